Source: an optimization exercise on an open RTL-to-GDS flow (aim: small area, a short achievable clock period and few clock cycles). Production flows keep margins and buffers that such runs may drop.
Function was checked by simulation only, so behaviour that the tests miss may differ from the original.
Order is by start time. A run may have started before the one above it ended, and the first run may already hold edits.
Some runs may be left out. An edit can pass the tests and still lose a function that they never use.
The flow treats the clock pin as an ideal source, which a real chip does not have.
No activity file was given, so power comes from the tool's default toggle rates.

===== flow/config.mk =====
export PLATFORM = sky130hd
export DESIGN_NAME = dcache_top
export DESIGN_NICKNAME = dcache_top
export VERILOG_FILES = /design/flow/design.v
export SDC_FILE = /design/flow/constraint.sdc
export NUM_CORES = 4
export LEC_CHECK = 0
export CAP_MARGIN = 20
export CORE_MARGIN = 2
export CORE_UTILIZATION = 40
export SLEW_MARGIN = 20

===== flow/constraint.sdc =====
create_clock -name core_clock -period 6.5 [get_ports {CLK}]
set_input_delay 1.3000 -clock core_clock [delete_from_list [all_inputs] [get_ports {CLK}]]
set_output_delay 1.3000 -clock core_clock [all_outputs]
set_load 0.01 [all_outputs]

===== flow/design.v =====
package dcache_pkg;
    localparam int ADDR_W     = 16;
    localparam int WORD_W     = 32;
    localparam int STRB_W     = WORD_W / 8;
    localparam int LINE_WORDS = 4;
    localparam int LINE_W     = LINE_WORDS * WORD_W;
    localparam int LINES      = 16;
    localparam int OFFSET_W = $clog2(LINE_W / 8);
    localparam int INDEX_W  = $clog2(LINES);
    localparam int TAG_W    = ADDR_W - INDEX_W - OFFSET_W;
    localparam int LADDR_W  = TAG_W + INDEX_W;
    localparam int WSEL_W   = $clog2(LINE_WORDS);   
    typedef enum logic [1:0] {
        IDLE,
        WRITEBACK,
        REFILL,
        FILL
    } miss_state_t;
endpackage
`timescale 1ns/1ps
module line_ram #(
    parameter int WIDTH = 8
) (
    input  logic                           CLK,
    input  logic                           wren,
    input  logic [dcache_pkg::INDEX_W-1:0] waddr,
    input  logic [WIDTH-1:0]               wdata,
    input  logic [dcache_pkg::INDEX_W-1:0] raddr,
    output logic [WIDTH-1:0]               rdata
);
    logic [WIDTH-1:0] mem [dcache_pkg::LINES];
    always_ff @(posedge CLK) begin
        if (wren) begin
            mem[waddr] <= wdata;
        end
        rdata <= mem[raddr];   
    end
endmodule
`timescale 1ns/1ps
module state_bits (
    input  logic                           CLK,
    input  logic                           RST,
    input  logic                           wren,
    input  logic [dcache_pkg::INDEX_W-1:0] waddr,
    input  logic                           wbit,
    input  logic [dcache_pkg::INDEX_W-1:0] raddr,
    output logic                           rbit
);
    logic [dcache_pkg::LINES-1:0] bits;
    always_ff @(posedge CLK) begin
        if (RST) begin
            bits <= '0;
        end else if (wren) begin
            bits[waddr] <= wbit;
        end
    end
    always_ff @(posedge CLK) begin
        if (RST) begin
            rbit <= 1'b0;
        end else begin
            rbit <= bits[raddr];
        end
    end
endmodule
`timescale 1ns/1ps
module dcache_lookup (
    input  logic                           CLK,
    input  logic                           RST,
    input  logic                           req_valid,
    output logic                           req_ready,
    input  logic                           req_write,
    input  logic [dcache_pkg::ADDR_W-1:0]  req_addr,
    input  logic [dcache_pkg::WORD_W-1:0]  req_wdata,
    input  logic [dcache_pkg::STRB_W-1:0]  req_wstrb,
    output logic                           rsp_valid,
    output logic [dcache_pkg::WORD_W-1:0]  rsp_rdata,
    output logic [dcache_pkg::INDEX_W-1:0] rd_index,
    input  logic [dcache_pkg::LINE_W-1:0]  data_rd,
    input  logic [dcache_pkg::TAG_W-1:0]   tag_rd,
    input  logic                           valid_rd,
    input  logic                           dirty_rd,
    output logic                           st_wren,
    output logic [dcache_pkg::INDEX_W-1:0] st_index,
    output logic [dcache_pkg::LINE_W-1:0]  st_line,
    output logic                           miss,
    output logic [dcache_pkg::TAG_W-1:0]   miss_tag,
    output logic [dcache_pkg::INDEX_W-1:0] miss_index,
    output logic [dcache_pkg::TAG_W-1:0]   victim_tag,
    output logic                           victim_dirty,   
    output logic [dcache_pkg::LINE_W-1:0]  victim_line,
    input  logic                           fill_done,
    input  logic [dcache_pkg::LINE_W-1:0]  fill_line
);
    logic                          s1_valid;
    logic                          s1_write;
    logic [dcache_pkg::ADDR_W-1:0] s1_addr;
    logic [dcache_pkg::WORD_W-1:0] s1_wdata;
    logic [dcache_pkg::STRB_W-1:0] s1_wstrb;
    logic                          s2_valid;
    logic                          s2_new;
    logic                          s2_write;
    logic [dcache_pkg::ADDR_W-1:0] s2_addr;
    logic [dcache_pkg::WORD_W-1:0] s2_wdata;
    logic [dcache_pkg::STRB_W-1:0] s2_wstrb;
    logic [dcache_pkg::WSEL_W-1:0] s2_word;
    logic                          miss_q;
    logic                          fill_q;
    logic                          fwd_q;
    logic [dcache_pkg::LINE_W-1:0] fwd_line;
    logic [dcache_pkg::LINE_W-1:0] line_s2;
    logic [dcache_pkg::LINE_W-1:0] merged;
    logic                          hit_now;
    logic                          advance;
    assign s2_word   = s2_addr[dcache_pkg::OFFSET_W-1 -: dcache_pkg::WSEL_W];
    assign line_s2   = fill_q ? fill_line : (fwd_q ? fwd_line : data_rd);
    assign hit_now   = valid_rd && (tag_rd == s2_addr[dcache_pkg::ADDR_W-1 -: dcache_pkg::TAG_W]);
    assign miss  = s2_valid && ((s2_new && !hit_now) || miss_q);
    assign advance   = !miss;
    assign req_ready = advance;
    assign rsp_valid = s2_valid && ((s2_new && hit_now) || fill_q);
    assign rsp_rdata = line_s2[s2_word*dcache_pkg::WORD_W +: dcache_pkg::WORD_W];
    assign rd_index = s1_addr[dcache_pkg::OFFSET_W +: dcache_pkg::INDEX_W];
    assign st_wren  = rsp_valid && s2_write;
    assign st_index = s2_addr[dcache_pkg::OFFSET_W +: dcache_pkg::INDEX_W];
    assign st_line  = merged;
    assign miss_tag     = s2_addr[dcache_pkg::ADDR_W-1 -: dcache_pkg::TAG_W];
    assign miss_index   = st_index;
    assign victim_tag   = tag_rd;
    assign victim_dirty = valid_rd && (fwd_q || dirty_rd);   
    assign victim_line  = line_s2;
    always_comb begin
        merged = line_s2;
        for (int b = 0; b < dcache_pkg::STRB_W; b++) begin
            if (s2_wstrb[b]) begin
                merged[s2_word*dcache_pkg::WORD_W + b*8 +: 8] = s2_wdata[b*8 +: 8];
            end
        end
    end
    always_ff @(posedge CLK) begin
        if (RST) begin
            s1_valid <= 1'b0;
            s2_valid <= 1'b0;
            s2_new   <= 1'b0;
            miss_q   <= 1'b0;
            fill_q   <= 1'b0;
            fwd_q    <= 1'b0;
        end else begin
            fill_q <= fill_done;
            fwd_q  <= st_wren && (st_index == rd_index);   
            s2_new <= advance;
            if (advance) begin
                s1_valid <= req_valid;
                s2_valid <= s1_valid;
            end
            if (fill_done) begin
                miss_q <= 1'b0;
            end else if (s2_valid && s2_new && !hit_now) begin
                miss_q <= 1'b1;
            end
        end
    end
    always_ff @(posedge CLK) begin
        if (advance) begin
            s1_write <= req_write;
            s1_addr  <= req_addr;
            s1_wdata <= req_wdata;
            s1_wstrb <= req_wstrb;
            s2_write <= s1_write;
            s2_addr  <= s1_addr;
            s2_wdata <= s1_wdata;
            s2_wstrb <= s1_wstrb;
        end
        fwd_line <= merged;
    end
endmodule
`timescale 1ns/1ps
module dcache_miss_ctrl (
    input  logic                           CLK,
    input  logic                           RST,
    input  logic                           miss,
    input  logic [dcache_pkg::TAG_W-1:0]   miss_tag,
    input  logic [dcache_pkg::INDEX_W-1:0] miss_index,
    input  logic [dcache_pkg::TAG_W-1:0]   victim_tag,
    input  logic                           victim_dirty,   
    input  logic [dcache_pkg::LINE_W-1:0]  victim_line,
    output logic                           fill_done,
    output logic [dcache_pkg::LINE_W-1:0]  fill_line,
    output logic                           l2_req_valid,
    output logic [dcache_pkg::LADDR_W-1:0] l2_req_addr,
    input  logic                           l2_rsp_valid,
    input  logic [dcache_pkg::LINE_W-1:0]  l2_rsp_line,
    output logic                           l2_wb_valid,
    output logic [dcache_pkg::LADDR_W-1:0] l2_wb_addr,
    output logic [dcache_pkg::LINE_W-1:0]  l2_wb_line,
    input  logic                           l2_wb_done,
    output logic                           fill_wren,
    output logic [dcache_pkg::INDEX_W-1:0] fill_index,
    output logic [dcache_pkg::TAG_W-1:0]   fill_tag
);
    dcache_pkg::miss_state_t       state;
    logic [dcache_pkg::LINE_W-1:0] fill_line_q;
    always_ff @(posedge CLK) begin
        if (RST) begin
            state <= dcache_pkg::IDLE;
        end else begin
            case (state)
                dcache_pkg::IDLE: begin
                    if (miss) begin
                        state <= victim_dirty ? dcache_pkg::WRITEBACK : dcache_pkg::REFILL;
                    end
                end
                dcache_pkg::WRITEBACK: begin
                    if (l2_wb_done) begin
                        state <= dcache_pkg::REFILL;
                    end
                end
                dcache_pkg::REFILL: begin
                    if (l2_rsp_valid) begin
                        state <= dcache_pkg::FILL;
                    end
                end
                default: state <= dcache_pkg::IDLE;   
            endcase
        end
    end
    always_ff @(posedge CLK) begin
        if (state == dcache_pkg::IDLE && miss) begin
            l2_wb_addr <= {victim_tag, miss_index};
            l2_wb_line <= victim_line;
        end
        if (state == dcache_pkg::REFILL && l2_rsp_valid) begin
            fill_line_q <= l2_rsp_line;
        end
    end
    assign l2_wb_valid   = (state == dcache_pkg::WRITEBACK);
    assign l2_req_valid  = (state == dcache_pkg::REFILL);
    assign l2_req_addr   = {miss_tag, miss_index};   
    assign fill_wren     = (state == dcache_pkg::FILL);
    assign fill_index    = miss_index;
    assign fill_tag      = miss_tag;
    assign fill_done = fill_wren;
    assign fill_line = fill_line_q;   
endmodule
`timescale 1ns/1ps
module dcache_top (
    input  logic                           CLK,
    input  logic                           RST,
    input  logic                           req_valid,
    output logic                           req_ready,
    input  logic                           req_write,
    input  logic [dcache_pkg::ADDR_W-1:0]  req_addr,
    input  logic [dcache_pkg::WORD_W-1:0]  req_wdata,
    input  logic [dcache_pkg::STRB_W-1:0]  req_wstrb,
    output logic                           rsp_valid,
    output logic [dcache_pkg::WORD_W-1:0]  rsp_rdata,
    output logic                           l2_req_valid,
    output logic [dcache_pkg::LADDR_W-1:0] l2_req_addr,
    input  logic                           l2_rsp_valid,
    input  logic [dcache_pkg::LINE_W-1:0]  l2_rsp_line,
    output logic                           l2_wb_valid,
    output logic [dcache_pkg::LADDR_W-1:0] l2_wb_addr,
    output logic [dcache_pkg::LINE_W-1:0]  l2_wb_line,
    input  logic                           l2_wb_done
);
    logic [dcache_pkg::INDEX_W-1:0] rd_index;
    logic [dcache_pkg::LINE_W-1:0]  data_rd;
    logic [dcache_pkg::TAG_W-1:0]   tag_rd;
    logic                           valid_rd;
    logic                           dirty_rd;
    logic                           st_wren;
    logic [dcache_pkg::INDEX_W-1:0] st_index;
    logic [dcache_pkg::LINE_W-1:0]  st_line;
    logic                           fill_wren;
    logic [dcache_pkg::INDEX_W-1:0] fill_index;
    logic [dcache_pkg::TAG_W-1:0]   fill_tag;
    logic                           data_wren;
    logic [dcache_pkg::INDEX_W-1:0] data_waddr;
    logic [dcache_pkg::LINE_W-1:0]  data_wdata;
    logic                           miss;
    logic [dcache_pkg::TAG_W-1:0]   miss_tag;
    logic [dcache_pkg::INDEX_W-1:0] miss_index;
    logic [dcache_pkg::TAG_W-1:0]   victim_tag;
    logic                           victim_dirty;
    logic [dcache_pkg::LINE_W-1:0]  victim_line;
    logic                           fill_done;
    logic [dcache_pkg::LINE_W-1:0]  fill_line;
    assign data_wren  = fill_wren | st_wren;
    assign data_waddr = st_index;   
    assign data_wdata = fill_wren ? fill_line : st_line;
    dcache_lookup u_lookup (
        .CLK(CLK), .RST(RST),
        .req_valid(req_valid), .req_ready(req_ready), .req_write(req_write),
        .req_addr(req_addr), .req_wdata(req_wdata), .req_wstrb(req_wstrb),
        .rsp_valid(rsp_valid), .rsp_rdata(rsp_rdata),
        .rd_index(rd_index), .data_rd(data_rd), .tag_rd(tag_rd),
        .valid_rd(valid_rd), .dirty_rd(dirty_rd),
        .st_wren(st_wren), .st_index(st_index), .st_line(st_line),
        .miss(miss), .miss_tag(miss_tag), .miss_index(miss_index),
        .victim_tag(victim_tag), .victim_dirty(victim_dirty), .victim_line(victim_line),
        .fill_done(fill_done), .fill_line(fill_line)
    );
    dcache_miss_ctrl u_miss_ctrl (
        .CLK(CLK), .RST(RST),
        .miss(miss), .miss_tag(miss_tag), .miss_index(miss_index),
        .victim_tag(victim_tag), .victim_dirty(victim_dirty), .victim_line(victim_line),
        .fill_done(fill_done), .fill_line(fill_line),
        .l2_req_valid(l2_req_valid), .l2_req_addr(l2_req_addr),
        .l2_rsp_valid(l2_rsp_valid), .l2_rsp_line(l2_rsp_line),
        .l2_wb_valid(l2_wb_valid), .l2_wb_addr(l2_wb_addr),
        .l2_wb_line(l2_wb_line), .l2_wb_done(l2_wb_done),
        .fill_wren(fill_wren), .fill_index(fill_index), .fill_tag(fill_tag)
    );
    line_ram #(.WIDTH(dcache_pkg::LINE_W)) u_data_ram (
        .CLK(CLK), .wren(data_wren), .waddr(data_waddr), .wdata(data_wdata),
        .raddr(rd_index), .rdata(data_rd)
    );
    line_ram #(.WIDTH(dcache_pkg::TAG_W)) u_tag_ram (
        .CLK(CLK), .wren(fill_wren), .waddr(fill_index), .wdata(fill_tag),
        .raddr(rd_index), .rdata(tag_rd)
    );
    state_bits u_valid_bits (
        .CLK(CLK), .RST(RST), .wren(fill_wren), .waddr(fill_index), .wbit(1'b1),
        .raddr(rd_index), .rbit(valid_rd)
    );
    state_bits u_dirty_bits (
        .CLK(CLK), .RST(RST), .wren(data_wren), .waddr(data_waddr), .wbit(~fill_wren),
        .raddr(rd_index), .rbit(dirty_rd)
    );
endmodule

===== flow/run.sh =====
#!/bin/bash
# synth_recipe.tcl (not shown) runs the flow's synth.tcl, then flattens the netlist and writes it again
# the make line also repeats each setting of config.mk as NAME=value (left out here)
make -C /OpenROAD-flow-scripts/flow DESIGN_CONFIG=/design/flow/config.mk WORK_HOME=/design/flow/orfs CLKGATE_MAP_FILE= SYNTH_SCRIPT=/design/flow/synth_recipe.tcl finish

==> results of run 1 <==
==> layout make-up <==
class	instances	share of cell area, %
clock buffer	407	6.67
sequential	2852	66.1
inverter	26	0.0831
antenna	14	0.0280
clock inverter	127	1.03
timing repair buffer	490	4.18
tap	3533	3.54
multi-input combinational	1685	18.4
==> cell usage after synthesis, types with 2 or more instances <==
library cell     n  share of area [%]
buf_2           86               0.40
o32ai_1         12              0.098
inv_1           25              0.088
or3_1            2              0.012
o21ai_0        130               0.61
o31a_1           2              0.016
a22o_1         128                1.0
or2_2            2              0.012
o21a_1           2              0.014
nand3_1          5              0.023
and2_1           9              0.053
buf_1           24              0.084
nand2b_1         3              0.018
a21oi_1         37               0.17
xnor2_1         11              0.090
mux2i_1        156                1.5
a311oi_1         2              0.016
clkbuf_1       132               0.46
nor3_1           3              0.014
o31ai_1          2              0.014
edfxtp_1      2546                 72
ha_1            13               0.15
nor2_1          42               0.15
nand2_1        159               0.56
buf_6           16               0.17
nand4_1          3              0.018
and3_1          31               0.18
mux4_2         695                 15
a31oi_1         16              0.094
nor4_1           2              0.012
a41oi_1          2              0.016
a211oi_1        41               0.29
buf_4           14              0.098
nor2b_1         33               0.19
dfxtp_1        306                5.7
mux2_2         128                1.3
==> metrics by stage <==
| step | hold slack, ns | instance area [um^2] | setup slack (ns) | std cells | util, % |
|---|---|---|---|---|---|
| 2_1_floorplan | 0.400 | 107000 | 0.575 | 4835 | - |
| 3_3_place_gp | 0.405 | 115000 | 1.76 | 8586 | 43.4 |
| 3_5_place_dp | 0.405 | 115000 | 1.88 | 8586 | 43.4 |
| 4_1_cts | 0.400 | 125000 | 0.945 | 9120 | 47.1 |
| 5_1_grt | 0.405 | 125000 | 0.946 | 9127 | 47.1 |
| 6_report | 0.403 | 125000 | 1.01 | 9134 | 47.1 |
==> metal layers <==
metal / vias to the layer above / wire length (um)
li1: 21300 / -
met1: 28500 / 117000
met2: 1883 / 147000
met3: 364 / 15300
met4: 0 / 13200
met5: - / 0
==> power by group <==
| group | switching [mW] | internal, mW | total [mW] |
|---|---|---|---|
| sequential | 0.395 | 21.1 | 21.5 |
| clock | 6.90 | 9.92 | 16.8 |
| combinational | 2.04 | 1.31 | 3.35 |
| total | 9.33 | 32.3 | 41.7 |
==> sequential cells by signal (all words and copies together) (netlist names), 8 cells and up <==
signal	count
u_lookup.s2_addr	14
u_lookup.s1_wdata	32
u_tag_ram.mem	128
u_miss_ctrl.l2_wb_addr	12
u_dirty_bits.bits	16
u_valid_bits.bits	16
u_lookup.fwd_line	128
u_lookup.s1_addr	14
u_lookup.s2_wdata	32
u_tag_ram.rdata	8
u_data_ram.rdata	128
u_miss_ctrl.fill_line_q	128
u_miss_ctrl.l2_wb_line	128
u_data_ram.mem	2048
==> critical path, stage by stage (launching register included) <==
cell	delay [ns]
dfxtp_4	0.93
buf_4	0.64
mux2i_1	0.15
o21ai_0	0.57
mux4_2	0.37
clkdlybuf4s50_1	0.58
==> path summary, 6_finish.rpt <==
path	from	end	depth (start not counted)
setup / recovery	u_lookup.fwd_q	rsp_rdata[26]	5
hold reg to reg	u_lookup.s1_addr[3]	u_lookup.s2_addr[3]	0
hold / removal	u_lookup.s1_addr[3]	u_lookup.s2_addr[3]	0
setup reg to reg	u_lookup.s2_addr[15]	u_data_ram.mem[4][31]	6
==> placed cells by master, fill, tap and decap left out, types with 14 or more instances in the layout <==
cell type        Yosys  final
o21ai_0            130    125
buf_12               0     49
clkbuf_16            0    307
bufinv_16            0     23
edfxtp_1          2546   2546
a22o_1             128    128
mux2_2             128    128
nor2b_1             33     33
mux4_2             695    695
a211oi_1            41     41
nand2_1            159    159
clkdlybuf4s50_1      0    371
a21oi_1             37     36
buf_4               14     70
dfxtp_1            306    304
and3_4               0     15
clkinv_2             0     55
a31oi_1             16     16
diode_2              0     14
and3_1              31     16
clkinv_1             0     27
clkbuf_8             0     28
nor2_1              42     42
inv_1               25     23
mux2i_1            156    156
clkbuf_1           132     72
==> cell families (layout without fill, tap and decap cells) <==
kind of cell / after synthesis / in the layout / share of synthesized area [%]
AO/OA/AOI/OAI: 382 / 382 / 2.46
flip-flops: 2852 / 2852 / 77.2
other: 0 / 14 / 0
AND/OR/NAND/NOR: 299 / 299 / 1.28
adder cells (fa/ha/maj): 13 / 13 / 0.152
buffers and inverters: 298 / 1050 / 1.31
multiplexers: 979 / 979 / 17.5
XOR/XNOR: 12 / 12 / 0.0983
==> results by group, run 1 <==
Synth
  – Synthesized area: 107000 um^2
  – Distinct cell type count after synthesis: 51
  – Seq cells post-synth: roughly 2900
  – Post-Syn Instances: around 4800
  – Asr flop ratio synth: 0%
  – Post-synthesis average cell area: 22.1 um^2
  – Warnings, synthesis: 5
  – Syn_nets: between 5000 and 6000
  – Main synth FF type: edfxtp_1
  – Sequential share of the synthesized area: approximately 77%
  – EDFF count, synth: 2546

Drt
  – Router iterations before antenna repair: 5
  – Routed WL: 292 mm
  – Initial drt markers: roughly 5400
  – Wirelength per Cell: between 30 and 40 um
  – Routed Antenna Nets: 0
  – Detailed-route DRC error count: 0
  – Via density: ~5.7
  – Vias: between 50000 and 60000

Timing
  – Hold Vio Cnt, Final: 0
  – Final count of pins violating max slew: 0
  – Fin crit share: roughly 84%
  – Max-Slew Margin vs Limit: between 10% and 20%
  – Slew @ Worst Pin: roughly 1.3 ns
  – Setup Viol. Count Final: 0
  – RSZ-0062 raised after global routing: false
  – Clk_skew: 0.0369 ns
  – Fin crit period: 5.49 ns
  – Setup TNS: 0 ns
  – Max Clk Rate: 182 MHz

Power
  – Power Total: 41.7 mW
  – PD cells: around 330 nW/um^2
  – Leakage power: 39.2 nW
  – Peak VDD IR: roughly 0.00020 V

Floorplan
  – Die ar.: around 270000 um^2
  – Die width: roughly 520 um
  – Initial core utilization: around two fifths
  – Core Footprint: ~270000 um^2
  – Site Rows: 189
  – Die H: ~520 um
  – I/O pin count: around 370

CTS
  – Postcts setup bufs: 0
  – CTS tree: done
  – Clock transition at path regs: ~0.060 ns
  – Clock network latency to the later pin of the worst-skew pair: between 0.8 and 0.9 ns
  – Sink Count: ~2900
  – Post-CTS Resized: 0
  – CTS Hold Bufs: 0
  – Num CTS Buffers: about 300
  – Clk buf depth: 4
  – H-tree levels: 5
  – Clock root buffer: clkbuf_16

Placed design
  – Post-DP HPWL: approximately 170 mm
  – Number of buffers added on ports: 371
  – Gp weighted congestion: between 0.8 and 0.9

Outcome
  – Outcome: finished clean

Final layout
  – Footprint of the multi-input gates: about 23000 um^2
  – Flip-flop and latch area: between 80000 and 90000 um^2
  – Fillers: 21600
  – Nets@finish: 5549
  – Fraction of layout cells with a size suffix above 1: approximately a quarter
  – Area delta synth->final: 16.9%

Setup path
  – Crit Path Max Fanout: 36
  – Critical Path RT: between 5 and 6 ns
  – Worst Path Arrival: 4.19 ns
  – Critical Path Sink Type: output port
  – Reg2Reg Setup Slack: about 2 ns
  – Critical path type: register to output port
  – Startpoint class of the critical path: register

Global routing
  – Gr busiest metal: met2
  – Grt met1 use: 28.0%
  – GRT Resource Usage Total: around a fifth
  – First-pass GRT wire length: 406 mm
  – Largest net degree at the start of global routing: 147
  – Routing usage on met2: a little over a third
  – Initial antenna violation count: 12
  – M3 GR Usage: under 10%
  – Grt ovf: 0
  – Vias in the first global route: between 50000 and 60000

Worst hold path
  – Worst min-delay path class: register to register

Run
  – Max-cap violations: 0
Testbench counts, summed over its fixed seeds: cycles 35,745.
==> run 2: changes to the inputs <==
==> flow/design.v (replaced) <==
package dcache_pkg;
    localparam int ADDR_W     = 16;
    localparam int WORD_W     = 32;
    localparam int STRB_W     = WORD_W / 8;
    localparam int LINE_WORDS = 4;
    localparam int LINE_W     = LINE_WORDS * WORD_W;
    localparam int LINES      = 16;
    localparam int OFFSET_W = $clog2(LINE_W / 8);
    localparam int INDEX_W  = $clog2(LINES);
    localparam int TAG_W    = ADDR_W - INDEX_W - OFFSET_W;
    localparam int LADDR_W  = TAG_W + INDEX_W;
    localparam int WSEL_W   = $clog2(LINE_WORDS);   
    typedef enum logic [1:0] {
        IDLE,
        WRITEBACK,
        REFILL,
        FILL
    } miss_state_t;
endpackage
`timescale 1ns/1ps
`timescale 1ns/1ps
`timescale 1ns/1ps
`timescale 1ns/1ps
`timescale 1ns/1ps
module dcache_top (
    input  logic                           CLK,
    input  logic                           RST,
    input  logic                           req_valid,
    output logic                           req_ready,
    input  logic                           req_write,
    input  logic [dcache_pkg::ADDR_W-1:0]  req_addr,
    input  logic [dcache_pkg::WORD_W-1:0]  req_wdata,
    input  logic [dcache_pkg::STRB_W-1:0]  req_wstrb,
    output logic                           rsp_valid,
    output logic [dcache_pkg::WORD_W-1:0]  rsp_rdata,
    output logic                           l2_req_valid,
    output logic [dcache_pkg::LADDR_W-1:0] l2_req_addr,
    input  logic                           l2_rsp_valid,
    input  logic [dcache_pkg::LINE_W-1:0]  l2_rsp_line,
    output logic                           l2_wb_valid,
    output logic [dcache_pkg::LADDR_W-1:0] l2_wb_addr,
    output logic [dcache_pkg::LINE_W-1:0]  l2_wb_line,
    input  logic                           l2_wb_done
);
    localparam int LINES  = dcache_pkg::LINES;
    localparam int WORDS  = dcache_pkg::LINE_WORDS;
    localparam int STRB_W = dcache_pkg::STRB_W;
    localparam int WORD_W = dcache_pkg::WORD_W;
    localparam int LINE_W = dcache_pkg::LINE_W;
    localparam int TAG_W  = dcache_pkg::TAG_W;
    localparam int IDX_W  = dcache_pkg::INDEX_W;
    localparam int WSEL_W = dcache_pkg::WSEL_W;
    logic [LINE_W-1:0] data_q [LINES];
    logic [TAG_W-1:0]  tag_q  [LINES];
    logic [LINES-1:0]  valid_q;
    logic [LINES-1:0]  dirty_q;
    logic              s1_valid;
    logic              s1_write;
    logic [TAG_W-1:0]  s1_tag;
    logic [IDX_W-1:0]  s1_idx;
    logic [WSEL_W-1:0] s1_word;
    logic [WORD_W-1:0] s1_wdata;
    logic [STRB_W-1:0] s1_wstrb;
    logic              wb_busy;
    logic              rf_busy;
    logic [LINE_W-1:0] line;
    logic [TAG_W-1:0]  vtag;
    logic              vdirty;
    logic              hit;
    logic              lookup;
    logic              miss;
    logic              fill;
    logic              st_hit;
    assign line   = data_q[s1_idx];
    assign vtag   = tag_q[s1_idx];
    assign vdirty = valid_q[s1_idx] && dirty_q[s1_idx];
    assign hit    = valid_q[s1_idx] && (vtag == s1_tag);
    assign lookup = s1_valid && !wb_busy && !rf_busy;
    assign miss   = lookup && !hit;
    assign fill   = rf_busy && l2_rsp_valid;
    assign st_hit = lookup && hit && s1_write;
    assign rsp_valid = (lookup && hit) || fill;
    assign rsp_rdata = fill ? l2_rsp_line[s1_word*WORD_W +: WORD_W] : line[s1_word*WORD_W +: WORD_W];
    assign req_ready = !s1_valid || rsp_valid;
    assign l2_wb_valid  = wb_busy || (miss && vdirty);
    assign l2_wb_addr   = {vtag, s1_idx};
    assign l2_wb_line   = line;
    assign l2_req_valid = rf_busy || (miss && !vdirty);
    assign l2_req_addr  = {s1_tag, s1_idx};
    always_ff @(posedge CLK) begin
        if (RST) begin
            s1_valid <= 1'b0;
            wb_busy  <= 1'b0;
            rf_busy  <= 1'b0;
        end else begin
            if (req_ready) begin
                s1_valid <= req_valid;
            end
            if (miss) begin
                wb_busy <= vdirty;
                rf_busy <= !vdirty;
            end else if (wb_busy && l2_wb_done) begin
                wb_busy <= 1'b0;
                rf_busy <= 1'b1;
            end else if (fill) begin
                rf_busy <= 1'b0;
            end
        end
    end
    always_ff @(posedge CLK) begin
        if (req_ready) begin
            s1_write <= req_write;
            s1_tag   <= req_addr[dcache_pkg::ADDR_W-1 -: TAG_W];
            s1_idx   <= req_addr[dcache_pkg::OFFSET_W +: IDX_W];
            s1_word  <= req_addr[dcache_pkg::OFFSET_W-1 -: WSEL_W];
            s1_wdata <= req_wdata;
            s1_wstrb <= req_wstrb;
        end
    end
    always_ff @(posedge CLK) begin
        for (int i = 0; i < LINES; i++) begin
            for (int w = 0; w < WORDS; w++) begin
                for (int b = 0; b < STRB_W; b++) begin
                    if (s1_idx == i && (fill || (st_hit && s1_word == w && s1_wstrb[b]))) begin
                        data_q[i][w*WORD_W + b*8 +: 8] <=
                            (s1_write && s1_word == w && s1_wstrb[b]) ? s1_wdata[b*8 +: 8]
                                                                      : l2_rsp_line[w*WORD_W + b*8 +: 8];
                    end
                end
            end
            if (s1_idx == i && fill) begin
                tag_q[i] <= s1_tag;
            end
            if (s1_idx == i && (fill || st_hit)) begin
                dirty_q[i] <= s1_write;
            end
        end
    end
    always_ff @(posedge CLK) begin
        if (RST) begin
            valid_q <= '0;
        end else if (fill) begin
            valid_q[s1_idx] <= 1'b1;
        end
    end
endmodule
==> run 2 against run 1 <==
  * Critical path type unchanged
  * Non-clock buffer count is 470 higher
  * Count of clock-buffer cells in the layout decreased by 135
  * Worst hold slack improved by 0.064 ns
  * Clock power fell by 24%
  * Largest cell class unchanged
  * First-iteration DRC count increased by 81%
  * Critical endpoint is now rsp_rdata[6]
==> results by group, run 2 <==
Timing
  – Max-Slew Margin vs Limit: about 17%
  – Fin crit period: between 6 and 7 ns
  – Setup Viol. Count Final: 0
  – Max Clk Rate: approximately 150 MHz
  – Final count of pins violating max slew: 0
  – Fin crit share: between 90 and 100%
  – Hold Vio Cnt, Final: 0
  – Clk_skew: about 0.056 ns
  – Slew @ Worst Pin: between 1 and 1.5 ns
  – RSZ-0062 raised after global routing: true
  – Setup ws final: 0.0474 ns

Global routing
  – First-pass GRT wire length: 470 mm
  – GRT Resource Usage Total: a little under a third
  – Initial antenna violation count: 26
  – Largest net degree at the start of global routing: between 90 and 100
  – Vias in the first global route: ~56000
  – Grt ovf: 0

Final layout
  – Footprint of the multi-input gates: about 20000 um^2
  – Area delta synth->final: 20.5%
  – Fraction of layout cells with a size suffix above 1: between 20 and 25%
  – Final core utilization: between 40% and 50%
  – Largest Register: data_q
  – Fillers: 18600
  – Most frequent cells in the layout: edfxtp_1 (2243), buf_4 (535), clkdlybuf4s50_1 (365), nor3_1 (256), a22oi_1 (254)
  – Finished Layout Cells: 9274
  – Flip-flop count of the largest register after layout: approximately 2000
  – Largest registers: data_q x2048, tag_q x128, s1_wdata x32
  – Flip-flop and latch area: roughly 68000 um^2
  – Nets@finish: 6296
  – Most common cell after layout, fill and taps aside: edfxtp_1

Placed design
  – Placed instance count: 8810
  – Gp weighted congestion: between 0.9 and 1
  – Number of buffers added on ports: ~370
  – Place WS: around 0.43 ns
  – Post-DP HPWL: roughly 230 mm

Setup path
  – Critical Path Sink Type: output port
  – Worst Setup SP: s1_idx[3]
  – Worst flop-to-flop path startpoint: s1_idx[0]
  – WP depth: 12
  – Reg2Reg Setup Slack: 1.01 ns
  – Buf/Inv on CP: 5
  – CP top delay family: buffers and inverters
  – Crit Path Max Fanout: 62
  – Worst R2R End: data_q[8][40]
  – Worst R2R Path Depth: 11
  – Startpoint class of the critical path: register
  – Critical Path Max Stage Delay: roughly 0.57 ns
  – Worst Path Arrival: just over 5 ns
  – Critical Path RT: 5.20 ns
  – Crit-path cells: buf_12 > buf_12 > buf_4 > and2_1 > buf_4 > a22oi_1 > a31oi_1 > a2111oi_0 > a21oi_1 > mux2i_1 > o221ai_1 > clkdlybuf4s50_1
  – Crit path to: rsp_rdata[6]
  – Crit-path slowest cell: clkdlybuf4s50_1
  – Critical path type: register to output port

Synth
  – EDFF count, synth: 2243
  – Share of the synthesized area in the top cell type: between 70% and 80%
  – Syn_nets: around 5500
  – Sequential share of the synthesized area: 76.0%
  – Warnings, synthesis: 3
  – Largest family of logic cells by synthesized area: compound AO/OA/AOI/OAI gates
  – Commonest cells post-synth: edfxtp_1 (2243), nor3_1 (257), nand2_1 (256)
  – Seq cells post-synth: 2262
  – Fraction of the mapped netlist area in adder cells: 0.0983%
  – XOR/XNOR Fraction of Synth Area: less than 1%
  – Synthesized area: 89100 um^2
  – Compound-cell area share of the yosys netlist: a little under an eighth
  – Simple logic cell fraction of the synthesized area: ~5%
  – Asr flop ratio synth: 0%
  – Post-synthesis average cell area: between 15 and 20 um^2
  – Distinct cell type count after synthesis: 80
  – Count leader, synth: edfxtp_1
  – Main synth FF type: edfxtp_1
  – Synth area leader: edfxtp_1
  – Mux contribution to synthesized area: under 10%
  – Post-Syn Instances: between 5000 and 6000
  – Synth area leaders: edfxtp_1 (76%), mux2_2 (2.2%), a22oi_1 (2.1%)

Drt
  – Detailed-route DRC error count: 0
  – Routed WL: between 300 and 400 mm
  – Via density: 6.45
  – Router iterations before antenna repair: 9
  – Vias: between 50000 and 60000
  – Initial drt markers: between 9000 and 10000
  – Routed Antenna Nets: 0
  – Wirelength per Cell: ~38 um

Power
  – PD cells: roughly 300 nW/um^2
  – Power Total: 33.1 mW
  – Leakage power: ~35 nW
  – Peak VDD IR: roughly 0.00026 V

CTS
  – Clk buf depth: 3
  – CTS tree: done
  – CTS Hold Bufs: 0
  – Sink Count: approximately 2300
  – Num CTS Buffers: roughly 230
  – Clock network latency to the later pin of the worst-skew pair: ~0.9 ns
  – Clock root buffer: clkbuf_16
  – Clock transition at path regs: roughly 0.060 ns
  – H-tree levels: 4

Floorplan
  – Core Footprint: around 220000 um^2
  – Initial core utilization: between 40% and 50%
  – Die ar.: between 200000 and 250000 um^2
  – I/O pin count: 374
  – Die H: ~480 um
  – Site Rows: roughly 170
  – Die width: 476 um

Worst hold path
  – Worst min-delay path class: register to register

Outcome
  – Outcome: finished clean

Run
  – Max-cap violations: 0
run 2: final cells by class:
class,instances,share of cell area [%]
flip-flops and latches,2262,63.1
clock buffers,272,5.51
inverters,21,0.0816
diodes,20,0.0466
clock inverters,134,1.12
well taps,2975,3.47
repair buffers,960,8.23
multi-input cells,2630,18.4
run 2: power by group:
part	internal [mW]	total, mW	switching [mW]
clock	7.07	12.7	5.68
combinational	1.45	4.14	2.69
sequential	16.2	16.2	0.0828
total	24.7	33.1	8.46
run 2: worst min-delay path by stage:
stage / startpoint / endpoint / cells after the start
2_1_floorplan: valid_q[10] / valid_q[10] / 2
3_3_place_gp: valid_q[14] / valid_q[14] / 2
3_5_place_dp: valid_q[9] / valid_q[9] / 2
4_1_cts: valid_q[9] / valid_q[9] / 2
5_1_grt: valid_q[13] / valid_q[13] / 2
6_report: valid_q[10] / valid_q[10] / 2
run 2: kinds of logic (layout without fill, tap and decap cells):
group / Yosys count / in the layout
DFF: 2262 / 2262
AOI/OAI and AO/OA: 1319 / 1319
and+or+nand+nor: 921 / 922
buffers and inverters: 445 / 1387
muxes: 378 / 378
adders and majority gates: 7 / 7
xor gates and xnor gates: 4 / 4
other: 0 / 20
run 2: per-stage QoR:
step	hold WS [ns]	area (um^2)	setup TNS [ns]
finish	0.467	107000	0
global route	0.499	107000	-0.0117
CTS	0.471	107000	-0.0523
detailed placement	0.456	99600	0
global placement	0.445	99600	0
floorplan	0.431	89100	0
run 2: repair_timing:
item	in CTS	in global routing
pin swaps	7	4
resized for setup	20	23
setup buffers	28	9
cloned	1	0
endpoints found under the setup margin	39	27
run 2: metal layers:
metal | global-route usage, % | share of wire, % | vias up
li1 | - | - | 23600
met1 | 40.0 | 36 | 30700
met2 | 45.5 | 44 | 4630
met3 | 7.43 | 13 | 872
met4 | 18.1 | 7.0 | 8
met5 | 0 | 0.016 | -
run 2: tightest hold or removal path: stages, from the launching register on:
cell	delay (ns)
dfxtp_1	0.32
a21oi_1	0.04
nor2_1	0.07
Testbench counts for the RTL of run 2, summed over its fixed seeds: cycles 28,336.
==> run 3: changes to the inputs <==
==> flow/design.v (replaced) <==
package dcache_pkg;
    localparam int ADDR_W     = 16;
    localparam int WORD_W     = 32;
    localparam int STRB_W     = WORD_W / 8;
    localparam int LINE_WORDS = 4;
    localparam int LINE_W     = LINE_WORDS * WORD_W;
    localparam int LINES      = 16;
    localparam int OFFSET_W = $clog2(LINE_W / 8);
    localparam int INDEX_W  = $clog2(LINES);
    localparam int TAG_W    = ADDR_W - INDEX_W - OFFSET_W;
    localparam int LADDR_W  = TAG_W + INDEX_W;
    localparam int WSEL_W   = $clog2(LINE_WORDS);   
    typedef enum logic [1:0] {
        IDLE,
        WRITEBACK,
        REFILL,
        FILL
    } miss_state_t;
endpackage
`timescale 1ns/1ps
`timescale 1ns/1ps
`timescale 1ns/1ps
`timescale 1ns/1ps
`timescale 1ns/1ps
module dcache_top (
    input  logic                           CLK,
    input  logic                           RST,
    input  logic                           req_valid,
    output logic                           req_ready,
    input  logic                           req_write,
    input  logic [dcache_pkg::ADDR_W-1:0]  req_addr,
    input  logic [dcache_pkg::WORD_W-1:0]  req_wdata,
    input  logic [dcache_pkg::STRB_W-1:0]  req_wstrb,
    output logic                           rsp_valid,
    output logic [dcache_pkg::WORD_W-1:0]  rsp_rdata,
    output logic                           l2_req_valid,
    output logic [dcache_pkg::LADDR_W-1:0] l2_req_addr,
    input  logic                           l2_rsp_valid,
    input  logic [dcache_pkg::LINE_W-1:0]  l2_rsp_line,
    output logic                           l2_wb_valid,
    output logic [dcache_pkg::LADDR_W-1:0] l2_wb_addr,
    output logic [dcache_pkg::LINE_W-1:0]  l2_wb_line,
    input  logic                           l2_wb_done
);
    localparam int LINES  = dcache_pkg::LINES;
    localparam int WORDS  = dcache_pkg::LINE_WORDS;
    localparam int STRB_W = dcache_pkg::STRB_W;
    localparam int WORD_W = dcache_pkg::WORD_W;
    localparam int LINE_W = dcache_pkg::LINE_W;
    localparam int TAG_W  = dcache_pkg::TAG_W;
    localparam int IDX_W  = dcache_pkg::INDEX_W;
    localparam int WSEL_W = dcache_pkg::WSEL_W;
    logic [LINE_W-1:0] data_q [LINES];
    logic [TAG_W-1:0]  tag_q  [LINES];
    logic [LINES-1:0]  valid_q;
    logic [LINES-1:0]  dirty_q;
    logic              s1_valid;
    logic              s1_hit;      
    logic              wb_busy;     
    logic              rf_busy;     
    logic              s1_write;
    logic [TAG_W-1:0]  s1_tag;
    logic [IDX_W-1:0]  s1_idx;
    logic [WSEL_W-1:0] s1_word;
    logic [WORD_W-1:0] s1_wdata;
    logic [STRB_W-1:0] s1_wstrb;
    logic [TAG_W-1:0]  s1_vtag;     
    logic [LINE_W-1:0] s1_line;     
    logic              fill;
    logic              s1_done;
    logic              s1_wr_arr;
    logic [LINE_W-1:0] merged;
    logic [TAG_W-1:0]  r_tag;
    logic [IDX_W-1:0]  r_idx;
    logic              r_same;
    logic [TAG_W-1:0]  r_vtag;
    logic              r_hit;
    logic              r_vdirty;
    logic [LINE_W-1:0] r_line;
    assign fill      = rf_busy && l2_rsp_valid;
    assign s1_done   = s1_hit || fill;
    assign s1_wr_arr = (s1_hit && s1_write) || fill;
    assign rsp_valid = s1_done;
    assign rsp_rdata = rf_busy ? l2_rsp_line[s1_word*WORD_W +: WORD_W] : s1_line[s1_word*WORD_W +: WORD_W];
    assign req_ready = !s1_valid || s1_done;
    assign l2_wb_valid  = wb_busy;
    assign l2_wb_addr   = {s1_vtag, s1_idx};
    assign l2_wb_line   = s1_line;
    assign l2_req_valid = rf_busy;
    assign l2_req_addr  = {s1_tag, s1_idx};
    always_comb begin
        merged = rf_busy ? l2_rsp_line : s1_line;
        for (int b = 0; b < STRB_W; b++) begin
            if (s1_write && s1_wstrb[b]) begin
                merged[s1_word*WORD_W + b*8 +: 8] = s1_wdata[b*8 +: 8];
            end
        end
    end
    assign r_tag  = req_addr[dcache_pkg::ADDR_W-1 -: TAG_W];
    assign r_idx  = req_addr[dcache_pkg::OFFSET_W +: IDX_W];
    assign r_same = s1_done && (r_idx == s1_idx);
    always_comb begin
        if (r_same) begin
            r_vtag   = s1_tag;
            r_hit    = (s1_tag == r_tag);
            r_vdirty = s1_write || (!rf_busy && dirty_q[r_idx]);
            r_line   = merged;
        end else begin
            r_vtag   = tag_q[r_idx];
            r_hit    = valid_q[r_idx] && (tag_q[r_idx] == r_tag);
            r_vdirty = valid_q[r_idx] && dirty_q[r_idx];
            r_line   = data_q[r_idx];
        end
    end
    always_ff @(posedge CLK) begin
        if (RST) begin
            s1_valid <= 1'b0;
            s1_hit   <= 1'b0;
            wb_busy  <= 1'b0;
            rf_busy  <= 1'b0;
        end else if (req_ready) begin
            s1_valid <= req_valid;
            s1_hit   <= req_valid && r_hit;
            wb_busy  <= req_valid && !r_hit && r_vdirty;
            rf_busy  <= req_valid && !r_hit && !r_vdirty;
        end else if (wb_busy && l2_wb_done) begin
            wb_busy <= 1'b0;
            rf_busy <= 1'b1;
        end
    end
    always_ff @(posedge CLK) begin
        if (req_ready) begin
            s1_write <= req_write;
            s1_tag   <= r_tag;
            s1_idx   <= r_idx;
            s1_word  <= req_addr[dcache_pkg::OFFSET_W-1 -: WSEL_W];
            s1_wdata <= req_wdata;
            s1_wstrb <= req_wstrb;
            s1_vtag  <= r_vtag;
            s1_line  <= r_line;
        end
    end
    always_ff @(posedge CLK) begin
        for (int i = 0; i < LINES; i++) begin
            if (s1_wr_arr && s1_idx == i) begin
                data_q[i]  <= merged;
                dirty_q[i] <= s1_write;
            end
            if (fill && s1_idx == i) begin
                tag_q[i] <= s1_tag;
            end
        end
    end
    always_ff @(posedge CLK) begin
        if (RST) begin
            valid_q <= '0;
        end else if (fill) begin
            valid_q[s1_idx] <= 1'b1;
        end
    end
endmodule
==> run 3 against run 2 <==
  * Non-clock buffer count is 352 lower
  * Clock power is 4% higher
  * Routed wire length is 9.5% lower
  * Clock skew is 0.050 ns higher
  * Sequential share of layout area is 3.6 points higher
  * Final cell count is 2.0% lower
  * Core utilization is 0.97 points lower
  * First-iteration DRC count is 18% lower
  * Flip-flop and latch count is 137 higher
==> results by group, run 3 <==
Placed design
  – Placed inst area: roughly 100000 um^2
  – Placed instance count: ~8600
  – Gp weighted congestion: 0.913
  – Number of buffers added on ports: 371
  – Post-DP HPWL: between 150 and 200 mm

Timing
  – Slew @ Worst Pin: 1.15 ns
  – RSZ-0062 raised after global routing: false
  – Final count of pins violating max slew: 0
  – Fin crit share: between 80% and 90%
  – Hold Vio Cnt, Final: 0
  – Max-Slew Margin vs Limit: about 23%
  – Max Clk Rate: around 190 MHz
  – Clk_skew: ~0.11 ns
  – Fin crit period: approximately 5.4 ns
  – Setup Viol. Count Final: 0
  – Worst hold slack: approximately 0.48 ns

CTS
  – Clock root buffer: clkbuf_16
  – Sink Count: roughly 2400
  – Clock network latency to the later pin of the worst-skew pair: 0.92 ns
  – CTS tree: done
  – Clk buf depth: 3
  – CTS Hold Bufs: 0
  – H-tree levels: 4
  – Num CTS Buffers: approximately 240
  – Post-CTS Resized: 0
  – Clock transition at path regs: approximately 0.06 ns
  – Postcts setup bufs: 0

Global routing
  – First-pass GRT wire length: between 400 and 500 mm
  – Vias in the first global route: 54600
  – Initial antenna violation count: 15
  – Routing usage on met2: between 40% and 50%
  – Grt ovf: 0
  – M3 GR Usage: 4.56%
  – Grt met1 use: between 30% and 40%
  – Largest net degree at the start of global routing: around 120
  – GRT Resource Usage Total: a little over a quarter
  – Gr busiest metal: met2

Power
  – PD cells: approximately 320 nW/um^2
  – Register share of total power: approximately 53%
  – Sw power: ~8.4 mW
  – Peak VDD IR: about 0.00026 V
  – Gate power share: 9.1%
  – Sw frac: between 20% and 30%
  – Leakage power: roughly 34 nW
  – Clk pwr share: 38.1%
  – Internal power: 26.3 mW

Synth
  – Seq cells post-synth: approximately 2400
  – Syn_nets: ~5600
  – Asr flop ratio synth: 0%
  – Count leader, synth: edfxtp_1
  – Share of the synthesized area in the top cell type: 78.3%
  – Commonest cells post-synth: edfxtp_1 (2379), a22oi_1 (752), a21oi_1 (289)
  – Post-Syn Instances: roughly 5400
  – Sequential share of the synthesized area: 78.7%
  – Synthesized area: approximately 91000 um^2
  – Synth area leader: edfxtp_1
  – Main synth FF type: edfxtp_1
  – Distinct cell type count after synthesis: just over 60
  – Synth area leaders: edfxtp_1 (78%), a22oi_1 (6.2%), mux4_2 (1.8%)
  – Post-synthesis average cell area: ~17 um^2
  – Warnings, synthesis: 3
  – EDFF count, synth: 2379

Final layout
  – Final Cell Area: around 110000 um^2
  – Largest Register: data_q
  – Largest registers: data_q x2048, s1_line x128, tag_q x128
  – Flip-flop and latch area: 71800 um^2
  – Finished Layout Cells: between 9000 and 10000
  – Flip-flop count of the largest register after layout: roughly 2000
  – Most frequent cells in the layout: edfxtp_1 (2379), a22oi_1 (752), clkdlybuf4s50_1 (367), a21oi_1 (285), nand2_1 (251)
  – Fillers: between 15000 and 20000
  – Footprint of the multi-input gates: 18300 um^2
  – Most common cell after layout, fill and taps aside: edfxtp_1
  – Nets@finish: between 6000 and 7000
  – Fraction of layout cells with a size suffix above 1: between 10% and 20%
  – Area delta synth->final: 18.0%

Drt
  – Initial drt markers: roughly 8000
  – Vias: between 50000 and 60000
  – Wirelength per Cell: around 35 um
  – Routed Antenna Nets: 0
  – Via density: 6.31
  – Router iterations before antenna repair: 6
  – Routed WL: ~320 mm
  – Detailed-route DRC error count: 0

Setup path
  – Reg2Reg Setup Slack: about 2.1 ns
  – Worst Setup SP: s1_word[0]
  – Crit-path slowest cell: inv_2
  – Worst Path Arrival: between 4 and 5 ns
  – Worst R2R End: s1_line[6]
  – Crit Path Max Fanout: 26
  – Critical Path Sink Type: output port
  – Critical Path RT: around 5.2 ns
  – Worst flop-to-flop path startpoint: s1_word[0]
  – Critical Path Max Stage Delay: roughly 0.68 ns
  – Worst R2R Path Depth: 7
  – Critical path type: register to output port
  – Startpoint class of the critical path: register
  – Crit-path cells: buf_4 > inv_2 > buf_4 > nand2_1 > nand2_1 > clkdlybuf4s50_1

Floorplan
  – Site Rows: between 150 and 200
  – Die ar.: 232000 um^2
  – Core Footprint: approximately 230000 um^2
  – Initial core utilization: roughly two fifths
  – Die width: 482 um
  – Die H: 482 um
  – I/O pin count: about 370

Worst hold path
  – Hold EP: valid_q[13]
  – Hold Path Cell Cnt: 2
  – Hold path start: valid_q[13]
  – Worst min-delay path class: register to register

Run
  – Max-cap violations: 0

Outcome
  – Outcome: finished clean
-- run 3: changes by cell type in the layout (fill, tap and decap cells not counted), moves of 53 or more --
cell,change
nand4_1,+179
a221oi_1,-133
edfxtp_1,+136
mux2_2,-165
a22o_1,-89
a222oi_1,-115
nor3_1,-242
o21ai_0,-53
a41oi_1,-61
o22ai_1,+104
buf_4,-357
a22oi_1,+498
a21oi_1,+149
-- run 3: cells by family after synthesis --
kind of cell	after synthesis	synth area share (%)
compound gates	1513	11.4
xor+xnor	23	0.221
fa+ha+maj	10	0.137
buf+inv	369	1.70
flops	2399	78.7
mux	233	3.56
simple gates	822	4.25
-- run 3: power by group through the flow --
stage	combinational [mW]	sequential, mW	clock, mW
2_1_floorplan	1.34	18.4	0
3_3_place_gp	3.04	18.6	0
3_5_place_dp	3.10	18.6	0
4_1_cts	3.11	18.3	13.3
5_1_grt	3.32	18.3	13.9
6_report	3.16	18.3	13.2
-- run 3: cell type report --
| cell class | count | area share, % |
|---|---|---|
| antenna | 17 | 0.0395 |
| clock buffer | 299 | 5.70 |
| clock inverter | 139 | 1.25 |
| inverter | 12 | 0.0418 |
| multi-input combinational | 2601 | 17.0 |
| sequential | 2399 | 66.7 |
| tap | 3009 | 3.50 |
| timing repair buffer | 608 | 5.76 |
-- run 3: worst max-delay path: cells and delay by family, from the launching register on --
kind          cells  cell delay, ns
flops             1            0.56
simple gates      2            0.51
buf+inv           4            2.02
-- run 3: worst max path at each step --
stage | cells past startpoint | endpoint | slack (ns)
after floorplan | 4 | data_q[15][0] | -1.17
after detailed placement | 5 | req_ready | 1.70
final | 6 | rsp_rdata[16] | 1.11
after global routing | 6 | rsp_rdata[16] | 1.21
after CTS | 6 | rsp_rdata[16] | 1.19
after global placement | 5 | req_ready | 1.70
-- run 3: per-stage QoR --
stage	util (%)	setup WS [ns]	setup TNS [ns]	power, mW
global placement	44.0	1.70	0	21.6
CTS	47.4	1.19	0	34.7
detailed placement	44.1	1.70	0	21.7
finish	47.4	1.11	0	34.6
global route	47.4	1.21	0	35.5
floorplan	-	-1.17	-2240.40	19.8
-- run 3: routing by layer --
metal  vias up  wire, um
li1      23100         -
met1     29900    120000
met2      3760    148000
met3       627     32100
met4         2     18200
met5         -        12
Testbench counts for the RTL of run 3, summed over its fixed seeds: cycles 28,336.
==> run 4: changes to the inputs <==
--- a/flow/config.mk
+++ b/flow/config.mk
@@ -8,4 +8,5 @@
 export CAP_MARGIN = 20
 export CORE_MARGIN = 2
 export CORE_UTILIZATION = 40
+export SETUP_SLACK_MARGIN = 3.2
 export SLEW_MARGIN = 20
==> run 4 against run 3 <==
  * Critical path depth down 1
  * Final area grew 4.0%
  * Still clean
  * Worst hold slack got worse by 0.0092 ns
  * Largest cell class unchanged
==> results by group, run 4 <==
Outcome
  – Outcome: finished clean

Synth
  – Main synth FF type: edfxtp_1
  – Distinct cell type count after synthesis: 62
  – Count leader, synth: edfxtp_1
  – Synthesized area: ~91000 um^2
  – Synth area leaders: edfxtp_1 (78%), a22oi_1 (6.2%), mux4_2 (1.8%)
  – Warnings, synthesis: 3
  – Asr flop ratio synth: 0%
  – Post-synthesis average cell area: about 17 um^2
  – Syn_nets: 5565
  – Sequential share of the synthesized area: a little under 80%
  – EDFF count, synth: approximately 2400
  – Seq cells post-synth: ~2400
  – Synth area leader: edfxtp_1
  – Post-Syn Instances: 5369
  – Commonest cells post-synth: edfxtp_1 (2379), a22oi_1 (752), a21oi_1 (289)
  – Share of the synthesized area in the top cell type: between 70% and 80%

Final layout
  – Most common cell after layout, fill and taps aside: edfxtp_1
  – Fraction of layout cells with a size suffix above 1: about a fifth
  – Finished Layout Cells: roughly 9400
  – Final Cell Area: about 110000 um^2
  – Largest Register: data_q
  – Most frequent cells in the layout: edfxtp_1 (2379), a22oi_1 (752), buf_4 (363), a21oi_1 (281), clkbuf_16 (237)
  – Area delta synth->final: 22.7%
  – Nets@finish: 6344
  – Largest registers: data_q x2048, s1_line x128, tag_q x128
  – Flip-flop count of the largest register after layout: a little over 2000
  – Fillers: roughly 19000

Floorplan
  – Core Footprint: about 230000 um^2
  – Die H: 482 um
  – Site Rows: ~180
  – Initial core utilization: 40.2%
  – Die ar.: between 200000 and 250000 um^2
  – I/O pin count: around 370
  – Die width: 482 um

Global routing
  – M3 GR Usage: roughly 5.2%
  – GRT Resource Usage Total: 27.7%
  – First-pass GRT wire length: 449 mm
  – Grt ovf: 0
  – Largest net degree at the start of global routing: 141
  – Gr busiest metal: met2
  – Vias in the first global route: between 50000 and 60000
  – Routing usage on met2: a little over two fifths
  – Initial antenna violation count: 27
  – Grt met1 use: a little under two fifths

Drt
  – Vias: a little under 60000
  – Routed Antenna Nets: 0
  – Detailed-route DRC error count: 0
  – Wirelength per Cell: around 35 um
  – Via density: 6.28
  – Routed WL: ~330 mm
  – Router iterations before antenna repair: 5
  – Initial drt markers: about 8900

Setup path
  – Crit-path slowest cell: mux4_2
  – Critical path type: primary input to output port
  – Worst R2R Path Depth: 14
  – Critical Path Max Stage Delay: around 0.53 ns
  – Worst Setup SP: l2_rsp_line[95]
  – Worst Path Arrival: roughly 2.7 ns
  – Critical Path RT: about 5.2 ns
  – Startpoint class of the critical path: primary input
  – Crit Path Max Fanout: 2
  – Critical Path Sink Type: output port
  – Reg2Reg Setup Slack: between 3 and 4 ns
  – Crit-path cells: clkdlybuf4s50_1 > mux4_2 > nand2_4 > nand2_8 > buf_6
  – Worst flop-to-flop path startpoint: rf_busy
  – Crit path to: rsp_rdata[31]
  – Worst R2R End: s1_line[81]

CTS
  – Num CTS Buffers: about 240
  – H-tree levels: 4
  – Sink Count: about 2400
  – CTS tree: done
  – Clock root buffer: clkbuf_16
  – Clock network latency to the later pin of the worst-skew pair: ~0.92 ns
  – Clock transition at path regs: ~0.050 ns
  – CTS Hold Bufs: 0
  – Clk buf depth: 3

Power
  – Leakage power: 36.3 nW
  – PD cells: 319 nW/um^2
  – Peak VDD IR: between 0.0002 and 0.0003 V

Placed design
  – Number of buffers added on ports: 371
  – Placed inst area: ~100000 um^2
  – Post-DP HPWL: around 180 mm
  – Gp weighted congestion: just over 0.9
  – Placed instance count: just under 9000

Run
  – Max-cap violations: 0

Timing
  – Clk_skew: 0.0953 ns
  – Worst hold slack: 0.466 ns
  – RSZ-0062 raised after global routing: true
  – Slew @ Worst Pin: ~1.1 ns
  – Max-Slew Margin vs Limit: 26.1%
  – Max Clk Rate: around 250 MHz
  – Setup Viol. Count Final: 0
  – Fin crit share: around three fifths
  – Final count of pins violating max slew: 0
  – Fin crit period: 3.96 ns
  – Setup TNS: 0 ns
  – Hold Vio Cnt, Final: 0

Worst hold path
  – Worst min-delay path class: register to register
run 4: cell counts after synthesis:
No cell type changed its count.
run 4: metrics by stage:
stage          util (%)  worst slack [ns]  power, mW
6_report           49.3              2.54       35.7
5_1_grt            49.3              2.50       36.5
4_1_cts            48.9              2.52       35.6
3_5_place_dp       44.3              1.53       21.7
3_3_place_gp       44.2              1.57       21.7
2_1_floorplan         -              2.53       19.8
run 4: worst max-delay path: cells and delay by family:
kind | cells | cell delay, ns
buf+inv | 2 | 0.59
mux | 1 | 0.53
simple gates | 2 | 0.23
run 4: worst min-delay path by stage:
stage	endpoint	slack (ns)	cells after the start	start
after floorplan	valid_q[10]	0.43	2	valid_q[10]
after global placement	valid_q[2]	0.44	2	valid_q[2]
after detailed placement	valid_q[10]	0.46	2	valid_q[10]
after CTS	valid_q[10]	0.47	2	valid_q[10]
after global routing	valid_q[10]	0.50	2	valid_q[10]
final	valid_q[10]	0.47	2	valid_q[10]
run 4: cell type report:
class	count	area, um^2	share of cell area [%]
Antenna cell	43	108	0.0961
Clock buffer	294	6160	5.51
Clock inverter	142	1650	1.47
Inverter	12	65.1	0.0581
Multi-Input combinational cell	2606	19200	17.2
Sequential cell	2399	71800	64.2
Tap cell	3009	3760	3.36
Timing Repair Buffer	892	9130	8.15
Timing Repair inverter	1	8.76	0.00782
run 4: layer usage:
layer | part of all wire (%) | routed length, um | vias up
met5 | 0.018 | 59 | -
met4 | 6.3 | 20700 | 8
li1 | - | - | 23700
met3 | 11 | 35200 | 703
met1 | 37 | 121000 | 30400
met2 | 46 | 151000 | 4160
run 4: cells by family after synthesis:
group | synth area share (%)
AOI/OAI and AO/OA | 11.4
xor gates and xnor gates | 0.221
adders and majority gates | 0.137
buffers and inverters | 1.70
DFF | 78.7
muxes | 3.56
and+or+nand+nor | 4.25
run 4: what timing repair did:
| action | 4_1_cts | 5_1_grt |
|---|---|---|
| gates cloned | 14 | 0 |
| pin swaps | 79 | 35 |
| setup buffers | 201 | 49 |
| endpoints found under the setup margin | 1613 | 286 |
| gates resized for setup | 600 | 74 |
run 4: where the power goes:
group | switching [mW] | leakage, nW | total [mW] | internal [mW]
clock | 5.95 | 3.78 | 13.7 | 7.78
sequential | 0.248 | 21.9 | 18.1 | 17.9
combinational | 2.47 | 10.7 | 3.82 | 1.35
total | 8.67 | 36.3 | 35.7 | 27.0
==> run 5: changes to the inputs <==
--- a/flow/design.v
+++ b/flow/design.v
@@ -66,6 +66,7 @@
     logic [STRB_W-1:0] s1_wstrb;
     logic [TAG_W-1:0]  s1_vtag;     
     logic [LINE_W-1:0] s1_line;     
+    logic [WORD_W-1:0] s1_rword;    
     logic              fill;
     logic              s1_done;
     logic              s1_wr_arr;
@@ -81,7 +82,7 @@
     assign s1_done   = s1_hit || fill;
     assign s1_wr_arr = (s1_hit && s1_write) || fill;
     assign rsp_valid = s1_done;
-    assign rsp_rdata = rf_busy ? l2_rsp_line[s1_word*WORD_W +: WORD_W] : s1_line[s1_word*WORD_W +: WORD_W];
+    assign rsp_rdata = rf_busy ? l2_rsp_line[s1_word*WORD_W +: WORD_W] : s1_rword;
     assign req_ready = !s1_valid || s1_done;
     assign l2_wb_valid  = wb_busy;
     assign l2_wb_addr   = {s1_vtag, s1_idx};
@@ -138,6 +139,7 @@
             s1_wstrb <= req_wstrb;
             s1_vtag  <= r_vtag;
             s1_line  <= r_line;
+            s1_rword <= r_line[req_addr[dcache_pkg::OFFSET_W-1 -: WSEL_W]*WORD_W +: WORD_W];
         end
     end
     always_ff @(posedge CLK) begin
--- a/flow/config.mk
+++ b/flow/config.mk
@@ -7,6 +7,6 @@
 export LEC_CHECK = 0
 export CAP_MARGIN = 20
 export CORE_MARGIN = 2
-export CORE_UTILIZATION = 40
-export SETUP_SLACK_MARGIN = 3.2
+export CORE_UTILIZATION = 60
+export SETUP_SLACK_MARGIN = 3.0
 export SLEW_MARGIN = 20
==> run 5 against run 4 <==
  * First-iteration DRC count is 1.0% lower
  * Largest cell class unchanged
  * Via count is 0.93% lower
  * Still clean
  * Worst setup slack got worse by 0.050 ns
==> results by group, run 5 <==
Synth
  – Post-Syn Instances: between 5000 and 6000
  – Warnings, synthesis: 3
  – Post-synthesis average cell area: roughly 17 um^2
  – Share of the synthesized area in the top cell type: about 78%
  – Synth area leaders: edfxtp_1 (78%), a22oi_1 (3.7%), a221oi_1 (2.1%)
  – Seq cells post-synth: about 2400
  – Distinct cell type count after synthesis: between 70 and 80
  – Synthesized area: 92600 um^2
  – EDFF count, synth: about 2400
  – Asr flop ratio synth: 0%
  – Main synth FF type: edfxtp_1
  – Commonest cells post-synth: edfxtp_1 (2411), a22oi_1 (461), nand2_1 (256)
  – Sequential share of the synthesized area: between 70% and 80%
  – Count leader, synth: edfxtp_1
  – Syn_nets: approximately 5500
  – Synth area leader: edfxtp_1

Floorplan
  – Die width: around 400 um
  – I/O pin count: 374
  – Site Rows: 144
  – Initial core utilization: between 60% and 70%
  – Core Footprint: between 150000 and 200000 um^2
  – Die ar.: between 150000 and 200000 um^2
  – Die H: between 300 and 400 um

Power
  – Clk pwr share: between 30% and 40%
  – Gate power share: roughly 10%
  – Sw frac: between 20% and 30%
  – Peak VDD IR: approximately 0.0003 V
  – Sw power: 8.09 mW
  – Internal power: ~27 mW
  – Power Total: ~35 mW
  – PD cells: ~320 nW/um^2
  – Leakage power: between 30 and 40 nW
  – Register share of total power: a little over half

Final layout
  – Most frequent cells in the layout: edfxtp_1 (2411), a22oi_1 (461), buf_4 (286), clkdlybuf4s50_1 (283), nand2_1 (246)
  – Flip-flop count of the largest register after layout: roughly 2000
  – Nets@finish: around 6200
  – Area delta synth->final: 19.1%
  – Fraction of layout cells with a size suffix above 1: 17.3%
  – Fillers: about 9800
  – Largest Register: data_q
  – Final Cell Area: 110000 um^2
  – Finished Layout Cells: 8246
  – Largest registers: data_q x2048, s1_line x128, tag_q x128
  – Most common cell after layout, fill and taps aside: edfxtp_1
  – Final core utilization: between 70% and 80%

CTS
  – Num CTS Buffers: between 200 and 250
  – CTS Hold Bufs: 0
  – Clk buf depth: 3
  – Clock transition at path regs: 0.06 ns
  – Clock network latency to the later pin of the worst-skew pair: roughly 0.86 ns
  – Clock root buffer: clkbuf_16
  – CTS tree: done
  – Sink Count: 2431
  – H-tree levels: 4

Timing
  – Setup ws final: approximately 2.5 ns
  – Slew @ Worst Pin: 1.19 ns
  – Final count of pins violating max slew: 0
  – RSZ-0062 raised after global routing: true
  – Setup TNS: 0 ns
  – Clk_skew: between 0.02 and 0.03 ns
  – Hold Vio Cnt, Final: 0
  – Max Clk Rate: 250 MHz
  – Worst hold slack: 0.472 ns
  – Fin crit share: between 60% and 70%
  – Max-Slew Margin vs Limit: between 20 and 25%
  – Fin crit period: around 4.0 ns
  – Setup Viol. Count Final: 0

Placed design
  – Place WS: between 1 and 1.5 ns
  – Placed inst area: ~100000 um^2
  – Number of buffers added on ports: approximately 370
  – Placed instance count: 7652
  – Gp weighted congestion: ~0.84
  – Post-DP HPWL: around 160 mm

Global routing
  – Initial antenna violation count: 11
  – Vias in the first global route: approximately 55000
  – Largest net degree at the start of global routing: between 100 and 150
  – GRT Resource Usage Total: 38.5%
  – Grt ovf: 0
  – First-pass GRT wire length: around 420 mm

Drt
  – Via density: around 7.1
  – Routed WL: roughly 300 mm
  – Router iterations before antenna repair: 9
  – Vias: approximately 58000
  – Routed Antenna Nets: 0
  – Detailed-route DRC error count: 0
  – Wirelength per Cell: 36.9 um
  – Initial drt markers: 8762

Setup path
  – Crit Path Max Fanout: 2
  – Worst R2R End: s1_rword[11]
  – Critical Path Sink Type: output port
  – Reg2Reg Setup Slack: around 3.0 ns
  – Worst Path Arrival: roughly 2.7 ns
  – Startpoint class of the critical path: primary input
  – Worst flop-to-flop path startpoint: s1_word[0]
  – Critical path type: primary input to output port
  – Critical Path RT: around 5.2 ns
  – Worst R2R Path Depth: 17

Outcome
  – Outcome: finished clean

Worst hold path
  – Worst min-delay path class: register to register
  – Hold Path Cell Cnt: 2
  – Hold path start: valid_q[11]
  – Hold EP: valid_q[11]

Run
  – Max-cap violations: 0
[run 5: changes by cell type after synthesis, moves of 34 or more]
cell      previous run  this run
a221oi_1            78       227
a22oi_1            752       461
a22o_1              80       220
o22ai_1            131       171
buf_2               62       113
a21oi_1            289       173
clkbuf_1           204       170
[run 5: worst max path at each step]
stage,start,endpoint,slack (ns),depth (start not counted)
after CTS,s1_word[0],rsp_rdata[14],2.50,6
after global placement,req_addr[7],s1_rword[20],1.36,11
after detailed placement,req_addr[7],s1_rword[20],1.34,11
final,l2_rsp_line[14],rsp_rdata[14],2.49,4
after floorplan,l2_rsp_valid,data_q[3][0],2.54,4
after global routing,s1_word[0],rsp_rdata[14],2.46,6
[run 5: power by group through the flow]
stage	combinational (mW)	clock [mW]	sequential (mW)
floorplan	1.38	0	18.7
global placement	2.98	0	18.7
detailed placement	3.04	0	18.7
CTS	3.30	13.0	18.3
global route	3.69	13.6	18.3
finish	3.53	13.0	18.3
[run 5: cell type report]
type                    instances  area [um^2]  share of cell area (%)
flip-flops and latches       2431        72800                    66.0
multi-input cells            2542        19500                    17.7
repair buffers                775         8150                    7.39
clock buffers                 296         6150                    5.57
well taps                    2044         2560                    2.32
clock inverters               135         1080                   0.979
inverters                      19         85.1                  0.0771
diodes                          4         10.0                 0.00907
[run 5: worst max-delay path: stages]
cell and delay, ns:
clkdlybuf4s50_1 0.43, mux4_2 0.51, mux2_4 0.31, buf_6 0.15
[run 5: cell families after synthesis]
group / count (synthesis) / synth area share (%)
AO/OA/AOI/OAI: 1411 / 11.1
XOR/XNOR: 19 / 0.180
adder cells (fa/ha/maj): 10 / 0.135
buffers and inverters: 382 / 1.83
flip-flops: 2431 / 78.6
multiplexers: 265 / 3.91
AND/OR/NAND/NOR: 824 / 4.23
[run 5: metal layers]
layer / GRT usage [%] / wire length [um] / vias up
li1: - / - / 23500
met4: 13.3 / 11300 / 14
met3: 10.8 / 42600 / 597
met1: 54.6 / 113000 / 29900
met5: 0 / 80 / -
met2: 58.0 / 138000 / 4427
[run 5: timing repair]
action,CTS,global route
resized for setup,429,74
gates cloned,21,0
setup buffers,56,80
pin swaps,14,3
endpoints found under the setup margin,1120,71
Testbench counts for the RTL of run 5, summed over its fixed seeds: cycles 28,336.
==> run 6: changes to the inputs <==
--- a/flow/design.v
+++ b/flow/design.v
@@ -67,12 +67,15 @@
     logic [TAG_W-1:0]  s1_vtag;     
     logic [LINE_W-1:0] s1_line;     
     logic [WORD_W-1:0] s1_rword;    
+    logic [WORDS-1:0]  rf_wsel;     
+    logic              s1_free;     
     logic              fill;
     logic              s1_done;
     logic              s1_wr_arr;
     logic [LINE_W-1:0] merged;
     logic [TAG_W-1:0]  r_tag;
     logic [IDX_W-1:0]  r_idx;
+    logic [WSEL_W-1:0] r_word;
     logic              r_same;
     logic [TAG_W-1:0]  r_vtag;
     logic              r_hit;
@@ -82,8 +85,13 @@
     assign s1_done   = s1_hit || fill;
     assign s1_wr_arr = (s1_hit && s1_write) || fill;
     assign rsp_valid = s1_done;
-    assign rsp_rdata = rf_busy ? l2_rsp_line[s1_word*WORD_W +: WORD_W] : s1_rword;
-    assign req_ready = !s1_valid || s1_done;
+    assign req_ready = s1_free || fill;
+    always_comb begin
+        rsp_rdata = s1_rword;
+        for (int w = 0; w < WORDS; w++) begin
+            rsp_rdata = rsp_rdata | ({WORD_W{rf_wsel[w]}} & l2_rsp_line[w*WORD_W +: WORD_W]);
+        end
+    end
     assign l2_wb_valid  = wb_busy;
     assign l2_wb_addr   = {s1_vtag, s1_idx};
     assign l2_wb_line   = s1_line;
@@ -99,6 +107,7 @@
     end
     assign r_tag  = req_addr[dcache_pkg::ADDR_W-1 -: TAG_W];
     assign r_idx  = req_addr[dcache_pkg::OFFSET_W +: IDX_W];
+    assign r_word = req_addr[dcache_pkg::OFFSET_W-1 -: WSEL_W];
     assign r_same = s1_done && (r_idx == s1_idx);
     always_comb begin
         if (r_same) begin
@@ -117,16 +126,25 @@
         if (RST) begin
             s1_valid <= 1'b0;
             s1_hit   <= 1'b0;
+            s1_free  <= 1'b1;
             wb_busy  <= 1'b0;
             rf_busy  <= 1'b0;
+            rf_wsel  <= '0;
         end else if (req_ready) begin
             s1_valid <= req_valid;
             s1_hit   <= req_valid && r_hit;
+            s1_free  <= !req_valid || r_hit;
             wb_busy  <= req_valid && !r_hit && r_vdirty;
             rf_busy  <= req_valid && !r_hit && !r_vdirty;
+            for (int w = 0; w < WORDS; w++) begin
+                rf_wsel[w] <= req_valid && !r_hit && !r_vdirty && r_word == w;
+            end
         end else if (wb_busy && l2_wb_done) begin
             wb_busy <= 1'b0;
             rf_busy <= 1'b1;
+            for (int w = 0; w < WORDS; w++) begin
+                rf_wsel[w] <= s1_word == w;
+            end
         end
     end
     always_ff @(posedge CLK) begin
@@ -134,12 +152,12 @@
             s1_write <= req_write;
             s1_tag   <= r_tag;
             s1_idx   <= r_idx;
-            s1_word  <= req_addr[dcache_pkg::OFFSET_W-1 -: WSEL_W];
+            s1_word  <= r_word;
             s1_wdata <= req_wdata;
             s1_wstrb <= req_wstrb;
             s1_vtag  <= r_vtag;
             s1_line  <= r_line;
-            s1_rword <= r_line[req_addr[dcache_pkg::OFFSET_W-1 -: WSEL_W]*WORD_W +: WORD_W];
+            s1_rword <= r_hit ? r_line[r_word*WORD_W +: WORD_W] : '0;
         end
     end
     always_ff @(posedge CLK) begin
--- a/flow/config.mk
+++ b/flow/config.mk
@@ -7,6 +7,6 @@
 export LEC_CHECK = 0
 export CAP_MARGIN = 20
 export CORE_MARGIN = 2
-export CORE_UTILIZATION = 60
-export SETUP_SLACK_MARGIN = 3.0
+export CORE_UTILIZATION = 55
+export SETUP_SLACK_MARGIN = 3.3
 export SLEW_MARGIN = 20
==> run 6 against run 5 <==
  * Still clean on timing, DRC and antenna
  * Count of clock-buffer cells in the layout increased by 3
  * Clock power about the same
  * Combinational power increased by 6%
  * Critical endpoint is now rsp_rdata[4]
==> results by group, run 6 <==
Drt
  – Detailed-route DRC error count: 0
  – Routed WL: around 320 mm
  – Routed Antenna Nets: 0
  – Via density: about 7.0
  – Vias: between 50000 and 60000
  – Initial drt markers: between 9000 and 10000
  – Router iterations before antenna repair: 7
  – Wirelength per Cell: about 38 um

Placed design
  – Placed instance count: 7902
  – Gp weighted congestion: ~0.89
  – Placed inst area: 101000 um^2
  – Number of buffers added on ports: between 300 and 400
  – Post-DP HPWL: 167 mm
  – Place WS: 1.07 ns

Timing
  – Setup Viol. Count Final: 0
  – Max-Slew Margin vs Limit: 20.6%
  – Hold Vio Cnt, Final: 0
  – Clk_skew: 0.0268 ns
  – RSZ-0062 raised after global routing: true
  – Max Clk Rate: about 280 MHz
  – Slew @ Worst Pin: approximately 1.2 ns
  – Final count of pins violating max slew: 0
  – Worst hold slack: about 0.47 ns
  – Setup TNS: 0 ns
  – Fin crit period: around 3.6 ns
  – Fin crit share: 55.9%
  – Setup ws final: between 2 and 3 ns

Setup path
  – Buf/Inv on CP: 3
  – Reg2Reg Setup Slack: between 3 and 4 ns
  – Crit-path cells: buf_12 > buf_4 > a222oi_1 > nand2_1 > buf_2
  – Crit Path Max Fanout: 5
  – Worst flop-to-flop path startpoint: s1_write
  – Critical Path Max Stage Delay: between 0.3 and 0.4 ns
  – Worst R2R End: s1_rword[10]
  – Critical path type: register to output port
  – Startpoint class of the critical path: register
  – Critical Path RT: between 5 and 6 ns
  – Worst R2R Path Depth: 8
  – Crit-path slowest cell: dfxtp_4
  – Worst Path Arrival: around 2.3 ns
  – CP top delay family: buffers and inverters
  – Critical Path Sink Type: output port

Power
  – PD cells: between 300 and 400 nW/um^2
  – Power Total: around 35 mW
  – Leakage power: roughly 37 nW
  – Peak VDD IR: slightly above 0.0003 V

CTS
  – Num CTS Buffers: 236
  – CTS Hold Bufs: 0
  – Clock transition at path regs: ~0.060 ns
  – Clock root buffer: clkbuf_16
  – Clock network latency to the later pin of the worst-skew pair: roughly 0.9 ns
  – CTS tree: done
  – Clk buf depth: 3
  – H-tree levels: 4
  – Sink Count: 2435

Floorplan
  – I/O pin count: roughly 370
  – Site Rows: 150
  – Die ar.: approximately 170000 um^2
  – Die H: between 400 and 500 um
  – Core Footprint: between 150000 and 200000 um^2
  – Initial core utilization: between 50% and 60%
  – Die width: 415 um

Final layout
  – Most frequent cells in the layout: edfxtp_1 (2411), a22oi_1 (437), a21oi_1 (290), buf_4 (263), nand3_1 (245)
  – Nets@finish: about 6300
  – Area delta synth->final: 20.0%
  – Most common cell after layout, fill and taps aside: edfxtp_1
  – Largest Register: data_q
  – Largest registers: data_q x2048, s1_line x128, tag_q x128
  – Flip-flop count of the largest register after layout: between 2000 and 2500
  – Fraction of layout cells with a size suffix above 1: 17.6%
  – Final Cell Area: about 110000 um^2
  – Final core utilization: about two thirds
  – Finished Layout Cells: 8502

Global routing
  – Initial antenna violation count: 13
  – Vias in the first global route: 56300
  – First-pass GRT wire length: around 440 mm
  – GRT Resource Usage Total: roughly 37%
  – Largest net degree at the start of global routing: between 100 and 150
  – Grt ovf: 0

Synth
  – Share of the synthesized area in the top cell type: 78.0%
  – Warnings, synthesis: 3
  – Synthesized area: roughly 93000 um^2
  – Count leader, synth: edfxtp_1
  – Main synth FF type: edfxtp_1
  – Seq cells post-synth: about 2400
  – Synth area leader: edfxtp_1
  – Post-Syn Instances: about 5500
  – EDFF count, synth: 2411
  – Sequential share of the synthesized area: between 70% and 80%
  – Syn_nets: ~5600
  – Commonest cells post-synth: edfxtp_1 (2411), a22oi_1 (437), a21oi_1 (314)
  – Post-synthesis average cell area: between 15 and 20 um^2
  – Synth area leaders: edfxtp_1 (78%), a22oi_1 (3.5%), a22o_1 (2.2%)
  – Distinct cell type count after synthesis: between 70 and 80
  – Asr flop ratio synth: 0%

Run
  – Max-cap violations: 0

Worst hold path
  – Hold Path Cell Cnt: 2
  – Worst min-delay path class: register to register
  – Hold path start: valid_q[11]
  – Hold EP: valid_q[11]

Outcome
  – Outcome: finished clean
[run 6: worst min-delay path: stages, from the launching register on]
cell and delay [ns]:
dfxtp_1 0.33, a21oi_1 0.04, nor2_1 0.07
[run 6: area by class of cell]
class / count / area, um^2
sequential: 2435 / 72900
fill: 11600 / 56000
multi-input combinational: 2625 / 20100
timing repair buffer: 774 / 8210
clock buffer: 299 / 6260
tap: 2204 / 2760
clock inverter: 138 / 1130
inverter: 18 / 80.1
antenna: 9 / 22.5
[run 6: layer usage]
layer	up-vias	GRT usage [%]	wire (um)	part of all wire (%)
met5	-	0	38	0.012
met4	6	19.0	18500	5.7
met3	718	5.98	34200	11
met2	4021	56.7	149000	46
met1	30900	51.7	122000	38
li1	24000	-	-	-
[run 6: power breakdown]
part	total (mW)	leakage [nW]	internal, mW	switching (mW)
Combinational	3.73	10.7	1.22	2.51
Clock	13.2	3.60	7.37	5.82
Sequential	18.5	22.3	18.3	0.215
Total	35.5	36.5	26.9	8.55
[run 6: cells by family after synthesis]
group / after synthesis / share of synthesized area, %
flops: 2435 / 78.5
compound gates: 1596 / 12.5
simple gates: 796 / 4.19
buf+inv: 398 / 1.79
mux: 199 / 2.74
xor+xnor: 18 / 0.170
fa+ha+maj: 10 / 0.135
[run 6: worst max-delay path by stage]
| stage | start | end | depth (start not counted) |
|---|---|---|---|
| floorplan | l2_rsp_valid | wb_busy | 7 |
| global route | rf_wsel[1] | rsp_rdata[9] | 6 |
| detailed placement | req_addr[7] | rf_wsel[0] | 10 |
| CTS | rf_wsel[1] | rsp_rdata[4] | 5 |
| global placement | req_addr[7] | s1_rword[20] | 11 |
| finish | rf_wsel[1] | rsp_rdata[4] | 5 |
[run 6: what timing repair did]
item / CTS / global route
pin swaps: 104 / 45
resized for setup: 679 / 63
hold endpoints to repair: 0 / 0
endpoints found under the setup margin: 1424 / 159
setup buffers: 111 / 20
gates cloned: 18 / 5
Testbench counts for the RTL of run 6, summed over its fixed seeds: cycles 28,336.
==> run 7: changes to the inputs <==
--- a/flow/config.mk
+++ b/flow/config.mk
@@ -8,5 +8,7 @@
 export CAP_MARGIN = 20
 export CORE_MARGIN = 2
 export CORE_UTILIZATION = 55
+export CTS_BUF_LIST = sky130_fd_sc_hd__clkbuf_8
+export CTS_CLUSTER_SIZE = 20
 export SETUP_SLACK_MARGIN = 3.3
 export SLEW_MARGIN = 20
==> run 7 against run 6 <==
  * Area after synthesis did not move
  * Largest power group unchanged
  * Highest routed layer unchanged
  * Routed wire length rose by 1.1%
  * Critical path type is now primary input to output port
  * Synthesized cell count did not move
  * Die area did not move
  * First-iteration DRC count fell by 3.9%
  * Clock skew rose by 0.040 ns
  * Worst setup slack got worse by 0.15 ns
==> results by group, run 7 <==
Outcome
  – Outcome: finished clean

CTS
  – CTS tree: done
  – Num CTS Buffers: 395
  – Clock network latency to the later pin of the worst-skew pair: ~1.1 ns
  – Clk buf depth: 4
  – H-tree levels: 5
  – Clock transition at path regs: 0.06 ns
  – Clock root buffer: clkbuf_8
  – Sink Count: around 2400

Power
  – Register share of total power: between 50% and 60%
  – Power Total: roughly 34 mW
  – Peak VDD IR: 0.000247 V
  – Leakage power: about 37 nW
  – Internal power: approximately 25 mW
  – Gate power share: 11.1%
  – Sw power: 8.63 mW
  – Clk pwr share: between 30% and 40%
  – PD cells: between 300 and 400 nW/um^2
  – Sw frac: approximately a quarter

Setup path
  – CP top delay family: buffers and inverters
  – Startpoint class of the critical path: primary input
  – Reg2Reg Setup Slack: roughly 3.3 ns
  – Critical Path Max Stage Delay: between 0.4 and 0.5 ns
  – Critical path type: primary input to output port
  – Critical Path RT: 5.20 ns
  – Buf/Inv on CP: 2
  – Worst Path Arrival: 2.49 ns
  – Crit-path cells: clkdlybuf4s15_2 > a222oi_1 > nand2_2 > buf_6
  – Crit-path slowest cell: a222oi_1
  – Critical Path Sink Type: output port
  – Crit Path Max Fanout: 2

Timing
  – RSZ-0062 raised after global routing: true
  – Fin crit share: 58.3%
  – Hold Vio Cnt, Final: 0
  – Clk_skew: ~0.067 ns
  – Setup Viol. Count Final: 0
  – Max-Slew Margin vs Limit: 20.6%
  – Final count of pins violating max slew: 0
  – Slew @ Worst Pin: approximately 1.2 ns
  – Fin crit period: around 3.8 ns
  – Max Clk Rate: between 200 and 300 MHz
  – Setup TNS: 0 ns

Drt
  – Vias: around 60000
  – Via density: 6.91
  – Detailed-route DRC error count: 0
  – Initial drt markers: 9366
  – Router iterations before antenna repair: 8
  – Routed Antenna Nets: 0
  – Wirelength per Cell: 37.4 um
  – Routed WL: ~330 mm

Placed design
  – Placed inst area: 101000 um^2
  – Gp weighted congestion: approximately 0.89
  – Post-DP HPWL: about 170 mm
  – Number of buffers added on ports: approximately 370

Synth
  – Syn_nets: between 5000 and 6000
  – Simple logic cell fraction of the synthesized area: under 10%
  – Count leader, synth: edfxtp_1
  – Compound-cell area share of the yosys netlist: 12.5%
  – Mux contribution to synthesized area: 2.74%
  – Distinct cell type count after synthesis: approximately 80
  – Commonest cells post-synth: edfxtp_1 (2411), a22oi_1 (437), a21oi_1 (314)
  – Seq cells post-synth: between 2000 and 2500
  – Post-Syn Instances: between 5000 and 6000
  – Asr flop ratio synth: 0%
  – Warnings, synthesis: 3
  – Sequential share of the synthesized area: between 70% and 80%
  – Largest family of logic cells by synthesized area: compound AO/OA/AOI/OAI gates
  – Synthesized area: roughly 93000 um^2
  – Synth area leaders: edfxtp_1 (78%), a22oi_1 (3.5%), a22o_1 (2.2%)
  – Post-synthesis average cell area: roughly 17 um^2
  – Share of the synthesized area in the top cell type: a little under 80%
  – Synth area leader: edfxtp_1
  – XOR/XNOR Fraction of Synth Area: less than 1%
  – EDFF count, synth: between 2000 and 2500
  – Fraction of the mapped netlist area in adder cells: less than 1%
  – Main synth FF type: edfxtp_1

Global routing
  – First-pass GRT wire length: 446 mm
  – Largest net degree at the start of global routing: between 100 and 150
  – Vias in the first global route: 57200
  – GRT Resource Usage Total: a little under two fifths
  – Initial antenna violation count: 18
  – Grt ovf: 0

Final layout
  – Area delta synth->final: 19.8%
  – Flip-flop count of the largest register after layout: 2048
  – Largest registers: data_q x2048, s1_line x128, tag_q x128
  – Most common cell after layout, fill and taps aside: edfxtp_1
  – Final core utilization: roughly 66%
  – Nets@finish: 6451
  – Most frequent cells in the layout: edfxtp_1 (2411), a22oi_1 (437), clkbuf_8 (410), a21oi_1 (282), buf_4 (260)
  – Fraction of layout cells with a size suffix above 1: 19.8%
  – Final Cell Area: approximately 110000 um^2
  – Largest Register: data_q

Floorplan
  – Initial core utilization: between 50% and 60%
  – Core Footprint: 167000 um^2
  – Die H: around 410 um
  – I/O pin count: approximately 370
  – Die width: slightly above 400 um
  – Site Rows: 150
  – Die ar.: 172000 um^2

Worst hold path
  – Worst min-delay path class: register to register

Run
  – Max-cap violations: 0
[run 7: cell counts after synthesis]
No cell type changed its count.
[run 7: through the flow]
step           std cells  hold slack [ns]  worst slack (ns)
6_report            8744            0.471              2.71
2_1_floorplan       5452            0.431             0.831
4_1_cts             8665            0.468              2.70
5_1_grt             8738            0.498              2.72
3_3_place_gp        7896            0.441              1.06
3_5_place_dp        7902            0.455              1.07
[run 7: power groups by stage]
| stage | clock [mW] | combinational (mW) | sequential [mW] |
|---|---|---|---|
| 6_report | 11.8 | 3.78 | 18.5 |
| 5_1_grt | 12.5 | 3.93 | 18.5 |
| 4_1_cts | 11.9 | 3.54 | 18.5 |
| 3_5_place_dp | 0 | 3.33 | 18.9 |
| 3_3_place_gp | 0 | 3.27 | 18.9 |
| 2_1_floorplan | 0 | 1.50 | 18.9 |
[run 7: cell type report]
cell class,count,area [um^2]
multi-input cells,2625,20400
clock buffers,410,5640
fillers,11800,56200
diodes,17,42.5
well taps,2204,2760
flip-flops and latches,2435,72900
inverters,18,80.1
repair buffers,780,8270
clock inverters,255,1100
[run 7: worst paths after layout]
path / start / to / cells past startpoint
setup / recovery: l2_rsp_line[50] / rsp_rdata[18] / 4
hold / removal: valid_q[11] / valid_q[11] / 2
setup reg to reg: s1_word[1] / s1_rword[3] / 11
hold reg to reg: valid_q[11] / valid_q[11] / 2
[run 7: worst reg2reg max path, delay by kind of cell, from the launching register on]
family          cells  cell delay (ns)
mux                 1             0.50
simple gates        3             0.68
flops               1             0.47
buf+inv             4             0.75
compound gates      2             0.23
fa+ha+maj           1             0.31
[run 7: cell families after synthesis]
family	count (synthesis)
compound gates	1596
mux	199
buf+inv	398
flops	2435
fa+ha+maj	10
xor+xnor	18
simple gates	796
[run 7: routing by layer]
metal	global-route usage [%]	routed length (um)	part of all wire (%)
met5	0	289	0.088
met3	7.34	37100	11
met1	51.4	122000	37
met2	56.0	149000	46
met4	19.9	19300	5.9
[run 7: timing repair]
| action | in CTS | in global routing |
|---|---|---|
| cloned | 12 | 15 |
| endpoints found under the setup margin | 1527 | 155 |
| pin swaps | 64 | 81 |
| gates resized for setup | 721 | 196 |
| hold buffers | 0 | 0 |
| setup buffers | 86 | 47 |
==> run 8: changes to the inputs <==
==> flow/flow/run.sh (new file) <==
#!/bin/bash
set -euo pipefail
bash standard.sh "BUFFER_PORTS_ARGS=-buffer_cell sky130_fd_sc_hd__buf_2" finish > flow_make.log 2>&1
==> flow/standard.sh (new file) <==
#!/bin/bash
# synth_recipe.tcl (not shown) runs the flow's synth.tcl, then flattens the netlist and writes it again
# the make line also repeats each setting of config.mk as NAME=value (left out here)
make -C /OpenROAD-flow-scripts/flow DESIGN_CONFIG=/design/flow/config.mk WORK_HOME=/design/flow/orfs CLKGATE_MAP_FILE= SYNTH_SCRIPT=/design/flow/synth_recipe.tcl "${@:-finish}"
--- a/flow/config.mk
+++ b/flow/config.mk
@@ -8,7 +8,5 @@
 export CAP_MARGIN = 20
 export CORE_MARGIN = 2
 export CORE_UTILIZATION = 55
-export CTS_BUF_LIST = sky130_fd_sc_hd__clkbuf_8
-export CTS_CLUSTER_SIZE = 20
 export SETUP_SLACK_MARGIN = 3.3
 export SLEW_MARGIN = 20
removed: flow/run.sh
==> run 8 against run 7 <==
  * Flip-flop and latch count is the same
  * Final area shrank 1.4%
  * Critical path type unchanged
  * Critical path depth is the same
  * Sequential share of layout area grew 0.91 points
  * Maximum frequency grew 6.4%
  * Area after synthesis is the same
  * Routed wire length shrank 1.4%
  * Clock skew shrank 0.040 ns
==> results by group, run 8 <==
Outcome
  – Outcome: finished clean

Floorplan
  – Core Footprint: between 150000 and 200000 um^2
  – Die ar.: around 170000 um^2
  – Die width: 415 um
  – Site Rows: 150
  – I/O pin count: roughly 370
  – Die H: 415 um
  – Initial core utilization: 55.5%

Setup path
  – Worst Setup SP: l2_rsp_line[82]
  – Critical path type: primary input to output port
  – Critical Path Sink Type: output port
  – Crit Path Max Fanout: 2
  – Worst Path Arrival: 2.26 ns
  – Startpoint class of the critical path: primary input
  – Critical Path RT: between 5 and 6 ns
  – Worst flop-to-flop path startpoint: s1_word[1]

Placed design
  – Number of buffers added on ports: around 370
  – Gp weighted congestion: around 0.97
  – Post-DP HPWL: approximately 170 mm
  – Placed inst area: just under 100000 um^2
  – Placed instance count: around 8000
  – Place WS: around 1.2 ns

Synth
  – Count leader, synth: edfxtp_1
  – Main synth FF type: edfxtp_1
  – Distinct cell type count after synthesis: 78
  – Share of the synthesized area in the top cell type: between 70 and 80%
  – Warnings, synthesis: 3
  – Post-Syn Instances: 5452
  – Sequential share of the synthesized area: 78.5%
  – Synth area leaders: edfxtp_1 (78%), a22oi_1 (3.5%), a22o_1 (2.2%)
  – EDFF count, synth: approximately 2400
  – Asr flop ratio synth: 0%
  – Syn_nets: approximately 5600
  – Seq cells post-synth: 2435
  – Commonest cells post-synth: edfxtp_1 (2411), a22oi_1 (437), a21oi_1 (314)
  – Post-synthesis average cell area: roughly 17 um^2
  – Synthesized area: between 90000 and 100000 um^2
  – Synth area leader: edfxtp_1

Timing
  – Setup Viol. Count Final: 0
  – Worst hold slack: 0.472 ns
  – Max-Slew Margin vs Limit: 22.5%
  – RSZ-0062 raised after global routing: true
  – Setup TNS: 0 ns
  – Hold Vio Cnt, Final: 0
  – Setup ws final: about 3 ns
  – Fin crit share: a little over half
  – Slew @ Worst Pin: ~1.2 ns
  – Fin crit period: 3.56 ns
  – Clk_skew: between 0.02 and 0.03 ns
  – Max Clk Rate: ~280 MHz
  – Final count of pins violating max slew: 0

Global routing
  – Initial antenna violation count: 10
  – Largest net degree at the start of global routing: between 100 and 150
  – Vias in the first global route: approximately 56000
  – First-pass GRT wire length: 442 mm
  – Grt ovf: 0
  – GRT Resource Usage Total: 36.7%

Final layout
  – Area delta synth->final: 18.1%
  – Finished Layout Cells: 8511
  – Footprint of the multi-input gates: approximately 20000 um^2
  – Fraction of layout cells with a size suffix above 1: between 20% and 30%
  – Nets@finish: 6286
  – Largest registers: data_q x2048, s1_line x128, tag_q x128
  – Flip-flop and latch area: approximately 73000 um^2
  – Most frequent cells in the layout: edfxtp_1 (2411), a22oi_1 (437), buf_2 (356), a21oi_1 (294), buf_4 (279)
  – Largest Register: data_q
  – Flip-flop count of the largest register after layout: between 2000 and 2500
  – Fillers: about 12000
  – Final Cell Area: around 110000 um^2
  – Most common cell after layout, fill and taps aside: edfxtp_1

Drt
  – Vias: 59800
  – Met3 routed WL: between 30 and 40 mm
  – Router iterations before antenna repair: 7
  – Met2 WL post-DR: around 150 mm
  – Detailed-route DRC error count: 0
  – DR top layer: met5
  – Via density: between 7 and 8
  – Wirelength per Cell: about 38 um
  – M1 WL: 120 mm
  – Routed WL: 323 mm
  – Routed Antenna Nets: 0
  – Initial drt markers: ~9300

Power
  – Peak VDD IR: 0.000315 V
  – Leakage power: 36.2 nW
  – PD cells: ~320 nW/um^2

Run
  – Max-cap violations: 0

CTS
  – CTS tree: done
  – Clk buf depth: 3
  – H-tree levels: 4
  – Clock transition at path regs: roughly 0.06 ns
  – Clock network latency to the later pin of the worst-skew pair: 0.87 ns
  – Num CTS Buffers: around 230
  – Sink Count: ~2400
  – Clock root buffer: clkbuf_16
  – CTS Hold Bufs: 0

Worst hold path
  – Hold path start: valid_q[1]
  – Worst min-delay path class: register to register
[run 8: cell counts after synthesis]
Identical to the previous run, type by type.
[run 8: power breakdown]
part / total [mW] / switching (mW) / internal (mW)
Clock: 13.2 / 5.85 / 7.31
Sequential: 18.6 / 0.236 / 18.3
Combinational: 3.55 / 2.47 / 1.08
Total: 35.3 / 8.55 / 26.7
[run 8: per-stage QoR]
step	util, %	total power, mW
global route	65.5	36.0
detailed placement	59.2	22.0
floorplan	-	20.4
CTS	64.9	35.1
global placement	59.1	21.9
finish	65.5	35.3
[run 8: final timing paths]
kind	to	slack [ns]	cells after the start
max reg2reg	s1_rword[11]	2.97	10
max	rsp_rdata[18]	2.94	4
min reg2reg	valid_q[1]	0.47	2
min	valid_q[1]	0.47	2
[run 8: critical path, stage by stage]
cell	delay, ns
buf_4	0.16
a222oi_1	0.36
nand2_2	0.24
buf_6	0.19
[run 8: routing by layer]
metal | GRT usage (%) | vias up
met5 | 0 | -
met4 | 19.4 | 4
met3 | 5.95 | 765
met2 | 56.3 | 4275
met1 | 51.1 | 30800
li1 | - | 24000
[run 8: logic make-up after synthesis]
group                    count (synthesis)  share of synthesized area (%)
flip-flops                            2435                           78.5
AO/OA/AOI/OAI                         1596                           12.5
AND/OR/NAND/NOR                        796                           4.19
buffers and inverters                  398                           1.79
multiplexers                           199                           2.74
XOR/XNOR                                18                          0.170
adder cells (fa/ha/maj)                 10                          0.135
[run 8: what timing repair did]
action / 4_1_cts / 5_1_grt
resized for setup: 206 / 109
pin swaps: 65 / 39
setup endpoints to repair: 1857 / 165
gates cloned: 24 / 4
setup buffers: 81 / 33
[run 8: layout make-up]
type | instances | area share, %
Tap cell | 2204 | 2.51
Multi-Input combinational cell | 2625 | 18.2
Clock buffer | 305 | 5.71
Inverter | 18 | 0.0684
Clock inverter | 139 | 0.960
Antenna cell | 9 | 0.0205
Sequential cell | 2435 | 66.4
Timing Repair Buffer | 776 | 6.07
==> run 9: changes to the inputs <==
==> flow/run.sh (new file) <==
#!/bin/bash
# synth_recipe.tcl (not shown) runs the flow's synth.tcl, then flattens the netlist and writes it again
# the make line also repeats each setting of config.mk as NAME=value (left out here)
make -C /OpenROAD-flow-scripts/flow DESIGN_CONFIG=/design/flow/config.mk WORK_HOME=/design/flow/orfs CLKGATE_MAP_FILE= SYNTH_SCRIPT=/design/flow/synth_recipe.tcl finish
--- a/flow/config.mk
+++ b/flow/config.mk
@@ -8,5 +8,7 @@
 export CAP_MARGIN = 20
 export CORE_MARGIN = 2
 export CORE_UTILIZATION = 55
+export CTS_CLUSTER_DIAMETER = 100
+export CTS_CLUSTER_SIZE = 30
 export SETUP_SLACK_MARGIN = 3.3
 export SLEW_MARGIN = 20
removed: flow/flow/run.sh
removed: flow/standard.sh
==> run 9 against run 8 <==
  * Still clean
  * Area after synthesis is the same
  * Routed wire length is essentially flat
  * Non-clock buffer count grew 20
  * First-iteration DRC count grew 6.5%
  * Clock skew grew 0.0053 ns
  * Largest cell class unchanged
  * Highest routed layer unchanged
==> results by group, run 9 <==
Outcome
  – Outcome: finished clean

Synth
  – Compound-cell area share of the yosys netlist: about an eighth
  – Seq cells post-synth: between 2000 and 2500
  – Asr flop ratio synth: 0%
  – Simple logic cell fraction of the synthesized area: under 10%
  – Synthesized area: 92900 um^2
  – Count leader, synth: edfxtp_1
  – Fraction of the mapped netlist area in adder cells: less than 1%
  – Synth area leaders: edfxtp_1 (78%), a22oi_1 (3.5%), a22o_1 (2.2%)
  – Sequential share of the synthesized area: about four fifths
  – Largest family of logic cells by synthesized area: compound AO/OA/AOI/OAI gates
  – Post-synthesis average cell area: between 15 and 20 um^2
  – Synth area leader: edfxtp_1
  – EDFF count, synth: about 2400
  – Commonest cells post-synth: edfxtp_1 (2411), a22oi_1 (437), a21oi_1 (314)
  – Main synth FF type: edfxtp_1
  – Syn_nets: between 5000 and 6000
  – Share of the synthesized area in the top cell type: 78.0%
  – Warnings, synthesis: 3
  – XOR/XNOR Fraction of Synth Area: less than 1%
  – Mux contribution to synthesized area: 2.74%
  – Post-Syn Instances: 5452
  – Distinct cell type count after synthesis: 78

CTS
  – H-tree levels: 3
  – Clock transition at path regs: roughly 0.11 ns
  – Clock network latency to the later pin of the worst-skew pair: roughly 0.78 ns
  – CTS Hold Bufs: 0
  – Num CTS Buffers: between 90 and 100
  – Sink Count: 2435
  – Clock root buffer: clkbuf_16
  – CTS tree: done
  – Clk buf depth: 3

Timing
  – Max Clk Rate: 279 MHz
  – Final count of pins violating max slew: 0
  – Setup TNS: 0 ns
  – RSZ-0062 raised after global routing: true
  – Worst hold slack: slightly below 0.5 ns
  – Fin crit period: between 3 and 4 ns
  – Slew @ Worst Pin: approximately 1.2 ns
  – Fin crit share: a little under three fifths
  – Clk_skew: approximately 0.033 ns
  – Max-Slew Margin vs Limit: 22.6%
  – Setup Viol. Count Final: 0
  – Setup ws final: between 2 and 3 ns
  – Hold Vio Cnt, Final: 0

Final layout
  – Final Cell Area: roughly 110000 um^2
  – Largest registers: data_q x2048, s1_line x128, tag_q x128
  – Fillers: around 12000
  – Area delta synth->final: 15.3%
  – Most common cell after layout, fill and taps aside: edfxtp_1
  – Most frequent cells in the layout: edfxtp_1 (2411), a22oi_1 (437), buf_4 (283), a21oi_1 (272), nand3_1 (247)
  – Finished Layout Cells: roughly 8000
  – Final core utilization: a little under two thirds
  – Flip-flop count of the largest register after layout: between 2000 and 2500
  – Nets@finish: 6165
  – Largest Register: data_q
  – Fraction of layout cells with a size suffix above 1: between 10% and 20%

Setup path
  – Reg2Reg Setup Slack: between 2 and 3 ns
  – Crit Path Max Fanout: 5
  – Startpoint class of the critical path: primary input
  – Worst Path Arrival: 4.22 ns
  – Buf/Inv on CP: 5
  – Critical Path Max Stage Delay: ~0.56 ns
  – Crit-path cells: buf_16 > buf_6 > mux2_4 > a32o_2 > nor4_4 > buf_4 > a221oi_4 > a2111oi_4 > o2111ai_4 > buf_12 > o41a_4 > clkbuf_16 > nor2b_1
  – Crit-path slowest cell: o41a_4
  – Critical Path Sink Type: register
  – CP top delay family: compound AO/OA/AOI/OAI gates
  – Critical Path RT: between 7 and 8 ns
  – Critical path type: primary input to register

Placed design
  – Post-DP HPWL: 167 mm
  – Place WS: approximately 1.1 ns
  – Placed instance count: roughly 7900
  – Number of buffers added on ports: approximately 370
  – Gp weighted congestion: just under 0.9
  – Placed inst area: between 100000 and 150000 um^2

Global routing
  – Grt ovf: 0
  – First-pass GRT wire length: between 400 and 500 mm
  – GRT Resource Usage Total: 36.6%
  – Largest net degree at the start of global routing: roughly 110
  – Vias in the first global route: 54700
  – Initial antenna violation count: 18

Run
  – Max-cap violations: 0

Floorplan
  – Site Rows: 150
  – Die width: 415 um
  – Die H: ~410 um
  – I/O pin count: between 300 and 400
  – Core Footprint: around 170000 um^2
  – Initial core utilization: roughly 55%
  – Die ar.: 172000 um^2

Drt
  – Via density: 7.13
  – Wirelength per Cell: between 30 and 40 um
  – Routed WL: between 300 and 400 mm
  – Routed Antenna Nets: 0
  – Initial drt markers: about 9900
  – Router iterations before antenna repair: 6
  – Detailed-route DRC error count: 0
  – Vias: ~59000

Power
  – Peak VDD IR: about 0.00025 V
  – Leakage power: approximately 34 nW
  – PD cells: 277 nW/um^2
  – Power Total: between 20 and 30 mW

Worst hold path
  – Worst min-delay path class: register to register
-- run 9: metal layers --
layer	GRT usage [%]	up-vias	wire length, um
met2	56.3	4046	148000
li1	-	23500	-
met4	17.8	6	18900
met5	0	-	35
met1	52.1	30400	121000
met3	5.31	662	35200
-- run 9: tightest hold or removal path: stages, from the launching register on --
cell and delay (ns):
dfxtp_1 0.34, a21oi_1 0.04, nor2_1 0.07
-- run 9: kinds of logic (layout without fill, tap and decap cells) --
kind of cell	count (synthesis)	after routing
compound gates	1596	1597
xor+xnor	18	18
fa+ha+maj	10	10
buf+inv	398	935
flops	2435	2435
mux	199	199
other cells	0	11
simple gates	796	802
-- run 9: area by class of cell --
class	count	area (um^2)	area share [%]
clock inverter	13	220	0.206
inverter	18	73.8	0.0690
tap	2204	2760	2.58
timing repair buffer	796	8460	7.90
antenna	11	27.5	0.0257
multi-input combinational	2626	20200	18.9
clock buffer	108	2380	2.23
sequential	2435	72900	68.1
-- run 9: path summary, 6_finish.rpt --
| check | cells past startpoint | start | to |
|---|---|---|---|
| max | 13 | req_addr[5] | s1_rword[18] |
| min | 2 | valid_q[11] | valid_q[11] |
| max reg2reg | 8 | s1_write | s1_rword[12] |
| min reg2reg | 2 | valid_q[11] | valid_q[11] |
-- run 9: repair_timing --
action / in CTS / in global routing
setup buffers: 109 / 40
pin swaps: 109 / 59
gates cloned: 23 / 5
resized for setup: 800 / 90
setup endpoints to repair: 1553 / 296
-- run 9: where the power goes --
part	leakage, nW	internal, mW	switching, mW	total, mW
Clock	1.27	2.76	4.63	7.39
Combinational	10.8	1.26	2.51	3.77
Sequential	22.3	18.3	0.217	18.5
Total	34.3	22.3	7.36	29.7
==> run 10: changes to the inputs <==
--- a/flow/design.v
+++ b/flow/design.v
@@ -66,7 +66,7 @@
     logic [STRB_W-1:0] s1_wstrb;
     logic [TAG_W-1:0]  s1_vtag;     
     logic [LINE_W-1:0] s1_line;     
-    logic [WORD_W-1:0] s1_rword;    
+    logic [WORDS-1:0]  hit_wsel;    
     logic [WORDS-1:0]  rf_wsel;     
     logic              s1_free;     
     logic              fill;
@@ -87,9 +87,10 @@
     assign rsp_valid = s1_done;
     assign req_ready = s1_free || fill;
     always_comb begin
-        rsp_rdata = s1_rword;
+        rsp_rdata = '0;
         for (int w = 0; w < WORDS; w++) begin
-            rsp_rdata = rsp_rdata | ({WORD_W{rf_wsel[w]}} & l2_rsp_line[w*WORD_W +: WORD_W]);
+            rsp_rdata = rsp_rdata | ({WORD_W{hit_wsel[w]}} & s1_line[w*WORD_W +: WORD_W])
+                                  | ({WORD_W{rf_wsel[w]}} & l2_rsp_line[w*WORD_W +: WORD_W]);
         end
     end
     assign l2_wb_valid  = wb_busy;
@@ -130,6 +131,7 @@
             wb_busy  <= 1'b0;
             rf_busy  <= 1'b0;
             rf_wsel  <= '0;
+            hit_wsel <= '0;
         end else if (req_ready) begin
             s1_valid <= req_valid;
             s1_hit   <= req_valid && r_hit;
@@ -137,7 +139,8 @@
             wb_busy  <= req_valid && !r_hit && r_vdirty;
             rf_busy  <= req_valid && !r_hit && !r_vdirty;
             for (int w = 0; w < WORDS; w++) begin
-                rf_wsel[w] <= req_valid && !r_hit && !r_vdirty && r_word == w;
+                rf_wsel[w]  <= req_valid && !r_hit && !r_vdirty && r_word == w;
+                hit_wsel[w] <= req_valid && r_hit && r_word == w;
             end
         end else if (wb_busy && l2_wb_done) begin
             wb_busy <= 1'b0;
@@ -157,7 +160,6 @@
             s1_wstrb <= req_wstrb;
             s1_vtag  <= r_vtag;
             s1_line  <= r_line;
-            s1_rword <= r_hit ? r_line[r_word*WORD_W +: WORD_W] : '0;
         end
     end
     always_ff @(posedge CLK) begin
==> flow/flow/run.sh (new file) <==
#!/bin/bash
set -euo pipefail
bash standard.sh "BUFFER_PORTS_ARGS=-buffer_cell sky130_fd_sc_hd__buf_2" finish > flow_make.log 2>&1
==> flow/standard.sh (new file) <==
#!/bin/bash
# synth_recipe.tcl (not shown) runs the flow's synth.tcl, then flattens the netlist and writes it again
# the make line also repeats each setting of config.mk as NAME=value (left out here)
make -C /OpenROAD-flow-scripts/flow DESIGN_CONFIG=/design/flow/config.mk WORK_HOME=/design/flow/orfs CLKGATE_MAP_FILE= SYNTH_SCRIPT=/design/flow/synth_recipe.tcl "${@:-finish}"
--- a/flow/config.mk
+++ b/flow/config.mk
@@ -8,7 +8,7 @@
 export CAP_MARGIN = 20
 export CORE_MARGIN = 2
 export CORE_UTILIZATION = 55
-export CTS_CLUSTER_DIAMETER = 100
-export CTS_CLUSTER_SIZE = 30
+export CTS_CLUSTER_DIAMETER = 80
+export CTS_CLUSTER_SIZE = 24
 export SETUP_SLACK_MARGIN = 3.3
 export SLEW_MARGIN = 20
removed: flow/run.sh
==> run 10 against run 9 <==
  * Core utilization fell by 0.72 points
  * Synthesized cell count shrank 0.18%
  * Register-to-register slack better by 0.31 ns
  * Largest power group unchanged
  * Critical path depth shrank 10
  * Combinational power decreased by 19%
  * Clock skew rose by 0.013 ns
  * Non-clock buffer count down 7
  * Global-route usage grew 1.7 points
  * Final cell count grew 0.32%
==> results by group, run 10 <==
Timing
  – RSZ-0062 raised after global routing: true
  – Fin crit share: slightly below 60%
  – Setup ws final: roughly 2.8 ns
  – Fin crit period: roughly 3.7 ns
  – Max-Slew Margin vs Limit: a little over a fifth
  – Max Clk Rate: ~270 MHz
  – Setup TNS: 0 ns
  – Slew @ Worst Pin: between 1 and 1.5 ns
  – Final count of pins violating max slew: 0
  – Hold Vio Cnt, Final: 0
  – Worst hold slack: 0.476 ns
  – Clk_skew: 0.0457 ns
  – Setup Viol. Count Final: 0

Setup path
  – Worst R2R Path Depth: 6
  – Startpoint class of the critical path: register
  – Critical Path Max Stage Delay: about 0.60 ns
  – Crit-path cells: a22oi_1 > nand4_1 > buf_2
  – Reg2Reg Setup Slack: approximately 3.3 ns
  – Crit Path Max Fanout: 4
  – Critical Path Sink Type: output port
  – CP top delay family: flip-flops
  – Crit-path slowest cell: edfxtp_1
  – Critical path type: register to output port
  – Worst flop-to-flop path startpoint: s1_write
  – Critical Path RT: between 5 and 6 ns
  – Worst R2R End: data_q[7][45]
  – Worst Path Arrival: about 2.5 ns
  – Worst Setup SP: s1_line[2]
  – Buf/Inv on CP: 1

CTS
  – H-tree levels: 3
  – Clock network latency to the later pin of the worst-skew pair: ~0.80 ns
  – Clk buf depth: 3
  – Num CTS Buffers: 120
  – CTS Hold Bufs: 0
  – Sink Count: about 2400
  – Clock transition at path regs: 0.09 ns
  – CTS tree: done
  – Clock root buffer: clkbuf_16

Placed design
  – Place WS: 1.75 ns
  – Gp weighted congestion: roughly 0.84
  – Number of buffers added on ports: between 300 and 400
  – Post-DP HPWL: approximately 170 mm

Drt
  – Routed Antenna Nets: 0
  – Wirelength per Cell: roughly 40 um
  – Detailed-route DRC error count: 0
  – Vias: 59200
  – Via density: approximately 7.2
  – Routed WL: about 330 mm
  – Initial drt markers: around 9600
  – Router iterations before antenna repair: 6

Floorplan
  – Die H: between 400 and 500 um
  – Core Footprint: roughly 160000 um^2
  – I/O pin count: between 300 and 400
  – Initial core utilization: 55.4%
  – Site Rows: 149
  – Die ar.: ~170000 um^2
  – Die width: ~410 um

Synth
  – EDFF count, synth: between 2000 and 2500
  – Synth area leaders: edfxtp_1 (78%), a22oi_1 (5.0%), a221oi_1 (2.1%)
  – Warnings, synthesis: 3
  – Syn_nets: 5638
  – Post-Syn Instances: between 5000 and 6000
  – Synth area leader: edfxtp_1
  – Seq cells post-synth: 2407
  – Distinct cell type count after synthesis: between 70 and 80
  – Count leader, synth: edfxtp_1
  – Commonest cells post-synth: edfxtp_1 (2379), a22oi_1 (607), nand2_1 (296)
  – Main synth FF type: edfxtp_1
  – Post-synthesis average cell area: approximately 17 um^2
  – Synthesized area: around 91000 um^2
  – Sequential share of the synthesized area: 78.9%
  – Asr flop ratio synth: 0%
  – Share of the synthesized area in the top cell type: about four fifths

Global routing
  – GRT Resource Usage Total: a little under two fifths
  – Gr busiest metal: met2
  – Initial antenna violation count: 21
  – First-pass GRT wire length: approximately 450 mm
  – Grt ovf: 0
  – Grt met1 use: between 50% and 60%
  – M3 GR Usage: 11.1%
  – Routing usage on met2: a little under three fifths
  – Largest net degree at the start of global routing: around 120
  – Vias in the first global route: 54300

Power
  – PD cells: ~290 nW/um^2
  – Leakage power: around 34 nW
  – Peak VDD IR: 0.000241 V

Final layout
  – Most common cell after layout, fill and taps aside: edfxtp_1
  – Nets@finish: 6182
  – Flip-flop and latch area: between 70000 and 80000 um^2
  – Largest registers: data_q x2048, s1_line x128, tag_q x128
  – Largest Register: data_q
  – Flip-flop count of the largest register after layout: slightly above 2000
  – Fraction of layout cells with a size suffix above 1: about a fifth
  – Fillers: about 12000
  – Area delta synth->final: 14.2%
  – Footprint of the multi-input gates: roughly 19000 um^2
  – Most frequent cells in the layout: edfxtp_1 (2379), a22oi_1 (545), buf_2 (352), nand2_1 (289), buf_4 (276)

Outcome
  – Outcome: finished clean

Worst hold path
  – Worst min-delay path class: register to register
  – Hold EP: valid_q[2]
  – Hold path start: valid_q[2]
  – Hold Path Cell Cnt: 2

Run
  – Max-cap violations: 0
run 10: final cells by class:
| type | count | area share, % |
|---|---|---|
| Antenna cell | 7 | 0.0168 |
| Clock buffer | 130 | 2.98 |
| Clock inverter | 47 | 0.477 |
| Inverter | 16 | 0.0829 |
| Multi-Input combinational cell | 2649 | 18.0 |
| Sequential cell | 2407 | 69.1 |
| Tap cell | 2189 | 2.63 |
| Timing Repair Buffer | 789 | 6.67 |
| Timing Repair inverter | 3 | 0.0420 |
run 10: worst max-delay path by stage:
stage                                to  slack (ns)  cells after the start
after floorplan            data_q[3][0]        2.53                      4
after global placement      hit_wsel[0]        1.74                     11
after detailed placement    hit_wsel[0]        1.75                     11
after CTS                 rsp_rdata[14]        2.85                      4
after global routing      rsp_rdata[31]        2.80                      4
final                      rsp_rdata[2]        2.75                      3
run 10: cell families (layout without fill, tap and decap cells):
kind of cell	Yosys count	count (layout)	synth area share, %
other	0	7	0
XOR/XNOR	22	22	0.211
AND/OR/NAND/NOR	924	928	4.83
adder cells (fa/ha/maj)	10	10	0.137
flip-flops	2407	2407	78.9
buffers and inverters	390	985	1.71
AO/OA/AOI/OAI	1526	1526	12.3
multiplexers	163	163	1.94
run 10: power by group:
part | internal (mW) | switching, mW
clock | 3.68 | 4.93
combinational | 0.919 | 2.14
sequential | 17.9 | 0.323
total | 22.5 | 7.40
run 10: timing repair:
item                       4_1_cts  5_1_grt
pin swaps                       77       44
resized for setup              215       78
cloned                          15        5
setup buffers                  112       38
setup endpoints to repair      874      405
run 10: worst register-to-register path: stages (launching register included):
cell and delay [ns]:
edfxtp_1 0.34, buf_4 0.40, nand2_1 0.39, nand2_8 0.25, nand2_8 0.10, nor2_4 0.44
buf_12 0.74
run 10: metal layers:
| metal | vias up | routed length (um) |
|---|---|---|
| met1 | 30700 | 122000 |
| met3 | 626 | 47600 |
| met5 | - | 129 |
| li1 | 23400 | - |
| met2 | 4440 | 146000 |
| met4 | 22 | 14400 |
run 10: through the flow:
step	std cells	util, %	area [um^2]	power (mW)
3_3_place_gp	7882	59.0	97300	21.2
4_1_cts	8187	62.7	103000	29.7
6_report	8237	63.2	104000	29.9
3_5_place_dp	7883	59.1	97300	21.3
2_1_floorplan	5442	-	91500	19.7
5_1_grt	8232	63.2	104000	30.5
Testbench counts for the RTL of run 10, summed over its fixed seeds: cycles 28,336.
==> run 11: changes to the inputs <==
--- a/flow/config.mk
+++ b/flow/config.mk
@@ -8,7 +8,7 @@
 export CAP_MARGIN = 20
 export CORE_MARGIN = 2
 export CORE_UTILIZATION = 55
-export CTS_CLUSTER_DIAMETER = 80
-export CTS_CLUSTER_SIZE = 24
+export CTS_CLUSTER_DIAMETER = 60
+export CTS_CLUSTER_SIZE = 30
 export SETUP_SLACK_MARGIN = 3.3
 export SLEW_MARGIN = 20
==> run 11 against run 10 <==
  * Synthesized cell count unchanged
  * Global-route usage up 0.32 points
  * Clock power up 23%
  * Total power up 6.7%
  * Die area unchanged
  * Sequential power about the same
  * Sequential share of layout area down 1.2 points
  * Combinational power about the same
  * Worst setup slack worse by 0.0065 ns
  * Worst hold slack worse by 0.0051 ns
  * Area after synthesis unchanged
  * Core utilization up 1.1 points
  * Highest routed layer unchanged
==> results by group, run 11 <==
Drt
  – Via density: 7.13
  – Initial drt markers: roughly 9800
  – Wirelength per Cell: between 30 and 40 um
  – Router iterations before antenna repair: 5
  – Routed WL: between 300 and 400 mm
  – Vias: 59600
  – Detailed-route DRC error count: 0
  – Routed Antenna Nets: 0

Final layout
  – Fillers: roughly 12000
  – Largest Register: data_q
  – Most common cell after layout, fill and taps aside: edfxtp_1
  – Flip-flop count of the largest register after layout: a little over 2000
  – Largest registers: data_q x2048, s1_line x128, tag_q x128
  – Most frequent cells in the layout: edfxtp_1 (2379), a22oi_1 (539), buf_2 (357), nand2_1 (290), buf_4 (282)
  – Footprint of the multi-input gates: between 15000 and 20000 um^2
  – Nets@finish: around 6200
  – Area delta synth->final: 16.2%
  – Finished Layout Cells: around 8400
  – Fraction of layout cells with a size suffix above 1: between 20% and 30%
  – Flip-flop and latch area: 72000 um^2

Power
  – Peak VDD IR: 0.000308 V
  – Power Total: between 30 and 40 mW
  – PD cells: ~300 nW/um^2
  – Leakage power: around 34 nW

Timing
  – Final count of pins violating max slew: 0
  – RSZ-0062 raised after global routing: true
  – Worst hold slack: 0.471 ns
  – Slew @ Worst Pin: 1.18 ns
  – Clk_skew: roughly 0.045 ns
  – Max-Slew Margin vs Limit: a little over a fifth
  – Setup TNS: 0 ns
  – Hold Vio Cnt, Final: 0
  – Setup Viol. Count Final: 0
  – Fin crit share: between 50 and 60%
  – Max Clk Rate: around 270 MHz
  – Fin crit period: 3.75 ns

Setup path
  – Startpoint class of the critical path: register
  – Crit Path Max Fanout: 3
  – Worst flop-to-flop path startpoint: s1_write
  – Critical Path RT: ~5.2 ns
  – Worst R2R End: data_q[7][77]
  – Reg2Reg Setup Slack: ~3.3 ns
  – Critical Path Sink Type: output port
  – Worst Setup SP: s1_line[2]
  – Critical path type: register to output port
  – Worst Path Arrival: between 2 and 2.5 ns
  – Worst R2R Path Depth: 6

Synth
  – Warnings, synthesis: 3
  – Fraction of the mapped netlist area in adder cells: less than 1%
  – Sequential share of the synthesized area: 78.9%
  – Post-synthesis average cell area: approximately 17 um^2
  – XOR/XNOR Fraction of Synth Area: 0.211%
  – Largest family of logic cells by synthesized area: compound AO/OA/AOI/OAI gates
  – Compound-cell area share of the yosys netlist: 12.3%
  – Post-Syn Instances: about 5400
  – Seq cells post-synth: around 2400
  – Simple logic cell fraction of the synthesized area: under 10%
  – Commonest cells post-synth: edfxtp_1 (2379), a22oi_1 (607), nand2_1 (296)
  – Synth area leader: edfxtp_1
  – Synthesized area: 91200 um^2
  – Syn_nets: roughly 5600
  – Synth area leaders: edfxtp_1 (78%), a22oi_1 (5.0%), a221oi_1 (2.1%)
  – Mux contribution to synthesized area: slightly below 2%
  – Main synth FF type: edfxtp_1
  – EDFF count, synth: about 2400
  – Count leader, synth: edfxtp_1
  – Share of the synthesized area in the top cell type: between 70 and 80%
  – Distinct cell type count after synthesis: 73
  – Asr flop ratio synth: 0%

Floorplan
  – Initial core utilization: between 50% and 60%
  – Die H: 411 um
  – Core Footprint: around 160000 um^2
  – I/O pin count: ~370
  – Die ar.: between 150000 and 200000 um^2
  – Site Rows: 149
  – Die width: around 410 um

Worst hold path
  – Hold Path Cell Cnt: 2
  – Hold path start: valid_q[2]
  – Worst min-delay path class: register to register
  – Hold EP: valid_q[2]

CTS
  – Clock transition at path regs: around 0.08 ns
  – Clk buf depth: 3
  – H-tree levels: 4
  – CTS tree: done
  – Clock root buffer: clkbuf_16
  – Sink Count: 2407
  – Clock network latency to the later pin of the worst-skew pair: around 0.85 ns
  – Num CTS Buffers: about 150

Placed design
  – Number of buffers added on ports: roughly 370
  – Gp weighted congestion: about 0.84
  – Placed instance count: 7883
  – Post-DP HPWL: 167 mm

Run
  – Max-cap violations: 0

Global routing
  – GRT Resource Usage Total: between 30% and 40%
  – Vias in the first global route: about 55000
  – First-pass GRT wire length: 448 mm
  – Initial antenna violation count: 33
  – Largest net degree at the start of global routing: 119
  – Grt ovf: 0

Outcome
  – Outcome: finished clean
[run 11: what timing repair did]
action / in CTS / in global routing
hold buffers: 0 / 0
gates resized for setup: 184 / 104
cloned: 15 / 5
pin swaps: 74 / 66
setup buffers: 109 / 63
setup endpoints to repair: 887 / 447
[run 11: cell families (layout without fill, tap and decap cells)]
group           Yosys count  after routing
flops                  2407           2407
compound gates         1526           1526
simple gates            924            928
buf+inv                 390           1107
mux                     163            163
xor+xnor                 22             22
fa+ha+maj                10             10
other cells               0             12
[run 11: cell type report]
type,count,area share (%)
multi-input cells,2649,17.6
inverters,16,0.0814
well taps,2189,2.58
clock inverters,116,1.31
diodes,12,0.0283
clock buffers,160,3.61
flip-flops and latches,2407,68.0
repair buffers,812,6.75
repair inverters,3,0.0413
[run 11: worst max-delay path by stage]
| stage | endpoint | slack [ns] | depth (start not counted) |
|---|---|---|---|
| 6_report | rsp_rdata[2] | 2.75 | 3 |
| 5_1_grt | rsp_rdata[31] | 2.76 | 5 |
| 4_1_cts | rsp_rdata[14] | 2.82 | 4 |
| 3_5_place_dp | hit_wsel[0] | 1.75 | 11 |
| 3_3_place_gp | hit_wsel[0] | 1.74 | 11 |
| 2_1_floorplan | data_q[3][0] | 2.53 | 4 |
[run 11: per-layer routing]
| layer | routed length [um] | part of all wire, % | GRT usage, % |
|---|---|---|---|
| met1 | 122000 | 37 | 54.0 |
| met2 | 147000 | 44 | 57.0 |
| met3 | 50000 | 15 | 12.8 |
| met4 | 14500 | 4.3 | 14.6 |
| met5 | 241 | 0.072 | 0 |
[run 11: stage by stage]
| step | utilization [%] | setup slack [ns] | cell area (um^2) |
|---|---|---|---|
| after global placement | 59.0 | 1.74 | 97300 |
| final | 64.3 | 2.75 | 106000 |
| after detailed placement | 59.1 | 1.75 | 97300 |
| after global routing | 64.3 | 2.76 | 106000 |
| after floorplan | - | 2.53 | 91500 |
| after CTS | 63.6 | 2.82 | 105000 |
[run 11: power by group]
part           switching, mW  internal [mW]
combinational           2.14          0.907
sequential             0.328           17.9
clock                   5.74           4.87
[run 11: critical path, cell delays in order, from the launching register on]
cell and delay (ns):
edfxtp_1 0.63, a22oi_2 0.26, nand4_1 0.43, buf_2 0.32
==> run 12: changes to the inputs <==
--- a/flow/config.mk
+++ b/flow/config.mk
@@ -7,8 +7,9 @@
 export LEC_CHECK = 0
 export CAP_MARGIN = 20
 export CORE_MARGIN = 2
-export CORE_UTILIZATION = 55
-export CTS_CLUSTER_DIAMETER = 60
-export CTS_CLUSTER_SIZE = 30
+export CORE_UTILIZATION = 70
+export CTS_CLUSTER_DIAMETER = 80
+export CTS_CLUSTER_SIZE = 24
+export PLACE_DENSITY = 0.75
 export SETUP_SLACK_MARGIN = 3.3
 export SLEW_MARGIN = 20
==> run 12 against run 11 <==
  * Maximum frequency fell by 1.4%
  * Combinational power fell by 4%
  * Non-clock buffer count fell by 67
  * Still clean
  * Highest routed layer unchanged
==> results by group, run 12 <==
Final layout
  – Largest Register: data_q
  – Nets@finish: slightly above 6000
  – Most common cell after layout, fill and taps aside: edfxtp_1
  – Largest registers: data_q x2048, s1_line x128, tag_q x128
  – Final Cell Area: 102000 um^2
  – Flip-flop count of the largest register after layout: 2048
  – Most frequent cells in the layout: edfxtp_1 (2379), a22oi_1 (530), buf_2 (352), nand2_1 (289), buf_4 (256)
  – Area delta synth->final: 12.3%
  – Fraction of layout cells with a size suffix above 1: a little under a fifth
  – Fillers: 7032

Drt
  – Routed Antenna Nets: 0
  – Router iterations before antenna repair: 8
  – Detailed-route DRC error count: 0
  – Wirelength per Cell: 39.8 um
  – Via density: 7.81
  – Initial drt markers: between 10000 and 15000
  – Vias: ~60000
  – Routed WL: just over 300 mm

Floorplan
  – Core Footprint: roughly 130000 um^2
  – I/O pin count: 374
  – Site Rows: between 100 and 150
  – Initial core utilization: a little over two thirds
  – Die H: approximately 370 um
  – Die ar.: around 130000 um^2
  – Die width: 365 um

Power
  – Sw frac: approximately 24%
  – Power Total: between 20 and 30 mW
  – Clk pwr share: 27.1%
  – Register share of total power: a little over three fifths
  – Sw power: between 6 and 7 mW
  – Leakage power: 33.0 nW
  – Peak VDD IR: 0.000289 V
  – PD cells: roughly 280 nW/um^2
  – Internal power: about 22 mW
  – Gate power share: 10.1%

Setup path
  – Critical Path Sink Type: output port
  – Crit-path slowest cell: nand4_1
  – Startpoint class of the critical path: primary input
  – Crit-path cells: buf_12 > a22oi_2 > nand4_1 > buf_2
  – Critical Path Max Stage Delay: roughly 0.45 ns
  – Critical path type: primary input to output port
  – Worst flop-to-flop path startpoint: s1_idx[0]
  – Worst Path Arrival: about 2.5 ns
  – Critical Path RT: 5.20 ns
  – Crit Path Max Fanout: 2
  – Worst Setup SP: l2_rsp_line[17]

Synth
  – Post-Syn Instances: about 5400
  – Share of the synthesized area in the top cell type: ~78%
  – Synth area leaders: edfxtp_1 (78%), a22oi_1 (5.0%), a221oi_1 (2.1%)
  – Seq cells post-synth: 2407
  – Commonest cells post-synth: edfxtp_1 (2379), a22oi_1 (607), nand2_1 (296)
  – Count leader, synth: edfxtp_1
  – Sequential share of the synthesized area: approximately 80%
  – Syn_nets: around 5600
  – Post-synthesis average cell area: 16.8 um^2
  – EDFF count, synth: 2379
  – Warnings, synthesis: 3
  – Synth area leader: edfxtp_1
  – Distinct cell type count after synthesis: 73
  – Synthesized area: between 90000 and 100000 um^2
  – Asr flop ratio synth: 0%
  – Main synth FF type: edfxtp_1

Global routing
  – GRT Resource Usage Total: 45.6%
  – Vias in the first global route: 56600
  – Largest net degree at the start of global routing: between 100 and 150
  – Initial antenna violation count: 31
  – Grt ovf: 0
  – First-pass GRT wire length: approximately 420 mm

Timing
  – Final count of pins violating max slew: 0
  – RSZ-0062 raised after global routing: true
  – Setup TNS: 0 ns
  – Setup ws final: between 2 and 3 ns
  – Clk_skew: ~0.043 ns
  – Hold Vio Cnt, Final: 0
  – Fin crit share: roughly three fifths
  – Slew @ Worst Pin: 1.28 ns
  – Max-Slew Margin vs Limit: about 15%
  – Max Clk Rate: between 200 and 300 MHz
  – Fin crit period: between 3 and 4 ns
  – Setup Viol. Count Final: 0

CTS
  – Clk buf depth: 3
  – Num CTS Buffers: 112
  – Clock transition at path regs: 0.08 ns
  – H-tree levels: 3
  – Sink Count: about 2400
  – Clock root buffer: clkbuf_16
  – CTS tree: done
  – Clock network latency to the later pin of the worst-skew pair: roughly 0.78 ns

Worst hold path
  – Hold path start: valid_q[3]
  – Worst min-delay path class: register to register

Outcome
  – Outcome: finished clean

Placed design
  – Post-DP HPWL: between 150 and 200 mm
  – Place WS: 1.47 ns
  – Number of buffers added on ports: about 370
  – Gp weighted congestion: ~0.89
  – Placed inst area: around 97000 um^2

Run
  – Max-cap violations: 0
==> run 12: cell count changes in the layout (fill, tap and decap cells not counted), moves of 8 or more <==
| cell | before | now |
|---|---|---|
| clkbuf_16 | 154 | 121 |
| a22oi_1 | 539 | 530 |
| buf_16 | 22 | 9 |
| inv_6 | 34 | 1 |
| clkinv_8 | 25 | 4 |
| buf_4 | 282 | 256 |
| a22oi_2 | 68 | 77 |
| clkinvlp_4 | 10 | 2 |
| inv_8 | 12 | 1 |
| clkinv_2 | 10 | 2 |
| buf_6 | 43 | 29 |
==> run 12: final cells by class <==
class,count,area [um^2],share of cell area [%]
sequential,2407,72000,70.3
multi-input combinational,2652,18700,18.3
timing repair buffer,745,6260,6.11
clock buffer,126,2940,2.87
tap,1742,2180,2.13
clock inverter,14,159,0.155
inverter,16,90.1,0.0879
timing repair inverter,3,48.8,0.0476
antenna,11,27.5,0.0269
==> run 12: worst max-delay path: cells and delay by family <==
family,cells,cell delay [ns]
AOI/OAI and AO/OA,1,0.33
buffers and inverters,2,0.41
and+or+nand+nor,1,0.45
==> run 12: cell families after synthesis <==
logic type / Yosys count / share of synthesized area, %
compound gates: 1526 / 12.3
xor+xnor: 22 / 0.211
fa+ha+maj: 10 / 0.137
buf+inv: 390 / 1.71
flops: 2407 / 78.9
mux: 163 / 1.94
simple gates: 924 / 4.83
==> run 12: power by group through the flow <==
stage          sequential [mW]  combinational [mW]  clock, mW
3_5_place_dp              18.6                2.55          0
4_1_cts                   18.2                2.72       7.81
5_1_grt                   18.3                3.04       8.28
2_1_floorplan             18.5                1.23          0
6_report                  18.3                2.94       7.88
3_3_place_gp              18.6                2.46          0
==> run 12: path summary, 6_finish.rpt <==
kind	endpoint	cells after the start	slack (ns)
max	rsp_rdata[17]	4	2.70
min	valid_q[3]	2	0.47
max reg2reg	data_q[4][76]	6	3.25
min reg2reg	valid_q[3]	2	0.47
==> run 12: layer usage <==
| layer | global-route usage, % | share of wire, % |
|---|---|---|
| met1 | 60.6 | 32 |
| met2 | 66.8 | 43 |
| met3 | 17.0 | 19 |
| met4 | 23.6 | 6.2 |
| met5 | 0 | 0.065 |
==> run 12: timing repair <==
action                                 in CTS  in global routing
setup endpoints to repair                 305                240
gates cloned                               16                  7
hold buffers                                0                  0
endpoints found under the hold margin       0                  0
gates resized for setup                   194                 80
setup buffers                              57                 26
pin swaps                                  58                 41
==> run 12: stage by stage <==
stage                     hold WS [ns]  util (%)  std cells
after floorplan                  0.430         -       5442
after global placement           0.441      74.8       7456
after detailed placement         0.451      74.8       7457
after CTS                        0.469      78.5       7670
after global routing             0.505      79.1       7706
final                            0.472      79.1       7716
==> run 13: changes to the inputs <==
--- a/flow/design.v
+++ b/flow/design.v
@@ -66,7 +66,7 @@
     logic [STRB_W-1:0] s1_wstrb;
     logic [TAG_W-1:0]  s1_vtag;     
     logic [LINE_W-1:0] s1_line;     
-    logic [WORDS-1:0]  hit_wsel;    
+    logic [WORD_W-1:0] s1_rword;    
     logic [WORDS-1:0]  rf_wsel;     
     logic              s1_free;     
     logic              fill;
@@ -87,10 +87,9 @@
     assign rsp_valid = s1_done;
     assign req_ready = s1_free || fill;
     always_comb begin
-        rsp_rdata = '0;
+        rsp_rdata = s1_rword;
         for (int w = 0; w < WORDS; w++) begin
-            rsp_rdata = rsp_rdata | ({WORD_W{hit_wsel[w]}} & s1_line[w*WORD_W +: WORD_W])
-                                  | ({WORD_W{rf_wsel[w]}} & l2_rsp_line[w*WORD_W +: WORD_W]);
+            rsp_rdata = rsp_rdata | ({WORD_W{rf_wsel[w]}} & l2_rsp_line[w*WORD_W +: WORD_W]);
         end
     end
     assign l2_wb_valid  = wb_busy;
@@ -131,7 +130,6 @@
             wb_busy  <= 1'b0;
             rf_busy  <= 1'b0;
             rf_wsel  <= '0;
-            hit_wsel <= '0;
         end else if (req_ready) begin
             s1_valid <= req_valid;
             s1_hit   <= req_valid && r_hit;
@@ -139,8 +137,7 @@
             wb_busy  <= req_valid && !r_hit && r_vdirty;
             rf_busy  <= req_valid && !r_hit && !r_vdirty;
             for (int w = 0; w < WORDS; w++) begin
-                rf_wsel[w]  <= req_valid && !r_hit && !r_vdirty && r_word == w;
-                hit_wsel[w] <= req_valid && r_hit && r_word == w;
+                rf_wsel[w] <= req_valid && !r_hit && !r_vdirty && r_word == w;
             end
         end else if (wb_busy && l2_wb_done) begin
             wb_busy <= 1'b0;
@@ -160,6 +157,7 @@
             s1_wstrb <= req_wstrb;
             s1_vtag  <= r_vtag;
             s1_line  <= r_line;
+            s1_rword <= r_hit ? r_line[r_word*WORD_W +: WORD_W] : '0;
         end
     end
     always_ff @(posedge CLK) begin
==> run 13 against run 12 <==
  * Still clean on timing, DRC and antenna
  * Non-clock buffer count is 46 higher
  * Flip-flop and latch count up 28
  * Maximum frequency rose by 6.2%
  * First-iteration DRC count rose by 1.2%
  * Global-route usage fell by 0.74 points
  * Routed wire length up 1.5%
  * Combinational power rose by 22%
  * Worst setup slack improved by 0.22 ns
==> results by group, run 13 <==
Outcome
  – Outcome: finished clean

Setup path
  – Reg2Reg Setup Slack: between 2 and 3 ns
  – Critical Path Sink Type: output port
  – Worst Setup SP: l2_rsp_line[68]
  – Critical Path RT: 5.20 ns
  – Startpoint class of the critical path: primary input
  – Worst R2R End: s1_rword[15]
  – Critical Path Max Stage Delay: roughly 0.46 ns
  – Worst R2R Path Depth: 9
  – Critical path type: primary input to output port
  – Crit-path cells: buf_6 > a222oi_1 > nand2_2 > buf_6
  – Worst flop-to-flop path startpoint: s1_write
  – Worst Path Arrival: between 2 and 2.5 ns
  – Critical path's most frequent cell: buf_6
  – Crit Path Max Fanout: 2
  – Crit-path slowest cell: a222oi_1

Synth
  – Count leader, synth: edfxtp_1
  – Syn_nets: 5648
  – Synthesized area: 92900 um^2
  – Warnings, synthesis: 3
  – Post-Syn Instances: around 5500
  – EDFF count, synth: 2411
  – Synth area leaders: edfxtp_1 (78%), a22oi_1 (3.5%), a22o_1 (2.2%)
  – Asr flop ratio synth: 0%
  – Post-synthesis average cell area: approximately 17 um^2
  – Synth area leader: edfxtp_1
  – Main synth FF type: edfxtp_1
  – Commonest cells post-synth: edfxtp_1 (2411), a22oi_1 (437), a21oi_1 (314)
  – Seq cells post-synth: about 2400
  – Distinct cell type count after synthesis: 78
  – Share of the synthesized area in the top cell type: roughly 78%
  – Sequential share of the synthesized area: ~80%

Power
  – PD cells: between 200 and 300 nW/um^2
  – Power Total: about 30 mW
  – Leakage power: 34.8 nW
  – Peak VDD IR: about 0.00024 V

Drt
  – Routed Antenna Nets: 0
  – Wirelength per Cell: about 40 um
  – Via density: about 7.9
  – Router iterations before antenna repair: 9
  – Initial drt markers: 11800
  – Detailed-route DRC error count: 0
  – Vias: between 60000 and 70000
  – Routed WL: approximately 310 mm

CTS
  – Sink Count: 2435
  – Clock network latency to the later pin of the worst-skew pair: a little over 0.8 ns
  – H-tree levels: 3
  – CTS tree: done
  – Clk buf depth: 3
  – Clock transition at path regs: about 0.080 ns
  – Clock root buffer: clkbuf_16
  – Num CTS Buffers: approximately 120

Final layout
  – Most frequent cells in the layout: edfxtp_1 (2411), a22oi_1 (436), buf_2 (344), a21oi_1 (274), buf_4 (254)
  – Largest registers: data_q x2048, s1_line x128, tag_q x128
  – Fraction of layout cells with a size suffix above 1: a little over a fifth
  – Most common cell after layout, fill and taps aside: edfxtp_1
  – Nets@finish: 6183
  – Flip-flop count of the largest register after layout: just over 2000
  – Largest Register: data_q
  – Area delta synth->final: 14.7%

Timing
  – Setup Viol. Count Final: 0
  – Setup ws final: between 2 and 3 ns
  – Hold Vio Cnt, Final: 0
  – Max Clk Rate: 279 MHz
  – Setup TNS: 0 ns
  – Clk_skew: ~0.036 ns
  – Max-Slew Margin vs Limit: 23.5%
  – RSZ-0062 raised after global routing: true
  – Final count of pins violating max slew: 0
  – Fin crit share: roughly 55%
  – Slew @ Worst Pin: between 1 and 1.5 ns
  – Fin crit period: around 3.6 ns

Floorplan
  – I/O pin count: 374
  – Die H: between 300 and 400 um
  – Die ar.: roughly 140000 um^2
  – Site Rows: ~130
  – Die width: ~370 um
  – Initial core utilization: a little over two thirds
  – Core Footprint: between 100000 and 150000 um^2

Worst hold path
  – Worst min-delay path class: register to register
  – Hold EP: valid_q[10]
  – Hold Path Cell Cnt: 2
  – Hold path start: valid_q[10]

Run
  – Max-cap violations: 0

Placed design
  – Gp weighted congestion: between 0.9 and 1
  – Number of buffers added on ports: between 300 and 400
  – Post-DP HPWL: 148 mm
  – Place WS: 1.35 ns

Global routing
  – Largest net degree at the start of global routing: between 100 and 150
  – First-pass GRT wire length: around 420 mm
  – Vias in the first global route: ~58000
  – Grt ovf: 0
  – GRT Resource Usage Total: 44.9%
  – Initial antenna violation count: 29
-- run 13: through the flow --
| step | hold slack, ns | util, % | std cells | cell area [um^2] |
|---|---|---|---|---|
| after floorplan | 0.431 | - | 5452 | 93100 |
| after CTS | 0.483 | 80.0 | 7726 | 105000 |
| after detailed placement | 0.458 | 74.6 | 7430 | 98200 |
| final | 0.478 | 80.9 | 7789 | 107000 |
| after global placement | 0.443 | 74.6 | 7428 | 98200 |
| after global routing | 0.499 | 80.9 | 7779 | 106000 |
-- run 13: cell families (layout without fill, tap and decap cells) --
group	Yosys count	in the layout	share of synthesized area [%]
flops	2435	2435	78.5
compound gates	1596	1597	12.5
simple gates	796	801	4.19
buf+inv	398	962	1.79
mux	199	199	2.74
xor+xnor	18	18	0.170
fa+ha+maj	10	10	0.135
other cells	0	12	0
-- run 13: power by group --
group          leakage, nW  switching (mW)  internal, mW  total (mW)
combinational         10.9            2.47          1.13        3.60
sequential            22.3           0.235          18.3        18.5
clock                 1.56            4.78          3.27        8.05
-- run 13: worst max-delay path by stage --
| stage | end | slack (ns) | depth (start not counted) |
|---|---|---|---|
| after floorplan | wb_busy | 0.83 | 7 |
| after global placement | s1_free | 1.38 | 11 |
| after detailed placement | s1_rword[17] | 1.35 | 9 |
| after CTS | rsp_rdata[21] | 2.99 | 4 |
| after global routing | rsp_rdata[21] | 2.91 | 4 |
| final | rsp_rdata[4] | 2.92 | 4 |
-- run 13: area by class of cell --
type                            instances  area, um^2
Sequential cell                      2435       72900
Fill cell                            6643       25100
Multi-Input combinational cell       2625       20400
Timing Repair Buffer                  791        7670
Clock buffer                          131        2940
Tap cell                             1755        2200
Clock inverter                         21         249
Inverter                               18        81.3
Antenna cell                           12        30.0
Timing Repair inverter                  1        5.00
-- run 13: what timing repair did --
| item | in CTS | in global routing |
|---|---|---|
| hold buffers | 0 | 0 |
| resized for setup | 363 | 102 |
| setup endpoints to repair | 1894 | 185 |
| setup buffers | 101 | 44 |
| cloned | 43 | 7 |
| pin swaps | 94 | 65 |
-- run 13: worst max-delay path: cells and delay by family --
family,cells,cell delay (ns)
and+or+nand+nor,1,0.22
AOI/OAI and AO/OA,1,0.46
buffers and inverters,2,0.30
-- run 13: layer usage --
layer  up-vias  GRT usage [%]  wire length, um
met5         -          0.677              317
met2      6466           66.4           138000
met1     30000           60.0            98100
li1      23600              -                -
met3      1308           15.7            56200
met4        48           22.4            19300
Testbench counts for the RTL of run 13, summed over its fixed seeds: cycles 28,336.
==> run 14: changes to the inputs <==
--- a/flow/design.v
+++ b/flow/design.v
@@ -66,7 +66,7 @@
     logic [STRB_W-1:0] s1_wstrb;
     logic [TAG_W-1:0]  s1_vtag;     
     logic [LINE_W-1:0] s1_line;     
-    logic [WORD_W-1:0] s1_rword;    
+    logic [WORDS-1:0]  hit_wsel;    
     logic [WORDS-1:0]  rf_wsel;     
     logic              s1_free;     
     logic              fill;
@@ -81,15 +81,17 @@
     logic              r_hit;
     logic              r_vdirty;
     logic [LINE_W-1:0] r_line;
+    logic [IDX_W-1:0]  rd_idx;      
     assign fill      = rf_busy && l2_rsp_valid;
     assign s1_done   = s1_hit || fill;
     assign s1_wr_arr = (s1_hit && s1_write) || fill;
     assign rsp_valid = s1_done;
     assign req_ready = s1_free || fill;
     always_comb begin
-        rsp_rdata = s1_rword;
+        rsp_rdata = '0;
         for (int w = 0; w < WORDS; w++) begin
-            rsp_rdata = rsp_rdata | ({WORD_W{rf_wsel[w]}} & l2_rsp_line[w*WORD_W +: WORD_W]);
+            rsp_rdata = rsp_rdata | ({WORD_W{hit_wsel[w]}} & s1_line[w*WORD_W +: WORD_W])
+                                  | ({WORD_W{rf_wsel[w]}} & l2_rsp_line[w*WORD_W +: WORD_W]);
         end
     end
     assign l2_wb_valid  = wb_busy;
@@ -109,6 +111,7 @@
     assign r_idx  = req_addr[dcache_pkg::OFFSET_W +: IDX_W];
     assign r_word = req_addr[dcache_pkg::OFFSET_W-1 -: WSEL_W];
     assign r_same = s1_done && (r_idx == s1_idx);
+    assign rd_idx = req_ready ? r_idx : s1_idx;
     always_comb begin
         if (r_same) begin
             r_vtag   = s1_tag;
@@ -119,7 +122,7 @@
             r_vtag   = tag_q[r_idx];
             r_hit    = valid_q[r_idx] && (tag_q[r_idx] == r_tag);
             r_vdirty = valid_q[r_idx] && dirty_q[r_idx];
-            r_line   = data_q[r_idx];
+            r_line   = data_q[rd_idx];
         end
     end
     always_ff @(posedge CLK) begin
@@ -130,6 +133,7 @@
             wb_busy  <= 1'b0;
             rf_busy  <= 1'b0;
             rf_wsel  <= '0;
+            hit_wsel <= '0;
         end else if (req_ready) begin
             s1_valid <= req_valid;
             s1_hit   <= req_valid && r_hit;
@@ -137,7 +141,8 @@
             wb_busy  <= req_valid && !r_hit && r_vdirty;
             rf_busy  <= req_valid && !r_hit && !r_vdirty;
             for (int w = 0; w < WORDS; w++) begin
-                rf_wsel[w] <= req_valid && !r_hit && !r_vdirty && r_word == w;
+                rf_wsel[w]  <= req_valid && !r_hit && !r_vdirty && r_word == w;
+                hit_wsel[w] <= req_valid && r_hit && r_word == w;
             end
         end else if (wb_busy && l2_wb_done) begin
             wb_busy <= 1'b0;
@@ -156,9 +161,10 @@
             s1_wdata <= req_wdata;
             s1_wstrb <= req_wstrb;
             s1_vtag  <= r_vtag;
-            s1_line  <= r_line;
-            s1_rword <= r_hit ? r_line[r_word*WORD_W +: WORD_W] : '0;
         end
+    end
+    always_ff @(posedge CLK) begin
+        s1_line <= r_line;
     end
     always_ff @(posedge CLK) begin
         for (int i = 0; i < LINES; i++) begin
==> run 14 against run 13 <==
  * Sequential power up 3%
  * Flip-flop and latch count down 28
  * Maximum frequency down 9.3%
  * Via count down 0.62%
  * Largest power group unchanged
==> results by group, run 14 <==
Outcome
  – Outcome: finished clean

Power
  – Leakage power: ~32 nW
  – Internal power: between 20 and 25 mW
  – Power Total: around 32 mW
  – Clk pwr share: 25.3%
  – Peak VDD IR: roughly 0.00026 V
  – Gate power share: between 10% and 20%
  – PD cells: 313 nW/um^2
  – Register share of total power: between 60 and 70%
  – Sw power: 8.75 mW
  – Sw frac: ~28%

Synth
  – EDFF count, synth: 2247
  – Synth area leader: edfxtp_1
  – Synth area leaders: edfxtp_1 (75%), a22oi_1 (6.9%), dfxtp_1 (3.6%)
  – Post-synthesis average cell area: approximately 16 um^2
  – Sequential share of the synthesized area: between 70% and 80%
  – Distinct cell type count after synthesis: 70
  – Count leader, synth: edfxtp_1
  – Warnings, synthesis: 3
  – Share of the synthesized area in the top cell type: around 75%
  – Commonest cells post-synth: edfxtp_1 (2247), a22oi_1 (826), nand2_1 (314)
  – Post-Syn Instances: roughly 5500
  – Seq cells post-synth: 2407
  – Main synth FF type: edfxtp_1
  – Syn_nets: 5686
  – Asr flop ratio synth: 0%
  – Synthesized area: 90100 um^2

Global routing
  – Largest net degree at the start of global routing: between 100 and 150
  – Grt ovf: 0
  – Initial antenna violation count: 28
  – GRT Resource Usage Total: between 40% and 50%
  – Vias in the first global route: 56600
  – First-pass GRT wire length: between 400 and 500 mm

Timing
  – Hold Vio Cnt, Final: 0
  – Setup Viol. Count Final: 0
  – Slew @ Worst Pin: about 1.2 ns
  – Setup TNS: 0 ns
  – Fin crit period: about 4 ns
  – Max Clk Rate: about 250 MHz
  – Final count of pins violating max slew: 0
  – Max-Slew Margin vs Limit: ~19%
  – RSZ-0062 raised after global routing: true
  – Clk_skew: 0.0340 ns
  – Fin crit share: between 60% and 70%

CTS
  – Clk buf depth: 3
  – H-tree levels: 3
  – Num CTS Buffers: between 100 and 150
  – CTS Hold Bufs: 0
  – CTS tree: done
  – Sink Count: between 2000 and 2500
  – Clock transition at path regs: roughly 0.10 ns
  – Clock root buffer: clkbuf_16
  – Clock network latency to the later pin of the worst-skew pair: approximately 0.8 ns

Drt
  – Initial drt markers: ~12000
  – Wirelength per Cell: a little over 40 um
  – Met3 routed WL: about 63 mm
  – Vias: 61000
  – Detailed-route DRC error count: 0
  – M1 WL: approximately 98 mm
  – Met2 WL post-DR: around 130 mm
  – Router iterations before antenna repair: 8
  – DR top layer: met5
  – Routed WL: between 300 and 400 mm
  – Routed Antenna Nets: 0
  – Via density: between 7 and 8

Final layout
  – Most common cell after layout, fill and taps aside: edfxtp_1
  – Largest Register: data_q
  – Final Cell Area: between 100000 and 150000 um^2
  – Area delta synth->final: 12.8%
  – Flip-flop and latch area: 70700 um^2
  – Fraction of layout cells with a size suffix above 1: between 10% and 20%
  – Flip-flop count of the largest register after layout: 2048
  – Most frequent cells in the layout: edfxtp_1 (2247), a22oi_1 (767), buf_2 (346), nand2_1 (307), o21ai_0 (233)
  – Largest registers: data_q x2048, s1_line x128, tag_q x128
  – Nets@finish: 6161
  – Fillers: around 6800
  – Footprint of the multi-input gates: roughly 19000 um^2

Placed design
  – Gp weighted congestion: between 0.9 and 1
  – Post-DP HPWL: 160 mm
  – Number of buffers added on ports: ~370
  – Placed inst area: 95300 um^2

Setup path
  – Critical Path Sink Type: output port
  – Worst Path Arrival: 2.65 ns
  – Crit Path Max Fanout: 2
  – Worst flop-to-flop path startpoint: s1_word[0]
  – Startpoint class of the critical path: primary input
  – Worst Setup SP: l2_rsp_line[11]
  – Crit path to: rsp_rdata[11]
  – Worst R2R Path Depth: 6
  – Reg2Reg Setup Slack: 3.27 ns
  – Critical Path RT: approximately 5.2 ns
  – Worst R2R End: s1_line[4]
  – Critical path type: primary input to output port

Floorplan
  – Die ar.: approximately 130000 um^2
  – Core Footprint: 128000 um^2
  – Die width: 363 um
  – I/O pin count: 374
  – Die H: ~360 um
  – Site Rows: around 130
  – Initial core utilization: between 70% and 80%

Run
  – Max-cap violations: 0

Worst hold path
  – Worst min-delay path class: register to register
## run 14: cell count changes in the layout (fill, tap and decap cells not counted), moves of 129 or more
| cell | previous run | this run |
|---|---|---|
| a22o_1 | 235 | 106 |
| a22oi_1 | 436 | 767 |
| edfxtp_1 | 2411 | 2247 |
| nand2_1 | 139 | 307 |
| nand4_1 | 35 | 191 |
| o21ai_0 | 67 | 233 |
## run 14: how the worst min path moves through the flow
stage                      from  cells past startpoint  slack (ns)     endpoint
floorplan           valid_q[10]                      2        0.43  valid_q[10]
global placement    valid_q[10]                      2        0.44  valid_q[10]
detailed placement   valid_q[2]                      2        0.45   valid_q[2]
CTS                  valid_q[2]                      2        0.48   valid_q[2]
global route         valid_q[9]                      2        0.50   valid_q[9]
finish               valid_q[2]                      2        0.47   valid_q[2]
## run 14: worst max-delay path, stage by stage
cell and delay, ns:
buf_6 0.10, a22oi_2 0.26, nand4_1 0.61, buf_2 0.38
## run 14: what timing repair did
action / in CTS / in global routing
pin swaps: 72 / 36
setup buffers: 67 / 22
endpoints found under the hold margin: 0 / 0
resized for setup: 229 / 93
setup endpoints to repair: 546 / 208
cloned: 20 / 12
## run 14: layout make-up
type | instances | area share, %
antenna | 23 | 0.0566
clock inverter | 13 | 0.156
tap | 1662 | 2.05
timing repair inverter | 2 | 0.0197
clock buffer | 190 | 3.08
inverter | 14 | 0.0775
sequential | 2407 | 69.6
multi-input combinational | 2687 | 18.6
timing repair buffer | 741 | 6.44
## run 14: kinds of logic after synthesis
kind of cell,Yosys count,synth area share (%)
AOI/OAI and AO/OA,1683,13.0
xor gates and xnor gates,23,0.224
adders and majority gates,10,0.139
buffers and inverters,398,1.85
DFF,2407,78.5
muxes,156,1.90
and+or+nand+nor,813,4.43
## run 14: metal layers
layer | global-route usage (%) | up-vias
li1 | - | 23400
met1 | 61.9 | 29600
met2 | 66.4 | 6700
met3 | 20.8 | 1367
met4 | 25.6 | 30
met5 | 2.00 | -
## run 14: power by group through the flow
stage | Sequential (mW) | Combinational, mW | Clock (mW)
after floorplan | 19.1 | 1.90 | 0
after global placement | 19.3 | 3.90 | 0
after detailed placement | 19.3 | 4.03 | 0
after CTS | 19.0 | 4.28 | 7.94
after global routing | 19.1 | 4.75 | 8.48
final | 19.1 | 4.63 | 8.04
## run 14: through the flow
step	setup WS [ns]	hold WS (ns)	std cells	utilization (%)
4_1_cts	2.77	0.476	7682	78.9
6_report	2.55	0.471	7739	79.6
2_1_floorplan	2.27	0.431	5490	-
3_3_place_gp	1.78	0.444	7389	74.6
3_5_place_dp	1.68	0.454	7392	74.7
5_1_grt	2.64	0.500	7719	79.6
Testbench counts for the RTL of run 14, summed over its fixed seeds: cycles 28,336.
==> run 15: changes to the inputs <==
==> flow/flow/run.sh (replaced) <==
#!/bin/bash
set -euo pipefail
B="BUFFER_PORTS_ARGS=-buffer_cell sky130_fd_sc_hd__buf_2"
bash standard.sh "$B" cts > flow_make_cts.log 2>&1
SIZE_RESULTS="$PWD/orfs/results/sky130hd/dcache_top/base" MAX_ITERS=300 \
    openroad -threads "${NUM_CORES:-4}" -no_init -exit flow/size.tcl > flow_size.log 2>&1
bash standard.sh "$B" finish > flow_make_finish.log 2>&1
==> flow/flow/size.tcl (new file) <==
# Greedy gate sizing on the placed, clock-tree-built design: over and over,
# take the worst setup path and try each larger drive strength of each cell on
# it, keeping the single change that raises the worst slack most. Ends when no
# change helps or after MAX_ITERS rounds, then legalizes the placement.
set P $::env(FLOW_HOME)/platforms/sky130hd
set R $::env(SIZE_RESULTS)
read_lef $P/lef/sky130_fd_sc_hd.tlef
read_lef $P/lef/sky130_fd_sc_hd_merged.lef
read_liberty $P/lib/sky130_fd_sc_hd__tt_025C_1v80.lib
read_db $R/4_cts.odb
read_sdc $R/4_cts.sdc
source $P/setRC.tcl
set_propagated_clock [all_clocks]
estimate_parasitics -placement

proc larger_cells {ref} {
  if {![regexp {^(sky130_fd_sc_hd__[a-z0-9]+)_([0-9]+)$} $ref -> fam sz]} { return {} }
  set res {}
  foreach c [get_lib_cells ${fam}_*] {
    set n [get_name $c]
    if {[regexp "^${fam}_(\[0-9\]+)\$" $n -> s2] && $s2 > $sz} { lappend res $n }
  }
  return $res
}

set max_iters $::env(MAX_ITERS)
set start [sta::worst_slack -max]
puts "start worst slack $start"
for {set it 0} {$it < $max_iters} {incr it} {
  set wns [sta::worst_slack -max]
  set p [lindex [find_timing_paths -sort_by_slack -group_path_count 1] 0]
  set insts {}
  foreach pt [get_property $p points] {
    set pin [get_property $pt pin]
    set iterm [sta::sta_to_db_pin $pin]
    if {$iterm eq "NULL" || $iterm eq ""} { continue }
    set inst [[$iterm getInst] getName]
    if {[lsearch -exact $insts $inst] < 0} { lappend insts $inst }
  }
  set best_s $wns
  set best_i ""
  set best_c ""
  foreach inst $insts {
    set cell [get_cells $inst]
    set ref [get_property $cell ref_name]
    foreach cand [larger_cells $ref] {
      replace_cell $cell $cand
      estimate_parasitics -placement
      set s [sta::worst_slack -max]
      if {$s > $best_s + 0.0005} { set best_s $s; set best_i $inst; set best_c $cand }
      replace_cell $cell $ref
    }
    estimate_parasitics -placement
  }
  if {$best_i eq ""} { puts "iter $it: no sizing helps at $wns"; break }
  replace_cell [get_cells $best_i] $best_c
  estimate_parasitics -placement
  puts "iter $it: $best_i -> $best_c, worst slack $wns -> $best_s"
}
puts "end worst slack [sta::worst_slack -max]"
report_design_area
detailed_placement
check_placement
estimate_parasitics -placement
puts "after legalizing worst slack [sta::worst_slack -max]"
write_db $R/4_cts.odb
==> run 15 against run 14 <==
  * Still clean on timing, DRC and antenna
  * Final area decreased by 0.34%
  * Count of clock-buffer cells in the layout unchanged
  * Core utilization decreased by 0.27 points
  * Register-to-register slack barely moved
  * Non-clock buffer count is 21 lower
  * Flip-flop and latch count did not move
  * Combinational power shrank 1%
  * Total power shrank 0.23%
  * Critical endpoint unchanged
  * Largest power group unchanged
  * Highest routed layer unchanged
==> results by group, run 15 <==
Outcome
  – Outcome: finished clean

CTS
  – Clock root buffer: clkbuf_16
  – H-tree levels: 3
  – CTS Hold Bufs: 0
  – Clk buf depth: 3
  – Clock network latency to the later pin of the worst-skew pair: 0.78 ns
  – Sink Count: around 2400
  – Num CTS Buffers: 112
  – CTS tree: done
  – Clock transition at path regs: around 0.1 ns

Floorplan
  – Die H: 363 um
  – Die width: around 360 um
  – Die ar.: between 100000 and 150000 um^2
  – Core Footprint: roughly 130000 um^2
  – I/O pin count: between 300 and 400
  – Site Rows: roughly 130
  – Initial core utilization: 70.5%

Drt
  – Routed Antenna Nets: 0
  – Detailed-route DRC error count: 0
  – Router iterations before antenna repair: 11
  – Routed WL: 312 mm
  – Vias: slightly above 60000
  – Via density: roughly 7.8
  – Wirelength per Cell: slightly above 40 um
  – Initial drt markers: around 12000

Setup path
  – Startpoint class of the critical path: primary input
  – Critical Path RT: around 5.2 ns
  – Critical Path Sink Type: output port
  – Crit-path cells: buf_6 > a22oi_4 > nand4_1 > buf_2
  – Crit-path slowest cell: nand4_1
  – Critical path type: primary input to output port
  – CP top delay family: simple AND/OR/NAND/NOR gates
  – Critical Path Max Stage Delay: roughly 0.63 ns
  – Buf/Inv on CP: 2
  – Worst Path Arrival: 2.64 ns
  – Worst R2R Path Depth: 7
  – Crit Path Max Fanout: 4
  – WP depth: 4

Synth
  – Synth area leaders: edfxtp_1 (75%), a22oi_1 (6.9%), dfxtp_1 (3.6%)
  – Share of the synthesized area in the top cell type: around 75%
  – Warnings, synthesis: 3
  – Count leader, synth: edfxtp_1
  – Asr flop ratio synth: 0%
  – Commonest cells post-synth: edfxtp_1 (2247), a22oi_1 (826), nand2_1 (314)
  – Main synth FF type: edfxtp_1
  – Post-synthesis average cell area: ~16 um^2
  – Post-Syn Instances: approximately 5500
  – EDFF count, synth: 2247
  – Synthesized area: between 90000 and 100000 um^2
  – Synth area leader: edfxtp_1
  – Distinct cell type count after synthesis: 70
  – Sequential share of the synthesized area: 78.5%
  – Seq cells post-synth: between 2000 and 2500
  – Syn_nets: around 5700

Global routing
  – GRT Resource Usage Total: about 47%
  – Largest net degree at the start of global routing: approximately 110
  – Initial antenna violation count: 27
  – First-pass GRT wire length: 427 mm
  – Vias in the first global route: about 57000
  – Grt ovf: 0

Final layout
  – Most common cell after layout, fill and taps aside: edfxtp_1
  – Largest registers: data_q x2048, s1_line x128, tag_q x128
  – Final Cell Area: ~100000 um^2
  – Area delta synth->final: 12.5%
  – Flip-flop count of the largest register after layout: 2048
  – Nets@finish: about 6100
  – Fraction of layout cells with a size suffix above 1: roughly 17%
  – Final core utilization: around four fifths
  – Largest Register: data_q
  – Most frequent cells in the layout: edfxtp_1 (2247), a22oi_1 (763), buf_2 (345), nand2_1 (307), o21ai_0 (233)

Power
  – Leakage power: approximately 32 nW
  – Peak VDD IR: 0.000262 V
  – PD cells: 313 nW/um^2

Timing
  – Setup TNS: 0 ns
  – Worst hold slack: between 0.4 and 0.5 ns
  – Setup Viol. Count Final: 0
  – Clk_skew: 0.0443 ns
  – Max Clk Rate: 254 MHz
  – Slew @ Worst Pin: 1.22 ns
  – Hold Vio Cnt, Final: 0
  – RSZ-0062 raised after global routing: true
  – Final count of pins violating max slew: 0
  – Fin crit share: 60.6%
  – Max-Slew Margin vs Limit: around 18%
  – Fin crit period: about 4 ns

Worst hold path
  – Hold Path Cell Cnt: 2
  – Worst min-delay path class: register to register

Placed design
  – Number of buffers added on ports: approximately 370
  – Post-DP HPWL: 160 mm
  – Gp weighted congestion: 0.946
  – Placed inst area: 95300 um^2

Run
  – Max-cap violations: 0
==> run 15: cell types whose count changed in the layout (fill, tap and decap cells not counted), sizes merged, moves of 4 or more <==
cell,delta
buf,-18
clkbuf,-7
diode,-7
bufbuf,+4
==> run 15: stage by stage <==
stage / instances / setup slack (ns) / power [mW]
after floorplan: 5490 / 2.27 / 21.0
after global placement: 7389 / 1.78 / 23.2
after detailed placement: 7392 / 1.68 / 23.4
after CTS: 7682 / 2.77 / 31.2
after global routing: 7703 / 2.74 / 32.2
final: 7710 / 2.56 / 31.7
==> run 15: worst reg2reg max path, cell delays in order (launching register included) <==
cell      delay (ns)
edfxtp_1        0.69
inv_1           0.24
ha_1            0.59
and3_1          0.84
o21ai_0         0.26
buf_4           0.25
nand2_1         0.08
o21ai_0         0.11
==> run 15: kinds of logic after synthesis <==
group / synth area share (%)
AO/OA/AOI/OAI: 13.0
XOR/XNOR: 0.224
adder cells (fa/ha/maj): 0.139
buffers and inverters: 1.85
flip-flops: 78.5
multiplexers: 1.90
AND/OR/NAND/NOR: 4.43
==> run 15: where the power goes <==
part / internal (mW) / switching [mW]
clock network: 3.33 / 4.68
logic: 1.34 / 3.24
registers: 18.3 / 0.777
total: 23.0 / 8.69
==> run 15: worst paths after layout <==
kind / startpoint / endpoint / slack [ns]
setup / recovery: l2_rsp_line[11] / rsp_rdata[11] / 2.56
hold / removal: valid_q[9] / valid_q[9] / 0.48
setup reg to reg: s1_word[0] / s1_line[20] / 3.27
hold reg to reg: valid_q[9] / valid_q[9] / 0.48
==> run 15: metal layers <==
metal / GRT usage [%] / part of all wire (%)
met5: 2.15 / 0.13
met4: 25.4 / 6.7
met3: 20.6 / 20
met2: 66.6 / 42
met1: 62.0 / 31
==> run 15: timing repair <==
action	4_1_cts	5_1_grt
gates resized for setup	229	50
setup buffers	67	6
endpoints found under the setup margin	546	180
gates cloned	20	6
pin swaps	72	43
==> run 15: cell type report <==
type                       instances  area, um^2
sequential                      2407       70700
fill                            6816       26400
multi-input combinational       2687       18800
timing repair buffer             720        6270
clock buffer                     190        3130
tap                             1662        2080
clock inverter                    13         159
inverter                          14        82.6
antenna                           16        40.0
timing repair inverter             1        11.3

[separate check: timing with driven ports]
No port has a modelled driver above. Below, the same layouts with a new extraction and two added sets of constraints.
Step 1, drivers: a clkbuf_16 drives CLK and a buf_2 each remaining input, both assumed.
Step 2 also shifts input and output timing later by t, the mid clock arrival at the registers, as if the neighbouring blocks saw the same clock.
Slacks: ideal / step 1 / step 2; pairs: ideal / step 1.
| run | shift t [ns] | slack for setup (ns) | worst data-port slew with drivers (ns) |
|---|---|---|---|
| run 1 | 0.916 | 1.008 / 0.923 / 1.839 | 0.25 |
| run 2 | 0.965 | 0.047 / -0.047 / 0.874 | 0.16 |
| run 3 | 0.953 | 1.106 / 1.016 / 1.638 | 0.32 |
| run 4 | 0.962 | 2.543 / 2.477 / 2.336 | 0.36 |
| run 5 | 0.934 | 2.493 / 2.412 / 2.087 | 0.10 |
| run 6 | 0.970 | 2.867 / 2.767 / 1.927 | 0.24 |
| run 7 | 1.156 | 2.713 / 2.683 / 1.969 | 0.28 |
| run 8 | 0.955 | 2.941 / 2.903 / 2.020 | 0.29 |
| run 9 | 0.857 | 2.911 / 2.804 / 1.972 | 0.25 |
| run 10 | 0.859 | 2.754 / 2.667 / 2.438 | 0.29 |
| run 11 | 0.903 | 2.748 / 2.663 / 2.402 | 0.26 |
| run 12 | 0.839 | 2.696 / 2.615 / 2.451 | 0.23 |
| run 13 | 0.875 | 2.917 / 2.746 / 1.872 | 0.34 |
| run 14 | 0.857 | 2.551 / 2.404 / 2.368 | 0.32 |
| run 15 | 0.849 | 2.558 / 2.409 / 2.322 | 0.32 |
After both steps every run listed still meets setup and hold. For run 13, which loses most, drivers alone change the setup slack by -0.171 ns; drivers and shift together by -1.045 ns.
